From an optimization exercise on the open Yosys and OpenROAD flow, aimed at small area, a short achievable clock period and few clock cycles per item; shortcuts taken in it are not production practice. RTL that was checked went through simulation tests only; none was proved equivalent to the original. The runs stand in the order in which they began. Some may have run side by side, so a run need not build on the results above it, and the first need not be the original design. The series may have gaps, and a smaller design here may also do less where the tests do not look. Only the layout flow was run in runs 5 to 10; the RTL was not checked for function there. Power is estimated from default activity; no workload was simulated.

## design/flow/design.v

```verilog
module muldiv_seq #(
   parameter int XLEN    = 32,
   parameter int MUL_LAT = 2
) (
   input  logic            clk,
   input  logic            rst,
   input  logic            start_i,
   input  logic [2:0]      op_i,
   input  logic [XLEN-1:0] rs1_i,
   input  logic [XLEN-1:0] rs2_i,
   input  logic            flush_i,
   output logic            stall_o,
   output logic            busy_o,
   output logic            done_o,
   output logic [XLEN-1:0] result_o
);
   localparam int CW = $clog2(XLEN) + 1;
   localparam logic [CW-1:0] MUL_END = CW'(MUL_LAT > 1 ? MUL_LAT - 2 : 0);
   localparam logic [CW-1:0] DIV_END = CW'(XLEN - 1);
   typedef enum logic [1:0] {S_IDLE, S_MUL, S_DIV, S_DONE} state_t;
   state_t          state, state_nxt;
   logic [CW-1:0]   cnt;
   logic [1:0]      op_q;           
   logic [XLEN-1:0] opa_q;          
   logic [XLEN-1:0] opb_q;          
   logic [XLEN-1:0] rem_q;
   logic [XLEN-1:0] result_q;
   logic            neg_quo_q, neg_rem_q;
   logic            accept, is_mul, div_signed, div_zero, div_ovf, fast;
   logic [XLEN-1:0] fast_res, rs1_mag, rs2_mag;
   assign accept     = (state == S_IDLE) & start_i & ~flush_i;
   assign is_mul     = ~op_i[2];
   assign div_signed = ~op_i[0];
   assign div_zero   = (rs2_i == '0);
   assign div_ovf    = div_signed & (rs1_i == {1'b1, {(XLEN-1){1'b0}}}) & (rs2_i == '1);
   assign fast       = div_zero | div_ovf;
   assign fast_res   = div_zero ? (op_i[1] ? rs1_i : '1) : (op_i[1] ? '0 : rs1_i);
   assign rs1_mag    = (div_signed & rs1_i[XLEN-1]) ? -rs1_i : rs1_i;
   assign rs2_mag    = (div_signed & rs2_i[XLEN-1]) ? -rs2_i : rs2_i;
   logic              mul_idle, m_a_sgn, m_b_sgn;
   logic [1:0]        m_op;
   logic [XLEN-1:0]   m_a, m_b, mul_res;
   logic [2*XLEN-1:0] m_a_ext, m_b_ext, product;
   assign mul_idle = (state == S_IDLE);
   assign m_op     = mul_idle ? op_i[1:0] : op_q;
   assign m_a      = mul_idle ? rs1_i : opa_q;
   assign m_b      = mul_idle ? rs2_i : opb_q;
   assign m_a_sgn  = (m_op != 2'b11);    
   assign m_b_sgn  = ~m_op[1];           
   assign m_a_ext  = {{XLEN{m_a_sgn & m_a[XLEN-1]}}, m_a};
   assign m_b_ext  = {{XLEN{m_b_sgn & m_b[XLEN-1]}}, m_b};
   assign product  = m_a_ext * m_b_ext;  
   assign mul_res  = (m_op == 2'b00) ? product[XLEN-1:0] : product[2*XLEN-1:XLEN];
   logic [XLEN:0]   div_tmp, div_sub;
   logic            div_ge;
   logic [XLEN-1:0] rem_nxt, quo_nxt, quo_fix, rem_fix, div_res;
   assign div_tmp = {rem_q, opa_q[XLEN-1]};
   assign div_sub = div_tmp - {1'b0, opb_q};
   assign div_ge  = ~div_sub[XLEN];
   assign rem_nxt = div_ge ? div_sub[XLEN-1:0] : div_tmp[XLEN-1:0];
   assign quo_nxt = {opa_q[XLEN-2:0], div_ge};
   assign quo_fix = neg_quo_q ? -quo_nxt : quo_nxt;
   assign rem_fix = neg_rem_q ? -rem_nxt : rem_nxt;
   assign div_res = op_q[1] ? rem_fix : quo_fix;
   logic mul_last, div_last;
   assign mul_last = (cnt == MUL_END);
   assign div_last = (cnt == DIV_END);
   always_ff @(posedge clk or negedge rst) begin
      if (!rst) state <= S_IDLE;
      else      state <= state_nxt;
   end
   always_comb begin
      state_nxt = state;
      case (state)
         S_IDLE: begin
            if (accept) begin
               if (is_mul)    state_nxt = (MUL_LAT == 1) ? S_DONE : S_MUL;
               else if (fast) state_nxt = S_DONE;
               else           state_nxt = S_DIV;
            end
         end
         S_MUL: begin
            if (flush_i)       state_nxt = S_IDLE;
            else if (mul_last) state_nxt = S_DONE;
         end
         S_DIV: begin
            if (flush_i)       state_nxt = S_IDLE;
            else if (div_last) state_nxt = S_DONE;
         end
         S_DONE:  state_nxt = S_IDLE;
         default: state_nxt = S_IDLE;
      endcase
   end
   always_ff @(posedge clk or negedge rst) begin
      if (!rst) begin
         cnt       <= '0;
         op_q      <= '0;
         opa_q     <= '0;
         opb_q     <= '0;
         rem_q     <= '0;
         result_q  <= '0;
         neg_quo_q <= 1'b0;
         neg_rem_q <= 1'b0;
      end else begin
         case (state)
            S_IDLE: begin
               if (accept) begin
                  cnt  <= '0;
                  op_q <= op_i[1:0];
                  if (is_mul) begin
                     opa_q <= rs1_i;
                     opb_q <= rs2_i;
                     if (MUL_LAT == 1) result_q <= mul_res;
                  end else begin
                     opa_q     <= rs1_mag;
                     opb_q     <= rs2_mag;
                     rem_q     <= '0;
                     neg_quo_q <= div_signed & (rs1_i[XLEN-1] ^ rs2_i[XLEN-1]);
                     neg_rem_q <= div_signed & rs1_i[XLEN-1];
                     if (fast) result_q <= fast_res;
                  end
               end
            end
            S_MUL: begin
               cnt <= cnt + 1'b1;
               if (!flush_i && mul_last) result_q <= mul_res;
            end
            S_DIV: begin
               cnt   <= cnt + 1'b1;
               opa_q <= quo_nxt;
               rem_q <= rem_nxt;
               if (!flush_i && div_last) result_q <= div_res;
            end
            default: ;
         endcase
      end
   end
   assign stall_o  = rst & (accept | (state == S_MUL) | (state == S_DIV));
   assign busy_o   = (state != S_IDLE);
   assign done_o   = (state == S_DONE);
   assign result_o = result_q;
endmodule
```

## design/flow/run.sh

```bash
#!/bin/bash
# synth_recipe.tcl (not shown) runs the flow's synth.tcl, then flattens the netlist and writes it again
# the make line also repeats each setting of config.mk as NAME=value (left out here)
make -C /OpenROAD-flow-scripts/flow DESIGN_CONFIG=/design/flow/config.mk WORK_HOME=/design/flow/orfs CLKGATE_MAP_FILE= SYNTH_SCRIPT=/design/flow/synth_recipe.tcl finish
```

## design/flow/config.mk

```make
export PLATFORM = sky130hd
export DESIGN_NAME = muldiv_seq
export DESIGN_NICKNAME = muldiv_seq
export VERILOG_FILES = /design/flow/design.v
export SDC_FILE = /design/flow/constraint.sdc
export NUM_CORES = 4
export LEC_CHECK = 0
export CAP_MARGIN = 20
export CORE_MARGIN = 2
export CORE_UTILIZATION = 40
export SLEW_MARGIN = 20
```

## design/flow/constraint.sdc

```tcl
create_clock -name core_clock -period 11.0 [get_ports {clk}]
set_input_delay 2.2000 -clock core_clock [delete_from_list [all_inputs] [get_ports {clk}]]
set_output_delay 2.2000 -clock core_clock [all_outputs]
set_load 0.01 [all_outputs]
```

==> impl_metrics.tcl, run 1 <==
set metrics [dict create \
    dpl.cell_count 7951 \
    cp-start-kind "input pin" \
    slowest_delay_ns 0.58 \
    drt_first_pass_iters 6 \
    start_util 0.4020 \
    finalSetupViolCount 0 \
    drt_iter0_markers 4216 \
    clock_sinks 140 \
    worst_slew_pin_slew_ns 1.137 \
    crit_slowest_cell "clkdlybuf4s50_1" \
    syn_inst 5956 \
    syn-num-nets 7409 \
    cts_max_level 4 \
    outcome "no timing/DRC/antenna violations" \
    synthArstFlopShare 1.000 \
    n_antenna_cell 0 \
    die_w_um 359.0 \
    wl_um 190700 \
    ff2ff_path_depth 34 \
    postCtsHoldBufs 0 \
    arrival_ns 11.04 \
    whs_endpoint "opb_q[5]" \
    hold_class "register to register" \
    ant_nets 0 \
    area_growth_pct 15.19 \
    multiInputGateArea_um2 41540 \
    max_freq_mhz 93.48 \
    tritoncts "built" \
    coreArea_um2 125400 \
    period_needed_ns 10.70 \
    finalClockSkew_ns 0.01608 \
    nets 7773 \
    track_usage 0.2983 \
    crit_start "rs1_i[17]" \
    grt_pass1_wl_um 288600 \
    antenna_found_initial 6 \
    drv_slew 0 \
    rsz0062_at_grt "false" \
    yosys-top-cells-area "fa_1, inv_1, nand2_1" \
    clockBufferDepth 2 \
    numCtsBuffers 17 \
    min_path_cells 2 \
    syn_avg_cell_area_um2 8.464 \
    reg2reg_slack_ns 0.89 \
    synth_top_area_cell "fa_1" \
    synth_seq_area_share 0.06949 \
    via_per_inst 5.455 \
    drc 0 \
    gp_congestion 0.9872 \
    std_cell_rows 130 \
    yosys.area.top_type_share 0.4471 \
    io_buffers 105 \
    r2r-end "result_q[25]" \
    cts-root-buf "clkbuf_16" \
    wire_per_inst_um 23.88 \
    drive_above_1_share 0.1097 \
    finalCritPeriodShare 0.9725 \
    ys_seq_elements 140 \
    ys.flop_type "dfrtp_1" \
    grt_pass1_vias 45520 \
    clkLatencyLatePin_ns 0.47 \
    final_cell_count_no_fill 7983 \
    syn_area_um2 50410 \
    grt_max_degree 83 \
    hold_start "opb_q[5]" \
    dp_hpwl_um 160900 \
    relSlewSlack 0.2422 \
    worstSetupEndpointType "register" \
    crit_type "input pin to register" \
    synth_edf_count 0 \
    grt_overflow 0 \
    synth_cell_types 93 \
    clk_pin_slew_ns 0.08 \
    required_ns 11.34 \
    hold_viol 0 \
    cp_max_fo 6 \
    r2r-start "state[0]" \
    crit_top_cell "fa_1" \
    fill_cells 12260 \
    io_pins 106 \
    vias 43550 \
    ff_latch_area_um2 3503 \
    die_h_um 359.0 \
    yosys_warnings 1 \
    die_area_um2 128900 \
    cap_violations 0 \
]
==> cell type report <==
type                       count  area share
clock buffer                  17    0.007326
sequential                   140     0.06033
clock inverter                15    0.003641
multi-input combinational   4332      0.7153
timing repair buffer         649      0.1015
inverter                    1180     0.07636
tap                         1650     0.03555
==> metal layers <==
metal  part of all wire  track usage  routed length (um)
met4              0.047       0.1200                8965
met3              0.079      0.04524               14980
met1               0.41       0.3973               77330
met5            0.00021            0                  40
met2               0.47       0.4881               89350
==> synthesized netlist by cell type, drive strengths merged, types with 40 or more instances <==
| cell type | instances |
|---|---|
| fa | 1126 |
| a21oi | 197 |
| nor2 | 532 |
| nand2 | 1012 |
| dfrtp | 140 |
| ha | 256 |
| mux2i | 71 |
| xnor2 | 110 |
| clkbuf | 255 |
| buf | 49 |
| inv | 1178 |
| xor2 | 86 |
| o21ai | 297 |
| nor3 | 40 |
==> per-stage QoR <==
stage	area [um^2]	hold WS (ns)	TNS (ns)	setup slack, ns	util
floorplan	50410	0.4498	0	0.1877	-
global placement	57390	0.4610	-0.4682	-0.3087	0.4577
detailed placement	57390	0.4706	-0.7003	-0.3131	0.4577
CTS	58030	0.4850	0	0.1547	0.4627
global route	58070	0.5150	0	0.01410	0.4630
finish	58070	0.4831	0	0.3029	0.4630
==> state kept, by name (all words and copies together), names as in the netlist <==
signal	count
opa_q	32
opb_q	32
rem_q	32
result_q	32
cnt	6
op_q	2
state	2
neg_quo_q	1
neg_rem_q	1
==> cells in the final DEF, fill, tap and decap left out, types with 34 or more instances in the layout <==
cell,n
a21o_1,36
a21oi_1,192
buf_12,60
buf_4,484
clkdlybuf4s50_1,102
dfrtp_1,140
fa_1,1126
ha_1,254
inv_1,1176
mux2_2,34
mux2i_1,64
nand2_1,1012
nand3_1,34
nor2_1,531
nor3_1,37
o21ai_0,257
xnor2_1,110
xor2_1,86
==> kinds of logic (layout without fill, tap and decap cells) <==
logic type / count (synthesis) / after routing / synth area share
flip-flops: 140 / 140 / 0.06949
multiplexers: 107 / 107 / 0.02214
adder cells (fa/ha/maj): 1392 / 1392 / 0.5127
XOR/XNOR: 196 / 196 / 0.03405
buffers and inverters: 1484 / 1861 / 0.1116
AND/OR/NAND/NOR: 1825 / 1825 / 0.1505
AO/OA/AOI/OAI: 812 / 812 / 0.09950
==> what timing repair did <==
item | 4_1_cts | 5_1_grt
setup buffers | 0 | 0
hold endpoints to repair | 0 | 0
setup endpoints to repair | 0 | 6
resized for setup | 0 | 10
==> critical path: cells and delay by family <==
kind | cells | cell delay (ns)
multiplexers | 1 | 0.30
AND/OR/NAND/NOR | 6 | 1.32
buffers and inverters | 9 | 1.33
AO/OA/AOI/OAI | 7 | 1.62
adder cells (fa/ha/maj) | 9 | 4.26
==> worst max-delay path by stage <==
stage	slack, ns	cells past startpoint	endpoint
after floorplan	0.19	32	result_q[28]
after global placement	-0.31	35	result_q[19]
after detailed placement	-0.31	33	result_q[19]
after CTS	0.15	33	result_q[19]
after global routing	0.01	30	result_q[25]
final	0.30	32	result_q[25]
Testbench counts, summed over its fixed seeds: cycles 43,618, items 2,400.
Power of run 1 is left out: the tool's default activity adds up to more than one toggle a clock period on the data nets, which glitch-free logic cannot reach.
==> run 2: changes to the inputs <==
==> design/flow/design.v (replaced) <==
module muldiv_seq (
   input  logic        clk,
   input  logic        rst,
   input  logic        start_i,
   input  logic [2:0]  op_i,
   input  logic [31:0] rs1_i,
   input  logic [31:0] rs2_i,
   input  logic        flush_i,
   output logic        stall_o,
   output logic        busy_o,
   output logic        done_o,
   output logic [31:0] result_o
);
   logic        busy_q, done_q;
   logic        accept, run, last, fast;
   assign accept = ~busy_q & start_i & ~flush_i;
   assign run    = busy_q & ~done_q;
   always_ff @(posedge clk or negedge rst) begin
      if (!rst) begin
         busy_q <= 1'b0;
         done_q <= 1'b0;
      end else if (!busy_q) begin
         busy_q <= accept;
         done_q <= accept & fast;
      end else if (done_q || flush_i) begin
         busy_q <= 1'b0;
         done_q <= 1'b0;
      end else begin
         done_q <= last;
      end
   end
   assign stall_o = rst & (accept | run);
   assign busy_o  = busy_q;
   assign done_o  = done_q;
   function automatic logic [5:0] bitlen(input logic [31:0] x);
      logic [5:0] n;
      n = '0;
      for (int i = 0; i < 32; i++) if (x[i]) n = i + 1;
      bitlen = n;
   endfunction
   logic        is_mul, sa, sb, an, bn, b_zero, swap;
   logic [31:0] a_m, b_m, a_abs;
   logic [5:0]  na, nb, nmin, na_est;
   logic [6:0]  dq;         
   logic [4:0]  skip;       
   assign is_mul = ~op_i[2];
   assign sa     = is_mul ? (op_i[1:0] != 2'b11) : ~op_i[0];
   assign sb     = is_mul ? ~op_i[1] : ~op_i[0];
   assign an     = sa & rs1_i[31];
   assign bn     = sb & rs2_i[31];
   assign a_m    = rs1_i ^ {32{an}};
   assign b_m    = rs2_i ^ {32{bn}};
   assign a_abs  = a_m + {31'd0, an};
   assign na     = bitlen(a_m);
   assign nb     = bitlen(b_m);
   assign b_zero = (rs2_i == '0);
   assign swap   = (na < nb);                    
   assign nmin   = swap ? na : nb;
   assign na_est = na + {5'd0, an};              
   assign dq     = {1'b0, na_est} - {1'b0, nb};  
   assign skip   = (dq[6] || dq[5]) ? 5'd0 : ~dq[4:0];   
   assign fast   = ~is_mul & (b_zero | dq[6]);
   logic [33:0] hi;
   logic [31:0] lo;
   logic        ylast;
   logic [5:0]  n_q;        
   logic [1:0]  j8_q;       
   logic        j4_q;       
   logic        x_q;        
   logic        mul_q, v_rs2_q, v_sgn_q, bneg_q;
   logic        res_hi_q, res_neg_q, res_one_q, res_zero_q;
   logic [31:0] v;
   logic [34:0] v_ext;
   assign v     = v_rs2_q ? rs2_i : rs1_i;
   assign v_ext = {{3{v_sgn_q & v[31]}}, v};
   logic st_norm, st_j8, st_j4, st_x;
   logic       b1, b0, d_one, d_two, d_neg;
   assign b1    = ~st_x & lo[1];
   assign b0    = ~st_x & lo[0];
   assign d_one = mul_q ? (b0 ^ ylast) : 1'b1;
   assign d_two = mul_q & ((b1 & ~b0 & ~ylast) | (~b1 & b0 & ylast));
   assign d_neg = mul_q ? b1 : ~bneg_q;
   logic [34:0] add_x, add_y, sum;
   assign add_x = mul_q ? {hi[33], hi} : {2'b00, hi[31:0], lo[31]};
   assign add_y = d_one ? v_ext : (d_two ? {v_ext[33:0], 1'b0} : 35'd0);
   assign sum   = add_x + (add_y ^ {35{d_neg}}) + {34'd0, d_neg};
   logic ge;
   assign ge = ~sum[34];
   always_comb begin
      st_norm = 1'b0; st_j8 = 1'b0; st_j4 = 1'b0; st_x = 1'b0;
      if (mul_q) begin
         if (n_q != 0)       st_norm = 1'b1;
         else if (j8_q != 0) st_j8   = 1'b1;
         else                st_x    = 1'b1;
      end else begin
         if (j8_q != 0)      st_j8   = 1'b1;
         else if (j4_q)      st_j4   = 1'b1;
         else                st_norm = 1'b1;
      end
   end
   always_comb begin
      if (mul_q)
         last = x_q ? st_x : ((st_norm & (n_q == 6'd1) & (j8_q == 2'd0)) | (st_j8 & (j8_q == 2'd1)));
      else
         last = st_norm & (n_q == 6'd1);
   end
   always_ff @(posedge clk) begin
      if (accept) begin
         hi        <= '0;
         lo        <= is_mul ? (swap ? rs1_i : rs2_i) : a_abs;
         ylast     <= 1'b0;
         mul_q     <= is_mul;
         v_rs2_q   <= ~is_mul | swap;
         v_sgn_q   <= (is_mul & ~swap) ? sa : sb;
         bneg_q    <= bn;
         if (is_mul) begin
            if (nmin[5]) begin
               n_q  <= 6'd16;
               j8_q <= 2'd0;
               x_q  <= 1'b1;
            end else begin
               n_q  <= {1'b0, {1'b0, nmin[4:3]} + 3'd1, 2'b00};
               j8_q <= ~nmin[4:3];
               x_q  <= 1'b0;
            end
            j4_q <= 1'b0;
         end else begin
            j8_q <= skip[4:3];
            j4_q <= skip[2];
            n_q  <= 6'd32 - {1'b0, skip[4:2], 2'b00};
            x_q  <= 1'b0;
         end
         res_hi_q   <= is_mul ? (op_i[1:0] != 2'b00) : (op_i[1] & ~fast);
         res_neg_q  <= ~is_mul & (op_i[1] ? an : (an ^ bn));
         res_one_q  <= ~is_mul & ~op_i[1] & b_zero;
         res_zero_q <= ~is_mul & ~op_i[1] & ~b_zero & dq[6];
      end else if (run) begin
         if (st_norm) begin
            if (mul_q) begin
               hi    <= {sum[34], sum[34:2]};
               lo    <= {sum[1:0], lo[31:2]};
               ylast <= lo[1];
               n_q   <= n_q - 6'd1;
            end else begin
               hi    <= {2'b00, ge ? sum[31:0] : {hi[30:0], lo[31]}};
               lo    <= {lo[30:0], ge};
               n_q   <= n_q - 6'd1;
            end
         end else if (st_j8) begin
            if (mul_q) begin
               hi <= {{8{hi[33]}}, hi[33:8]};
               lo <= {hi[7:0], lo[31:8]};
            end else begin
               hi <= {2'b00, hi[23:0], lo[31:24]};
               lo <= {lo[23:0], 8'd0};
            end
            j8_q <= j8_q - 2'd1;
         end else if (st_j4) begin
            hi   <= {2'b00, hi[27:0], lo[31:28]};
            lo   <= {lo[27:0], 4'd0};
            j4_q <= 1'b0;
         end else if (st_x) begin
            hi  <= sum[33:0];
            x_q <= 1'b0;
         end
      end
   end
   logic [31:0] res_pre, res_abs;
   assign res_pre  = res_hi_q ? hi[31:0] : lo;
   assign res_abs  = (res_pre ^ {32{res_neg_q}}) + {31'd0, res_neg_q};
   assign result_o = res_one_q ? 32'hFFFF_FFFF : (res_zero_q ? 32'd0 : res_abs);
endmodule
==> impl_metrics.tcl, run 2 <==
set metrics [dict create \
    outcome "no timing/DRC/antenna violations" \
    start_util 0.4039 \
    coreArea_um2 36430 \
    cap_violations 0 \
    cts_resized 0 \
    syn_area_um2 14720 \
    die_w_um 195.8 \
    rsz0062_at_grt "false" \
    crit_type "input pin to register" \
    worstSetupEndpointType "register" \
    tritoncts "built" \
    max_freq_mhz 116.7 \
    wire_per_inst_um 25.61 \
    yosys.cell_count.top_type "a21oi_1" \
    final_cell_count_no_fill 2566 \
    drive_above_1_share 0.04528 \
    layout_commonest_cell "a21oi_1" \
    place_area_um2 15890 \
    layout_common_cells "a21oi_1, nand2_1, o21ai_0" \
    grt_pass1_wl_um 98350 \
    grt_pass1_vias 15610 \
    syn_avg_cell_area_um2 6.892 \
    area_growth_pct 10.59 \
    arrival_ns 8.66 \
    clkLatencyLatePin_ns 0.38 \
    n_antenna_cell 0 \
    drt_first_pass_iters 5 \
    clock_sinks 87 \
    hold_viol 0 \
    largest_reg_flops 34 \
    period_needed_ns 8.565 \
    ys_seq_elements 87 \
    synth_seq_area_share 0.1530 \
    dp_hpwl_um 49650 \
    die_area_um2 38340 \
    clockBufferDepth 2 \
    finalClockSkew_ns 0.01661 \
    top_regs "hi x34, lo x32, n_q x6" \
    fin_tns_setup_ns 0 \
    grt_max_degree 195 \
    postCtsHoldBufs 0 \
    cp_max_fo 56 \
    wl_met2_um 27840 \
    drv_slew 0 \
    track_usage 0.3338 \
    min_path_cells 2 \
    syn_inst 2135 \
    finalSetupViolCount 0 \
    wl_um 65720 \
    ys.flop_type "edfxtp_1" \
    relSlewSlack 0.2631 \
    drc 0 \
    syn-num-nets 2261 \
    fin_area_um2 16270 \
    yosys_warnings 1 \
    die_h_um 195.8 \
    nets 2219 \
    synth_common_cells "a21oi_1, nand2_1, o21ai_0" \
    wl_met1_um 27160 \
    synth_cell_types 93 \
    clk_pin_slew_ns 0.07 \
    grt_overflow 0 \
    numCtsBuffers 9 \
    ant_nets 0 \
    antenna_found_initial 0 \
    required_ns 11.09 \
    io_pins 106 \
    highest_layer "met4" \
    vias 17070 \
    yosys-top-cells-area "edfxtp_1, a21oi_1, mux2i_1" \
    yosys.area.top_type_share 0.1020 \
    synthArstFlopShare 0.02299 \
    gp_congestion 1.004 \
    hold_class "register to register" \
    synth_top_area_cell "edfxtp_1" \
    finalCritPeriodShare 0.7787 \
    peakVddDrop_mv 0.09729 \
    leakagePower_nw 6.310 \
    cts-root-buf "clkbuf_16" \
    cp-start-kind "input pin" \
    std_cell_rows 70 \
    via_per_inst 6.653 \
    wl_met3_um 7212 \
    cts_setup_buffers 0 \
    cts_max_level 3 \
    io_buffers 105 \
    worst_slew_pin_slew_ns 1.101 \
    synth_edf_count 50 \
    ff2ff_path_depth 21 \
    whs_ns 0.4840 \
    dpl.cell_count 2549 \
    regMostFlops "hi" \
    drt_iter0_markers 2528 \
    p_per_area_nw_per_um2 200.2 \
]
==> run 2: cell count changes after synthesis, moves of 35 or more <==
cell      before  now
a21oi_1      194  229
clkbuf_1     255  150
ha_1         256   54
o21ai_0      270  166
nand2_1     1012  225
dfxtp_1        0   35
fa_1        1126    1
edfxtp_1       0   50
inv_1       1177   57
dfrtp_1      140    2
o22ai_1       24   60
nor2_1       532  150
==> run 2: worst paths after layout <==
check,start,end,slack (ns)
setup / recovery,op_i[2],n_q[3],2.43
max in group asynchronous,rst,done_q,8.65
hold reg to reg,hi[32],hi[32],0.48
min in group asynchronous,rst,busy_q,2.09
setup reg to reg,n_q[2],hi[1],4.68
hold / removal,hi[32],hi[32],0.48
==> run 2: logic make-up after synthesis <==
logic type	count (synthesis)	share of synthesized area
simple gates	685	0.2239
compound gates	790	0.3400
xor+xnor	158	0.09404
fa+ha+maj	55	0.04728
flops	87	0.1530
buf+inv	251	0.06641
mux	109	0.07533
==> run 2: through the flow <==
step                      worst slack, ns    util  power [mW]
after CTS                           2.563  0.4459       3.176
after global placement              2.313  0.4362       2.765
after floorplan                     3.052       -       2.103
after global routing                2.055  0.4466       3.460
final                               2.435  0.4466       3.258
after detailed placement            2.197  0.4362       2.781
==> run 2: layout make-up <==
| cell class | count | area [um^2] |
|---|---|---|
| fillers | 3822 | 20160 |
| clock buffers | 9 | 225.2 |
| multi-input cells | 1797 | 11530 |
| repair buffers | 137 | 1324 |
| flip-flops and latches | 87 | 2252 |
| inverters | 61 | 229.0 |
| well taps | 468 | 585.6 |
| clock inverters | 7 | 126.4 |
==> run 2: per-layer routing <==
metal	GRT usage	vias up
met5	0	-
met4	0.1678	0
met3	0.05656	193
met2	0.5060	1150
met1	0.4564	7926
li1	-	7802
==> run 2: power by group <==
group / total [mW] / internal, mW / switching (mW)
combinational: 2.20 / 0.852 / 1.35
sequential: 0.667 / 0.442 / 0.225
clock: 0.392 / 0.226 / 0.166
total: 3.26 / 1.52 / 1.74
==> run 2: critical path: stages <==
cell	delay (ns)
clkdlybuf4s50_1	0.45
buf_4	0.36
o21ai_2	0.18
nand2_2	0.10
buf_4	0.51
inv_2	0.48
ha_1	0.47
o21bai_1	0.14
a21oi_1	0.08
or3_1	0.36
o211ai_1	0.15
a21oi_1	0.11
a221o_1	0.39
nor2_1	0.22
ha_1	0.22
nand3_1	0.09
xnor2_1	0.14
ha_1	0.20
nor2_1	0.15
nand2_1	0.09
or2_2	0.29
or3_1	0.39
a31o_2	0.27
ha_1	0.28
a211oi_1	0.25
a21oi_1	0.06
Testbench counts for the RTL of run 2, summed over its fixed seeds: cycles 28,594, items 2,400.
==> run 3: changes to the inputs <==
--- a/design/flow/design.v
+++ b/design/flow/design.v
@@ -40,5 +40,5 @@
    endfunction
    logic        is_mul, sa, sb, an, bn, b_zero, swap;
-   logic [31:0] a_m, b_m, a_abs;
+   logic [31:0] a_m, b_m;
    logic [5:0]  na, nb, nmin, na_est;
    logic [6:0]  dq;         
@@ -51,5 +51,4 @@
    assign a_m    = rs1_i ^ {32{an}};
    assign b_m    = rs2_i ^ {32{bn}};
-   assign a_abs  = a_m + {31'd0, an};
    assign na     = bitlen(a_m);
    assign nb     = bitlen(b_m);
@@ -68,11 +67,34 @@
    logic        j4_q;       
    logic        x_q;        
-   logic        mul_q, v_rs2_q, v_sgn_q, bneg_q;
-   logic        res_hi_q, res_neg_q, res_one_q, res_zero_q;
-   logic [31:0] v;
+   logic        neg_q;      
+   logic        fix_q;      
+   logic        mul_q, v_rs2_q, v_sgn_q, bneg_q, rem_q;
+   logic        res_hi_q, res_one_q, res_zero_q;
+   logic st_norm, st_j8, st_j4, st_x, st_neg, st_fix;
+   always_comb begin
+      st_norm = 1'b0; st_j8 = 1'b0; st_j4 = 1'b0; st_x = 1'b0; st_neg = 1'b0; st_fix = 1'b0;
+      if (mul_q) begin
+         if (n_q != 0)       st_norm = 1'b1;
+         else if (j8_q != 0) st_j8   = 1'b1;
+         else                st_x    = 1'b1;
+      end else begin
+         if (neg_q)          st_neg  = 1'b1;
+         else if (j8_q != 0) st_j8   = 1'b1;
+         else if (j4_q)      st_j4   = 1'b1;
+         else if (n_q != 0)  st_norm = 1'b1;
+         else                st_fix  = 1'b1;
+      end
+   end
+   always_comb begin
+      if (mul_q)
+         last = st_x | (~x_q & ((st_norm & (n_q == 6'd1) & (j8_q == 2'd0)) | (st_j8 & (j8_q == 2'd1))));
+      else
+         last = st_fix | (st_norm & (n_q == 6'd1) & ~fix_q);
+   end
+   logic [31:0] v, res_pre;
    logic [34:0] v_ext;
-   assign v     = v_rs2_q ? rs2_i : rs1_i;
-   assign v_ext = {{3{v_sgn_q & v[31]}}, v};
-   logic st_norm, st_j8, st_j4, st_x;
+   assign res_pre = res_hi_q ? hi[31:0] : lo;
+   assign v       = st_fix ? res_pre : ((v_rs2_q & ~st_neg) ? rs2_i : rs1_i);
+   assign v_ext   = {{3{v_sgn_q & ~st_fix & v[31]}}, v};
    logic       b1, b0, d_one, d_two, d_neg;
    assign b1    = ~st_x & lo[1];
@@ -80,33 +102,18 @@
    assign d_one = mul_q ? (b0 ^ ylast) : 1'b1;
    assign d_two = mul_q & ((b1 & ~b0 & ~ylast) | (~b1 & b0 & ylast));
-   assign d_neg = mul_q ? b1 : ~bneg_q;
+   assign d_neg = mul_q ? b1 : (~bneg_q | st_neg | st_fix);
+   logic        x_mul, x_div;
    logic [34:0] add_x, add_y, sum;
-   assign add_x = mul_q ? {hi[33], hi} : {2'b00, hi[31:0], lo[31]};
+   assign x_mul = mul_q;
+   assign x_div = ~mul_q & ~st_neg & ~st_fix;
+   assign add_x = ({35{x_mul}} & {hi[33], hi}) | ({35{x_div}} & {2'b00, hi[31:0], lo[31]});
    assign add_y = d_one ? v_ext : (d_two ? {v_ext[33:0], 1'b0} : 35'd0);
    assign sum   = add_x + (add_y ^ {35{d_neg}}) + {34'd0, d_neg};
    logic ge;
    assign ge = ~sum[34];
-   always_comb begin
-      st_norm = 1'b0; st_j8 = 1'b0; st_j4 = 1'b0; st_x = 1'b0;
-      if (mul_q) begin
-         if (n_q != 0)       st_norm = 1'b1;
-         else if (j8_q != 0) st_j8   = 1'b1;
-         else                st_x    = 1'b1;
-      end else begin
-         if (j8_q != 0)      st_j8   = 1'b1;
-         else if (j4_q)      st_j4   = 1'b1;
-         else                st_norm = 1'b1;
-      end
-   end
-   always_comb begin
-      if (mul_q)
-         last = x_q ? st_x : ((st_norm & (n_q == 6'd1) & (j8_q == 2'd0)) | (st_j8 & (j8_q == 2'd1)));
-      else
-         last = st_norm & (n_q == 6'd1);
-   end
    always_ff @(posedge clk) begin
-      if (accept) begin
+      if (!busy_q) begin
          hi        <= '0;
-         lo        <= is_mul ? (swap ? rs1_i : rs2_i) : a_abs;
+         lo        <= (is_mul & ~swap) ? rs2_i : rs1_i;
          ylast     <= 1'b0;
          mul_q     <= is_mul;
@@ -114,4 +121,5 @@
          v_sgn_q   <= (is_mul & ~swap) ? sa : sb;
          bneg_q    <= bn;
+         rem_q     <= op_i[1];
          if (is_mul) begin
             if (nmin[5]) begin
@@ -131,9 +139,10 @@
             x_q  <= 1'b0;
          end
+         neg_q      <= ~is_mul & an;
+         fix_q      <= ~is_mul & (op_i[1] ? an : (an ^ bn));
          res_hi_q   <= is_mul ? (op_i[1:0] != 2'b00) : (op_i[1] & ~fast);
-         res_neg_q  <= ~is_mul & (op_i[1] ? an : (an ^ bn));
          res_one_q  <= ~is_mul & ~op_i[1] & b_zero;
          res_zero_q <= ~is_mul & ~op_i[1] & ~b_zero & dq[6];
-      end else if (run) begin
+      end else begin
          if (st_norm) begin
             if (mul_q) begin
@@ -141,10 +150,9 @@
                lo    <= {sum[1:0], lo[31:2]};
                ylast <= lo[1];
-               n_q   <= n_q - 6'd1;
             end else begin
                hi    <= {2'b00, ge ? sum[31:0] : {hi[30:0], lo[31]}};
                lo    <= {lo[30:0], ge};
-               n_q   <= n_q - 6'd1;
             end
+            n_q <= n_q - 6'd1;
          end else if (st_j8) begin
             if (mul_q) begin
@@ -160,13 +168,13 @@
             lo   <= {lo[27:0], 4'd0};
             j4_q <= 1'b0;
-         end else if (st_x) begin
-            hi  <= sum[33:0];
-            x_q <= 1'b0;
+         end else begin     
+            hi       <= st_neg ? 34'd0 : sum[33:0];
+            lo       <= sum[31:0];
+            res_hi_q <= res_hi_q | ~st_neg;
+            neg_q    <= 1'b0;
+            fix_q    <= fix_q & st_neg;
          end
       end
    end
-   logic [31:0] res_pre, res_abs;
-   assign res_pre  = res_hi_q ? hi[31:0] : lo;
-   assign res_abs  = (res_pre ^ {32{res_neg_q}}) + {31'd0, res_neg_q};
-   assign result_o = res_one_q ? 32'hFFFF_FFFF : (res_zero_q ? 32'd0 : res_abs);
+   assign result_o = res_one_q ? 32'hFFFF_FFFF : (res_zero_q ? 32'd0 : res_pre);
 endmodule
==> impl_metrics.tcl, run 3 <==
set metrics [dict create \
    power_mw 3.623 \
    yosys.area.top_type_share 0.1183 \
    rsz0062_at_grt "false" \
    postCtsHoldBufs 0 \
    cts-root-buf "clkbuf_16" \
    tritoncts "built" \
    synth_top_area_cell "mux2i_1" \
    arrival_ns 7.95 \
    pwr-share-comb 0.724 \
    grt_max_degree 80 \
    pwr-share-clk 0.087 \
    layout_commonest_cell "a21oi_1" \
    drt_iter0_markers 2171 \
    grt_pass1_vias 13160 \
    relSlewSlack 0.2823 \
    clock_sinks 88 \
    finalSetupViolCount 0 \
    fin_tns_setup_ns 0 \
    crit_start "op_i[2]" \
    crit_type "input pin to register" \
    wl_met3_um 5094 \
    dp_hpwl_um 40240 \
    syn_inst 1771 \
    synth_seq_area_share 0.1577 \
    required_ns 11.10 \
    cp_max_fo 23 \
    wire_per_inst_um 24.53 \
    hold_viol 0 \
    gp_congestion 0.9893 \
    start_util 0.4066 \
    outcome "no timing/DRC/antenna violations" \
    peakVddDrop_mv 0.1108 \
    die_w_um 180.3 \
    finalCritPeriodShare 0.7132 \
    wl_met2_um 22860 \
    syn-num-nets 1893 \
    syn_area_um2 12440 \
    grt_pass1_wl_um 80710 \
    numCtsBuffers 9 \
    dpl.cell_count 2157 \
    p_switching_mw 2.043 \
    drt_first_pass_iters 8 \
    period_needed_ns 7.846 \
    p_per_area_nw_per_um2 259.1 \
    io_buffers 105 \
    antenna_found_initial 0 \
    yosys.cell_count.top_type "a21oi_1" \
    cts_setup_buffers 0 \
    cts_max_level 3 \
    final_cell_count_no_fill 2174 \
    die_h_um 180.3 \
    synth_cell_types 79 \
    cap_violations 0 \
    die_area_um2 32520 \
    synthArstFlopShare 0.02273 \
    yosys-top-cells-area "mux2i_1, dfxtp_1, a21oi_1" \
    drc 0 \
    leakagePower_nw 5.593 \
    regMostFlops "hi" \
    vias 14400 \
    worstSetupEndpointType "register" \
    ys_seq_elements 88 \
    drv_slew 0 \
    p_int_mw 1.580 \
    wl_met1_um 22880 \
    area_growth_pct 12.40 \
    grt_overflow 0 \
    coreArea_um2 30590 \
    clkLatencyLatePin_ns 0.37 \
    hold_class "register to register" \
    worst_slew_pin_slew_ns 1.067 \
    clockBufferDepth 2 \
    synth_edf_count 19 \
    nets 1895 \
    layout_common_cells "a21oi_1, nand2_1, o21ai_0" \
    wl_um 53320 \
    ys.flop_type "dfxtp_1" \
    swShare 0.5639 \
    top_regs "hi x34, lo x32, n_q x6" \
    synth_common_cells "a21oi_1, nand2_1, o21ai_0" \
    cts_resized 0 \
    io_pins 106 \
    finalClockSkew_ns 0.01251 \
    max_freq_mhz 127.5 \
    yosys_warnings 1 \
    n_antenna_cell 0 \
    cp-start-kind "input pin" \
    hold_start "hi[33]" \
    r2r-start "mul_q" \
    pwr-share-seq 0.189 \
    syn_avg_cell_area_um2 7.023 \
    track_usage 0.3164 \
    clk_pin_slew_ns 0.07 \
    drive_above_1_share 0.04331 \
    ant_nets 0 \
    via_per_inst 6.621 \
    std_cell_rows 64 \
    largest_reg_flops 34 \
    highest_layer "met4" \
]
[run 3: cell count changes in the layout (fill, tap and decap cells not counted), sizes merged, moves of 31 or more]
| cell | previous run | this run |
|---|---|---|
| a21o | 62 | 24 |
| edfxtp | 50 | 19 |
| xor2 | 65 | 21 |
| dfxtp | 35 | 67 |
| nor3 | 60 | 19 |
| a22o | 5 | 41 |
| mux2i | 98 | 147 |
| nand2 | 226 | 172 |
| xnor2 | 93 | 50 |
| o22ai | 60 | 17 |
[run 3: kinds of logic after synthesis]
| kind of cell | share of synthesized area |
|---|---|
| AOI/OAI and AO/OA | 0.3644 |
| xor gates and xnor gates | 0.05060 |
| adders and majority gates | 0.05191 |
| buffers and inverters | 0.05855 |
| DFF | 0.1577 |
| muxes | 0.1246 |
| and+or+nand+nor | 0.1921 |
[run 3: worst max-delay path: stages]
cell	delay, ns
clkdlybuf4s50_1	0.74
mux2i_1	0.62
nand2_1	0.34
inv_2	0.38
o21ai_0	0.20
a32oi_1	0.20
o22ai_1	0.12
a22oi_1	0.19
a211oi_1	0.09
a21oi_1	0.15
o21ai_0	0.12
a22oi_1	0.19
o21ai_0	0.21
ha_1	0.26
a21oi_1	0.12
nor2b_1	0.05
o21ai_0	0.15
nand2b_1	0.07
a221o_1	0.41
nor2_1	0.35
o21ai_0	0.16
ha_1	0.22
nor3_1	0.18
a22o_1	0.17
a21oi_1	0.04
[run 3: final timing paths]
kind                                to  slack (ns)  cells past startpoint
min in group asynchronous       done_q        2.01                      1
worst min register to register  hi[33]        0.55                      2
worst max register to register  lo[22]        4.28                     20
worst max-delay path            n_q[4]        3.15                     25
worst min-delay path            hi[33]        0.55                      2
max in group asynchronous       busy_q        8.86                      1
[run 3: final cells by class]
type / instances / area, um^2
fillers: 3152 / 16610
multi-input cells: 1493 / 9787
flip-flops and latches: 88 / 1962
repair buffers: 131 / 1266
well taps: 396 / 495.5
clock buffers: 14 / 267.8
inverters: 50 / 187.7
clock inverters: 2 / 15.01
[run 3: power groups by stage]
stage / clock (mW) / combinational [mW] / sequential, mW
2_1_floorplan: 0 / 1.79 / 0.548
3_3_place_gp: 0 / 2.50 / 0.675
3_5_place_dp: 0 / 2.52 / 0.675
4_1_cts: 0.313 / 2.54 / 0.668
5_1_grt: 0.328 / 2.83 / 0.683
6_report: 0.314 / 2.62 / 0.684
[run 3: metal layers]
layer | GRT usage | vias up
met2 | 0.4846 | 867
li1 | - | 6630
met5 | 0 | -
met4 | 0.1400 | 0
met1 | 0.4405 | 6770
met3 | 0.04507 | 128
[run 3: per-stage QoR]
stage,utilization,cell area [um^2],setup WS [ns],hold slack (ns)
CTS,0.4562,13950,3.274,0.5496
finish,0.4571,13980,3.154,0.5497
detailed placement,0.4469,13670,2.902,0.5345
floorplan,-,12440,4.380,0.5019
global placement,0.4469,13670,3.061,0.5285
global route,0.4571,13980,2.655,0.5928
Testbench counts for the RTL of run 3, summed over its fixed seeds: cycles 28,921, items 2,400.
==> run 4: changes to the inputs <==
==> design/flow/design.v (replaced) <==
module muldiv_seq (
   input  logic        clk,
   input  logic        rst,
   input  logic        start_i,
   input  logic [2:0]  op_i,
   input  logic [31:0] rs1_i,
   input  logic [31:0] rs2_i,
   input  logic        flush_i,
   output logic        stall_o,
   output logic        busy_o,
   output logic        done_o,
   output logic [31:0] result_o
);
   logic        busy_q, done_q;
   logic        accept, run, last, fast;
   assign accept = ~busy_q & start_i & ~flush_i;
   assign run    = busy_q & ~done_q;
   always_ff @(posedge clk or negedge rst) begin
      if (!rst) begin
         busy_q <= 1'b0;
         done_q <= 1'b0;
      end else if (!busy_q) begin
         busy_q <= accept;
         done_q <= accept & fast;
      end else if (done_q || flush_i) begin
         busy_q <= 1'b0;
         done_q <= 1'b0;
      end else begin
         done_q <= last;
      end
   end
   assign stall_o = rst & (accept | run);
   assign busy_o  = busy_q;
   assign done_o  = done_q;
   function automatic logic [5:0] bitlen(input logic [31:0] x);
      logic [5:0] n;
      n = '0;
      for (int i = 0; i < 32; i++) if (x[i]) n = i + 1;
      bitlen = n;
   endfunction
   logic        is_mul, sa, sb, an, bn, b_zero, swap;
   logic [31:0] a_m, b_m;
   logic [5:0]  na, nb, na_est;
   logic [6:0]  dq;         
   logic [4:0]  skip;       
   logic        m_short;    
   logic        m_extra;    
   assign is_mul  = ~op_i[2];
   assign sa      = is_mul ? (op_i[1:0] != 2'b11) : ~op_i[0];
   assign sb      = is_mul ? ~op_i[1] : ~op_i[0];
   assign an      = sa & rs1_i[31];
   assign bn      = sb & rs2_i[31];
   assign a_m     = rs1_i ^ {32{an}};
   assign b_m     = rs2_i ^ {32{bn}};
   assign na      = bitlen(a_m);
   assign nb      = bitlen(b_m);
   assign b_zero  = (rs2_i == '0);
   assign swap    = (na < nb);                    
   assign m_short = (a_m[31:15] == '0) | (b_m[31:15] == '0);
   assign m_extra = a_m[31] & b_m[31];
   assign na_est  = na + {5'd0, an};              
   assign dq      = {1'b0, na_est} - {1'b0, nb};  
   assign skip    = (dq[6] || dq[5]) ? 5'd0 : ~dq[4:0];   
   assign fast    = ~is_mul & (b_zero | dq[6]);
   logic [33:0] hi;
   logic [31:0] lo;
   logic [32:0] v;          
   logic        ylast;
   logic [4:0]  n_q;        
   logic [1:0]  j8_q;       
   logic        j4_q;       
   logic        j16_q;      
   logic        x_q;        
   logic        neg_q;      
   logic        fix_q;      
   logic        mul_q, bneg_q, rem_q;
   logic        res_hi_q, res_one_q, res_zero_q;
   logic st_norm, st_j8, st_j4, st_j16, st_x, st_neg, st_fix;
   always_comb begin
      st_norm = 1'b0; st_j8 = 1'b0; st_j4 = 1'b0; st_j16 = 1'b0;
      st_x = 1'b0; st_neg = 1'b0; st_fix = 1'b0;
      if (mul_q) begin
         if (n_q != 0)       st_norm = 1'b1;
         else if (j16_q)     st_j16  = 1'b1;
         else                st_x    = 1'b1;
      end else begin
         if (neg_q)          st_neg  = 1'b1;
         else if (j8_q != 0) st_j8   = 1'b1;
         else if (j4_q)      st_j4   = 1'b1;
         else if (n_q != 0)  st_norm = 1'b1;
         else                st_fix  = 1'b1;
      end
   end
   always_comb begin
      if (mul_q)
         last = st_x | st_j16 | (st_norm & (n_q == 5'd1) & ~j16_q & ~x_q);
      else
         last = st_fix | (st_norm & (n_q == 5'd1) & ~fix_q);
   end
   logic [31:0] res_pre;
   assign res_pre = res_hi_q ? hi[31:0] : lo;
   logic [34:0] v_ext;
   assign v_ext = {{2{v[32]}}, v};
   function automatic logic [2:0] booth(input logic b1, input logic b0, input logic bl);
      booth = {b0 ^ bl, (b1 & ~b0 & ~bl) | (~b1 & b0 & bl), b1};
   endfunction
   logic [2:0]  bda, bdb;
   logic        a_one, a_two, a_neg, b_one, b_two, b_neg;
   assign bda = booth(~st_x & lo[1], ~st_x & lo[0], ylast);
   assign bdb = booth(lo[3], lo[2], lo[1]);
   logic        xa_mul, xa_div, ya_res;
   logic [34:0] xa, ya, suma;
   assign xa_mul = mul_q;
   assign xa_div = ~mul_q & ~st_neg & ~st_fix;
   assign ya_res = st_neg | st_fix;
   assign a_one  = mul_q ? bda[2] : ~ya_res;
   assign a_two  = mul_q & bda[1];
   assign a_neg  = mul_q ? bda[0] : (~bneg_q | ya_res);
   assign xa     = ({35{xa_mul}} & {hi[33], hi}) | ({35{xa_div}} & {2'b00, hi[31:0], lo[31]});
   assign ya     = ({35{a_one}} & v_ext) | ({35{a_two}} & {v_ext[33:0], 1'b0}) |
                   ({35{ya_res}} & {3'b000, res_pre});
   assign suma   = xa + (ya ^ {35{a_neg}}) + {34'd0, a_neg};
   logic        gea;
   logic [31:0] ra;
   assign gea = ~suma[34];
   assign ra  = gea ? suma[31:0] : {hi[30:0], lo[31]};
   logic [34:0] xb, yb, sumb;
   assign b_one = mul_q ? bdb[2] : 1'b1;
   assign b_two = mul_q & bdb[1];
   assign b_neg = mul_q ? bdb[0] : ~bneg_q;
   assign xb    = mul_q ? {{2{suma[34]}}, suma[34:2]} : {2'b00, ra, lo[30]};
   assign yb    = ({35{b_one}} & v_ext) | ({35{b_two}} & {v_ext[33:0], 1'b0});
   assign sumb  = xb + (yb ^ {35{b_neg}}) + {34'd0, b_neg};
   logic geb;
   assign geb = ~sumb[34];
   always_ff @(posedge clk) begin
      if (!busy_q) begin
         hi      <= '0;
         lo      <= (is_mul & ~swap) ? rs2_i : rs1_i;
         if (is_mul & ~swap) v <= {sa & rs1_i[31], rs1_i};
         else                v <= {sb & rs2_i[31], rs2_i};
         ylast   <= 1'b0;
         mul_q   <= is_mul;
         bneg_q  <= bn;
         rem_q   <= op_i[1];
         if (is_mul) begin
            n_q   <= m_short ? 5'd4 : 5'd8;
            j16_q <= m_short;
            x_q   <= m_extra;
            j8_q  <= 2'd0;
            j4_q  <= 1'b0;
         end else begin
            n_q   <= 5'd16 - {1'b0, skip[4:2], 1'b0};
            j16_q <= 1'b0;
            x_q   <= 1'b0;
            j8_q  <= skip[4:3];
            j4_q  <= skip[2];
         end
         neg_q      <= ~is_mul & an;
         fix_q      <= ~is_mul & (op_i[1] ? an : (an ^ bn));
         res_hi_q   <= is_mul ? (op_i[1:0] != 2'b00) : (op_i[1] & ~fast & ~an);
         res_one_q  <= ~is_mul & ~op_i[1] & b_zero;
         res_zero_q <= ~is_mul & ~op_i[1] & ~b_zero & dq[6];
      end else begin
         if (st_norm) begin
            if (mul_q) begin
               hi    <= {sumb[34], sumb[34:2]};
               lo    <= {sumb[1:0], suma[1:0], lo[31:4]};
               ylast <= lo[3];
            end else begin
               hi    <= {2'b00, geb ? sumb[31:0] : {ra[30:0], lo[30]}};
               lo    <= {lo[29:0], gea, geb};
            end
            n_q <= n_q - 5'd1;
         end else if (st_j8) begin
            hi   <= {2'b00, hi[23:0], lo[31:24]};
            lo   <= {lo[23:0], 8'd0};
            j8_q <= j8_q - 2'd1;
         end else if (st_j4) begin
            hi   <= {2'b00, hi[27:0], lo[31:28]};
            lo   <= {lo[27:0], 4'd0};
            j4_q <= 1'b0;
         end else if (st_j16) begin
            hi    <= {{16{hi[33]}}, hi[33:16]};
            lo    <= {hi[15:0], lo[31:16]};
            j16_q <= 1'b0;
         end else begin     
            hi       <= st_neg ? 34'd0 : suma[33:0];
            lo       <= suma[31:0];
            res_hi_q <= ~st_neg | rem_q;
            neg_q    <= 1'b0;
            fix_q    <= fix_q & st_neg;
            x_q      <= 1'b0;
         end
      end
   end
   assign result_o = res_one_q ? 32'hFFFF_FFFF : (res_zero_q ? 32'd0 : res_pre);
endmodule
==> impl_metrics.tcl, run 4 <==
set metrics [dict create \
    cp_top_family "compound AO/OA/AOI/OAI gates" \
    antenna_found_initial 1 \
    dp_hpwl_um 61220 \
    relSlewSlack 0.2706 \
    grt_pass1_vias 17380 \
    clockBufferDepth 2 \
    drc 0 \
    cts_resized 0 \
    synth_cell_types 96 \
    hold_viol 0 \
    clkLatencyLatePin_ns 0.45 \
    tritoncts "built" \
    outcome "no timing/DRC/antenna violations" \
    required_ns 11.34 \
    finalCritPeriodShare 0.9131 \
    ys_seq_elements 120 \
    start_util 0.4045 \
    slowest_delay_ns 0.69 \
    endpoint "hi[0]" \
    drv_slew 0 \
    ys.flop_type "dfxtp_1" \
    r2r-end "hi[0]" \
    io_buffers 105 \
    wl_um 79520 \
    yosys_warnings 1 \
    reg2reg_slack_ns 0.96 \
    ant_nets 0 \
    synth_common_cells "nor2_1, nand2_1, a21oi_1" \
    cts_max_level 4 \
    drt_first_pass_iters 9 \
    cp_max_fo 25 \
    drive_above_1_share 0.09012 \
    grt_overflow 0 \
    nets 2329 \
    synth_seq_area_share 0.1774 \
    std_cell_rows 74 \
    cap_violations 0 \
    postCtsHoldBufs 0 \
    die_h_um 207.0 \
    worst_slew_pin_slew_ns 1.094 \
    yosys.area.top_type_share 0.09293 \
    r2r-start "n_q[0]" \
    largest_reg_flops 34 \
    syn_avg_cell_area_um2 7.577 \
    regMostFlops "hi" \
    synth_top_area_cell "edfxtp_1" \
    worst-path-stages 30 \
    wire_per_inst_um 29.26 \
    fill_cells 4194 \
    clk_pin_slew_ns 0.06 \
    period_needed_ns 10.04 \
    drt_iter0_markers 2396 \
    syn-num-nets 2331 \
    layout_common_cells "nor2_1, nand2_1, a21oi_1" \
    track_usage 0.3660 \
    coreArea_um2 40740 \
    cp-start-kind "register" \
    worstSetupEndpointType "register" \
    crit_slowest_cell "a31o_2" \
    crit_type "register to register" \
    finalClockSkew_ns 0.009584 \
    arrival_ns 10.38 \
    crit_start "n_q[0]" \
    vias 18440 \
    die_w_um 207.0 \
    synth_edf_count 51 \
    syn_area_um2 16480 \
    n_antenna_cell 0 \
    area_growth_pct 12.07 \
    io_pins 106 \
    via_per_inst 6.783 \
    hold_class "register to register" \
    yosys.cell_count.top_type "nor2_1" \
    fin_tns_setup_ns 0 \
    die_area_um2 42840 \
    syn_inst 2175 \
    yosys-top-cells-area "edfxtp_1, dfxtp_1, ha_1" \
    cts_setup_buffers 0 \
    synthArstFlopShare 0.01667 \
    clock_sinks 120 \
    grt_pass1_wl_um 115100 \
    max_freq_mhz 99.57 \
    gp_congestion 1.071 \
    layout_commonest_cell "nor2_1" \
    rsz0062_at_grt "false" \
    cts-root-buf "clkbuf_16" \
    top_regs "hi x34, v x33, lo x32" \
    numCtsBuffers 17 \
    grt_max_degree 139 \
    ff2ff_path_depth 30 \
    finalSetupViolCount 0 \
    worst-path-buf-inv 2 \
]
## run 4: changes by cell type in the layout (fill, tap and decap cells not counted), sizes merged, moves of 35 or more
cell and delta:
a21o +50, a21oi -35, a222oi +37, mux2 +70, mux2i -66, nor2 +50
xor2 +39
## run 4: final cells by class
cell class / instances / area [um^2] / area share
clock buffer: 18 / 429.2 / 0.02324
clock inverter: 14 / 125.1 / 0.006775
inverter: 52 / 195.2 / 0.01057
multi-input combinational: 1838 / 12770 / 0.6917
sequential: 120 / 2923 / 0.1583
tap: 532 / 665.6 / 0.03604
timing repair buffer: 144 / 1356 / 0.07344
## run 4: cells by family (layout without fill, tap and decap cells)
group                    Yosys count  count (layout)  synth area share
AO/OA/AOI/OAI                    839             839            0.3549
XOR/XNOR                         132             132           0.07015
adder cells (fa/ha/maj)           85              85           0.06545
buffers and inverters            217             228           0.05261
multiplexers                     158             158            0.1023
AND/OR/NAND/NOR                  624             624            0.1773
flip-flops                       120             120            0.1774
## run 4: per-layer routing
| layer | global-route usage | wire [um] |
|---|---|---|
| met5 | 0 | 9 |
| met4 | 0.2497 | 6025 |
| met3 | 0.05761 | 6483 |
| met2 | 0.5856 | 36020 |
| met1 | 0.4525 | 30980 |
## run 4: metrics by stage
| stage | hold slack (ns) | cell area [um^2] | utilization | cells | setup slack, ns |
|---|---|---|---|---|---|
| final | 0.5113 | 18470 | 0.4533 | 2718 | 0.9564 |
| after global routing | 0.5311 | 18470 | 0.4533 | 2718 | 0.3441 |
| after CTS | 0.5123 | 18460 | 0.4532 | 2718 | 1.195 |
| after detailed placement | 0.5026 | 17910 | 0.4396 | 2686 | 1.252 |
| after global placement | 0.4727 | 17910 | 0.4396 | 2686 | 1.514 |
| after floorplan | 0.4913 | 16480 | - | 2175 | 2.906 |
## run 4: worst reg2reg max path, delay by kind of cell (launching register included)
family                     cells  cell delay, ns
xor gates and xnor gates       3            0.50
DFF                            1            0.44
muxes                          1            0.24
adders and majority gates      3            0.89
buffers and inverters          2            0.47
and+or+nand+nor                3            0.93
AOI/OAI and AO/OA             18            6.46
## run 4: worst min-delay path by stage
stage,startpoint,endpoint,slack (ns),depth (start not counted)
detailed placement,done_q,busy_q,0.50,1
floorplan,ylast,ylast,0.49,2
finish,done_q,busy_q,0.51,1
global placement,busy_q,busy_q,0.47,1
global route,done_q,busy_q,0.53,1
CTS,done_q,busy_q,0.51,1
Testbench counts for the RTL of run 4, summed over its fixed seeds: cycles 18,903, items 2,400.
Power of run 4 is not shown: the default activity estimate is doubtful for this run.
==> run 5: changes to the inputs <==
--- a/design/flow/design.v
+++ b/design/flow/design.v
@@ -40,6 +40,6 @@
    endfunction
    logic        is_mul, sa, sb, an, bn, b_zero, swap;
-   logic [31:0] a_m, b_m;
-   logic [5:0]  na, nb, na_est;
+   logic [31:0] a_x, b_x;
+   logic [5:0]  la, lb, na, nb, na_est;
    logic [6:0]  dq;         
    logic [4:0]  skip;       
@@ -51,12 +51,14 @@
    assign an      = sa & rs1_i[31];
    assign bn      = sb & rs2_i[31];
-   assign a_m     = rs1_i ^ {32{an}};
-   assign b_m     = rs2_i ^ {32{bn}};
-   assign na      = bitlen(a_m);
-   assign nb      = bitlen(b_m);
+   assign a_x     = rs1_i ^ {32{rs1_i[31]}};
+   assign b_x     = rs2_i ^ {32{rs2_i[31]}};
+   assign la      = bitlen(a_x);
+   assign lb      = bitlen(b_x);
+   assign na      = (rs1_i[31] & ~sa) ? 6'd32 : la;
+   assign nb      = (rs2_i[31] & ~sb) ? 6'd32 : lb;
    assign b_zero  = (rs2_i == '0);
    assign swap    = (na < nb);                    
-   assign m_short = (a_m[31:15] == '0) | (b_m[31:15] == '0);
-   assign m_extra = a_m[31] & b_m[31];
+   assign m_short = ((a_x[30:15] == '0) & (sa | ~rs1_i[31])) | ((b_x[30:15] == '0) & (sb | ~rs2_i[31]));
+   assign m_extra = rs1_i[31] & ~sa & rs2_i[31] & ~sb;
    assign na_est  = na + {5'd0, an};              
    assign dq      = {1'b0, na_est} - {1'b0, nb};  
@@ -76,26 +78,26 @@
    logic        mul_q, bneg_q, rem_q;
    logic        res_hi_q, res_one_q, res_zero_q;
-   logic st_norm, st_j8, st_j4, st_j16, st_x, st_neg, st_fix;
+   logic st_norm, st_j8, st_j4, st_j16, st_x, st_neg, st_fix, st_any;
+   logic x_now_q, fix_now_q;
+   assign st_neg = neg_q;
+   assign st_fix = fix_now_q;
+   assign st_x   = x_now_q;
+   assign st_any = neg_q | fix_now_q | x_now_q;
    always_comb begin
       st_norm = 1'b0; st_j8 = 1'b0; st_j4 = 1'b0; st_j16 = 1'b0;
-      st_x = 1'b0; st_neg = 1'b0; st_fix = 1'b0;
-      if (mul_q) begin
-         if (n_q != 0)       st_norm = 1'b1;
-         else if (j16_q)     st_j16  = 1'b1;
-         else                st_x    = 1'b1;
-      end else begin
-         if (neg_q)          st_neg  = 1'b1;
-         else if (j8_q != 0) st_j8   = 1'b1;
-         else if (j4_q)      st_j4   = 1'b1;
-         else if (n_q != 0)  st_norm = 1'b1;
-         else                st_fix  = 1'b1;
+      if (!st_any) begin
+         if (mul_q) begin
+            if (n_q != 0)       st_norm = 1'b1;
+            else                st_j16  = 1'b1;
+         end else begin
+            if (j8_q != 0)      st_j8   = 1'b1;
+            else if (j4_q)      st_j4   = 1'b1;
+            else                st_norm = 1'b1;
+         end
       end
    end
-   always_comb begin
-      if (mul_q)
-         last = st_x | st_j16 | (st_norm & (n_q == 5'd1) & ~j16_q & ~x_q);
-      else
-         last = st_fix | (st_norm & (n_q == 5'd1) & ~fix_q);
-   end
+   logic norm_end;
+   assign norm_end = st_norm & (n_q == 5'd1);
+   assign last     = st_x | st_fix | st_j16 | (norm_end & ~j16_q & ~x_q & ~fix_q);
    logic [31:0] res_pre;
    assign res_pre = res_hi_q ? hi[31:0] : lo;
@@ -158,4 +160,6 @@
          end
          neg_q      <= ~is_mul & an;
+         x_now_q    <= 1'b0;
+         fix_now_q  <= 1'b0;
          fix_q      <= ~is_mul & (op_i[1] ? an : (an ^ bn));
          res_hi_q   <= is_mul ? (op_i[1:0] != 2'b00) : (op_i[1] & ~fast & ~an);
@@ -172,5 +176,7 @@
                lo    <= {lo[29:0], gea, geb};
             end
-            n_q <= n_q - 5'd1;
+            n_q       <= n_q - 5'd1;
+            x_now_q   <= norm_end & x_q;
+            fix_now_q <= norm_end & fix_q;
          end else if (st_j8) begin
             hi   <= {2'b00, hi[23:0], lo[31:24]};
@@ -190,6 +196,8 @@
             res_hi_q <= ~st_neg | rem_q;
             neg_q    <= 1'b0;
-            fix_q    <= fix_q & st_neg;
-            x_q      <= 1'b0;
+            fix_q     <= fix_q & st_neg;
+            x_q       <= 1'b0;
+            x_now_q   <= 1'b0;
+            fix_now_q <= 1'b0;
          end
       end
--- a/design/flow/config.mk
+++ b/design/flow/config.mk
@@ -9,3 +9,4 @@
 export CORE_MARGIN = 2
 export CORE_UTILIZATION = 40
+export SETUP_SLACK_MARGIN = 5
 export SLEW_MARGIN = 20
==> impl_metrics.tcl, run 5 <==
set metrics [dict create \
    drc 0 \
    crit_start "res_hi_q" \
    io_pins 106 \
    wl_um 86790 \
    arrival_ns 7.81 \
    drive_above_1_share 0.2097 \
    grt_pass1_wl_um 124000 \
    yosys.cell_count.top_type "nand2_1" \
    cts_max_level 4 \
    hold_class "register to register" \
    syn_avg_cell_area_um2 7.318 \
    nets 2562 \
    start_util 0.4047 \
    numCtsBuffers 17 \
    die_h_um 207.0 \
    ant_nets 0 \
    coreArea_um2 40740 \
    finalSetupViolCount 0 \
    period_needed_ns 7.512 \
    postCtsHoldBufs 0 \
    ff2ff_path_depth 28 \
    antenna_found_initial 3 \
    worstSetupEndpointType "register" \
    cp_top_family "compound AO/OA/AOI/OAI gates" \
    top_regs "hi x34, v x33, lo x32" \
    io_buffers 105 \
    clock_sinks 122 \
    cap_violations 0 \
    syn_area_um2 16490 \
    cts-root-buf "clkbuf_16" \
    std_cell_rows 74 \
    clockBufferDepth 2 \
    finalClockSkew_ns 0.01369 \
    required_ns 11.30 \
    ys.flop_type "dfxtp_1" \
    drv_slew 0 \
    synth_cell_types 94 \
    die_area_um2 42860 \
    regMostFlops "hi" \
    gp_congestion 1.067 \
    max_freq_mhz 133.1 \
    track_usage 0.3819 \
    grt_overflow 0 \
    outcome "no timing/DRC/antenna violations" \
    crit_type "register to register" \
    endpoint "hi[7]" \
    min_path_cells 2 \
    area_growth_pct 30.61 \
    dp_hpwl_um 58640 \
    hold_viol 0 \
    synth_top_area_cell "edfxtp_1" \
    synth_edf_count 51 \
    via_per_inst 6.833 \
    syn_inst 2253 \
    slowest_delay_ns 0.56 \
    largest_reg_flops 34 \
    syn-num-nets 2410 \
    rsz0062_at_grt "true" \
    r2r-start "res_hi_q" \
    worst-path-buf-inv 6 \
    fin_tns_setup_ns 0 \
    drt_iter0_markers 2825 \
    grt_max_degree 77 \
    relSlewSlack 0.2233 \
    drt_first_pass_iters 8 \
    yosys-top-cells-area "edfxtp_1, dfxtp_1, mux2i_1" \
    clkLatencyLatePin_ns 0.44 \
    vias 20170 \
    worst-path-stages 28 \
    grt_pass1_vias 18950 \
    yosys_warnings 1 \
    synth_common_cells "nand2_1, nor2_1, a21oi_1" \
    worst_slew_pin_slew_ns 1.161 \
    die_w_um 207.0 \
    clk_pin_slew_ns 0.07 \
    layout_commonest_cell "nand2_1" \
    cp_max_fo 15 \
    ys_seq_elements 122 \
    wire_per_inst_um 29.41 \
    crit_top_cell "buf_12" \
    layout_common_cells "nand2_1, nor2_1, a21oi_1" \
    r2r-end "hi[7]" \
    synthArstFlopShare 0.01639 \
    reg2reg_slack_ns 3.49 \
    yosys.area.top_type_share 0.09289 \
    crit_slowest_cell "or4b_4" \
    finalCritPeriodShare 0.6829 \
    tritoncts "built" \
    synth_seq_area_share 0.1797 \
    cp-start-kind "register" \
]
run 5: cell types whose count changed after synthesis, moves of 15 or more:
cell	change
nand2_1	+91
mux2_2	-54
a21o_1	-39
a222oi_1	-35
mux2i_1	+35
o21bai_1	+31
a21oi_1	+29
a221oi_1	+29
a22o_1	-26
o221ai_1	-19
nor2_1	+18
clkbuf_1	-15
run 5: cell families (layout without fill, tap and decap cells):
logic type	Yosys count	after routing	share of synthesized area
AOI/OAI and AO/OA	817	821	0.3300
xor gates and xnor gates	140	140	0.07483
adders and majority gates	87	87	0.06678
buffers and inverters	208	367	0.05631
DFF	122	122	0.1797
muxes	151	151	0.09463
other	0	1	0
and+or+nand+nor	728	730	0.1978
run 5: worst min-delay path by stage:
stage	slack, ns	to	start
2_1_floorplan	0.47	ylast	ylast
6_report	0.50	ylast	ylast
3_3_place_gp	0.49	x_now_q	x_q
3_5_place_dp	0.49	x_now_q	x_q
5_1_grt	0.52	ylast	ylast
4_1_cts	0.51	busy_q	done_q
run 5: per-layer routing:
metal	track usage	up-vias	share of wire
li1	-	8759	-
met1	0.4816	9513	0.38
met2	0.5703	1478	0.42
met3	0.1157	411	0.13
met5	0	-	0.00075
met4	0.2333	4	0.074
run 5: layout make-up:
| type | instances | area, um^2 |
|---|---|---|
| clock inverter | 13 | 98.84 |
| tap | 532 | 665.6 |
| sequential | 122 | 2977 |
| inverter | 48 | 187.7 |
| multi-input combinational | 1929 | 14230 |
| fill | 3919 | 19210 |
| antenna | 1 | 2.502 |
| timing repair buffer | 287 | 2935 |
| clock buffer | 19 | 432.9 |
run 5: worst register-to-register path, delay by kind of cell (launching register included):
family | cells | cell delay (ns)
xor gates and xnor gates | 1 | 0.15
AOI/OAI and AO/OA | 13 | 3.43
DFF | 1 | 0.32
buffers and inverters | 6 | 1.07
muxes | 2 | 0.76
adders and majority gates | 2 | 0.67
and+or+nand+nor | 4 | 0.97
run 5: timing repair:
item | CTS | global route
resized for setup | 303 | 132
gates cloned | 16 | 2
setup endpoints to repair | 109 | 108
setup buffers | 98 | 38
pin swaps | 91 | 68
run 5: stage by stage:
stage / util / worst slack, ns / instances / cell area (um^2) / hold slack [ns]
after floorplan: - / 4.486 / 2253 / 16780 / 0.4744
after global placement: 0.4406 / 2.342 / 2763 / 17950 / 0.4885
after detailed placement: 0.4406 / 2.096 / 2763 / 17950 / 0.4906
after CTS: 0.5049 / 3.934 / 2909 / 20570 / 0.5083
after global routing: 0.5285 / 3.404 / 2950 / 21530 / 0.5246
final: 0.5286 / 3.488 / 2951 / 21530 / 0.5045
Power of run 5 is not shown: the default activity estimate is doubtful for this run.
==> run 6: changes to the inputs <==
--- a/design/flow/design.v
+++ b/design/flow/design.v
@@ -45,4 +45,5 @@
    logic [4:0]  skip;       
    logic        m_short;    
+   logic        m_tiny;     
    logic        m_extra;    
    assign is_mul  = ~op_i[2];
@@ -60,4 +61,5 @@
    assign swap    = (na < nb);                    
    assign m_short = ((a_x[30:15] == '0) & (sa | ~rs1_i[31])) | ((b_x[30:15] == '0) & (sb | ~rs2_i[31]));
+   assign m_tiny  = ((a_x[30:7] == '0) & (sa | ~rs1_i[31])) | ((b_x[30:7] == '0) & (sb | ~rs2_i[31]));
    assign m_extra = rs1_i[31] & ~sa & rs2_i[31] & ~sb;
    assign na_est  = na + {5'd0, an};              
@@ -72,5 +74,6 @@
    logic [1:0]  j8_q;       
    logic        j4_q;       
-   logic        j16_q;      
+   logic        short_q;    
+   logic        tiny_q;     
    logic        x_q;        
    logic        neg_q;      
@@ -78,5 +81,5 @@
    logic        mul_q, bneg_q, rem_q;
    logic        res_hi_q, res_one_q, res_zero_q;
-   logic st_norm, st_j8, st_j4, st_j16, st_x, st_neg, st_fix, st_any;
+   logic st_norm, st_j8, st_j4, st_x, st_neg, st_fix, st_any;
    logic x_now_q, fix_now_q;
    assign st_neg = neg_q;
@@ -85,9 +88,8 @@
    assign st_any = neg_q | fix_now_q | x_now_q;
    always_comb begin
-      st_norm = 1'b0; st_j8 = 1'b0; st_j4 = 1'b0; st_j16 = 1'b0;
+      st_norm = 1'b0; st_j8 = 1'b0; st_j4 = 1'b0;
       if (!st_any) begin
          if (mul_q) begin
-            if (n_q != 0)       st_norm = 1'b1;
-            else                st_j16  = 1'b1;
+            st_norm = 1'b1;
          end else begin
             if (j8_q != 0)      st_j8   = 1'b1;
@@ -99,5 +101,5 @@
    logic norm_end;
    assign norm_end = st_norm & (n_q == 5'd1);
-   assign last     = st_x | st_fix | st_j16 | (norm_end & ~j16_q & ~x_q & ~fix_q);
+   assign last     = st_x | st_fix | (norm_end & ~x_q & ~fix_q);
    logic [31:0] res_pre;
    assign res_pre = res_hi_q ? hi[31:0] : lo;
@@ -107,8 +109,7 @@
       booth = {b0 ^ bl, (b1 & ~b0 & ~bl) | (~b1 & b0 & bl), b1};
    endfunction
-   logic [2:0]  bda, bdb;
-   logic        a_one, a_two, a_neg, b_one, b_two, b_neg;
+   logic [2:0]  bda;
+   logic        a_one, a_two, a_neg;
    assign bda = booth(~st_x & lo[1], ~st_x & lo[0], ylast);
-   assign bdb = booth(lo[3], lo[2], lo[1]);
    logic        xa_mul, xa_div, ya_res;
    logic [34:0] xa, ya, suma;
@@ -127,13 +128,4 @@
    assign gea = ~suma[34];
    assign ra  = gea ? suma[31:0] : {hi[30:0], lo[31]};
-   logic [34:0] xb, yb, sumb;
-   assign b_one = mul_q ? bdb[2] : 1'b1;
-   assign b_two = mul_q & bdb[1];
-   assign b_neg = mul_q ? bdb[0] : ~bneg_q;
-   assign xb    = mul_q ? {{2{suma[34]}}, suma[34:2]} : {2'b00, ra, lo[30]};
-   assign yb    = ({35{b_one}} & v_ext) | ({35{b_two}} & {v_ext[33:0], 1'b0});
-   assign sumb  = xb + (yb ^ {35{b_neg}}) + {34'd0, b_neg};
-   logic geb;
-   assign geb = ~sumb[34];
    always_ff @(posedge clk) begin
       if (!busy_q) begin
@@ -147,12 +139,10 @@
          rem_q   <= op_i[1];
          if (is_mul) begin
-            n_q   <= m_short ? 5'd4 : 5'd8;
-            j16_q <= m_short;
+            n_q   <= m_tiny ? 5'd4 : (m_short ? 5'd8 : 5'd16);
             x_q   <= m_extra;
             j8_q  <= 2'd0;
             j4_q  <= 1'b0;
          end else begin
-            n_q   <= 5'd16 - {1'b0, skip[4:2], 1'b0};
-            j16_q <= 1'b0;
+            n_q   <= 5'd0 - {skip[4:2], 2'b00};   
             x_q   <= 1'b0;
             j8_q  <= skip[4:3];
@@ -164,4 +154,6 @@
          fix_q      <= ~is_mul & (op_i[1] ? an : (an ^ bn));
          res_hi_q   <= is_mul ? (op_i[1:0] != 2'b00) : (op_i[1] & ~fast & ~an);
+         short_q    <= is_mul & m_short & ~m_tiny;
+         tiny_q     <= is_mul & m_tiny;
          res_one_q  <= ~is_mul & ~op_i[1] & b_zero;
          res_zero_q <= ~is_mul & ~op_i[1] & ~b_zero & dq[6];
@@ -169,10 +161,10 @@
          if (st_norm) begin
             if (mul_q) begin
-               hi    <= {sumb[34], sumb[34:2]};
-               lo    <= {sumb[1:0], suma[1:0], lo[31:4]};
-               ylast <= lo[3];
+               hi    <= {suma[34], suma[34:2]};
+               lo    <= {suma[1:0], lo[31:2]};
+               ylast <= lo[1];
             end else begin
-               hi    <= {2'b00, geb ? sumb[31:0] : {ra[30:0], lo[30]}};
-               lo    <= {lo[29:0], gea, geb};
+               hi    <= {2'b00, ra};
+               lo    <= {lo[30:0], gea};
             end
             n_q       <= n_q - 5'd1;
@@ -187,8 +179,4 @@
             lo   <= {lo[27:0], 4'd0};
             j4_q <= 1'b0;
-         end else if (st_j16) begin
-            hi    <= {{16{hi[33]}}, hi[33:16]};
-            lo    <= {hi[15:0], lo[31:16]};
-            j16_q <= 1'b0;
          end else begin     
             hi       <= st_neg ? 34'd0 : suma[33:0];
@@ -203,4 +191,8 @@
       end
    end
-   assign result_o = res_one_q ? 32'hFFFF_FFFF : (res_zero_q ? 32'd0 : res_pre);
+   logic [31:0] res_short, res_tiny;
+   assign res_short = res_hi_q ? {{14{hi[33]}}, hi[33:16]} : {hi[15:0], lo[31:16]};
+   assign res_tiny  = res_hi_q ? {{22{hi[33]}}, hi[33:24]} : {hi[23:0], lo[31:24]};
+   assign result_o  = res_one_q ? 32'hFFFF_FFFF : (res_zero_q ? 32'd0 :
+                      (short_q ? res_short : (tiny_q ? res_tiny : res_pre)));
 endmodule
==> impl_metrics.tcl, run 6 <==
set metrics [dict create \
    yosys.area.top_type_share 0.1150 \
    drv_slew 0 \
    synth_edf_count 52 \
    cts_max_level 4 \
    grt_max_degree 71 \
    syn_avg_cell_area_um2 7.830 \
    hold_viol 0 \
    worstSetupEndpointType "register" \
    synth_cell_types 89 \
    regMostFlops "hi" \
    finalSetupViolCount 0 \
    cp_top_family "compound AO/OA/AOI/OAI gates" \
    area_growth_pct 16.89 \
    grt_pass1_wl_um 81940 \
    crit_slowest_cell "or3_4" \
    synth_top_area_cell "edfxtp_1" \
    antenna_found_initial 0 \
    wire_per_inst_um 24.56 \
    vias 14430 \
    power_mw 3.864 \
    p_per_area_nw_per_um2 243.5 \
    cp-start-kind "input pin" \
    die_area_um2 35430 \
    drc 0 \
    yosys_warnings 1 \
    grt_overflow 0 \
    synthArstFlopShare 0.01626 \
    postCtsHoldBufs 0 \
    syn-num-nets 1856 \
    arrival_ns 6.30 \
    clk_pin_slew_ns 0.06 \
    cap_violations 0 \
    cp_max_fo 4 \
    relSlewSlack 0.2799 \
    hold_class "register to register" \
    numCtsBuffers 17 \
    layout_common_cells "nand2_1, o21ai_0, nor2_1" \
    leakagePower_nw 6.189 \
    std_cell_rows 67 \
    gp_congestion 0.9901 \
    clock_sinks 123 \
    n_antenna_cell 0 \
    track_usage 0.3006 \
    rsz0062_at_grt "true" \
    yosys-top-cells-area "edfxtp_1, dfxtp_1, mux2i_1" \
    drt_iter0_markers 2263 \
    synth_common_cells "nand2_1, o21ai_0, a21oi_1" \
    dpl.cell_count 2171 \
    grt_pass1_vias 13480 \
    worst_slew_pin_slew_ns 1.080 \
    finalCritPeriodShare 0.5509 \
    min_path_cells 1 \
    layout_commonest_cell "nand2_1" \
    wl_um 54480 \
    drive_above_1_share 0.1260 \
    die_h_um 188.2 \
    die_w_um 188.2 \
    ant_nets 0 \
    final_cell_count_no_fill 2218 \
    cts-root-buf "clkbuf_16" \
    largest_reg_flops 34 \
    nets 1879 \
    worst-path-buf-inv 3 \
    slowest_delay_ns 0.38 \
    dp_hpwl_um 39650 \
    peakVddDrop_mv 0.09477 \
    io_pins 106 \
    max_freq_mhz 165.0 \
    ys_seq_elements 123 \
    io_buffers 105 \
    worst-path-stages 22 \
    coreArea_um2 33450 \
    clockBufferDepth 2 \
    clkLatencyLatePin_ns 0.43 \
    syn_area_um2 13580 \
    required_ns 11.24 \
    crit_type "input pin to register" \
    syn_inst 1734 \
    yosys.cell_count.top_type "nand2_1" \
    fin_tns_setup_ns 0 \
    drt_first_pass_iters 10 \
    tritoncts "built" \
    ys.flop_type "dfxtp_1" \
    outcome "no timing/DRC/antenna violations" \
    via_per_inst 6.506 \
    finalClockSkew_ns 0.009740 \
    post-route-util 0.4745 \
    start_util 0.4059 \
    period_needed_ns 6.060 \
    ff2ff_path_depth 17 \
    top_regs "hi x34, v x33, lo x32" \
    path_cells "buf_12, buf_12, or3_4, o2bb2ai_2, a221o_1, a221oi_2, o221ai_2, a221oi_2, o21ai_2, and2_4, ha_4, nand3_1, xnor2_1, ha_1, nor3_2, a21oi_2, or2_4, a21oi_4, inv_2, ha_4, and3_4, a2111oi_4" \
    synth_seq_area_share 0.2204 \
]
run 6: worst paths after layout:
check	start	end	slack [ns]
max	rs1_i[31]	n_q[4]	4.94
min	x_q	x_now_q	0.51
max reg2reg	mul_q	hi[23]	5.34
min reg2reg	x_q	x_now_q	0.51
max in group asynchronous	rst	busy_q	8.91
min in group asynchronous	rst	done_q	1.94
run 6: power by group:
group          internal, mW  switching, mW  leakage (nW)
Sequential            0.602          0.249          1.14
Clock                 0.333          0.232         0.280
Combinational         0.958           1.49          4.77
Total                  1.89           1.97          6.19
run 6: area by class of cell:
| cell class | instances | area (um^2) |
|---|---|---|
| clock buffer | 17 | 425.4 |
| fill | 3243 | 17580 |
| timing repair buffer | 143 | 1469 |
| sequential | 123 | 2994 |
| tap | 448 | 560.5 |
| multi-input combinational | 1425 | 10100 |
| inverter | 47 | 176.4 |
| clock inverter | 15 | 148.9 |
run 6: cell families (layout without fill, tap and decap cells):
family	Yosys count	in the layout	share of synthesized area
multiplexers	175	175	0.1412
adder cells (fa/ha/maj)	51	51	0.04755
buffers and inverters	186	222	0.05520
AND/OR/NAND/NOR	542	542	0.1873
AO/OA/AOI/OAI	584	584	0.3012
flip-flops	123	123	0.2204
XOR/XNOR	73	73	0.04709
run 6: stage by stage:
step / setup slack (ns) / area [um^2] / hold WS, ns
finish: 4.940 / 15870 / 0.5123
global route: 4.797 / 15870 / 0.5368
CTS: 4.944 / 15750 / 0.5057
detailed placement: 3.639 / 14890 / 0.4882
global placement: 3.755 / 14890 / 0.4763
floorplan: 4.839 / 13650 / 0.4716
run 6: metal layers:
metal,share of wire,wire length [um],vias to the layer above,track usage
li1,-,-,6651,-
met1,0.42,22710,6791,0.4086
met2,0.43,23160,850,0.4512
met3,0.099,5399,138,0.05085
met4,0.059,3213,0,0.1690
met5,0,0,-,0
run 6: what timing repair did:
action / 4_1_cts / 5_1_grt
pin swaps: 17 / 14
resized for setup: 63 / 36
gates cloned: 4 / 1
setup endpoints to repair: 74 / 62
setup buffers: 4 / 6
==> run 7: changes to the inputs <==
--- a/design/flow/design.v
+++ b/design/flow/design.v
@@ -109,15 +109,16 @@
       booth = {b0 ^ bl, (b1 & ~b0 & ~bl) | (~b1 & b0 & bl), b1};
    endfunction
-   logic [2:0]  bda;
-   logic        a_one, a_two, a_neg;
-   assign bda = booth(~st_x & lo[1], ~st_x & lo[0], ylast);
-   logic        xa_mul, xa_div, ya_res;
+   logic        a_one, a_two, a_neg, b_one, b_two, b_neg, ya_res;
+   logic [2:0]  bda_ld, bdb_ld, bda_nx, bdb_nx;
+   logic [3:0]  mlo;
+   assign mlo    = swap ? rs1_i[3:0] : rs2_i[3:0];
+   assign bda_ld = booth(mlo[1], mlo[0], 1'b0);
+   assign bdb_ld = booth(mlo[3], mlo[2], mlo[1]);
+   assign bda_nx = booth(~(norm_end & x_q) & lo[5], ~(norm_end & x_q) & lo[4], lo[3]);
+   assign bdb_nx = booth(lo[7], lo[6], lo[5]);
+   logic        xa_mul, xa_div;
    logic [34:0] xa, ya, suma;
    assign xa_mul = mul_q;
-   assign xa_div = ~mul_q & ~st_neg & ~st_fix;
-   assign ya_res = st_neg | st_fix;
-   assign a_one  = mul_q ? bda[2] : ~ya_res;
-   assign a_two  = mul_q & bda[1];
-   assign a_neg  = mul_q ? bda[0] : (~bneg_q | ya_res);
+   assign xa_div = ~mul_q & ~ya_res;
    assign xa     = ({35{xa_mul}} & {hi[33], hi}) | ({35{xa_div}} & {2'b00, hi[31:0], lo[31]});
    assign ya     = ({35{a_one}} & v_ext) | ({35{a_two}} & {v_ext[33:0], 1'b0}) |
@@ -128,4 +129,10 @@
    assign gea = ~suma[34];
    assign ra  = gea ? suma[31:0] : {hi[30:0], lo[31]};
+   logic [34:0] xb, yb, sumb;
+   assign xb    = mul_q ? {{2{suma[34]}}, suma[34:2]} : {2'b00, ra, lo[30]};
+   assign yb    = ({35{b_one}} & v_ext) | ({35{b_two}} & {v_ext[33:0], 1'b0});
+   assign sumb  = xb + (yb ^ {35{b_neg}}) + {34'd0, b_neg};
+   logic geb;
+   assign geb = ~sumb[34];
    always_ff @(posedge clk) begin
       if (!busy_q) begin
@@ -139,10 +146,10 @@
          rem_q   <= op_i[1];
          if (is_mul) begin
-            n_q   <= m_tiny ? 5'd4 : (m_short ? 5'd8 : 5'd16);
+            n_q   <= m_tiny ? 5'd2 : (m_short ? 5'd4 : 5'd8);
             x_q   <= m_extra;
             j8_q  <= 2'd0;
             j4_q  <= 1'b0;
          end else begin
-            n_q   <= 5'd0 - {skip[4:2], 2'b00};   
+            n_q   <= 5'd16 - {1'b0, skip[4:2], 1'b0};
             x_q   <= 1'b0;
             j8_q  <= skip[4:3];
@@ -150,4 +157,13 @@
          end
          neg_q      <= ~is_mul & an;
+         if (is_mul) begin
+            {a_one, a_two, a_neg} <= bda_ld;
+            {b_one, b_two, b_neg} <= bdb_ld;
+            ya_res                <= 1'b0;
+         end else begin
+            {a_one, a_two, a_neg} <= {~an, 1'b0, ~bn | an};
+            {b_one, b_two, b_neg} <= {1'b1, 1'b0, ~bn};
+            ya_res                <= an;
+         end
          x_now_q    <= 1'b0;
          fix_now_q  <= 1'b0;
@@ -161,14 +177,21 @@
          if (st_norm) begin
             if (mul_q) begin
-               hi    <= {suma[34], suma[34:2]};
-               lo    <= {suma[1:0], lo[31:2]};
-               ylast <= lo[1];
+               hi    <= {sumb[34], sumb[34:2]};
+               lo    <= {sumb[1:0], suma[1:0], lo[31:4]};
+               ylast <= lo[3];
             end else begin
-               hi    <= {2'b00, ra};
-               lo    <= {lo[30:0], gea};
+               hi    <= {2'b00, geb ? sumb[31:0] : {ra[30:0], lo[30]}};
+               lo    <= {lo[29:0], gea, geb};
             end
             n_q       <= n_q - 5'd1;
             x_now_q   <= norm_end & x_q;
             fix_now_q <= norm_end & fix_q;
+            if (mul_q) begin
+               {a_one, a_two, a_neg} <= bda_nx;
+               {b_one, b_two, b_neg} <= bdb_nx;
+            end else if (norm_end & fix_q) begin
+               {a_one, a_two, a_neg} <= 3'b001;
+               ya_res                <= 1'b1;
+            end
          end else if (st_j8) begin
             hi   <= {2'b00, hi[23:0], lo[31:24]};
@@ -188,4 +211,6 @@
             x_now_q   <= 1'b0;
             fix_now_q <= 1'b0;
+            {a_one, a_two, a_neg} <= {1'b1, 1'b0, ~bneg_q};
+            ya_res    <= 1'b0;
          end
       end
==> impl_metrics.tcl, run 7 <==
set metrics [dict create \
    tritoncts "built" \
    drc 0 \
    cp-start-kind "register" \
    hold_viol 0 \
    drt_first_pass_iters 13 \
    r2r-start "res_hi_q" \
    drive_above_1_share 0.2608 \
    grt_overflow 0 \
    crit_top_cell "buf_12" \
    io_pins 106 \
    final_cell_count_no_fill 2932 \
    start_util 0.4069 \
    largest_reg_flops 34 \
    cts-root-buf "clkbuf_16" \
    yosys.area.top_type_share 0.1036 \
    rsz0062_at_grt "true" \
    relSlewSlack 0.1707 \
    crit_type "register to register" \
    std_cell_rows 75 \
    regMostFlops "hi" \
    fin_tns_setup_ns 0 \
    nets 2537 \
    grt_pass1_wl_um 123500 \
    cp_max_fo 7 \
    gp_congestion 1.027 \
    n_antenna_cell 0 \
    clkLatencyLatePin_ns 0.43 \
    wl_um 84610 \
    crit_slowest_cell "edfxtp_1" \
    ys.flop_type "dfxtp_1" \
    yosys-top-cells-area "edfxtp_1, dfxtp_1, mux2i_1" \
    syn_inst 2218 \
    period_needed_ns 6.465 \
    ys_seq_elements 129 \
    arrival_ns 6.78 \
    syn-num-nets 2375 \
    area_growth_pct 33.77 \
    crit_start "res_hi_q" \
    worstSetupEndpointType "register" \
    ff2ff_path_depth 28 \
    top_regs "hi x34, v x33, lo x32" \
    min_path_cells 2 \
    layout_commonest_cell "nand2_1" \
    worst-path-stages 28 \
    max_freq_mhz 154.7 \
    outcome "no timing/DRC/antenna violations" \
    grt_max_degree 99 \
    required_ns 11.32 \
    numCtsBuffers 17 \
    clockBufferDepth 2 \
    antenna_found_initial 6 \
    slowest_delay_ns 0.40 \
    syn_area_um2 17110 \
    die_w_um 210.8 \
    layout_common_cells "nand2_1, buf_4, nor2_1" \
    finalClockSkew_ns 0.009857 \
    io_buffers 105 \
    grt_pass1_vias 19140 \
    cts_max_level 4 \
    track_usage 0.3694 \
    wire_per_inst_um 28.86 \
    r2r-end "hi[15]" \
    syn_avg_cell_area_um2 7.713 \
    dp_hpwl_um 57790 \
    reg2reg_slack_ns 4.54 \
    synth_seq_area_share 0.1861 \
    clk_pin_slew_ns 0.06 \
    die_h_um 210.8 \
    synth_edf_count 59 \
    coreArea_um2 42040 \
    drv_slew 0 \
    ant_nets 0 \
    synth_top_area_cell "edfxtp_1" \
    vias 20090 \
    clock_sinks 129 \
    worst_slew_pin_slew_ns 1.233 \
    synth_cell_types 100 \
    finalSetupViolCount 0 \
    synth_common_cells "nand2_1, o21ai_0, nor2_1" \
    die_area_um2 44440 \
    yosys.cell_count.top_type "nand2_1" \
    via_per_inst 6.853 \
    cap_violations 0 \
    drt_iter0_markers 2958 \
    postCtsHoldBufs 0 \
    cp_top_family "compound AO/OA/AOI/OAI gates" \
    yosys_warnings 1 \
    synthArstFlopShare 0.01550 \
    worst-path-buf-inv 6 \
    dpl.cell_count 2719 \
    endpoint "hi[15]" \
    hold_class "register to register" \
    finalCritPeriodShare 0.5877 \
]
## run 7: changes by cell type in the layout (fill, tap and decap cells not counted), sizes merged, moves of 25 or more
cell / delta
xnor2: +49
a22o: +30
a21oi: +48
a221oi: +25
nor2: +57
a22oi: +36
buf: +183
ha: +34
o21ai: +29
## run 7: cell families (layout without fill, tap and decap cells)
group | Yosys count | count (layout) | share of synthesized area
adders and majority gates | 86 | 86 | 0.06378
xor gates and xnor gates | 137 | 137 | 0.07058
muxes | 191 | 191 | 0.1225
buffers and inverters | 231 | 406 | 0.05449
AOI/OAI and AO/OA | 796 | 796 | 0.3265
and+or+nand+nor | 648 | 648 | 0.1761
DFF | 129 | 129 | 0.1861
## run 7: repair_timing
| action | 4_1_cts | 5_1_grt |
|---|---|---|
| gates cloned | 16 | 2 |
| resized for setup | 370 | 144 |
| setup buffers | 111 | 52 |
| pin swaps | 143 | 117 |
| endpoints found under the setup margin | 115 | 110 |
## run 7: layer usage
| layer | track usage | share of wire | vias to the layer above | wire (um) |
|---|---|---|---|---|
| met4 | 0.2234 | 0.074 | 12 | 6278 |
| met5 | 0 | 0.00091 | - | 77 |
| met1 | 0.4749 | 0.38 | 9593 | 32000 |
| li1 | - | - | 8740 | - |
| met2 | 0.5523 | 0.42 | 1396 | 35790 |
| met3 | 0.09961 | 0.12 | 353 | 10460 |
## run 7: final cells by class
class	count	area, um^2
clock inverter	9	157.7
tap	539	674.4
inverter	55	212.7
multi-input combinational	1858	14940
clock buffer	23	467.9
timing repair buffer	319	3244
fill	3801	19160
sequential	129	3186
## run 7: tightest hold or removal path: cells and delay by family, from the launching register on
kind	cells	cell delay, ns
DFF	1	0.39
and+or+nand+nor	2	0.16
## run 7: how the worst min path moves through the flow
stage | from | to | slack (ns)
2_1_floorplan | fix_q | fix_now_q | 0.52
3_3_place_gp | done_q | busy_q | 0.57
3_5_place_dp | fix_q | fix_now_q | 0.56
4_1_cts | fix_q | fix_now_q | 0.58
5_1_grt | j8_q[0] | j8_q[0] | 0.63
6_report | fix_q | fix_now_q | 0.59
## run 7: through the flow
step	utilization	hold WS (ns)	setup WS (ns)	area [um^2]
after floorplan	-	0.5224	4.823	17250
after global placement	0.4399	0.5656	3.395	18490
after detailed placement	0.4399	0.5638	3.241	18490
after CTS	0.5186	0.5822	4.727	21800
after global routing	0.5443	0.6262	4.344	22880
final	0.5443	0.5888	4.535	22880
Power of run 7 is not shown: the default activity estimate is doubtful for this run.
==> run 8: changes to the inputs <==
--- a/design/flow/design.v
+++ b/design/flow/design.v
@@ -43,5 +43,4 @@
    logic [5:0]  la, lb, na, nb, na_est;
    logic [6:0]  dq;         
-   logic [4:0]  skip;       
    logic        m_short;    
    logic        m_tiny;     
@@ -65,5 +64,4 @@
    assign na_est  = na + {5'd0, an};              
    assign dq      = {1'b0, na_est} - {1'b0, nb};  
-   assign skip    = (dq[6] || dq[5]) ? 5'd0 : ~dq[4:0];   
    assign fast    = ~is_mul & (b_zero | dq[6]);
    logic [33:0] hi;
@@ -71,5 +69,6 @@
    logic [32:0] v;          
    logic        ylast;
-   logic [4:0]  n_q;        
+   logic [2:0]  ng_q;       
+   logic [1:0]  ns_q;       
    logic [1:0]  j8_q;       
    logic        j4_q;       
@@ -100,14 +99,14 @@
    end
    logic norm_end;
-   assign norm_end = st_norm & (n_q == 5'd1);
+   assign norm_end = st_norm & (ng_q == 3'd0) & (ns_q == 2'd3);
    assign last     = st_x | st_fix | (norm_end & ~x_q & ~fix_q);
    logic [31:0] res_pre;
    assign res_pre = res_hi_q ? hi[31:0] : lo;
-   logic [34:0] v_ext;
-   assign v_ext = {{2{v[32]}}, v};
+   logic [36:0] v_ext;
+   assign v_ext = {{4{v[32]}}, v};
    function automatic logic [2:0] booth(input logic b1, input logic b0, input logic bl);
       booth = {b0 ^ bl, (b1 & ~b0 & ~bl) | (~b1 & b0 & bl), b1};
    endfunction
-   logic        a_one, a_two, a_neg, b_one, b_two, b_neg, ya_res;
+   logic        a_one, a_two, a_neg, b_one, b_two, b_neg;
    logic [2:0]  bda_ld, bdb_ld, bda_nx, bdb_nx;
    logic [3:0]  mlo;
@@ -116,23 +115,28 @@
    assign bdb_ld = booth(mlo[3], mlo[2], mlo[1]);
    assign bda_nx = booth(~(norm_end & x_q) & lo[5], ~(norm_end & x_q) & lo[4], lo[3]);
-   assign bdb_nx = booth(lo[7], lo[6], lo[5]);
-   logic        xa_mul, xa_div;
-   logic [34:0] xa, ya, suma;
-   assign xa_mul = mul_q;
-   assign xa_div = ~mul_q & ~ya_res;
-   assign xa     = ({35{xa_mul}} & {hi[33], hi}) | ({35{xa_div}} & {2'b00, hi[31:0], lo[31]});
-   assign ya     = ({35{a_one}} & v_ext) | ({35{a_two}} & {v_ext[33:0], 1'b0}) |
-                   ({35{ya_res}} & {3'b000, res_pre});
-   assign suma   = xa + (ya ^ {35{a_neg}}) + {34'd0, a_neg};
-   logic        gea;
-   logic [31:0] ra;
-   assign gea = ~suma[34];
-   assign ra  = gea ? suma[31:0] : {hi[30:0], lo[31]};
-   logic [34:0] xb, yb, sumb;
-   assign xb    = mul_q ? {{2{suma[34]}}, suma[34:2]} : {2'b00, ra, lo[30]};
-   assign yb    = ({35{b_one}} & v_ext) | ({35{b_two}} & {v_ext[33:0], 1'b0});
-   assign sumb  = xb + (yb ^ {35{b_neg}}) + {34'd0, b_neg};
-   logic geb;
-   assign geb = ~sumb[34];
+   assign bdb_nx = booth(~(norm_end & x_q) & lo[7], ~(norm_end & x_q) & lo[6], ~(norm_end & x_q) & lo[5]);
+   logic [36:0] pa, pb, pc, cs_s, cs_c;
+   assign pa   = {{3{hi[33]}}, hi};
+   assign pb   = (({37{a_one}} & v_ext) | ({37{a_two}} & {v_ext[35:0], 1'b0})) ^ {37{a_neg}};
+   assign pc   = {(({35{b_one}} & v_ext[34:0]) | ({35{b_two}} & {v_ext[33:0], 1'b0})) ^ {35{b_neg}},
+                  b_neg, b_neg};
+   assign cs_s = pa ^ pb ^ pc;
+   assign cs_c = {(pa[35:0] & pb[35:0]) | (pa[35:0] & pc[35:0]) | (pb[35:0] & pc[35:0]), a_neg};
+   logic        div_x, ya_res;
+   logic [36:0] dx, dy;
+   assign ya_res = st_neg | st_fix;
+   assign div_x  = ~ya_res;
+   assign dx     = {4'd0, {32{div_x}} & hi[31:0], div_x & lo[31]};
+   assign dy     = ya_res ? {5'd0, res_pre} ^ {37{1'b1}} : v_ext ^ {37{~bneg_q}};
+   logic [36:0] add_x, add_y, sum;
+   logic        cin;
+   assign add_x = mul_q ? cs_s : dx;
+   assign add_y = mul_q ? cs_c : dy;
+   assign cin   = mul_q ? b_neg : (ya_res | ~bneg_q);
+   assign sum   = add_x + add_y + {36'd0, cin};
+   logic        ge;
+   logic [31:0] r;
+   assign ge = ~sum[36];
+   assign r  = ge ? sum[31:0] : {hi[30:0], lo[31]};
    always_ff @(posedge clk) begin
       if (!busy_q) begin
@@ -145,25 +149,20 @@
          bneg_q  <= bn;
          rem_q   <= op_i[1];
+         {a_one, a_two, a_neg} <= bda_ld;
+         {b_one, b_two, b_neg} <= bdb_ld;
          if (is_mul) begin
-            n_q   <= m_tiny ? 5'd2 : (m_short ? 5'd4 : 5'd8);
+            ng_q  <= {2'b00, ~m_short};           
+            ns_q  <= {m_tiny, 1'b0};              
             x_q   <= m_extra;
             j8_q  <= 2'd0;
             j4_q  <= 1'b0;
          end else begin
-            n_q   <= 5'd16 - {1'b0, skip[4:2], 1'b0};
+            ng_q  <= dq[5] ? 3'd7 : dq[4:2];
+            ns_q  <= 2'd0;
             x_q   <= 1'b0;
-            j8_q  <= skip[4:3];
-            j4_q  <= skip[2];
+            j8_q  <= dq[5] ? 2'd0 : ~dq[4:3];
+            j4_q  <= ~dq[5] & ~dq[2];
          end
          neg_q      <= ~is_mul & an;
-         if (is_mul) begin
-            {a_one, a_two, a_neg} <= bda_ld;
-            {b_one, b_two, b_neg} <= bdb_ld;
-            ya_res                <= 1'b0;
-         end else begin
-            {a_one, a_two, a_neg} <= {~an, 1'b0, ~bn | an};
-            {b_one, b_two, b_neg} <= {1'b1, 1'b0, ~bn};
-            ya_res                <= an;
-         end
          x_now_q    <= 1'b0;
          fix_now_q  <= 1'b0;
@@ -177,21 +176,17 @@
          if (st_norm) begin
             if (mul_q) begin
-               hi    <= {sumb[34], sumb[34:2]};
-               lo    <= {sumb[1:0], suma[1:0], lo[31:4]};
+               hi    <= {sum[36], sum[36:4]};
+               lo    <= {sum[3:0], lo[31:4]};
                ylast <= lo[3];
+               {a_one, a_two, a_neg} <= bda_nx;
+               {b_one, b_two, b_neg} <= bdb_nx;
             end else begin
-               hi    <= {2'b00, geb ? sumb[31:0] : {ra[30:0], lo[30]}};
-               lo    <= {lo[29:0], gea, geb};
+               hi    <= {2'b00, r};
+               lo    <= {lo[30:0], ge};
             end
-            n_q       <= n_q - 5'd1;
+            ns_q      <= ns_q + 2'd1;
+            if (ns_q == 2'd3) ng_q <= ng_q - 3'd1;
             x_now_q   <= norm_end & x_q;
             fix_now_q <= norm_end & fix_q;
-            if (mul_q) begin
-               {a_one, a_two, a_neg} <= bda_nx;
-               {b_one, b_two, b_neg} <= bdb_nx;
-            end else if (norm_end & fix_q) begin
-               {a_one, a_two, a_neg} <= 3'b001;
-               ya_res                <= 1'b1;
-            end
          end else if (st_j8) begin
             hi   <= {2'b00, hi[23:0], lo[31:24]};
@@ -203,14 +198,12 @@
             j4_q <= 1'b0;
          end else begin     
-            hi       <= st_neg ? 34'd0 : suma[33:0];
-            lo       <= suma[31:0];
-            res_hi_q <= ~st_neg | rem_q;
-            neg_q    <= 1'b0;
+            hi        <= st_neg ? 34'd0 : sum[33:0];
+            lo        <= sum[31:0];
+            res_hi_q  <= ~st_neg | rem_q;
+            neg_q     <= 1'b0;
             fix_q     <= fix_q & st_neg;
             x_q       <= 1'b0;
             x_now_q   <= 1'b0;
             fix_now_q <= 1'b0;
-            {a_one, a_two, a_neg} <= {1'b1, 1'b0, ~bneg_q};
-            ya_res    <= 1'b0;
          end
       end
==> impl_metrics.tcl, run 8 <==
set metrics [dict create \
    coreArea_um2 39910 \
    reg2reg_slack_ns 5.27 \
    postCtsHoldBufs 0 \
    hold_class "register to register" \
    arrival_ns 6.08 \
    synth_edf_count 58 \
    drt_first_pass_iters 8 \
    clockBufferDepth 2 \
    track_usage 0.3090 \
    yosys.area.top_type_share 0.1072 \
    worst-path-buf-inv 3 \
    syn_avg_cell_area_um2 7.640 \
    layout_commonest_cell "nand2_1" \
    area_growth_pct 14.37 \
    finalSetupViolCount 0 \
    hold_viol 0 \
    fin_ws_ns 5.091 \
    tritoncts "built" \
    grt_max_degree 178 \
    synth_seq_area_share 0.1940 \
    regMostFlops "hi" \
    max_freq_mhz 169.2 \
    synth_top_area_cell "edfxtp_1" \
    dpl.cell_count 2616 \
    cts-root-buf "clkbuf_16" \
    period_needed_ns 5.909 \
    wire_per_inst_um 24.85 \
    grt_overflow 0 \
    relSlewSlack 0.2232 \
    path_cells "clkdlybuf4s50_1, and3_1, nand3_1, a21boi_0, a21oi_1, o21ai_0, a21oi_2, ha_1, a21o_1, a21o_1, a221oi_4, buf_12, o22a_4, buf_12, mux2_1" \
    finalCritPeriodShare 0.5372 \
    layout_common_cells "nand2_1, nor2_1, o21ai_0" \
    clock_sinks 128 \
    yosys.cell_count.top_type "nand2_1" \
    cap_violations 0 \
    worst_slew_pin_slew_ns 1.147 \
    ant_nets 0 \
    ys.flop_type "dfxtp_1" \
    cp_top_family "compound AO/OA/AOI/OAI gates" \
    p_per_area_nw_per_um2 301.1 \
    top_regs "hi x34, v x33, lo x32" \
    min_path_cells 1 \
    drt_iter0_markers 2188 \
    die_area_um2 42250 \
    drc 0 \
    clk_pin_slew_ns 0.06 \
    dp_hpwl_um 48570 \
    via_per_inst 6.568 \
    n_antenna_cell 0 \
    slowest_delay_ns 0.61 \
    start_util 0.4071 \
    drv_slew 0 \
    ys_seq_elements 128 \
    grt_pass1_vias 16250 \
    fin_tns_setup_ns 0 \
    synthArstFlopShare 0.01563 \
    dp_slack_ns 3.732 \
    gp_congestion 0.9737 \
    antenna_found_initial 0 \
    crit_slowest_cell "clkdlybuf4s50_1" \
    wl_um 66200 \
    finalClockSkew_ns 0.01053 \
    ff2ff_path_depth 18 \
    yosys-top-cells-area "edfxtp_1, dfxtp_1, mux2i_1" \
    grt_pass1_wl_um 100100 \
    hold_start "ns_q[0]" \
    final_cell_count_no_fill 2664 \
    io_pins 106 \
    outcome "no timing/DRC/antenna violations" \
    die_w_um 205.6 \
    synth_cell_types 89 \
    die_h_um 205.6 \
    clkLatencyLatePin_ns 0.43 \
    drive_above_1_share 0.07714 \
    synth_common_cells "nand2_1, nor2_1, o21ai_0" \
    crit_type "input pin to register" \
    nets 2287 \
    largest_reg_flops 34 \
    r2r-end "hi[19]" \
    required_ns 11.17 \
    leakagePower_nw 7.082 \
    cp-start-kind "input pin" \
    yosys_warnings 1 \
    numCtsBuffers 17 \
    whs_endpoint "ns_q[0]" \
    peakVddDrop_mv 0.1941 \
    cts_max_level 4 \
    r2r-start "a_neg" \
    rsz0062_at_grt "false" \
    syn_inst 2127 \
    syn-num-nets 2288 \
    std_cell_rows 73 \
    cp_max_fo 10 \
    post-route-util 0.4656 \
    worstSetupEndpointType "register" \
    vias 17500 \
    io_buffers 105 \
    syn_area_um2 16250 \
    whs_ns 0.5638 \
]
[run 8: cell types whose count changed after synthesis, sizes merged, moves of 25 or more]
cell,change
nand2,+25
a22oi,+28
ha,-32
fa,+36
a21o,-29
a22o,-27
[run 8: metal layers]
metal,GRT usage,routed length (um),part of all wire
met3,0.03595,6501,0.098
met2,0.4733,29060,0.44
met1,0.4351,27790,0.42
met4,0.1372,2855,0.043
met5,0,0,0
[run 8: final cells by class]
class                   count  area (um^2)
clock inverters            11        140.1
repair buffers            150         1541
multi-input cells        1753        12350
clock buffers              21        450.4
flip-flops and latches    128         3154
fillers                  3921        21330
well taps                 525        656.9
inverters                  76        286.5
[run 8: timing repair]
action,4_1_cts,5_1_grt
hold endpoints to repair,0,0
setup endpoints to repair,84,101
resized for setup,21,35
setup buffers,7,4
pin swaps,11,10
gates cloned,4,1
[run 8: worst reg2reg max path: cells and delay by family, from the launching register on]
kind                     cells  cell delay [ns]
buffers and inverters        2             0.87
flip-flops                   1             0.32
multiplexers                 1             0.41
AND/OR/NAND/NOR              2             0.32
AO/OA/AOI/OAI                8             1.88
XOR/XNOR                     2             0.43
adder cells (fa/ha/maj)      3             1.39
[run 8: cell families (layout without fill, tap and decap cells)]
| family | Yosys count | count (layout) | share of synthesized area |
|---|---|---|---|
| buffers and inverters | 249 | 258 | 0.05883 |
| xor gates and xnor gates | 138 | 138 | 0.07554 |
| and+or+nand+nor | 624 | 624 | 0.1725 |
| muxes | 167 | 167 | 0.1096 |
| DFF | 128 | 128 | 0.1940 |
| AOI/OAI and AO/OA | 731 | 734 | 0.3026 |
| adders and majority gates | 90 | 90 | 0.08686 |
[run 8: worst max-delay path by stage]
stage	depth (start not counted)	endpoint	from
after detailed placement	14	lo[30]	rs2_i[31]
after global routing	17	ng_q[0]	rs1_i[14]
after floorplan	18	v[1]	rs1_i[31]
after CTS	16	v[21]	rs2_i[31]
after global placement	14	lo[19]	rs2_i[31]
final	15	v[21]	rs1_i[15]
[run 8: where the power goes]
| part | switching [mW] | internal [mW] |
|---|---|---|
| logic | 2.53 | 1.57 |
| clock network | 0.221 | 0.360 |
| registers | 0.279 | 0.633 |
[run 8: metrics by stage]
stage	instance area (um^2)	power [mW]
2_1_floorplan	16250	3.559
3_3_place_gp	17560	4.798
3_5_place_dp	17570	4.811
4_1_cts	18380	5.443
5_1_grt	18580	5.945
6_report	18580	5.595
==> run 9: changes to the inputs <==
--- a/design/flow/config.mk
+++ b/design/flow/config.mk
@@ -7,6 +7,9 @@
 export LEC_CHECK = 0
 export CAP_MARGIN = 20
+export CELL_PAD_IN_SITES_DETAIL_PLACEMENT = 1
+export CELL_PAD_IN_SITES_GLOBAL_PLACEMENT = 1
 export CORE_MARGIN = 2
 export CORE_UTILIZATION = 40
+export PLACE_DENSITY = 0.5
 export SETUP_SLACK_MARGIN = 5
 export SLEW_MARGIN = 20
==> impl_metrics.tcl, run 9 <==
set metrics [dict create \
    outcome "no timing/DRC/antenna violations" \
    cts-root-buf "clkbuf_16" \
    path_cells "clkdlybuf4s50_1, and3_1, nand3_1, a21boi_1, a21oi_1, o21ai_0, a21oi_2, ha_1, a21o_1, a21o_1, a221oi_2, o22a_4, buf_16, mux2_1, a211o_1" \
    ff2ff_path_depth 18 \
    yosys.cell_count.top_type "nand2_1" \
    wl_um 74110 \
    period_needed_ns 5.873 \
    cts_max_level 4 \
    vias 17440 \
    fill_cells 4872 \
    min_path_cells 1 \
    worstSetupEndpointType "register" \
    dp_hpwl_um 55170 \
    largest_reg_flops 34 \
    synth_top_area_cell "edfxtp_1" \
    synth_comb_area_leader "compound AO/OA/AOI/OAI gates" \
    track_usage 0.3472 \
    ys_seq_elements 128 \
    leakagePower_nw 7.184 \
    layout_common_cells "nand2_1, nor2_1, o21ai_0" \
    required_ns 11.32 \
    hold_start "fix_q" \
    drt_iter0_markers 1958 \
    worst-path-buf-inv 2 \
    synthArstFlopShare 0.01563 \
    synth_simple_gate_area_share 0.1725 \
    numCtsBuffers 17 \
    antenna_found_initial 2 \
    dpl.cell_count 2617 \
    drive_above_1_share 0.08442 \
    clkLatencyLatePin_ns 0.44 \
    reg2reg_slack_ns 5.24 \
    muxShareOfSynthArea 0.1096 \
    drc 0 \
    whs_endpoint "fix_now_q" \
    syn_area_um2 16250 \
    synth_edf_count 58 \
    clock_sinks 128 \
    cp-start-kind "input pin" \
    io_buffers 105 \
    clockBufferDepth 2 \
    r2r-end "hi[19]" \
    grt_max_degree 87 \
    synth_seq_area_share 0.1940 \
    coreArea_um2 39910 \
    arrival_ns 6.19 \
    gp_congestion 0.9086 \
    syn-num-nets 2288 \
    synth_compound_area_frac 0.3026 \
    fin_tns_setup_ns 0 \
    tritoncts "built" \
    synth_cell_types 89 \
    r2r-start "neg_q" \
    crit_type "input pin to register" \
    clk_pin_slew_ns 0.07 \
    slowest_delay_ns 0.59 \
    cp_max_fo 8 \
    finalClockSkew_ns 0.01394 \
    grt_pass1_wl_um 110400 \
    start_util 0.4071 \
    p_per_area_nw_per_um2 304.3 \
    syn_avg_cell_area_um2 7.640 \
    synth_adder_area_share 0.08686 \
    top_regs "hi x34, v x33, lo x32" \
    synth_xor_area_frac 0.07554 \
    hold_viol 0 \
    yosys-top-cells-area "edfxtp_1, dfxtp_1, mux2i_1" \
    std_cell_rows 73 \
    cp_top_family "compound AO/OA/AOI/OAI gates" \
    relSlewSlack 0.1934 \
    crit_top_cell "a21o_1" \
    area_growth_pct 14.76 \
    rsz0062_at_grt "true" \
    die_area_um2 42250 \
    grt_pass1_vias 17200 \
    yosys.area.top_type_share 0.1072 \
    hold_class "register to register" \
    wire_per_inst_um 27.76 \
    crit_slowest_cell "clkdlybuf4s50_1" \
    layout_commonest_cell "nand2_1" \
    die_w_um 205.6 \
    yosys_warnings 1 \
    ant_nets 0 \
    final_cell_count_no_fill 2670 \
    regMostFlops "hi" \
    via_per_inst 6.533 \
    max_freq_mhz 170.3 \
    drt_first_pass_iters 6 \
    worst_slew_pin_slew_ns 1.199 \
    io_pins 106 \
    nets 2292 \
    drv_slew 0 \
    ys.flop_type "dfxtp_1" \
    peakVddDrop_mv 0.1750 \
    die_h_um 205.6 \
    syn_inst 2127 \
    postCtsHoldBufs 0 \
    finalCritPeriodShare 0.5339 \
    grt_overflow 0 \
    finalSetupViolCount 0 \
    cap_violations 0 \
    synth_common_cells "nand2_1, nor2_1, o21ai_0" \
]
run 9: logic make-up (layout without fill, tap and decap cells):
family          after synthesis  in the layout
other cells                   0              1
fa+ha+maj                    90             90
compound gates              731            731
buf+inv                     249            266
simple gates                624            624
xor+xnor                    138            138
flops                       128            128
mux                         167            167
run 9: final cells by class:
type | count | area [um^2] | share of cell area
Antenna cell | 1 | 2.502 | 0.0001342
Clock buffer | 17 | 425.4 | 0.02281
Clock inverter | 15 | 128.9 | 0.006911
Inverter | 76 | 290.3 | 0.01557
Multi-Input combinational cell | 1750 | 12340 | 0.6616
Sequential cell | 128 | 3154 | 0.1691
Tap cell | 525 | 656.9 | 0.03523
Timing Repair Buffer | 158 | 1652 | 0.08857
run 9: power breakdown:
| part | internal (mW) | switching, mW |
|---|---|---|
| Sequential | 0.633 | 0.289 |
| Clock | 0.295 | 0.252 |
| Combinational | 1.58 | 2.62 |
| Total | 2.51 | 3.17 |
run 9: worst max-delay path by stage:
| stage | startpoint | depth (start not counted) | end |
|---|---|---|---|
| after floorplan | rs1_i[31] | 18 | v[1] |
| after global placement | rs1_i[31] | 17 | lo[19] |
| after detailed placement | rs1_i[31] | 17 | lo[30] |
| after CTS | rs2_i[14] | 15 | lo[30] |
| after global routing | rs1_i[21] | 17 | ng_q[0] |
| final | rs1_i[15] | 15 | lo[30] |
run 9: timing repair:
action,in CTS,in global routing
setup endpoints to repair,97,97
gates resized for setup,36,52
setup buffers,8,7
gates cloned,3,2
pin swaps,9,16
run 9: per-stage QoR:
step / hold WS [ns] / worst slack (ns) / power, mW / cell area, um^2 / utilization
3_5_place_dp: 0.5476 / 3.526 / 4.954 / 17560 / 0.4399
5_1_grt: 0.5991 / 4.952 / 6.024 / 18650 / 0.4671
3_3_place_gp: 0.5294 / 3.600 / 4.882 / 17560 / 0.4399
4_1_cts: 0.5713 / 4.985 / 5.557 / 18380 / 0.4605
6_report: 0.5806 / 5.127 / 5.675 / 18650 / 0.4672
2_1_floorplan: 0.5031 / 5.045 / 3.559 / 16250 / -
run 9: metal layers:
metal / track usage / routed length [um]
met1: 0.4736 / 32100
met2: 0.5645 / 34280
met3: 0.03104 / 4563
met4: 0.1398 / 3165
met5: 0 / 0
==> run 10: changes to the inputs <==
--- a/design/flow/design.v
+++ b/design/flow/design.v
@@ -34,13 +34,35 @@
    assign done_o  = done_q;
    function automatic logic [5:0] bitlen(input logic [31:0] x);
-      logic [5:0] n;
-      n = '0;
-      for (int i = 0; i < 32; i++) if (x[i]) n = i + 1;
-      bitlen = n;
+      logic [15:0] v1, p1;
+      logic [7:0]  v2;
+      logic [15:0] p2;
+      logic [3:0]  v3;
+      logic [11:0] p3;
+      logic [1:0]  v4;
+      logic [7:0]  p4;
+      logic [4:0]  p5;
+      for (int i = 0; i < 16; i++) begin
+         v1[i] = x[2*i+1] | x[2*i];
+         p1[i] = x[2*i+1];
+      end
+      for (int i = 0; i < 8; i++) begin
+         v2[i]      = v1[2*i+1] | v1[2*i];
+         p2[2*i+:2] = {v1[2*i+1], v1[2*i+1] ? p1[2*i+1] : p1[2*i]};
+      end
+      for (int i = 0; i < 4; i++) begin
+         v3[i]      = v2[2*i+1] | v2[2*i];
+         p3[3*i+:3] = {v2[2*i+1], v2[2*i+1] ? p2[4*i+2+:2] : p2[4*i+:2]};
+      end
+      for (int i = 0; i < 2; i++) begin
+         v4[i]      = v3[2*i+1] | v3[2*i];
+         p4[4*i+:4] = {v3[2*i+1], v3[2*i+1] ? p3[6*i+3+:3] : p3[6*i+:3]};
+      end
+      p5     = {v4[1], v4[1] ? p4[7:4] : p4[3:0]};
+      bitlen = (v4[1] | v4[0]) ? {1'b0, p5} + 6'd1 : 6'd0;
    endfunction
    logic        is_mul, sa, sb, an, bn, b_zero, swap;
-   logic [31:0] a_x, b_x;
-   logic [5:0]  la, lb, na, nb, na_est;
-   logic [6:0]  dq;         
+   logic [31:0] a_x, b_x, a_e;
+   logic [5:0]  na, nb;
+   logic        a_short, b_short, a_tiny, b_tiny;
    logic        m_short;    
    logic        m_tiny;     
@@ -53,16 +75,21 @@
    assign a_x     = rs1_i ^ {32{rs1_i[31]}};
    assign b_x     = rs2_i ^ {32{rs2_i[31]}};
-   assign la      = bitlen(a_x);
-   assign lb      = bitlen(b_x);
-   assign na      = (rs1_i[31] & ~sa) ? 6'd32 : la;
-   assign nb      = (rs2_i[31] & ~sb) ? 6'd32 : lb;
+   assign a_e     = an ? {a_x[30:0], 1'b1} : a_x;
+   assign na      = (rs1_i[31] & ~sa) ? 6'd32 : bitlen(a_e);
+   assign nb      = (rs2_i[31] & ~sb) ? 6'd32 : bitlen(b_x);
    assign b_zero  = (rs2_i == '0);
-   assign swap    = (na < nb);                    
-   assign m_short = ((a_x[30:15] == '0) & (sa | ~rs1_i[31])) | ((b_x[30:15] == '0) & (sb | ~rs2_i[31]));
-   assign m_tiny  = ((a_x[30:7] == '0) & (sa | ~rs1_i[31])) | ((b_x[30:7] == '0) & (sb | ~rs2_i[31]));
-   assign m_extra = rs1_i[31] & ~sa & rs2_i[31] & ~sb;
-   assign na_est  = na + {5'd0, an};              
-   assign dq      = {1'b0, na_est} - {1'b0, nb};  
-   assign fast    = ~is_mul & (b_zero | dq[6]);
+   assign swap    = na < nb;
+   assign fast    = ~is_mul & (b_zero | swap);
+   assign a_short = (a_x[30:15] == '0) & (sa | ~rs1_i[31]);
+   assign b_short = (b_x[30:15] == '0) & (sb | ~rs2_i[31]);
+   assign a_tiny  = (a_x[30:7] == '0) & (sa | ~rs1_i[31]);
+   assign b_tiny  = (b_x[30:7] == '0) & (sb | ~rs2_i[31]);
+   assign m_short = swap ? a_short : b_short;
+   assign m_tiny  = swap ? a_tiny : b_tiny;
+   assign m_extra = swap ? (rs1_i[31] & ~sa) : (rs2_i[31] & ~sb);
+   logic [5:0]  na_q, nb_q;
+   logic        prep_q;
+   logic [6:0]  dq;         
+   assign dq      = {1'b0, na_q} - {1'b0, nb_q};
    logic [33:0] hi;
    logic [31:0] lo;
@@ -85,5 +112,5 @@
    assign st_fix = fix_now_q;
    assign st_x   = x_now_q;
-   assign st_any = neg_q | fix_now_q | x_now_q;
+   assign st_any = neg_q | fix_now_q | x_now_q | prep_q;
    always_comb begin
       st_norm = 1'b0; st_j8 = 1'b0; st_j4 = 1'b0;
@@ -158,11 +185,11 @@
             j4_q  <= 1'b0;
          end else begin
-            ng_q  <= dq[5] ? 3'd7 : dq[4:2];
             ns_q  <= 2'd0;
             x_q   <= 1'b0;
-            j8_q  <= dq[5] ? 2'd0 : ~dq[4:3];
-            j4_q  <= ~dq[5] & ~dq[2];
          end
          neg_q      <= ~is_mul & an;
+         prep_q     <= ~is_mul;
+         na_q       <= na;
+         nb_q       <= nb;
          x_now_q    <= 1'b0;
          fix_now_q  <= 1'b0;
@@ -172,6 +199,12 @@
          tiny_q     <= is_mul & m_tiny;
          res_one_q  <= ~is_mul & ~op_i[1] & b_zero;
-         res_zero_q <= ~is_mul & ~op_i[1] & ~b_zero & dq[6];
+         res_zero_q <= ~is_mul & ~op_i[1] & ~b_zero & swap;
       end else begin
+         if (prep_q) begin
+            prep_q <= 1'b0;
+            ng_q   <= dq[5] ? 3'd7 : dq[4:2];
+            j8_q   <= dq[5] ? 2'd0 : ~dq[4:3];
+            j4_q   <= ~dq[5] & ~dq[2];
+         end
          if (st_norm) begin
             if (mul_q) begin
@@ -197,4 +230,7 @@
             lo   <= {lo[27:0], 4'd0};
             j4_q <= 1'b0;
+         end else if (prep_q & ~neg_q) begin
+            hi <= '0;
+            lo <= rs1_i;
          end else begin     
             hi        <= st_neg ? 34'd0 : sum[33:0];
==> design/flow/flow/run.sh (new file) <==
#!/bin/bash
set -euo pipefail
export BUFFER_PORTS_ARGS="-buffer_cell sky130_fd_sc_hd__buf_1"
bash standard.sh > standard_flow.log 2>&1
==> design/flow/standard.sh (new file) <==
#!/bin/bash
# synth_recipe.tcl (not shown) runs the flow's synth.tcl, then flattens the netlist and writes it again
# the make line also repeats each setting of config.mk as NAME=value (left out here)
make -C /OpenROAD-flow-scripts/flow DESIGN_CONFIG=/design/flow/config.mk WORK_HOME=/design/flow/orfs CLKGATE_MAP_FILE= SYNTH_SCRIPT=/design/flow/synth_recipe.tcl "${@:-finish}"
removed: design/flow/run.sh
==> impl_metrics.tcl, run 10 <==
set metrics [dict create \
    clk_pin_slew_ns 0.07 \
    start_util 0.4046 \
    dp_slack_ns 2.628 \
    synth_common_cells "nand2_1, a21oi_1, nor2_1" \
    top_regs "hi x34, v x33, lo x32" \
    coreArea_um2 43080 \
    reg2reg_slack_ns 5.13 \
    synth_top_area_cell "edfxtp_1" \
    dp_hpwl_um 63730 \
    fin_tns_setup_ns 0 \
    syn_avg_cell_area_um2 7.664 \
    yosys-top-cells-area "edfxtp_1, dfxtp_1, mux2i_1" \
    drt_first_pass_iters 6 \
    drive_above_1_share 0.1560 \
    endpoint "lo[23]" \
    synth_edf_count 70 \
    drt_iter0_markers 2050 \
    die_area_um2 45260 \
    drv_slew 0 \
    wl_um 88250 \
    numCtsBuffers 17 \
    arrival_ns 6.71 \
    track_usage 0.3870 \
    fin_ws_ns 4.636 \
    largest_reg_flops 34 \
    required_ns 11.34 \
    outcome "no timing/DRC/antenna violations" \
    synthArstFlopShare 0.01418 \
    yosys_warnings 1 \
    via_per_inst 6.574 \
    vias 19170 \
    finalCritPeriodShare 0.5786 \
    finalSetupViolCount 0 \
    r2r-end "lo[31]" \
    crit_start "rs1_i[11]" \
    leakagePower_nw 7.573 \
    cap_violations 0 \
    ant_nets 0 \
    io_pins 106 \
    layout_common_cells "nand2_1, a21oi_1, nor2_1" \
    syn-num-nets 2434 \
    dpl.cell_count 2803 \
    whs_ns 0.4979 \
    period_needed_ns 6.364 \
    syn_area_um2 17430 \
    tritoncts "built" \
    p_per_area_nw_per_um2 300.7 \
    gp_congestion 0.9781 \
    grtUsageMet1 0.4968 \
    wire_per_inst_um 30.26 \
    peakVddDrop_mv 0.2764 \
    clock_sinks 141 \
    ff2ff_path_depth 16 \
    crit_type "input pin to register" \
    cp-start-kind "input pin" \
    grt_overflow 0 \
    synth_cell_types 93 \
    ys_seq_elements 141 \
    yosys.cell_count.top_type "nand2_1" \
    met2_usage 0.6170 \
    grt_pass1_vias 19230 \
    syn_inst 2274 \
    antenna_found_initial 4 \
    io_buffers 105 \
    ys.flop_type "edfxtp_1" \
    rsz0062_at_grt "true" \
    die_h_um 212.7 \
    clkLatencyLatePin_ns 0.46 \
    drc 0 \
    hold_class "register to register" \
    regMostFlops "hi" \
    std_cell_rows 76 \
    worstSetupEndpointType "register" \
    yosys.area.top_type_share 0.1206 \
    gr-usage-met3 0.07030 \
    nets 2474 \
    worst_slew_pin_slew_ns 1.174 \
    finalClockSkew_ns 0.009760 \
    max_freq_mhz 157.1 \
    r2r-start "b_neg" \
    grt_max_degree 99 \
    top_usage_layer "met2" \
    area_growth_pct 17.10 \
    cts-root-buf "clkbuf_16" \
    hold_viol 0 \
    cp_max_fo 10 \
    fill_cells 5273 \
    synth_seq_area_share 0.2027 \
    relSlewSlack 0.2128 \
    clockBufferDepth 2 \
    grt_pass1_wl_um 128600 \
    die_w_um 212.7 \
    layout_commonest_cell "nand2_1" \
    hold_start "done_q" \
    cts_max_level 4 \
    final_cell_count_no_fill 2916 \
]
## run 10: worst max-delay path: stages
cell	delay, ns
buf_1	0.62
nand2_1	0.24
a32oi_2	0.29
buf_4	0.16
nand2b_4	0.07
nor3_4	0.28
o31ai_4	0.13
ha_4	0.20
xnor2_1	0.13
nor2_1	0.29
ha_4	0.20
and4_4	0.25
nand2_4	0.06
a311oi_4	0.24
o311ai_4	0.17
a31oi_4	0.24
buf_12	0.16
buf_12	0.14
mux2i_2	0.23
nor2_1	0.06
or3_1	0.32
## run 10: final cells by class
cell class                 count  area (um^2)  area share
tap                          585        732.0     0.03587
timing repair buffer         216         1724     0.08448
clock inverter                15        220.2     0.01079
antenna                        4        10.01   0.0004905
sequential                   141         3537      0.1733
inverter                      88        334.1     0.01637
clock buffer                  17        425.4     0.02084
multi-input combinational   1850        13430      0.6578
## run 10: per-layer routing
| layer | share of wire | wire (um) |
|---|---|---|
| met3 | 0.080 | 7073 |
| met1 | 0.40 | 35700 |
| met4 | 0.064 | 5653 |
| met5 | 0 | 0 |
| met2 | 0.45 | 39820 |
## run 10: per-stage QoR
stage	instance area, um^2	utilization	power, mW
2_1_floorplan	17510	-	3.633
3_3_place_gp	18090	0.4201	5.082
3_5_place_dp	18090	0.4201	5.152
4_1_cts	19850	0.4607	5.939
5_1_grt	20400	0.4735	6.500
6_report	20410	0.4738	6.137
## run 10: cell families (layout without fill, tap and decap cells)
logic type,Yosys count,count (layout),share of synthesized area
flops,141,141,0.2027
fa+ha+maj,89,89,0.08026
xor+xnor,150,150,0.07581
simple gates,661,661,0.1740
buf+inv,285,336,0.06662
mux,151,151,0.09541
compound gates,797,799,0.3051
other cells,0,4,0
## run 10: timing repair
item	4_1_cts	5_1_grt
setup endpoints to repair	80	113
cloned	8	0
resized for setup	156	78
setup buffers	45	23
hold buffers	0	0
pin swaps	37	41
## run 10: how the worst min path moves through the flow
stage	slack, ns	to	depth (start not counted)
2_1_floorplan	0.46	x_now_q	2
3_3_place_gp	0.46	busy_q	1
3_5_place_dp	0.48	busy_q	1
4_1_cts	0.49	busy_q	1
5_1_grt	0.53	busy_q	1
6_report	0.50	busy_q	1
## run 10: report_power, final
| group | total [mW] | leakage (nW) | internal [mW] | switching, mW |
|---|---|---|---|---|
| Sequential | 1.01 | 1.31 | 0.691 | 0.321 |
| Clock | 0.660 | 0.317 | 0.371 | 0.289 |
| Combinational | 4.46 | 5.94 | 1.52 | 2.95 |
==> run 11: changes to the inputs <==
--- a/design/flow/design.v
+++ b/design/flow/design.v
@@ -152,6 +152,5 @@
    logic        div_x, ya_res;
    logic [36:0] dx, dy;
-   assign ya_res = st_neg | st_fix;
-   assign div_x  = ~ya_res;
+   assign div_x  = ~ya_res;       
    assign dx     = {4'd0, {32{div_x}} & hi[31:0], div_x & lo[31]};
    assign dy     = ya_res ? {5'd0, res_pre} ^ {37{1'b1}} : v_ext ^ {37{~bneg_q}};
@@ -189,4 +188,5 @@
          end
          neg_q      <= ~is_mul & an;
+         ya_res     <= ~is_mul & an;
          prep_q     <= ~is_mul;
          na_q       <= na;
@@ -201,4 +201,5 @@
          res_zero_q <= ~is_mul & ~op_i[1] & ~b_zero & swap;
       end else begin
+         ya_res <= norm_end & fix_q;
          if (prep_q) begin
             prep_q <= 1'b0;
==> design/flow/run.sh (new file) <==
#!/bin/bash
# synth_recipe.tcl (not shown) runs the flow's synth.tcl, then flattens the netlist and writes it again
# the make line also repeats each setting of config.mk as NAME=value (left out here)
make -C /OpenROAD-flow-scripts/flow DESIGN_CONFIG=/design/flow/config.mk WORK_HOME=/design/flow/orfs CLKGATE_MAP_FILE= SYNTH_SCRIPT=/design/flow/synth_recipe.tcl finish
removed: design/flow/flow/run.sh
removed: design/flow/standard.sh
==> impl_metrics.tcl, run 11 <==
set metrics [dict create \
    io_buffers 105 \
    antenna_found_initial 2 \
    finalClockSkew_ns 0.01960 \
    ys.flop_type "edfxtp_1" \
    fin_ws_ns 4.501 \
    crit_start "rs1_i[11]" \
    regMostFlops "hi" \
    yosys.area.top_type_share 0.1204 \
    rsz0062_at_grt "true" \
    tritoncts "built" \
    syn-num-nets 2452 \
    layout_commonest_cell "nand2_1" \
    finalCritPeriodShare 0.5909 \
    synth_top_area_cell "edfxtp_1" \
    hold_class "register to register" \
    slowest_delay_ns 0.50 \
    die_w_um 212.9 \
    min_path_cells 2 \
    cp-start-kind "input pin" \
    worst-path-buf-inv 5 \
    coreArea_um2 43080 \
    wire_per_inst_um 30.56 \
    wl_um 89030 \
    numCtsBuffers 17 \
    clock_sinks 142 \
    n_antenna_cell 0 \
    clk_pin_slew_ns 0.07 \
    cap_violations 0 \
    grt_overflow 0 \
    area_growth_pct 17.92 \
    cp_max_fo 10 \
    hold_start "x_now_q" \
    drt_iter0_markers 2049 \
    ant_nets 0 \
    std_cell_rows 76 \
    whs_endpoint "x_now_q" \
    r2r-end "lo[31]" \
    drt_first_pass_iters 6 \
    gp_congestion 0.9370 \
    drv_slew 0 \
    path_cells "clkdlybuf4s15_2, or3_1, o32ai_2, o221ai_2, o31a_1, inv_2, ha_4, nand2_1, nor2_1, nor2_1, a211oi_2, ha_4, nor2b_1, o21ai_1, o211ai_1, a21o_1, a22oi_2, buf_6, buf_4, clkbuf_16, mux2_2" \
    crit_slowest_cell "or3_1" \
    start_util 0.4051 \
    fin_tns_setup_ns 0 \
    worst_slew_pin_slew_ns 1.193 \
    largest_reg_flops 34 \
    arrival_ns 6.70 \
    period_needed_ns 6.499 \
    nets 2475 \
    dp_hpwl_um 64150 \
    r2r-start "a_neg" \
    drive_above_1_share 0.1542 \
    ys_seq_elements 142 \
    ff2ff_path_depth 15 \
    synth_edf_count 70 \
    yosys_warnings 1 \
    syn_avg_cell_area_um2 7.614 \
    clkLatencyLatePin_ns 0.45 \
    yosys.cell_count.top_type "nand2_1" \
    clockBufferDepth 2 \
    finalSetupViolCount 0 \
    syn_inst 2292 \
    crit_type "input pin to register" \
    relSlewSlack 0.1821 \
    via_per_inst 6.660 \
    io_pins 106 \
    grt_max_degree 127 \
    cp_top_family "compound AO/OA/AOI/OAI gates" \
    grt_pass1_vias 18960 \
    cts_max_level 4 \
    dp_slack_ns 2.123 \
    die_h_um 212.9 \
    track_usage 0.3843 \
    vias 19400 \
    synth_common_cells "nand2_1, o21ai_0, a21oi_1" \
    max_freq_mhz 153.9 \
    top_regs "hi x34, v x33, lo x32" \
    reg2reg_slack_ns 5.13 \
    synth_seq_area_share 0.2036 \
    required_ns 11.20 \
    outcome "no timing/DRC/antenna violations" \
    yosys-top-cells-area "edfxtp_1, dfxtp_1, o21ai_0" \
    synth_cell_types 92 \
    grt_pass1_wl_um 128400 \
    syn_area_um2 17450 \
    synthArstFlopShare 0.01408 \
    worstSetupEndpointType "register" \
    cts-root-buf "clkbuf_16" \
    layout_common_cells "nand2_1, o21ai_0, a21oi_1" \
    hold_viol 0 \
    drc 0 \
    die_area_um2 45320 \
]
run 11: cell count changes in the layout (fill, tap and decap cells not counted), sizes merged, moves of 15 or more:
cell	before	now
o22ai	37	18
o21ai	171	203
nand3	68	53
dlygate4sd2	0	23
buf	206	120
nand2	242	225
clkdlybuf4s50	0	39
run 11: final cells by class:
cell class | count | area, um^2
clock inverter | 14 | 111.4
inverter | 95 | 362.8
timing repair buffer | 207 | 2081
sequential | 142 | 3556
clock buffer | 18 | 429.2
tap | 585 | 732.0
fill | 5222 | 22500
multi-input combinational | 1852 | 13310
run 11: how the worst max path moves through the flow:
stage | end | slack (ns) | cells after the start
final | v[25] | 4.50 | 21
after global routing | lo[5] | 4.42 | 23
after CTS | lo[26] | 4.66 | 25
after detailed placement | v[3] | 2.12 | 21
after global placement | v[14] | 2.14 | 21
after floorplan | v[21] | 4.52 | 24
run 11: per-layer routing:
metal  global-route usage  vias up  part of all wire
li1                     -     8485                 -
met1               0.5002     9744              0.41
met2               0.6110      956              0.45
met3              0.05045      214             0.069
met4               0.2233        2             0.064
met5                    0        -           0.00045
run 11: what timing repair did:
action / 4_1_cts / 5_1_grt
setup buffers: 46 / 14
endpoints found under the setup margin: 79 / 108
gates resized for setup: 299 / 53
pin swaps: 36 / 17
gates cloned: 8 / 2
hold buffers: 0 / 0
run 11: worst register-to-register path: stages, from the launching register on:
cell and delay [ns]:
edfxtp_1 0.33, buf_4 0.53, xor2_1 0.25, fa_1 0.47, o21ai_0 0.28, ha_1 0.29
nor2b_1 0.15, o31a_1 0.30, o211ai_1 0.37, o211ai_1 0.30, o311ai_0 0.86, nand2_1 0.16
xnor2_1 0.61, a31oi_1 0.22, a21oi_1 0.46, mux2i_1 0.14
run 11: through the flow:
step           utilization  cell area [um^2]  hold slack [ns]  cells
4_1_cts             0.4724             20350           0.4944   2897
2_1_floorplan            -             17590           0.4584   2292
3_3_place_gp        0.4354             18750           0.4792   2811
5_1_grt             0.4777             20580           0.5247   2913
6_report            0.4777             20580           0.4921   2913
3_5_place_dp        0.4355             18760           0.4850   2811
run 11: cells by family (layout without fill, tap and decap cells):
| family | after synthesis | after routing | share of synthesized area |
|---|---|---|---|
| AOI/OAI and AO/OA | 847 | 848 | 0.3229 |
| xor gates and xnor gates | 146 | 146 | 0.07327 |
| adders and majority gates | 89 | 89 | 0.08015 |
| buffers and inverters | 299 | 334 | 0.06732 |
| DFF | 142 | 142 | 0.2036 |
| muxes | 143 | 143 | 0.08639 |
| and+or+nand+nor | 626 | 626 | 0.1663 |
Testbench counts for the RTL of run 11, summed over its fixed seeds: cycles 21,988, items 2,400.
Power of run 11 is not shown: the default activity estimate is doubtful for this run.
==> run 12: changes to the inputs <==
--- a/design/flow/config.mk
+++ b/design/flow/config.mk
@@ -6,4 +6,5 @@
 export NUM_CORES = 4
 export LEC_CHECK = 0
+export ABC_AREA = 1
 export CAP_MARGIN = 20
 export CELL_PAD_IN_SITES_DETAIL_PLACEMENT = 1
==> impl_metrics.tcl, run 12 <==
set metrics [dict create \
    grt_pass1_wl_um 130000 \
    yosys_warnings 1 \
    clock_sinks 142 \
    drc 0 \
    drt_iter0_markers 2018 \
    multiInputGateArea_um2 12060 \
    wl_um 88080 \
    coreArea_um2 42130 \
    std_cell_rows 75 \
    cp-start-kind "register" \
    synth_seq_area_share 0.2075 \
    drv_slew 0 \
    hold_class "register to register" \
    drive_above_1_share 0.06735 \
    cap_violations 0 \
    crit_type "register to output pin" \
    wire_per_inst_um 26.93 \
    ys.flop_type "edfxtp_1" \
    cts_max_level 4 \
    largest_reg_flops 34 \
    die_area_um2 44480 \
    rsz0062_at_grt "true" \
    postCtsHoldBufs 0 \
    yosys.cell_count.top_type "nand2_1" \
    ys_seq_elements 142 \
    synth_common_cells "nand2_1, o21ai_0, inv_1" \
    finalClockSkew_ns 0.01711 \
    via_per_inst 6.260 \
    hold_viol 0 \
    synth_top_area_cell "nand2_1" \
    worstSetupEndpointType "output pin" \
    crit_start "res_hi_q" \
    synth_cell_types 55 \
    max_freq_mhz 168.8 \
    synthArstFlopShare 0.01408 \
    arrival_ns 3.72 \
    io_pins 106 \
    hold_start "fix_now_q" \
    clockBufferDepth 2 \
    cts-root-buf "clkbuf_16" \
    grt_pass1_vias 20380 \
    layout_commonest_cell "nand2_1" \
    nets 2879 \
    tritoncts "built" \
    yosys.area.top_type_share 0.1368 \
    syn_inst 2704 \
    dp_hpwl_um 66470 \
    gp_congestion 1.027 \
    top_regs "hi x34, v x33, lo x32" \
    relSlewSlack 0.1571 \
    track_usage 0.3942 \
    layout_common_cells "nand2_1, o21ai_0, inv_1" \
    syn_area_um2 17120 \
    yosys-top-cells-area "nand2_1, edfxtp_1, o21ai_0" \
    io_buffers 105 \
    finalCritPeriodShare 0.5385 \
    antenna_found_initial 0 \
    required_ns 8.80 \
    n_antenna_cell 0 \
    die_w_um 210.9 \
    regMostFlops "hi" \
    start_util 0.4064 \
    grt_overflow 0 \
    syn-num-nets 2864 \
    fin_tns_setup_ns 0 \
    drt_first_pass_iters 6 \
    synth_edf_count 70 \
    r2r-start "b_one" \
    area_growth_pct 15.31 \
    outcome "no timing/DRC/antenna violations" \
    numCtsBuffers 17 \
    die_h_um 210.9 \
    period_needed_ns 5.924 \
    ff_latch_area_um2 3555 \
    vias 20480 \
    ant_nets 0 \
    clk_pin_slew_ns 0.07 \
    grt_max_degree 75 \
    cp_max_fo 74 \
    worst_slew_pin_slew_ns 1.251 \
    finalSetupViolCount 0 \
    syn_avg_cell_area_um2 6.333 \
    fill_cells 5558 \
    clkLatencyLatePin_ns 0.48 \
]
## run 12: what timing repair did
| action | 4_1_cts | 5_1_grt |
|---|---|---|
| setup buffers | 17 | 5 |
| endpoints found under the setup margin | 130 | 107 |
| resized for setup | 78 | 62 |
| cloned | 7 | 1 |
| pin swaps | 6 | 10 |
| hold endpoints to repair | 0 | 0 |
## run 12: per-stage QoR
step / util / instances / instance area, um^2 / setup slack (ns) / hold WS, ns
floorplan: - / 2704 / 17130 / 5.169 / 0.4453
global placement: 0.4360 / 3209 / 18370 / 2.695 / 0.4600
detailed placement: 0.4360 / 3209 / 18370 / 2.418 / 0.4687
CTS: 0.4619 / 3265 / 19460 / 5.007 / 0.4810
global route: 0.4686 / 3271 / 19750 / 4.946 / 0.5113
finish: 0.4686 / 3271 / 19750 / 5.076 / 0.4882
## run 12: path summary, 6_finish.rpt
kind / slack (ns) / depth (start not counted) / to
max: 5.08 / 8 / result_o[19]
min: 0.49 / 2 / fix_now_q
max reg2reg: 5.30 / 20 / hi[21]
min reg2reg: 0.49 / 2 / fix_now_q
max in group asynchronous: 8.96 / 1 / busy_q
min in group asynchronous: 1.89 / 1 / done_q
## run 12: cell type report
cell class / count / area share
multi-input combinational: 2082 / 0.6105
clock inverter: 14 / 0.01046
tap: 539 / 0.03415
inverter: 315 / 0.06033
timing repair buffer: 161 / 0.08276
clock buffer: 18 / 0.02174
sequential: 142 / 0.1800
## run 12: worst max-delay path, cell delays in order, from the launching register on
cell and delay (ns):
edfxtp_1 0.63, buf_6 0.51, nand2_1 0.30, nand2_2 0.46, nor2_1 0.08, a21oi_1 0.39
o221ai_1 0.19, nand2_1 0.12, clkdlybuf4s50_1 0.56
## run 12: logic make-up after synthesis
group / Yosys count / share of synthesized area
AND/OR/NAND/NOR: 970 / 0.2297
AO/OA/AOI/OAI: 872 / 0.2947
buffers and inverters: 485 / 0.1118
XOR/XNOR: 146 / 0.07467
flip-flops: 142 / 0.2075
adder cells (fa/ha/maj): 89 / 0.08169
## run 12: per-layer routing
metal | part of all wire | GRT usage | vias to the layer above
li1 | - | - | 9207
met1 | 0.40 | 0.4955 | 10030
met2 | 0.45 | 0.6247 | 997
met3 | 0.083 | 0.07984 | 245
met4 | 0.067 | 0.2368 | 0
met5 | 0 | 0 | -
Power of run 12 is not shown: the default activity estimate is doubtful for this run.
==> run 13: changes to the inputs <==
--- a/design/flow/design.v
+++ b/design/flow/design.v
@@ -33,5 +33,5 @@
    assign busy_o  = busy_q;
    assign done_o  = done_q;
-   function automatic logic [5:0] bitlen(input logic [31:0] x);
+   function automatic logic [5:0] topbit(input logic [31:0] x);
       logic [15:0] v1, p1;
       logic [7:0]  v2;
@@ -59,9 +59,9 @@
       end
       p5     = {v4[1], v4[1] ? p4[7:4] : p4[3:0]};
-      bitlen = (v4[1] | v4[0]) ? {1'b0, p5} + 6'd1 : 6'd0;
+      topbit = {v4[1] | v4[0], p5};
    endfunction
-   logic        is_mul, sa, sb, an, bn, b_zero, swap;
+   logic        is_mul, sa, sb, an, bn, b_zero, swap, a_pw;
    logic [31:0] a_x, b_x, a_e;
-   logic [5:0]  na, nb;
+   logic [5:0]  ta, tb;     
    logic        a_short, b_short, a_tiny, b_tiny;
    logic        m_short;    
@@ -75,9 +75,10 @@
    assign a_x     = rs1_i ^ {32{rs1_i[31]}};
    assign b_x     = rs2_i ^ {32{rs2_i[31]}};
-   assign a_e     = an ? {a_x[30:0], 1'b1} : a_x;
-   assign na      = (rs1_i[31] & ~sa) ? 6'd32 : bitlen(a_e);
-   assign nb      = (rs2_i[31] & ~sb) ? 6'd32 : bitlen(b_x);
+   assign a_e     = {a_x[30:0], 1'b1};
+   assign a_pw    = (a_x & ~a_e) == '0;
+   assign ta      = (rs1_i[31] & ~sa) ? 6'd63 : ((rs1_i[31] & a_pw) ? topbit(a_e) : topbit(a_x));
+   assign tb      = (rs2_i[31] & ~sb) ? 6'd63 : topbit(b_x);
    assign b_zero  = (rs2_i == '0);
-   assign swap    = na < nb;
+   assign swap    = tb[5] & (~ta[5] | (ta[4:0] < tb[4:0]));
    assign fast    = ~is_mul & (b_zero | swap);
    assign a_short = (a_x[30:15] == '0) & (sa | ~rs1_i[31]);
@@ -88,8 +89,8 @@
    assign m_tiny  = swap ? a_tiny : b_tiny;
    assign m_extra = swap ? (rs1_i[31] & ~sa) : (rs2_i[31] & ~sb);
-   logic [5:0]  na_q, nb_q;
+   logic [5:0]  ta_q, tb_q;
    logic        prep_q;
    logic [6:0]  dq;         
-   assign dq      = {1'b0, na_q} - {1'b0, nb_q};
+   assign dq      = (ta_q[5] ? {2'b00, ta_q[4:0]} + 7'd1 : 7'd0) - (tb_q[5] ? {2'b00, tb_q[4:0]} + 7'd1 : 7'd0);
    logic [33:0] hi;
    logic [31:0] lo;
@@ -100,4 +101,5 @@
    logic [1:0]  j8_q;       
    logic        j4_q;       
+   logic        j28_q;      
    logic        short_q;    
    logic        tiny_q;     
@@ -107,5 +109,5 @@
    logic        mul_q, bneg_q, rem_q;
    logic        res_hi_q, res_one_q, res_zero_q;
-   logic st_norm, st_j8, st_j4, st_x, st_neg, st_fix, st_any;
+   logic st_norm, st_j8, st_j4, st_j28, st_x, st_neg, st_fix, st_any;
    logic x_now_q, fix_now_q;
    assign st_neg = neg_q;
@@ -114,10 +116,11 @@
    assign st_any = neg_q | fix_now_q | x_now_q | prep_q;
    always_comb begin
-      st_norm = 1'b0; st_j8 = 1'b0; st_j4 = 1'b0;
+      st_norm = 1'b0; st_j8 = 1'b0; st_j4 = 1'b0; st_j28 = 1'b0;
       if (!st_any) begin
          if (mul_q) begin
             st_norm = 1'b1;
          end else begin
-            if (j8_q != 0)      st_j8   = 1'b1;
+            if (j28_q)          st_j28  = 1'b1;
+            else if (j8_q != 0) st_j8   = 1'b1;
             else if (j4_q)      st_j4   = 1'b1;
             else                st_norm = 1'b1;
@@ -183,4 +186,5 @@
             j8_q  <= 2'd0;
             j4_q  <= 1'b0;
+            j28_q <= 1'b0;
          end else begin
             ns_q  <= 2'd0;
@@ -190,6 +194,6 @@
          ya_res     <= ~is_mul & an;
          prep_q     <= ~is_mul;
-         na_q       <= na;
-         nb_q       <= nb;
+         ta_q       <= ta;
+         tb_q       <= tb;
          x_now_q    <= 1'b0;
          fix_now_q  <= 1'b0;
@@ -205,6 +209,7 @@
             prep_q <= 1'b0;
             ng_q   <= dq[5] ? 3'd7 : dq[4:2];
-            j8_q   <= dq[5] ? 2'd0 : ~dq[4:3];
-            j4_q   <= ~dq[5] & ~dq[2];
+            j8_q   <= (dq[5] || dq[4:2] == 3'd0) ? 2'd0 : ~dq[4:3];
+            j4_q   <= ~dq[5] & ~dq[2] & (dq[4:2] != 3'd0);
+            j28_q  <= ~dq[5] & (dq[4:2] == 3'd0);
          end
          if (st_norm) begin
@@ -227,4 +232,8 @@
             lo   <= {lo[23:0], 8'd0};
             j8_q <= j8_q - 2'd1;
+         end else if (st_j28) begin
+            hi    <= {2'b00, hi[3:0], lo[31:4]};
+            lo    <= {lo[3:0], 28'd0};
+            j28_q <= 1'b0;
          end else if (st_j4) begin
             hi   <= {2'b00, hi[27:0], lo[31:28]};
--- a/design/flow/config.mk
+++ b/design/flow/config.mk
@@ -6,5 +6,4 @@
 export NUM_CORES = 4
 export LEC_CHECK = 0
-export ABC_AREA = 1
 export CAP_MARGIN = 20
 export CELL_PAD_IN_SITES_DETAIL_PLACEMENT = 1
==> impl_metrics.tcl, run 13 <==
set metrics [dict create \
    start_util 0.4051 \
    path_cells "buf_4, mux2i_1, nand2_1, nand3_1, a21boi_0, o21bai_1, clkdlybuf4s50_1" \
    yosys_warnings 1 \
    syn_inst 2348 \
    power_mw 6.542 \
    required_ns 8.80 \
    ys_seq_elements 143 \
    wl_um 88140 \
    worst-path-buf-inv 2 \
    relSlewSlack 0.2574 \
    tritoncts "built" \
    peakVddDrop_mv 0.2556 \
    ys.flop_type "edfxtp_1" \
    largest_reg_flops 34 \
    clockBufferDepth 2 \
    grt_max_degree 70 \
    hold_viol 0 \
    clock_sinks 143 \
    wire_per_inst_um 30.21 \
    pwr-share-clk 0.094 \
    layout_common_cells "nand2_1, a21oi_1, nor2_1" \
    dp_hpwl_um 66840 \
    p_per_area_nw_per_um2 327.9 \
    ant_nets 0 \
    synth_edf_count 71 \
    grt_overflow 0 \
    track_usage 0.3699 \
    worst_slew_pin_slew_ns 1.114 \
    finalCritPeriodShare 0.5387 \
    gp_congestion 0.9248 \
    syn-num-nets 2507 \
    yosys.cell_count.top_type "nand2_1" \
    synth_seq_area_share 0.2005 \
    cap_violations 0 \
    vias 19670 \
    drt_first_pass_iters 6 \
    io_buffers 105 \
    cp_top_family "buffers and inverters" \
    die_w_um 215.4 \
    area_growth_pct 11.62 \
    rsz0062_at_grt "true" \
    die_h_um 215.4 \
    regMostFlops "hi" \
    syn_area_um2 17880 \
    cp-start-kind "register" \
    leakagePower_nw 7.509 \
    p_int_mw 2.727 \
    finalSetupViolCount 0 \
    period_needed_ns 5.925 \
    grt_pass1_vias 19590 \
    top_regs "hi x34, v x33, lo x32" \
    grt_pass1_wl_um 129500 \
    drc 0 \
    hold_class "register to register" \
    fin_tns_setup_ns 0 \
    worstSetupEndpointType "output pin" \
    pwr-share-seq 0.162 \
    yosys.area.top_type_share 0.1193 \
    synth_cell_types 100 \
    arrival_ns 3.73 \
    max_freq_mhz 168.8 \
    p_switching_mw 3.816 \
    synth_common_cells "nand2_1, a21oi_1, nor2_1" \
    swShare 0.5832 \
    die_area_um2 46400 \
    drt_iter0_markers 2216 \
    finalClockSkew_ns 0.01283 \
    layout_commonest_cell "nand2_1" \
    clkLatencyLatePin_ns 0.45 \
    std_cell_rows 77 \
    cts_max_level 4 \
    synth_top_area_cell "edfxtp_1" \
    synthArstFlopShare 0.01399 \
    crit_slowest_cell "mux2i_1" \
    crit_type "register to output pin" \
    drive_above_1_share 0.08903 \
    reg2reg_slack_ns 5.24 \
    outcome "no timing/DRC/antenna violations" \
    coreArea_um2 44120 \
    antenna_found_initial 0 \
    whs_ns 0.5077 \
    cp_max_fo 58 \
    nets 2471 \
    pwr-share-comb 0.744 \
    numCtsBuffers 17 \
    via_per_inst 6.741 \
    yosys-top-cells-area "edfxtp_1, dfxtp_1, a21oi_1" \
    clk_pin_slew_ns 0.07 \
    cts-root-buf "clkbuf_16" \
    drv_slew 0 \
    slowest_delay_ns 0.91 \
    io_pins 106 \
    syn_avg_cell_area_um2 7.613 \
]
-- run 13: per-stage QoR --
stage	area [um^2]	util	worst slack, ns	instances
after floorplan	17880	-	5.105	2348
after global placement	19090	0.4326	3.374	2869
after detailed placement	19100	0.4328	3.294	2869
after CTS	19820	0.4491	4.996	2907
after global routing	19950	0.4521	4.976	2917
final	19950	0.4522	5.075	2918
-- run 13: logic make-up after synthesis --
| family | share of synthesized area |
|---|---|
| simple gates | 0.1834 |
| flops | 0.2005 |
| fa+ha+maj | 0.07755 |
| compound gates | 0.3190 |
| xor+xnor | 0.07006 |
| mux | 0.08259 |
| buf+inv | 0.06698 |
-- run 13: power groups by stage --
stage	logic (mW)	clock network (mW)	registers, mW
final	4.87	0.613	1.06
after global routing	5.21	0.635	1.06
after CTS	4.72	0.616	1.04
after detailed placement	4.67	0	1.05
after global placement	4.57	0	1.05
after floorplan	3.12	0	0.846
-- run 13: routing by layer --
layer	vias up	wire [um]	track usage	share of wire
met2	976	39380	0.5925	0.45
li1	8652	-	-	-
met4	0	6357	0.2255	0.072
met3	258	6750	0.04553	0.077
met5	-	0	0	0
met1	9783	35650	0.4765	0.40
-- run 13: layout make-up --
type,instances,area [um^2]
timing repair buffer,153,1386
clock inverter,15,173.9
clock buffer,17,425.4
multi-input combinational,1910,13310
tap,592,740.7
inverter,87,332.8
antenna,1,2.502
sequential,143,3586
fill,5394,24170
-- run 13: worst paths after layout --
path	start	endpoint	depth (start not counted)
min	done_q	busy_q	1
min reg2reg	done_q	busy_q	1
min in group asynchronous	rst	done_q	1
max in group asynchronous	rst	busy_q	1
max reg2reg	b_neg	hi[23]	18
max	res_hi_q	result_o[27]	7
-- run 13: repair_timing --
item	CTS	global route
setup buffers	4	7
endpoints found under the setup margin	85	105
resized for setup	94	78
pin swaps	4	5
hold endpoints to repair	0	0
gates cloned	2	3
hold buffers	0	0
Testbench counts for the RTL of run 13, summed over its fixed seeds: cycles 20,548, items 2,400.
==> run 14: changes to the inputs <==
==> design/flow/flow/run.sh (new file) <==
#!/bin/bash
set -euo pipefail
export BUFFER_PORTS_ARGS="-buffer_cell sky130_fd_sc_hd__buf_1"
bash standard.sh > standard_flow.log 2>&1
==> design/flow/standard.sh (new file) <==
#!/bin/bash
# synth_recipe.tcl (not shown) runs the flow's synth.tcl, then flattens the netlist and writes it again
# the make line also repeats each setting of config.mk as NAME=value (left out here)
make -C /OpenROAD-flow-scripts/flow DESIGN_CONFIG=/design/flow/config.mk WORK_HOME=/design/flow/orfs CLKGATE_MAP_FILE= SYNTH_SCRIPT=/design/flow/synth_recipe.tcl "${@:-finish}"
--- a/design/flow/config.mk
+++ b/design/flow/config.mk
@@ -6,4 +6,5 @@
 export NUM_CORES = 4
 export LEC_CHECK = 0
+export ABC_AREA = 1
 export CAP_MARGIN = 20
 export CELL_PAD_IN_SITES_DETAIL_PLACEMENT = 1
removed: design/flow/run.sh
==> impl_metrics.tcl, run 14 <==
set metrics [dict create \
    outcome "no timing/DRC/antenna violations" \
    final_cell_count_no_fill 3532 \
    via_per_inst 6.383 \
    cts_max_level 4 \
    dp_slack_ns 3.589 \
    hold_class "register to register" \
    ys.flop_type "edfxtp_1" \
    postCtsHoldBufs 0 \
    drt_first_pass_iters 6 \
    wire_per_inst_um 27.90 \
    io_pins 106 \
    synthArstFlopShare 0.01399 \
    r2r-start "mul_q" \
    cts-root-buf "clkbuf_16" \
    grt_overflow 0 \
    clock_sinks 143 \
    hold_viol 0 \
    vias 22550 \
    io_buffers 105 \
    regMostFlops "hi" \
    numCtsBuffers 17 \
    worst_slew_pin_slew_ns 1.185 \
    drive_above_1_share 0.04320 \
    syn_inst 2921 \
    antenna_found_initial 2 \
    layout_commonest_cell "nand2_1" \
    worstSetupEndpointType "register" \
    start_util 0.4060 \
    wl_um 98530 \
    nets 3086 \
    n_antenna_cell 0 \
    gp_congestion 0.9728 \
    finalCritPeriodShare 0.5296 \
    synth_top_area_cell "nand2_1" \
    yosys_warnings 1 \
    drc 0 \
    ys_seq_elements 143 \
    cap_violations 0 \
    relSlewSlack 0.2015 \
    cp-start-kind "register" \
    dp_hpwl_um 73410 \
    synth_seq_area_share 0.1996 \
    fin_tns_setup_ns 0 \
    layout_common_cells "nand2_1, o21ai_0, inv_1" \
    coreArea_um2 44220 \
    grt_pass1_wl_um 143800 \
    rsz0062_at_grt "false" \
    synth_edf_count 71 \
    clk_pin_slew_ns 0.08 \
    ant_nets 0 \
    synth_cell_types 59 \
    clockBufferDepth 2 \
    area_growth_pct 8.745 \
    die_w_um 215.9 \
    hold_start "fix_now_q" \
    arrival_ns 6.20 \
    syn_area_um2 17960 \
    required_ns 11.38 \
    finalClockSkew_ns 0.01885 \
    dpl.cell_count 3484 \
    die_h_um 215.9 \
    fin_ws_ns 5.175 \
    syn-num-nets 3080 \
    clkLatencyLatePin_ns 0.50 \
    die_area_um2 46600 \
    largest_reg_flops 34 \
    period_needed_ns 5.825 \
    finalSetupViolCount 0 \
    cp_max_fo 66 \
    grt_pass1_vias 22480 \
    top_regs "hi x34, v x33, lo x32" \
    tritoncts "built" \
    drt_iter0_markers 2496 \
    yosys.area.top_type_share 0.1651 \
    grt_max_degree 76 \
    syn_avg_cell_area_um2 6.147 \
    yosys.cell_count.top_type "nand2_1" \
    synth_common_cells "nand2_1, o21ai_0, inv_1" \
    crit_start "mul_q" \
    drv_slew 0 \
    yosys-top-cells-area "nand2_1, edfxtp_1, o21ai_0" \
    max_freq_mhz 171.7 \
    crit_type "register to register" \
    track_usage 0.4144 \
    std_cell_rows 77 \
]
run 14: changes by cell type after synthesis, sizes merged, moves of 52 or more:
cell	before	now
mux2	52	0
mux2i	89	1
inv	87	280
o22ai	48	118
nor2	170	245
nand2	230	795
a21oi	180	247
xnor2	75	12
a22oi	75	11
o21ai	175	373
run 14: cell families (layout without fill, tap and decap cells):
family / Yosys count / after routing / synth area share
simple gates: 1185 / 1187 / 0.2649
compound gates: 935 / 935 / 0.3004
buf+inv: 458 / 475 / 0.1032
flops: 143 / 143 / 0.1996
xor+xnor: 111 / 111 / 0.05414
fa+ha+maj: 88 / 88 / 0.07721
mux: 1 / 1 / 0.0005575
run 14: final timing paths:
| kind | cells past startpoint | end | slack (ns) |
|---|---|---|---|
| max | 19 | hi[30] | 5.17 |
| min | 2 | fix_now_q | 0.48 |
| max reg2reg | 19 | hi[30] | 5.17 |
| min reg2reg | 2 | fix_now_q | 0.48 |
| max in group asynchronous | 1 | busy_q | 9.36 |
| min in group asynchronous | 1 | done_q | 1.49 |
run 14: metrics by stage:
stage	hold slack [ns]	util	instance area, um^2
6_report	0.4775	0.4416	19530
5_1_grt	0.5040	0.4416	19530
4_1_cts	0.4774	0.4361	19280
3_5_place_dp	0.4665	0.4210	18620
3_3_place_gp	0.4558	0.4209	18610
2_1_floorplan	0.4453	-	17960
run 14: layout make-up:
cell class	instances	area (um^2)
Tap cell	592	740.7
Fill cell	5974	24690
Multi-Input combinational cell	2322	12600
Timing Repair Buffer	157	905.9
Inverter	286	1115
Clock inverter	13	150.1
Sequential cell	143	3583
Clock buffer	19	432.9
run 14: critical path: stages, from the launching register on:
cell,delay [ns]
edfxtp_1,0.57
inv_4,0.37
buf_4,0.73
o221ai_1,0.27
fa_1,0.50
fa_1,0.53
inv_1,0.20
nand3_1,0.10
nand2_1,0.21
nand2_1,0.09
nand2_1,0.12
nand2_1,0.07
nand2_1,0.13
a21o_1,0.23
nand3_1,0.14
o21ai_0,0.42
xnor2_1,0.44
nor2_1,0.08
o21ai_0,0.38
nand2_1,0.09
run 14: metal layers:
layer / vias to the layer above / GRT usage / share of wire
li1: 9964 / - / -
met1: 11000 / 0.5183 / 0.39
met2: 1249 / 0.6437 / 0.44
met3: 330 / 0.08118 / 0.088
met4: 4 / 0.2846 / 0.079
met5: - / 0 / 0.00026
run 14: what timing repair did:
item / 4_1_cts / 5_1_grt
setup endpoints to repair: 73 / 74
pin swaps: 0 / 1
setup buffers: 0 / 7
gates resized for setup: 13 / 14
cloned: 1 / 6
Power of run 14 is not shown: the default activity estimate is doubtful for this run.
==> run 15: changes to the inputs <==
==> design/flow/run.sh (new file) <==
#!/bin/bash
# synth_recipe.tcl (not shown) runs the flow's synth.tcl, then flattens the netlist and writes it again
# the make line also repeats each setting of config.mk as NAME=value (left out here)
make -C /OpenROAD-flow-scripts/flow DESIGN_CONFIG=/design/flow/config.mk WORK_HOME=/design/flow/orfs CLKGATE_MAP_FILE= SYNTH_SCRIPT=/design/flow/synth_recipe.tcl finish
removed: design/flow/flow/run.sh
removed: design/flow/standard.sh
==> impl_metrics.tcl, run 15 <==
set metrics [dict create \
    numCtsBuffers 17 \
    endpoint "hi[30]" \
    drive_above_1_share 0.04468 \
    std_cell_rows 77 \
    r2r-end "hi[30]" \
    rsz0062_at_grt "false" \
    syn_area_um2 17960 \
    antenna_found_initial 6 \
    crit_start "mul_q" \
    hold_viol 0 \
    required_ns 11.33 \
    synth_edf_count 71 \
    layout_common_cells "nand2_1, o21ai_0, inv_1" \
    start_util 0.4060 \
    finalClockSkew_ns 0.01602 \
    die_area_um2 46600 \
    largest_reg_flops 34 \
    grt_overflow 0 \
    via_per_inst 6.390 \
    clkLatencyLatePin_ns 0.46 \
    grt_pass1_wl_um 144200 \
    yosys.cell_count.top_type "nand2_1" \
    vias 22530 \
    synth_cell_types 59 \
    track_usage 0.4139 \
    drc 0 \
    worstSetupEndpointType "register" \
    wire_per_inst_um 27.81 \
    wl_um 98070 \
    ff2ff_path_depth 24 \
    relSlewSlack 0.1331 \
    coreArea_um2 44220 \
    clock_sinks 143 \
    syn_inst 2921 \
    ys_seq_elements 143 \
    die_w_um 215.9 \
    slowest_delay_ns 0.56 \
    r2r-start "mul_q" \
    period_needed_ns 5.828 \
    dp_hpwl_um 73260 \
    reg2reg_slack_ns 5.17 \
    synth_top_area_cell "nand2_1" \
    clockBufferDepth 2 \
    syn-num-nets 3080 \
    yosys-top-cells-area "nand2_1, edfxtp_1, o21ai_0" \
    cp_max_fo 57 \
    path_cells "buf_6, nor2_2, buf_4, clkinv_1, buf_4, a21oi_1, o21ai_0, o221ai_1, fa_1, fa_1, inv_1, nand3_1, nand2_1, nand2_1, nand2_1, nand2_1, nand2_1, a21o_1, nand3_1, o21ai_1, xnor2_1, a21oi_1, o21ai_0, nand2_1" \
    synthArstFlopShare 0.01399 \
    finalSetupViolCount 0 \
    layout_commonest_cell "nand2_1" \
    ys.flop_type "edfxtp_1" \
    cts_max_level 4 \
    io_pins 106 \
    drv_slew 0 \
    regMostFlops "hi" \
    arrival_ns 6.16 \
    crit_top_cell "nand2_1" \
    synth_seq_area_share 0.1996 \
    worst_slew_pin_slew_ns 1.287 \
    syn_avg_cell_area_um2 6.147 \
    io_buffers 105 \
    drt_iter0_markers 2793 \
    grt_max_degree 85 \
    synth_common_cells "nand2_1, o21ai_0, inv_1" \
    tritoncts "built" \
    grt_pass1_vias 22330 \
    die_h_um 215.9 \
    nets 3078 \
    drt_first_pass_iters 6 \
    crit_slowest_cell "fa_1" \
    outcome "no timing/DRC/antenna violations" \
    gp_congestion 0.9957 \
    ant_nets 0 \
    postCtsHoldBufs 0 \
    cp-start-kind "register" \
    crit_type "register to register" \
    fin_tns_setup_ns 0 \
    area_growth_pct 11.99 \
    cts-root-buf "clkbuf_16" \
    max_freq_mhz 171.6 \
    hold_class "register to register" \
    yosys_warnings 1 \
    top_regs "hi x34, v x33, lo x32" \
    finalCritPeriodShare 0.5298 \
    clk_pin_slew_ns 0.07 \
    yosys.area.top_type_share 0.1651 \
    cap_violations 0 \
]
-- run 15: worst max-delay path: cells and delay by family (launching register included) --
family | cells | cell delay (ns)
AND/OR/NAND/NOR | 9 | 1.01
AO/OA/AOI/OAI | 7 | 1.36
adder cells (fa/ha/maj) | 2 | 1.06
flip-flops | 1 | 0.35
XOR/XNOR | 1 | 0.43
buffers and inverters | 5 | 1.38
-- run 15: area by class of cell --
class	count	area, um^2
fillers	5985	24110
multi-input cells	2321	12590
flip-flops and latches	143	3583
repair buffers	150	1495
inverters	286	1100
well taps	592	740.7
clock buffers	18	450.4
clock inverters	14	142.6
diodes	2	5.005
-- run 15: timing repair --
item                                    CTS  global route
gates resized for setup                  13            31
endpoints found under the setup margin   85            86
cloned                                    1             3
pin swaps                                 0             1
endpoints found under the hold margin     0             0
setup buffers                             2             3
-- run 15: cell families after synthesis --
| group | share of synthesized area |
|---|---|
| AOI/OAI and AO/OA | 0.3004 |
| adders and majority gates | 0.07721 |
| buffers and inverters | 0.1032 |
| and+or+nand+nor | 0.2649 |
| muxes | 0.0005575 |
| DFF | 0.1996 |
| xor gates and xnor gates | 0.05414 |
-- run 15: worst min path at each step --
stage | to | cells after the start | from
2_1_floorplan | fix_now_q | 2 | fix_now_q
3_3_place_gp | fix_now_q | 2 | fix_now_q
3_5_place_dp | fix_now_q | 2 | fix_now_q
4_1_cts | fix_now_q | 2 | fix_now_q
5_1_grt | fix_now_q | 2 | fix_now_q
6_report | fix_now_q | 2 | fix_now_q
-- run 15: stage by stage --
| step | util | instances | area [um^2] | hold slack, ns | setup WS [ns] |
|---|---|---|---|---|---|
| 3_3_place_gp | 0.4355 | 3482 | 19260 | 0.4550 | 3.658 |
| 2_1_floorplan | - | 2921 | 17960 | 0.4453 | 5.788 |
| 5_1_grt | 0.4546 | 3524 | 20100 | 0.5082 | 4.998 |
| 3_5_place_dp | 0.4355 | 3482 | 19260 | 0.4654 | 3.491 |
| 4_1_cts | 0.4508 | 3517 | 19930 | 0.4757 | 5.011 |
| 6_report | 0.4547 | 3526 | 20110 | 0.4763 | 5.172 |
-- run 15: per-layer routing --
metal,track usage,vias up,share of wire
met5,0,-,0.00089
met3,0.07681,328,0.089
met2,0.6519,1198,0.44
met4,0.2680,12,0.078
li1,-,9964,-
met1,0.5190,11030,0.39
Power of run 15 is not shown: the default activity estimate is doubtful for this run.
==> run 16: changes to the inputs <==
--- a/design/flow/design.v
+++ b/design/flow/design.v
@@ -108,4 +108,5 @@
    logic        fix_q;      
    logic        mul_q, bneg_q, rem_q;
+   logic        div_q;      
    logic        res_hi_q, res_one_q, res_zero_q;
    logic st_norm, st_j8, st_j4, st_j28, st_x, st_neg, st_fix, st_any;
@@ -160,7 +161,7 @@
    logic [36:0] add_x, add_y, sum;
    logic        cin;
-   assign add_x = mul_q ? cs_s : dx;
-   assign add_y = mul_q ? cs_c : dy;
-   assign cin   = mul_q ? b_neg : (ya_res | ~bneg_q);
+   assign add_x = div_q ? dx : cs_s;
+   assign add_y = div_q ? dy : cs_c;
+   assign cin   = div_q ? (ya_res | ~bneg_q) : b_neg;
    assign sum   = add_x + add_y + {36'd0, cin};
    logic        ge;
@@ -176,4 +177,5 @@
          ylast   <= 1'b0;
          mul_q   <= is_mul;
+         div_q   <= ~is_mul;
          bneg_q  <= bn;
          rem_q   <= op_i[1];
==> design/flow/flow/run.sh (new file) <==
#!/bin/bash
set -euo pipefail
export BUFFER_PORTS_ARGS="-buffer_cell sky130_fd_sc_hd__buf_1"
export SETUP_SLACK_MARGIN=5.7
bash standard.sh > standard_flow.log 2>&1
==> design/flow/standard.sh (new file) <==
#!/bin/bash
# synth_recipe.tcl (not shown) runs the flow's synth.tcl, then flattens the netlist and writes it again
# the make line also repeats each setting of config.mk as NAME=value (left out here)
make -C /OpenROAD-flow-scripts/flow DESIGN_CONFIG=/design/flow/config.mk WORK_HOME=/design/flow/orfs CLKGATE_MAP_FILE= SYNTH_SCRIPT=/design/flow/synth_recipe.tcl "${@:-finish}"
--- a/design/flow/config.mk
+++ b/design/flow/config.mk
@@ -6,5 +6,4 @@
 export NUM_CORES = 4
 export LEC_CHECK = 0
-export ABC_AREA = 1
 export CAP_MARGIN = 20
 export CELL_PAD_IN_SITES_DETAIL_PLACEMENT = 1
@@ -13,4 +12,3 @@
 export CORE_UTILIZATION = 40
 export PLACE_DENSITY = 0.5
-export SETUP_SLACK_MARGIN = 5
 export SLEW_MARGIN = 20
removed: design/flow/run.sh
==> impl_metrics.tcl, run 16 <==
set metrics [dict create \
    synth_common_cells "nand2_1, o21ai_0, nor2_1" \
    yosys.area.top_type_share 0.1199 \
    hold_viol 0 \
    drt_first_pass_iters 8 \
    max_freq_mhz 174.9 \
    wire_per_inst_um 31.25 \
    finalCritPeriodShare 0.5196 \
    yosys-top-cells-area "edfxtp_1, dfxtp_1, mux2i_1" \
    start_util 0.4068 \
    clock_sinks 144 \
    cp-start-kind "input pin" \
    post-route-util 0.4692 \
    clkLatencyLatePin_ns 0.46 \
    gp_congestion 0.9838 \
    p_per_area_nw_per_um2 326.6 \
    required_ns 11.35 \
    n_antenna_cell 0 \
    grt_max_degree 65 \
    regMostFlops "hi" \
    cts_max_level 4 \
    path_cells "buf_2, or3_1, a22oi_1, o221ai_1, a22oi_1, o22ai_1, a22oi_2, a21oi_2, o31a_1, ha_1, o21a_1, o21a_1, o211ai_1, nand2b_4, o22ai_4, buf_12, buf_12, mux2_2, a211o_1" \
    io_pins 106 \
    die_w_um 216.3 \
    syn_avg_cell_area_um2 7.597 \
    tritoncts "built" \
    multiInputGateArea_um2 13720 \
    nets 2554 \
    rsz0062_at_grt "true" \
    finalClockSkew_ns 0.01269 \
    cts-root-buf "clkbuf_16" \
    reg2reg_slack_ns 5.76 \
    period_needed_ns 5.716 \
    finalSetupViolCount 0 \
    ys_seq_elements 144 \
    drc 0 \
    layout_common_cells "nand2_1, nor2_1, o21ai_0" \
    synthArstFlopShare 0.01389 \
    synth_seq_area_share 0.2004 \
    drv_slew 0 \
    largest_reg_flops 34 \
    syn_inst 2373 \
    syn-num-nets 2532 \
    die_h_um 216.3 \
    worst_slew_pin_slew_ns 1.196 \
    numCtsBuffers 17 \
    yosys_warnings 1 \
    slowest_delay_ns 0.41 \
    top_regs "hi x34, v x33, lo x32" \
    worstSetupEndpointType "register" \
    cp_max_fo 11 \
    leakagePower_nw 7.905 \
    coreArea_um2 44320 \
    clockBufferDepth 2 \
    relSlewSlack 0.1800 \
    track_usage 0.3934 \
    grt_pass1_wl_um 136600 \
    synth_top_area_cell "edfxtp_1" \
    wl_um 93740 \
    die_area_um2 46780 \
    antenna_found_initial 1 \
    ant_nets 0 \
    hold_class "register to register" \
    synth_cell_types 87 \
    dp_hpwl_um 67790 \
    peakVddDrop_mv 0.3627 \
    drive_above_1_share 0.1408 \
    outcome "no timing/DRC/antenna violations" \
    synth_edf_count 72 \
    ff_latch_area_um2 3616 \
    fin_tns_setup_ns 0 \
    std_cell_rows 77 \
    io_buffers 105 \
    yosys.cell_count.top_type "nand2_1" \
    vias 20050 \
    layout_commonest_cell "nand2_1" \
    via_per_inst 6.684 \
    crit_type "input pin to register" \
    syn_area_um2 18030 \
    fill_cells 5386 \
    cap_violations 0 \
    arrival_ns 6.06 \
    area_growth_pct 15.34 \
    drt_iter0_markers 2029 \
    grt_overflow 0 \
    clk_pin_slew_ns 0.07 \
    crit_slowest_cell "or3_1" \
    ys.flop_type "edfxtp_1" \
    grt_pass1_vias 19920 \
]
-- run 16: changes by cell type after synthesis, sizes merged, moves of 63 or more --
cell and change:
inv -191, nand2 -564, nor2 -63, a21oi -82, o22ai -81, o21ai -183
mux2i +124, a22oi +75
-- run 16: power breakdown --
| part | total (mW) | internal (mW) | switching (mW) |
|---|---|---|---|
| Clock | 0.613 | 0.338 | 0.275 |
| Combinational | 5.09 | 1.87 | 3.21 |
| Sequential | 1.09 | 0.710 | 0.382 |
-- run 16: path summary, 6_finish.rpt --
check                      startpoint   endpoint  cells past startpoint
max in group asynchronous         rst     busy_q                      1
max reg2reg                     a_two     lo[15]                     17
min in group asynchronous         rst     done_q                      1
max                          rs1_i[9]      lo[8]                     19
min                         fix_now_q  fix_now_q                      2
min reg2reg                 fix_now_q  fix_now_q                      2
-- run 16: critical path, delay by kind of cell --
family / cells / cell delay, ns
buffers and inverters: 3 / 0.54
multiplexers: 1 / 0.27
AO/OA/AOI/OAI: 12 / 2.13
adder cells (fa/ha/maj): 1 / 0.29
AND/OR/NAND/NOR: 2 / 0.61
-- run 16: what timing repair did --
action | in CTS | in global routing
endpoints found under the hold margin | 0 | 0
endpoints found under the setup margin | 133 | 112
gates cloned | 12 | 0
resized for setup | 150 | 61
hold buffers | 0 | 0
setup buffers | 37 | 13
pin swaps | 22 | 20
-- run 16: cell type report --
class,instances,area share
well taps,592,0.03562
flip-flops and latches,144,0.1739
multi-input cells,1928,0.6598
repair buffers,214,0.08569
clock inverters,14,0.007522
inverters,90,0.01679
clock buffers,18,0.02064
-- run 16: cell families (layout without fill, tap and decap cells) --
family | after synthesis | in the layout | synth area share
buf+inv | 302 | 336 | 0.06566
compound gates | 816 | 817 | 0.3019
flops | 144 | 144 | 0.2004
fa+ha+maj | 88 | 88 | 0.07690
simple gates | 700 | 700 | 0.1815
xor+xnor | 142 | 142 | 0.06899
mux | 181 | 181 | 0.1046
-- run 16: layer usage --
layer	up-vias	routed length (um)	track usage
met3	285	6994	0.05165
met1	9991	37470	0.5019
met5	-	0	0
met4	0	8238	0.2982
li1	8807	-	-
met2	969	41040	0.6056
-- run 16: per-stage QoR --
step / cell area (um^2) / setup slack, ns / total power [mW] / hold WS (ns) / instances
floorplan: 18100 / 5.215 / 3.913 / 0.4753 / 2373
global placement: 18720 / 3.484 / 5.491 / 0.5012 / 2906
detailed placement: 18730 / 3.294 / 5.579 / 0.5225 / 2906
CTS: 20470 / 5.381 / 6.488 / 0.5329 / 2987
global route: 20790 / 5.165 / 7.140 / 0.5700 / 3000
finish: 20790 / 5.284 / 6.790 / 0.5307 / 3000
Testbench counts for the RTL of run 16, summed over its fixed seeds: cycles 20,548, items 2,400.
==> run 17: changes to the inputs <==
==> design/flow/flow/run.sh (replaced) <==
#!/bin/bash
set -euo pipefail
export BUFFER_PORTS_ARGS="-buffer_cell sky130_fd_sc_hd__buf_1"
export SETUP_SLACK_MARGIN=6.2
bash standard.sh > standard_flow.log 2>&1
==> impl_metrics.tcl, run 17 <==
set metrics [dict create \
    syn_area_um2 18030 \
    dpl.cell_count 2904 \
    coreArea_um2 44320 \
    grt_overflow 0 \
    synth_common_cells "nand2_1, o21ai_0, nor2_1" \
    vias 20550 \
    drt_iter0_markers 2054 \
    synth_cell_types 87 \
    io_pins 106 \
    multiInputGateArea_um2 14310 \
    gp_congestion 1.028 \
    die_h_um 216.3 \
    clockBufferDepth 2 \
    cp_max_fo 14 \
    yosys.cell_count.top_type "nand2_1" \
    ys.flop_type "edfxtp_1" \
    whs_ns 0.5189 \
    r2r-start "b_neg" \
    min_path_cells 2 \
    fill_cells 5343 \
    start_util 0.4068 \
    arrival_ns 5.95 \
    syn-num-nets 2532 \
    wire_per_inst_um 32.06 \
    relSlewSlack 0.2447 \
    cts-root-buf "clkbuf_16" \
    hold_class "register to register" \
    crit_type "input pin to register" \
    die_area_um2 46780 \
    finalCritPeriodShare 0.5088 \
    final_cell_count_no_fill 3045 \
    track_usage 0.4052 \
    r2r-end "lo[14]" \
    place_area_um2 18710 \
    synth_top_area_cell "edfxtp_1" \
    hold_start "x_now_q" \
    yosys.area.top_type_share 0.1199 \
    grt_pass1_vias 20380 \
    top_regs "hi x34, v x33, lo x32" \
    layout_common_cells "nand2_1, nor2_1, a21oi_1" \
    die_w_um 216.3 \
    yosys_warnings 1 \
    rsz0062_at_grt "true" \
    yosys-top-cells-area "edfxtp_1, dfxtp_1, mux2i_1" \
    io_buffers 105 \
    syn_inst 2373 \
    worstSetupEndpointType "register" \
    ys_seq_elements 144 \
    synthArstFlopShare 0.01389 \
    reg2reg_slack_ns 6.15 \
    ff_latch_area_um2 3616 \
    std_cell_rows 77 \
    layout_commonest_cell "nand2_1" \
    clock_sinks 144 \
    syn_avg_cell_area_um2 7.597 \
    hold_viol 0 \
    drt_first_pass_iters 7 \
    synth_edf_count 72 \
    finalClockSkew_ns 0.01206 \
    clk_pin_slew_ns 0.07 \
    nets 2599 \
    period_needed_ns 5.596 \
    fin_area_um2 22030 \
    area_growth_pct 22.18 \
    required_ns 11.35 \
    n_antenna_cell 0 \
    outcome "no timing/DRC/antenna violations" \
    regMostFlops "hi" \
    whs_endpoint "x_now_q" \
    grt_pass1_wl_um 140100 \
    drive_above_1_share 0.1916 \
    finalSetupViolCount 0 \
    wl_um 97630 \
    drc 0 \
    cp-start-kind "input pin" \
    cap_violations 0 \
    antenna_found_initial 3 \
    via_per_inst 6.750 \
    drv_slew 0 \
    worst_slew_pin_slew_ns 1.121 \
    cts_max_level 4 \
    dp_hpwl_um 68020 \
    numCtsBuffers 17 \
    ant_nets 0 \
    clkLatencyLatePin_ns 0.47 \
    synth_seq_area_share 0.2004 \
    tritoncts "built" \
    fin_tns_setup_ns 0 \
    grt_max_degree 65 \
    ff2ff_path_depth 21 \
    max_freq_mhz 178.7 \
    largest_reg_flops 34 \
]
[run 17: cell counts after synthesis]
No cell type changed its count.
[run 17: worst max path at each step]
stage / start / endpoint / slack [ns] / depth (start not counted)
3_3_place_gp: rs1_i[31] / lo[8] / 3.54 / 20
2_1_floorplan: rs1_i[31] / v[0] / 5.21 / 21
5_1_grt: rs1_i[31] / lo[8] / 5.21 / 21
6_report: rs1_i[4] / lo[8] / 5.40 / 21
4_1_cts: rs1_i[31] / v[11] / 5.49 / 19
3_5_place_dp: rs1_i[31] / lo[8] / 3.39 / 16
[run 17: routing by layer]
metal / wire length (um) / track usage / up-vias
met5: 25 / 0 / -
met4: 8881 / 0.3194 / 4
met3: 7803 / 0.07481 / 356
met2: 42630 / 0.6243 / 1079
met1: 38290 / 0.4984 / 10220
li1: - / - / 8892
[run 17: metrics by stage]
stage	utilization	worst slack, ns
6_report	0.4970	5.404
5_1_grt	0.4970	5.212
4_1_cts	0.4770	5.489
3_5_place_dp	0.4221	3.389
3_3_place_gp	0.4221	3.545
2_1_floorplan	-	5.215
[run 17: cell type report]
type | instances | area share
flip-flops and latches | 144 | 0.1642
clock inverters | 13 | 0.007896
repair buffers | 260 | 0.1088
multi-input cells | 1927 | 0.6496
inverters | 90 | 0.01574
clock buffers | 19 | 0.02011
well taps | 592 | 0.03363
[run 17: critical path, stage by stage]
cell and delay, ns:
buf_6 0.15, nor2_1 0.09, o211ai_1 0.13, o21ai_2 0.10, a22oi_2 0.21, o221ai_2 0.12
a22oi_2 0.22, o22ai_2 0.10, a22oi_2 0.19, a21oi_1 0.08, o31a_1 0.30, ha_1 0.29
o21a_1 0.18, o21a_1 0.16, o211ai_1 0.26, nand2b_4 0.20, o22ai_4 0.07, buf_12 0.17
buf_12 0.15, mux2_2 0.27, a211o_1 0.29
[run 17: cell families after synthesis]
logic type / synth area share
adder cells (fa/ha/maj): 0.07690
flip-flops: 0.2004
AND/OR/NAND/NOR: 0.1815
AO/OA/AOI/OAI: 0.3019
XOR/XNOR: 0.06899
multiplexers: 0.1046
buffers and inverters: 0.06566
[run 17: what timing repair did]
item                                    in CTS  in global routing
endpoints found under the setup margin     147                129
setup buffers                               60                 33
gates cloned                                15                  1
pin swaps                                   30                 65
endpoints found under the hold margin        0                  0
hold buffers                                 0                  0
gates resized for setup                    267                137
Power of run 17 is not shown: the default activity estimate is doubtful for this run.
==> run 18: changes to the inputs <==
--- a/design/flow/design.v
+++ b/design/flow/design.v
@@ -61,5 +61,5 @@
       topbit = {v4[1] | v4[0], p5};
    endfunction
-   logic        is_mul, sa, sb, an, bn, b_zero, swap, a_pw;
+   logic        is_mul, sa, sb, an, bn, b_zero, swap, a_pw, a_lt_b;
    logic [31:0] a_x, b_x, a_e;
    logic [5:0]  ta, tb;     
@@ -80,10 +80,11 @@
    assign tb      = (rs2_i[31] & ~sb) ? 6'd63 : topbit(b_x);
    assign b_zero  = (rs2_i == '0);
-   assign swap    = tb[5] & (~ta[5] | (ta[4:0] < tb[4:0]));
-   assign fast    = ~is_mul & (b_zero | swap);
+   assign a_lt_b  = tb[5] & (~ta[5] | (ta[4:0] < tb[4:0]));
+   assign fast    = ~is_mul & (b_zero | a_lt_b);
    assign a_short = (a_x[30:15] == '0) & (sa | ~rs1_i[31]);
    assign b_short = (b_x[30:15] == '0) & (sb | ~rs2_i[31]);
    assign a_tiny  = (a_x[30:7] == '0) & (sa | ~rs1_i[31]);
    assign b_tiny  = (b_x[30:7] == '0) & (sb | ~rs2_i[31]);
+   assign swap    = (a_tiny & ~b_tiny) | (a_short & ~b_short) | (~(rs1_i[31] & ~sa) & rs2_i[31] & ~sb);
    assign m_short = swap ? a_short : b_short;
    assign m_tiny  = swap ? a_tiny : b_tiny;
@@ -108,12 +109,12 @@
    logic        fix_q;      
    logic        mul_q, bneg_q, rem_q;
-   logic        div_q;      
    logic        res_hi_q, res_one_q, res_zero_q;
-   logic st_norm, st_j8, st_j4, st_j28, st_x, st_neg, st_fix, st_any;
-   logic x_now_q, fix_now_q;
+   logic st_norm, st_j8, st_j4, st_j28, st_x, st_neg, st_fix, st_corr, st_any;
+   logic x_now_q, fix_now_q, corr_now_q;
    assign st_neg = neg_q;
    assign st_fix = fix_now_q;
    assign st_x   = x_now_q;
-   assign st_any = neg_q | fix_now_q | x_now_q | prep_q;
+   assign st_corr = corr_now_q;
+   assign st_any = neg_q | fix_now_q | x_now_q | corr_now_q | prep_q;
    always_comb begin
       st_norm = 1'b0; st_j8 = 1'b0; st_j4 = 1'b0; st_j28 = 1'b0;
@@ -131,5 +132,5 @@
    logic norm_end;
    assign norm_end = st_norm & (ng_q == 3'd0) & (ns_q == 2'd3);
-   assign last     = st_x | st_fix | (norm_end & ~x_q & ~fix_q);
+   assign last     = st_x | st_fix | (st_corr & ~fix_q) | (norm_end & ~x_q & ~fix_q & ~corr_need);
    logic [31:0] res_pre;
    assign res_pre = res_hi_q ? hi[31:0] : lo;
@@ -147,6 +148,10 @@
    assign bda_nx = booth(~(norm_end & x_q) & lo[5], ~(norm_end & x_q) & lo[4], lo[3]);
    assign bdb_nx = booth(~(norm_end & x_q) & lo[7], ~(norm_end & x_q) & lo[6], ~(norm_end & x_q) & lo[5]);
+   logic        ya_res;     
    logic [36:0] pa, pb, pc, cs_s, cs_c;
-   assign pa   = {{3{hi[33]}}, hi};
+   logic        pa_div;     
+   assign pa_div = ~mul_q & ~corr_now_q;
+   assign pa   = ya_res ? ~{5'd0, res_pre} :
+                 pa_div ? {{2{hi[33]}}, hi[33:0], lo[31]} : {{3{hi[33]}}, hi};
    assign pb   = (({37{a_one}} & v_ext) | ({37{a_two}} & {v_ext[35:0], 1'b0})) ^ {37{a_neg}};
    assign pc   = {(({35{b_one}} & v_ext[34:0]) | ({35{b_two}} & {v_ext[33:0], 1'b0})) ^ {35{b_neg}},
@@ -154,19 +159,9 @@
    assign cs_s = pa ^ pb ^ pc;
    assign cs_c = {(pa[35:0] & pb[35:0]) | (pa[35:0] & pc[35:0]) | (pb[35:0] & pc[35:0]), a_neg};
-   logic        div_x, ya_res;
-   logic [36:0] dx, dy;
-   assign div_x  = ~ya_res;       
-   assign dx     = {4'd0, {32{div_x}} & hi[31:0], div_x & lo[31]};
-   assign dy     = ya_res ? {5'd0, res_pre} ^ {37{1'b1}} : v_ext ^ {37{~bneg_q}};
-   logic [36:0] add_x, add_y, sum;
-   logic        cin;
-   assign add_x = div_q ? dx : cs_s;
-   assign add_y = div_q ? dy : cs_c;
-   assign cin   = div_q ? (ya_res | ~bneg_q) : b_neg;
-   assign sum   = add_x + add_y + {36'd0, cin};
-   logic        ge;
-   logic [31:0] r;
-   assign ge = ~sum[36];
-   assign r  = ge ? sum[31:0] : {hi[30:0], lo[31]};
+   logic [36:0] sum;
+   assign sum = cs_s + cs_c + {36'd0, b_neg | ya_res};
+   logic        ge, corr_need;
+   assign ge        = ~sum[36];
+   assign corr_need = ~mul_q & rem_q & ~ge;    
    always_ff @(posedge clk) begin
       if (!busy_q) begin
@@ -177,9 +172,13 @@
          ylast   <= 1'b0;
          mul_q   <= is_mul;
-         div_q   <= ~is_mul;
          bneg_q  <= bn;
          rem_q   <= op_i[1];
-         {a_one, a_two, a_neg} <= bda_ld;
-         {b_one, b_two, b_neg} <= bdb_ld;
+         if (is_mul) begin
+            {a_one, a_two, a_neg} <= bda_ld;
+            {b_one, b_two, b_neg} <= bdb_ld;
+         end else begin
+            {a_one, a_two, a_neg} <= {~an, 1'b0, ~an & ~bn};    
+            {b_one, b_two, b_neg} <= 3'b000;
+         end
          if (is_mul) begin
             ng_q  <= {2'b00, ~m_short};           
@@ -200,4 +199,5 @@
          x_now_q    <= 1'b0;
          fix_now_q  <= 1'b0;
+         corr_now_q <= 1'b0;
          fix_q      <= ~is_mul & (op_i[1] ? an : (an ^ bn));
          res_hi_q   <= is_mul ? (op_i[1:0] != 2'b00) : (op_i[1] & ~fast & ~an);
@@ -205,7 +205,7 @@
          tiny_q     <= is_mul & m_tiny;
          res_one_q  <= ~is_mul & ~op_i[1] & b_zero;
-         res_zero_q <= ~is_mul & ~op_i[1] & ~b_zero & swap;
+         res_zero_q <= ~is_mul & ~op_i[1] & ~b_zero & a_lt_b;
       end else begin
-         ya_res <= norm_end & fix_q;
+         ya_res <= (norm_end & fix_q & ~corr_need) | (st_corr & fix_q);
          if (prep_q) begin
             prep_q <= 1'b0;
@@ -223,11 +223,15 @@
                {b_one, b_two, b_neg} <= bdb_nx;
             end else begin
-               hi    <= {2'b00, r};
+               hi    <= sum[33:0];
                lo    <= {lo[30:0], ge};
+               if (norm_end && corr_need) {a_one, a_two, a_neg} <= {1'b1, 1'b0, bneg_q};
+               else if (norm_end && fix_q) {a_one, a_two, a_neg} <= 3'b000;
+               else                        a_neg <= bneg_q ^ ge;
             end
             ns_q      <= ns_q + 2'd1;
             if (ns_q == 2'd3) ng_q <= ng_q - 3'd1;
             x_now_q   <= norm_end & x_q;
-            fix_now_q <= norm_end & fix_q;
+            fix_now_q <= norm_end & fix_q & ~corr_need;
+            corr_now_q <= norm_end & corr_need;
          end else if (st_j8) begin
             hi   <= {2'b00, hi[23:0], lo[31:24]};
@@ -250,8 +254,11 @@
             res_hi_q  <= ~st_neg | rem_q;
             neg_q     <= 1'b0;
-            fix_q     <= fix_q & st_neg;
+            fix_q     <= fix_q & (st_neg | st_corr);
             x_q       <= 1'b0;
             x_now_q   <= 1'b0;
-            fix_now_q <= 1'b0;
+            fix_now_q <= st_corr & fix_q;
+            corr_now_q <= 1'b0;
+            if (st_corr) {a_one, a_two, a_neg} <= 3'b000;
+            else         {a_one, a_two, a_neg} <= {1'b1, 1'b0, ~bneg_q};
          end
       end
==> design/flow/flow/run.sh (replaced) <==
#!/bin/bash
set -euo pipefail
export BUFFER_PORTS_ARGS="-buffer_cell sky130_fd_sc_hd__buf_1"
bash standard.sh > standard_flow.log 2>&1
--- a/design/flow/config.mk
+++ b/design/flow/config.mk
@@ -12,3 +12,4 @@
 export CORE_UTILIZATION = 40
 export PLACE_DENSITY = 0.5
+export SETUP_SLACK_MARGIN = 5
 export SLEW_MARGIN = 20
==> impl_metrics.tcl, run 18 <==
set metrics [dict create \
    outcome "no timing/DRC/antenna violations" \
    dp_hpwl_um 64530 \
    syn-num-nets 2514 \
    regMostFlops "hi" \
    cts_setup_buffers 0 \
    track_usage 0.3704 \
    crit_start "rs1_i[31]" \
    synth_simple_gate_area_share 0.1982 \
    ant_nets 0 \
    synth_compound_area_frac 0.3153 \
    vias 19340 \
    ff2ff_path_depth 18 \
    grtUsageMet1 0.4750 \
    hold_viol 0 \
    hold_class "register to register" \
    die_h_um 213.8 \
    period_needed_ns 5.809 \
    required_ns 11.36 \
    grt_pass1_vias 18750 \
    fin_tns_setup_ns 0 \
    layout_common_cells "nand2_1, o21ai_0, a21oi_1" \
    grt_max_degree 69 \
    fill_cells 5441 \
    gp_congestion 0.9624 \
    drc 0 \
    synth_common_cells "nand2_1, o21ai_0, a21oi_1" \
    met2_usage 0.5948 \
    wl_um 85510 \
    arrival_ns 6.17 \
    start_util 0.4068 \
    synth_top_area_cell "edfxtp_1" \
    layout_commonest_cell "nand2_1" \
    endpoint "done_q" \
    synth_edf_count 71 \
    yosys_warnings 1 \
    area_growth_pct 7.280 \
    tritoncts "built" \
    yosys-top-cells-area "edfxtp_1, dfxtp_1, nand2_1" \
    largest_reg_flops 34 \
    multiInputGateArea_um2 12780 \
    postCtsHoldBufs 0 \
    std_cell_rows 76 \
    via_per_inst 6.637 \
    worstSetupEndpointType "register" \
    reg2reg_slack_ns 5.28 \
    top_usage_layer "met2" \
    drt_iter0_markers 2273 \
    cap_violations 0 \
    final_cell_count_no_fill 2914 \
    drive_above_1_share 0.08290 \
    dpl.cell_count 2879 \
    cts-root-buf "clkbuf_16" \
    ff_latch_area_um2 3606 \
    yosys.area.top_type_share 0.1211 \
    synth_seq_area_share 0.2047 \
    ys_seq_elements 144 \
    cts_max_level 4 \
    grt_pass1_wl_um 124400 \
    synth_comb_area_leader "compound AO/OA/AOI/OAI gates" \
    top_regs "hi x34, v x33, lo x32" \
    clockBufferDepth 2 \
    r2r-end "a_neg" \
    cp-start-kind "input pin" \
    coreArea_um2 43270 \
    numCtsBuffers 17 \
    clk_pin_slew_ns 0.07 \
    clock_sinks 144 \
    clkLatencyLatePin_ns 0.47 \
    antenna_found_initial 2 \
    finalSetupViolCount 0 \
    crit_type "input pin to register" \
    synth_adder_area_share 0.07948 \
    ys.flop_type "edfxtp_1" \
    finalClockSkew_ns 0.02260 \
    wire_per_inst_um 29.34 \
    max_freq_mhz 172.2 \
    syn_inst 2354 \
    min_path_cells 1 \
    worst_slew_pin_slew_ns 1.183 \
    cp_max_fo 61 \
    io_buffers 105 \
    syn_avg_cell_area_um2 7.476 \
    r2r-start "mul_q" \
    muxShareOfSynthArea 0.07166 \
    drt_first_pass_iters 7 \
    drv_slew 0 \
    io_pins 106 \
    nets 2475 \
    finalCritPeriodShare 0.5281 \
    synth_cell_types 93 \
    gr-usage-met3 0.05390 \
    grt_overflow 0 \
    yosys.cell_count.top_type "nand2_1" \
    post-route-util 0.4364 \
    relSlewSlack 0.2093 \
    rsz0062_at_grt "true" \
    die_area_um2 45690 \
    syn_area_um2 17600 \
    die_w_um 213.8 \
    synth_xor_area_frac 0.05823 \
    synthArstFlopShare 0.01389 \
]
[run 18: changes by cell type in the layout (fill, tap and decap cells not counted), sizes merged, moves of 17 or more]
cell / change
mux2i: -71
nand2: +52
a21oi: +32
o221ai: -18
nor2: -46
inv: +38
o21ai: +17
buf: -115
xnor2: -43
xor2: +18
[run 18: per-layer routing]
layer,part of all wire,vias up,wire length (um)
met3,0.070,221,5958
met4,0.063,0,5404
met2,0.45,879,38740
met5,0,-,0
li1,-,8571,-
met1,0.41,9670,35410
[run 18: kinds of logic after synthesis]
kind of cell | Yosys count
xor gates and xnor gates | 117
muxes | 112
buffers and inverters | 324
and+or+nand+nor | 732
adders and majority gates | 89
DFF | 144
AOI/OAI and AO/OA | 836
[run 18: area by class of cell]
class,count,share of cell area
tap,585,0.03877
clock inverter,14,0.008482
timing repair buffer,140,0.03579
multi-input combinational,1887,0.6771
inverter,125,0.02492
antenna,1,0.0001325
clock buffer,18,0.02386
sequential,144,0.1910
[run 18: repair_timing]
action | in CTS | in global routing
pin swaps | 0 | 1
setup endpoints to repair | 8 | 16
cloned | 0 | 1
resized for setup | 2 | 12
[run 18: worst min path at each step]
stage,start,end,slack (ns)
2_1_floorplan,fix_now_q,fix_now_q,0.46
3_3_place_gp,done_q,busy_q,0.48
3_5_place_dp,done_q,busy_q,0.50
4_1_cts,done_q,busy_q,0.51
5_1_grt,done_q,busy_q,0.53
6_report,done_q,busy_q,0.51
[run 18: worst max-delay path, cell delays in order]
cell       delay (ns)
clkbuf_2         0.07
buf_4            0.53
clkinv_2         0.47
a311o_1          0.38
o311ai_0         0.15
o2111ai_1        0.20
a21oi_1          0.28
nor2_1           0.07
o21ai_1          0.39
ha_1             0.23
a21o_1           0.12
a21o_1           0.11
a21oi_1          0.10
nand3_1          0.11
o31a_2           0.18
o21ai_2          0.10
o2111a_1         0.27
a31o_1           0.18
[run 18: through the flow]
step	area, um^2	hold slack (ns)	setup slack [ns]
after floorplan	17600	0.4648	5.589
after global placement	18220	0.4792	4.116
after detailed placement	18220	0.4989	4.209
after CTS	18830	0.5126	5.022
after global routing	18880	0.5299	4.989
final	18880	0.5134	5.191
Testbench counts for the RTL of run 18, summed over its fixed seeds: cycles 20,709, items 2,400.
Power of run 18 is not shown: the default activity estimate is doubtful for this run.
==> run 19: changes to the inputs <==
--- a/design/flow/design.v
+++ b/design/flow/design.v
@@ -97,4 +97,5 @@
    logic [31:0] lo;
    logic [32:0] v;          
+   logic        v_rs1_q, v_sgn_q;
    logic        ylast;
    logic [2:0]  ng_q;       
@@ -135,4 +136,5 @@
    logic [31:0] res_pre;
    assign res_pre = res_hi_q ? hi[31:0] : lo;
+   assign v = v_rs1_q ? {v_sgn_q & rs1_i[31], rs1_i} : {v_sgn_q & rs2_i[31], rs2_i};
    logic [36:0] v_ext;
    assign v_ext = {{4{v[32]}}, v};
@@ -168,6 +170,6 @@
          hi      <= '0;
          lo      <= (is_mul & ~swap) ? rs2_i : rs1_i;
-         if (is_mul & ~swap) v <= {sa & rs1_i[31], rs1_i};
-         else                v <= {sb & rs2_i[31], rs2_i};
+         v_rs1_q <= is_mul & ~swap;
+         v_sgn_q <= (is_mul & ~swap) ? sa : sb;
          ylast   <= 1'b0;
          mul_q   <= is_mul;
==> impl_metrics.tcl, run 19 <==
set metrics [dict create \
    syn_avg_cell_area_um2 7.221 \
    ys_seq_elements 113 \
    synthArstFlopShare 0.01770 \
    area_growth_pct 13.78 \
    wl_um 85480 \
    synth_top_area_cell "dfxtp_1" \
    grt_pass1_vias 18490 \
    hold_viol 0 \
    std_cell_rows 74 \
    die_h_um 207.5 \
    finalClockSkew_ns 0.01384 \
    path_cells "buf_1, buf_6, mux2_4, a22oi_1, xor2_1, fa_1, inv_1, ha_1, a21oi_2, nor2_1, nor2_1, o31a_1, o211ai_1, xor2_1, nand2_1, a21o_1, o211ai_1" \
    drt_iter0_markers 2658 \
    start_util 0.4055 \
    crit_slowest_cell "xor2_1" \
    cp_max_fo 12 \
    io_pins 106 \
    arrival_ns 6.34 \
    numCtsBuffers 17 \
    ys.flop_type "dfxtp_1" \
    cts-root-buf "clkbuf_16" \
    io_buffers 105 \
    crit_type "input pin to register" \
    yosys.area.top_type_share 0.08585 \
    worstSetupEndpointType "register" \
    wire_per_inst_um 30.20 \
    syn_area_um2 16560 \
    drc 0 \
    synth_common_cells "nand2_1, o21ai_0, a21oi_1" \
    ant_nets 0 \
    finalSetupViolCount 0 \
    grt_pass1_wl_um 124800 \
    top_regs "hi x34, lo x32" \
    hold_class "register to register" \
    yosys_warnings 1 \
    period_needed_ns 5.957 \
    drv_slew 0 \
    max_freq_mhz 167.9 \
    worst_slew_pin_slew_ns 1.309 \
    drive_above_1_share 0.1476 \
    clock_sinks 113 \
    syn-num-nets 2453 \
    cp-start-kind "input pin" \
    clockBufferDepth 2 \
    drt_first_pass_iters 10 \
    die_area_um2 43040 \
    cp_top_family "compound AO/OA/AOI/OAI gates" \
    synth_seq_area_share 0.1614 \
    fin_tns_setup_ns 0 \
    outcome "no timing/DRC/antenna violations" \
    synth_edf_count 40 \
    gp_congestion 0.9880 \
    yosys-top-cells-area "dfxtp_1, edfxtp_1, o21ai_0" \
    dp_hpwl_um 62480 \
    antenna_found_initial 1 \
    finalCritPeriodShare 0.5416 \
    via_per_inst 6.845 \
    synth_cell_types 87 \
    clk_pin_slew_ns 0.07 \
    syn_inst 2293 \
    tritoncts "built" \
    layout_commonest_cell "nand2_1" \
    rsz0062_at_grt "true" \
    coreArea_um2 40830 \
    regMostFlops "hi" \
    largest_reg_flops 34 \
    yosys.cell_count.top_type "nand2_1" \
    die_w_um 207.5 \
    track_usage 0.3809 \
    cts_max_level 4 \
    nets 2443 \
    grt_max_degree 69 \
    relSlewSlack 0.1239 \
    layout_common_cells "nand2_1, o21ai_0, a21oi_1" \
    worst-path-buf-inv 3 \
    slowest_delay_ns 0.71 \
    vias 19370 \
    grt_overflow 0 \
    required_ns 11.38 \
    clkLatencyLatePin_ns 0.46 \
    cap_violations 0 \
]
## run 19: changes by cell type in the layout (fill, tap and decap cells not counted), sizes merged, moves of 11 or more
cell | previous run | this run
a21o | 15 | 36
a21oi | 197 | 186
a221oi | 20 | 39
a22o | 15 | 3
buf | 134 | 170
edfxtp | 71 | 40
nand2 | 283 | 220
nor2 | 136 | 160
nor3 | 32 | 48
o2111ai | 14 | 2
## run 19: final timing paths
path | start | to | slack, ns | cells after the start
max | rs1_i[12] | lo[23] | 5.04 | 17
min | x_now_q | x_now_q | 0.47 | 2
max reg2reg | res_hi_q | lo[28] | 5.41 | 16
min reg2reg | x_now_q | x_now_q | 0.47 | 2
max in group asynchronous | rst | busy_q | 9.31 | 1
min in group asynchronous | rst | done_q | 1.53 | 1
## run 19: through the flow
step | instances | cell area [um^2] | utilization | setup WS, ns | hold WS, ns
after floorplan | 2293 | 16720 | - | 4.963 | 0.4367
final | 2830 | 18840 | 0.4614 | 5.043 | 0.4670
after CTS | 2815 | 18260 | 0.4473 | 5.002 | 0.4672
after global placement | 2779 | 17310 | 0.4240 | 3.664 | 0.4476
after detailed placement | 2779 | 17310 | 0.4240 | 3.538 | 0.4587
after global routing | 2828 | 18830 | 0.4612 | 4.908 | 0.4835
## run 19: area by class of cell
type	instances	area, um^2
clock inverters	15	172.7
fillers	5047	21990
well taps	532	665.6
flip-flops and latches	113	2675
inverters	124	469.2
repair buffers	183	1132
clock buffers	17	425.4
multi-input cells	1844	13290
diodes	2	5.005
## run 19: worst min-delay path: stages (launching register included)
cell,delay [ns]
dfxtp_1,0.31
nand2_1,0.06
a21oi_1,0.05
## run 19: per-layer routing
metal / wire, um / global-route usage / vias to the layer above
met5: 17 / 0 / -
met4: 3568 / 0.1502 / 2
met3: 7930 / 0.07307 / 215
met2: 36740 / 0.5676 / 1038
met1: 37230 / 0.5395 / 9727
li1: - / - / 8390
## run 19: timing repair
action,in CTS,in global routing
hold buffers,0,0
gates resized for setup,89,98
setup endpoints to repair,52,48
cloned,0,2
pin swaps,10,24
setup buffers,4,9
## run 19: cells by family after synthesis
logic type,synth area share
AOI/OAI and AO/OA,0.3328
muxes,0.08282
xor gates and xnor gates,0.06136
adders and majority gates,0.08449
DFF,0.1614
buffers and inverters,0.08040
and+or+nand+nor,0.1967
Testbench counts for the RTL of run 19, summed over its fixed seeds: cycles 20,709, items 2,400.
Power of run 19 is not shown: the default activity estimate is doubtful for this run.
==> run 20: changes to the inputs <==
--- a/design/flow/design.v
+++ b/design/flow/design.v
@@ -90,8 +90,6 @@
    assign m_tiny  = swap ? a_tiny : b_tiny;
    assign m_extra = swap ? (rs1_i[31] & ~sa) : (rs2_i[31] & ~sb);
-   logic [5:0]  ta_q, tb_q;
-   logic        prep_q;
-   logic [6:0]  dq;         
-   assign dq      = (ta_q[5] ? {2'b00, ta_q[4:0]} + 7'd1 : 7'd0) - (tb_q[5] ? {2'b00, tb_q[4:0]} + 7'd1 : 7'd0);
+   logic [4:0]  dq;
+   assign dq      = ta[4:0] - tb[4:0];
    logic [33:0] hi;
    logic [31:0] lo;
@@ -117,5 +115,5 @@
    assign st_x   = x_now_q;
    assign st_corr = corr_now_q;
-   assign st_any = neg_q | fix_now_q | x_now_q | corr_now_q | prep_q;
+   assign st_any = neg_q | fix_now_q | x_now_q | corr_now_q;
    always_comb begin
       st_norm = 1'b0; st_j8 = 1'b0; st_j4 = 1'b0; st_j28 = 1'b0;
@@ -191,12 +189,13 @@
             j28_q <= 1'b0;
          end else begin
+            ng_q  <= dq[4:2];
             ns_q  <= 2'd0;
+            j8_q  <= (dq[4:2] == 3'd0) ? 2'd0 : ~dq[4:3];
+            j4_q  <= ~dq[2] & (dq[4:2] != 3'd0);
+            j28_q <= dq[4:2] == 3'd0;
             x_q   <= 1'b0;
          end
          neg_q      <= ~is_mul & an;
          ya_res     <= ~is_mul & an;
-         prep_q     <= ~is_mul;
-         ta_q       <= ta;
-         tb_q       <= tb;
          x_now_q    <= 1'b0;
          fix_now_q  <= 1'b0;
@@ -210,11 +209,4 @@
       end else begin
          ya_res <= (norm_end & fix_q & ~corr_need) | (st_corr & fix_q);
-         if (prep_q) begin
-            prep_q <= 1'b0;
-            ng_q   <= dq[5] ? 3'd7 : dq[4:2];
-            j8_q   <= (dq[5] || dq[4:2] == 3'd0) ? 2'd0 : ~dq[4:3];
-            j4_q   <= ~dq[5] & ~dq[2] & (dq[4:2] != 3'd0);
-            j28_q  <= ~dq[5] & (dq[4:2] == 3'd0);
-         end
          if (st_norm) begin
             if (mul_q) begin
@@ -248,7 +240,4 @@
             lo   <= {lo[27:0], 4'd0};
             j4_q <= 1'b0;
-         end else if (prep_q & ~neg_q) begin
-            hi <= '0;
-            lo <= rs1_i;
          end else begin     
             hi        <= st_neg ? 34'd0 : sum[33:0];
==> impl_metrics.tcl, run 20 <==
set metrics [dict create \
    outcome "no timing/DRC/antenna violations" \
    top_regs "hi x34, lo x32, ng_q x3" \
    path_cells "buf_1, mux2_2, a22oi_1, xor2_1, fa_1, inv_1, ha_1, inv_1, o21ai_1, o21a_1, o211ai_1, nand2_1, a221o_1, nor2_1, xor2_1, xor2_1, a31o_2" \
    crit_start "rs2_i[24]" \
    fill_cells 4889 \
    arrival_ns 6.20 \
    synthArstFlopShare 0.02000 \
    hold_class "register to register" \
    whs_ns 0.5282 \
    r2r-start "res_hi_q" \
    gp_congestion 0.9496 \
    drt_first_pass_iters 7 \
    clockBufferDepth 2 \
    layout_commonest_cell "nand2_1" \
    n_antenna_cell 0 \
    track_usage 0.3744 \
    finalSetupViolCount 0 \
    wl_um 78130 \
    std_cell_rows 72 \
    drv_slew 0 \
    nets 2325 \
    antenna_found_initial 1 \
    multiInputGateArea_um2 12840 \
    io_pins 106 \
    die_h_um 201.2 \
    synth_common_cells "nand2_1, nor2_1, a21oi_1" \
    reg2reg_slack_ns 5.29 \
    synth_cell_types 88 \
    die_area_um2 40480 \
    syn-num-nets 2304 \
    ff2ff_path_depth 17 \
    tritoncts "built" \
    grt_pass1_wl_um 115500 \
    synth_simple_gate_area_share 0.1968 \
    wire_per_inst_um 29.00 \
    fin_tns_setup_ns 0 \
    ys.flop_type "dfxtp_1" \
    synth_compound_area_frac 0.3186 \
    ff_latch_area_um2 2295 \
    regMostFlops "hi" \
    numCtsBuffers 9 \
    vias 17820 \
    coreArea_um2 38560 \
    finalCritPeriodShare 0.5504 \
    crit_top_cell "xor2_1" \
    clkLatencyLatePin_ns 0.39 \
    area_growth_pct 13.80 \
    relSlewSlack 0.2413 \
    yosys-top-cells-area "dfxtp_1, mux2i_1, edfxtp_1" \
    yosys_warnings 1 \
    layout_common_cells "nand2_1, nor2_1, a21oi_1" \
    max_freq_mhz 165.2 \
    worstSetupEndpointType "register" \
    muxShareOfSynthArea 0.1129 \
    r2r-end "a_neg" \
    synth_seq_area_share 0.1473 \
    grt_pass1_vias 17340 \
    crit_slowest_cell "fa_1" \
    crit_type "input pin to register" \
    worst_slew_pin_slew_ns 1.109 \
    cp-start-kind "input pin" \
    hold_viol 0 \
    yosys.area.top_type_share 0.09008 \
    cts-root-buf "clkbuf_16" \
    drc 0 \
    synth_edf_count 28 \
    worst-path-buf-inv 3 \
    cp_max_fo 6 \
    place_area_um2 16330 \
    required_ns 11.14 \
    cp_top_family "compound AO/OA/AOI/OAI gates" \
    clock_sinks 100 \
    fin_area_um2 17700 \
    syn_area_um2 15560 \
    clk_pin_slew_ns 0.08 \
    grt_max_degree 69 \
    period_needed_ns 6.054 \
    ant_nets 0 \
    rsz0062_at_grt "true" \
    synth_comb_area_leader "compound AO/OA/AOI/OAI gates" \
    cts_max_level 3 \
    endpoint "a_neg" \
    worst-path-stages 17 \
    yosys.cell_count.top_type "nand2_1" \
    slowest_delay_ns 0.50 \
    syn_inst 2150 \
    cap_violations 0 \
    start_util 0.4035 \
    io_buffers 105 \
    dp_hpwl_um 59410 \
    die_w_um 201.2 \
    synth_top_area_cell "dfxtp_1" \
    syn_avg_cell_area_um2 7.235 \
    finalClockSkew_ns 0.01360 \
    drive_above_1_share 0.1599 \
    ys_seq_elements 100 \
    largest_reg_flops 34 \
    grt_overflow 0 \
    synth_xor_area_frac 0.06193 \
    via_per_inst 6.614 \
    drt_iter0_markers 1868 \
    synth_adder_area_share 0.08510 \
]
[run 20: cell count changes in the layout (fill, tap and decap cells not counted), moves of 14 or more]
cell / delta
a221oi_1: -18
o21ai_0: -37
o211ai_1: -20
a221o_1: -14
mux2i_1: +37
o221ai_1: +15
[run 20: cell families after synthesis]
kind of cell             count (synthesis)
XOR/XNOR                               110
AND/OR/NAND/NOR                        649
multiplexers                           161
AO/OA/AOI/OAI                          739
adder cells (fa/ha/maj)                 83
buffers and inverters                  308
flip-flops                             100
[run 20: routing by layer]
metal,up-vias,global-route usage,routed length (um)
met5,-,0,13
met4,2,0.1166,2607
met3,160,0.05734,6995
met2,890,0.5765,34030
met1,8874,0.5361,34480
li1,7892,-,-
[run 20: worst min path at each step]
stage	from	endpoint	cells after the start
after floorplan	lo[0]	lo[8]	2
after global placement	done_q	busy_q	1
after detailed placement	done_q	busy_q	1
after CTS	done_q	busy_q	1
after global routing	ns_q[0]	ns_q[0]	1
final	done_q	busy_q	1
[run 20: worst register-to-register path, cell delays in order (launching register included)]
cell      delay, ns
edfxtp_1       0.78
buf_4          0.74
mux2_2         0.54
nand2_1        0.08
o21ai_0        0.32
fa_1           0.62
inv_1          0.07
ha_4           0.35
nand4_1        0.16
or2_2          0.35
nor2_1         0.10
o211ai_1       0.11
buf_6          0.18
a211oi_4       0.35
nor2_1         0.10
xor2_1         0.19
xor2_1         0.20
a31o_2         0.23
[run 20: area by class of cell]
type / count / area share
sequential: 100 / 0.1296
multi-input combinational: 1742 / 0.7251
tap: 518 / 0.03661
clock inverter: 7 / 0.003392
clock buffer: 9 / 0.01272
inverter: 125 / 0.02714
timing repair buffer: 193 / 0.06538
[run 20: through the flow]
stage | util | worst slack [ns] | cells
after floorplan | - | 4.995 | 2150
after detailed placement | 0.4236 | 3.781 | 2641
after global routing | 0.4591 | 4.832 | 2694
after CTS | 0.4404 | 4.898 | 2668
after global placement | 0.4236 | 3.789 | 2641
final | 0.4591 | 4.946 | 2694
[run 20: repair_timing]
action | 4_1_cts | 5_1_grt
hold buffers | 0 | 0
setup buffers | 11 | 25
pin swaps | 9 | 28
endpoints found under the setup margin | 58 | 56
resized for setup | 62 | 127
Testbench counts for the RTL of run 20, summed over its fixed seeds: cycles 20,153, items 2,400.
Power of run 20 is not shown: the default activity estimate is doubtful for this run.
==> run 21: changes to the inputs <==
--- a/design/flow/config.mk
+++ b/design/flow/config.mk
@@ -6,4 +6,5 @@
 export NUM_CORES = 4
 export LEC_CHECK = 0
+export ABC_AREA = 1
 export CAP_MARGIN = 20
 export CELL_PAD_IN_SITES_DETAIL_PLACEMENT = 1
==> impl_metrics.tcl, run 21 <==
set metrics [dict create \
    io_pins 106 \
    hold_viol 0 \
    dp_slack_ns 3.902 \
    postCtsHoldBufs 0 \
    finalSetupViolCount 0 \
    grt_max_degree 84 \
    worst-path-buf-inv 2 \
    gp_congestion 1.012 \
    yosys-top-cells-area "nand2_1, dfxtp_1, o21ai_0" \
    crit_type "input pin to register" \
    grt_pass1_vias 18260 \
    grt_overflow 0 \
    dp_hpwl_um 63110 \
    syn_inst 2564 \
    cap_violations 0 \
    synth_common_cells "nand2_1, inv_1, o21ai_0" \
    cts_max_level 3 \
    synth_top_area_cell "nand2_1" \
    drt_iter0_markers 1866 \
    cp-start-kind "input pin" \
    crit_slowest_cell "fa_1" \
    clock_sinks 100 \
    coreArea_um2 37310 \
    multiInputGateArea_um2 11310 \
    io_buffers 105 \
    rsz0062_at_grt "true" \
    ff_latch_area_um2 2292 \
    syn_avg_cell_area_um2 5.863 \
    slowest_delay_ns 0.58 \
    wire_per_inst_um 26.07 \
    layout_commonest_cell "nand2_1" \
    outcome "no timing/DRC/antenna violations" \
    required_ns 11.14 \
    synth_edf_count 28 \
    grt_pass1_wl_um 116900 \
    die_area_um2 39150 \
    die_h_um 197.9 \
    cts-root-buf "clkbuf_16" \
    place_area_um2 15620 \
    tritoncts "built" \
    period_needed_ns 5.996 \
    worst_slew_pin_slew_ns 1.112 \
    track_usage 0.4025 \
    synth_cell_types 58 \
    drc 0 \
    relSlewSlack 0.2507 \
    top_regs "hi x34, lo x32, ng_q x3" \
    regMostFlops "hi" \
    layout_common_cells "nand2_1, inv_1, o21ai_0" \
    fin_area_um2 16430 \
    path_cells "buf_1, o21ai_2, o22ai_1, xor2_1, fa_1, inv_1, ha_1, a21oi_1, o21ai_1, a21oi_2, o22ai_1, nor3_1, nand3_1, or2_4, nand4_1, nand2_1, o21bai_1, nand2_1" \
    nets 2746 \
    drt_first_pass_iters 8 \
    fin_ws_ns 5.004 \
    fill_cells 5234 \
    finalCritPeriodShare 0.5451 \
    hold_class "register to register" \
    max_freq_mhz 166.8 \
    synthArstFlopShare 0.02000 \
    arrival_ns 6.14 \
    synth_seq_area_share 0.1525 \
    ys.flop_type "dfxtp_1" \
    clkLatencyLatePin_ns 0.39 \
    syn_area_um2 15030 \
    n_antenna_cell 0 \
    area_growth_pct 9.331 \
    die_w_um 197.9 \
    cp_max_fo 5 \
    cp_top_family "compound AO/OA/AOI/OAI gates" \
    via_per_inst 6.181 \
    ant_nets 0 \
    numCtsBuffers 9 \
    start_util 0.4029 \
    largest_reg_flops 34 \
    drive_above_1_share 0.06199 \
    finalClockSkew_ns 0.007500 \
    wl_um 80050 \
    worstSetupEndpointType "register" \
    fin_tns_setup_ns 0 \
    yosys.area.top_type_share 0.1883 \
    syn-num-nets 2718 \
    antenna_found_initial 0 \
    vias 18980 \
    drv_slew 0 \
    std_cell_rows 71 \
    yosys.cell_count.top_type "nand2_1" \
    clockBufferDepth 2 \
    clk_pin_slew_ns 0.08 \
    ys_seq_elements 100 \
    yosys_warnings 1 \
]
-- run 21: area by class of cell --
cell class / count / area share
timing repair inverter: 1 / 0.0005329
clock buffer: 9 / 0.01370
clock inverter: 7 / 0.004187
tap: 474 / 0.03609
sequential: 100 / 0.1395
inverter: 309 / 0.07263
multi-input combinational: 2027 / 0.6882
timing repair buffer: 144 / 0.04522
-- run 21: worst paths after layout --
path                            startpoint      end  slack [ns]  cells past startpoint
worst max-delay path             rs2_i[21]    a_one        5.00                     18
worst min-delay path                   x_q  x_now_q        0.58                      2
worst max register to register       mul_q   lo[25]        5.35                     20
worst min register to register         x_q  x_now_q        0.58                      2
max in group asynchronous              rst   busy_q        9.27                      1
min in group asynchronous              rst   done_q        1.59                      1
-- run 21: what timing repair did --
item / in CTS / in global routing
setup buffers: 4 / 8
gates resized for setup: 49 / 69
pin swaps: 1 / 7
cloned: 1 / 2
endpoints found under the hold margin: 0 / 0
endpoints found under the setup margin: 53 / 64
-- run 21: stage by stage --
stage / hold slack (ns) / util / instances
after CTS: 0.5610 / 0.4312 / 3061
after floorplan: 0.4666 / - / 2564
after global routing: 0.6131 / 0.4405 / 3071
after detailed placement: 0.5534 / 0.4187 / 3040
after global placement: 0.5371 / 0.4187 / 3040
final: 0.5828 / 0.4405 / 3071
-- run 21: cell families after synthesis --
kind of cell    Yosys count  share of synthesized area
compound gates          729                     0.2813
xor+xnor                106                    0.06176
fa+ha+maj                83                    0.08806
buf+inv                 437                     0.1169
flops                   100                     0.1525
simple gates           1109                     0.2994
-- run 21: worst register-to-register path, stage by stage (launching register included) --
cell,delay (ns)
edfxtp_1,0.69
nor2_2,0.17
buf_4,0.47
clkinvlp_4,0.53
o21ai_0,0.29
a21oi_1,0.07
a21oi_1,0.38
fa_1,0.51
ha_1,0.38
a21oi_1,0.22
nand2_1,0.13
a21o_1,0.21
nand2_1,0.07
nand2_1,0.18
a21oi_2,0.29
o21bai_1,0.16
or2_2,0.34
nand3_1,0.18
o21ai_0,0.12
nand2_1,0.09
nand3b_1,0.07
-- run 21: per-layer routing --
layer,GRT usage,up-vias,routed length (um)
met5,0,-,0
met4,0.2523,0,5843
met3,0.07733,211,6571
met2,0.6128,937,34270
met1,0.5231,9213,33370
li1,-,8621,-
Power of run 21 is left out: the tool's default activity adds up to more than one toggle a clock period on the data nets, which glitch-free logic cannot reach.
==> run 22: changes to the inputs <==
--- a/design/flow/design.v
+++ b/design/flow/design.v
@@ -14,4 +14,5 @@
    logic        busy_q, done_q;
    logic        accept, run, last, fast;
+   logic        ge, corr_need;
    assign accept = ~busy_q & start_i & ~flush_i;
    assign run    = busy_q & ~done_q;
@@ -161,5 +162,4 @@
    logic [36:0] sum;
    assign sum = cs_s + cs_c + {36'd0, b_neg | ya_res};
-   logic        ge, corr_need;
    assign ge        = ~sum[36];
    assign corr_need = ~mul_q & rem_q & ~ge;    
--- a/design/flow/config.mk
+++ b/design/flow/config.mk
@@ -6,5 +6,4 @@
 export NUM_CORES = 4
 export LEC_CHECK = 0
-export ABC_AREA = 1
 export CAP_MARGIN = 20
 export CELL_PAD_IN_SITES_DETAIL_PLACEMENT = 1
@@ -15,2 +14,3 @@
 export SETUP_SLACK_MARGIN = 5
 export SLEW_MARGIN = 20
+export TNS_END_PERCENT = 5
==> impl_metrics.tcl, run 22 <==
set metrics [dict create \
    std_cell_rows 72 \
    cp_max_fo 6 \
    finalSetupViolCount 0 \
    layout_commonest_cell "nand2_1" \
    die_area_um2 40480 \
    ys_seq_elements 100 \
    outcome "no timing/DRC/antenna violations" \
    cts_max_level 3 \
    fin_tns_setup_ns 0 \
    synth_top_area_cell "dfxtp_1" \
    clkLatencyLatePin_ns 0.39 \
    synthArstFlopShare 0.02000 \
    place_area_um2 16330 \
    numCtsBuffers 9 \
    yosys.cell_count.top_type "nand2_1" \
    finalCritPeriodShare 0.5568 \
    min_path_cells 1 \
    cp_top_family "compound AO/OA/AOI/OAI gates" \
    ant_nets 0 \
    io_pins 106 \
    yosys.area.top_type_share 0.09008 \
    clock_sinks 100 \
    ys.flop_type "dfxtp_1" \
    hold_viol 0 \
    cap_violations 0 \
    syn_avg_cell_area_um2 7.235 \
    relSlewSlack 0.2427 \
    start_util 0.4035 \
    synth_common_cells "nand2_1, nor2_1, a21oi_1" \
    nets 2308 \
    cp-start-kind "input pin" \
    antenna_found_initial 1 \
    yosys_warnings 1 \
    syn_inst 2150 \
    dp_slack_ns 3.781 \
    path_cells "buf_1, mux2_2, a22oi_1, xor2_1, fa_1, inv_1, ha_4, a21o_1, a31o_2, a221o_1, a31oi_4, o41ai_1, buf_4, a31oi_4, nand2_1, xnor2_2, o22ai_1, a21o_1" \
    io_buffers 105 \
    required_ns 11.29 \
    drt_iter0_markers 2028 \
    drc 0 \
    layout_common_cells "nand2_1, nor2_1, a21oi_1" \
    grt_pass1_vias 17310 \
    rsz0062_at_grt "true" \
    track_usage 0.3742 \
    hold_class "register to register" \
    drt_first_pass_iters 9 \
    drv_slew 0 \
    crit_slowest_cell "fa_1" \
    via_per_inst 6.644 \
    tritoncts "built" \
    grt_overflow 0 \
    clk_pin_slew_ns 0.09 \
    worst-path-buf-inv 3 \
    drive_above_1_share 0.1403 \
    whs_ns 0.5277 \
    yosys-top-cells-area "dfxtp_1, mux2i_1, edfxtp_1" \
    worstSetupEndpointType "register" \
    synth_cell_types 88 \
    max_freq_mhz 163.3 \
    coreArea_um2 38560 \
    synth_edf_count 28 \
    n_antenna_cell 0 \
    gp_congestion 0.9496 \
    wl_um 78100 \
    vias 17790 \
    arrival_ns 6.42 \
    cts-root-buf "clkbuf_16" \
    ff2ff_path_depth 17 \
    syn_area_um2 15560 \
    clockBufferDepth 2 \
    period_needed_ns 6.125 \
    fin_ws_ns 4.875 \
    die_w_um 201.2 \
    worst-path-stages 18 \
    die_h_um 201.2 \
    finalClockSkew_ns 0.01499 \
    dp_hpwl_um 59410 \
    crit_type "input pin to register" \
    syn-num-nets 2304 \
    area_growth_pct 11.71 \
    fin_area_um2 17380 \
    worst_slew_pin_slew_ns 1.107 \
    grt_max_degree 69 \
    wire_per_inst_um 29.17 \
    largest_reg_flops 34 \
    synth_seq_area_share 0.1473 \
    grt_pass1_wl_um 115400 \
    regMostFlops "hi" \
    slowest_delay_ns 0.56 \
    top_regs "hi x34, lo x32, ng_q x3" \
]
run 22: cell count changes after synthesis, moves of 56 or more:
cell	before	now
a22oi_1	4	72
inv_1	298	122
mux2_2	0	56
mux2i_1	0	99
nand2_1	754	216
o21ai_0	270	157
o22ai_1	100	36
run 22: metal layers:
layer,GRT usage,up-vias,part of all wire
li1,-,7859,-
met1,0.5369,8914,0.45
met2,0.5732,866,0.44
met3,0.05701,144,0.085
met4,0.1205,2,0.033
met5,0,-,0.00017
run 22: logic make-up (layout without fill, tap and decap cells):
group | after synthesis | count (layout) | synth area share
compound gates | 739 | 739 | 0.3186
xor+xnor | 110 | 110 | 0.06193
fa+ha+maj | 83 | 83 | 0.08510
buf+inv | 308 | 317 | 0.07729
flops | 100 | 100 | 0.1473
mux | 161 | 161 | 0.1129
simple gates | 649 | 649 | 0.1968
run 22: per-stage QoR:
step	util	cells
2_1_floorplan	-	2150
3_3_place_gp	0.4236	2641
3_5_place_dp	0.4236	2641
4_1_cts	0.4361	2664
5_1_grt	0.4507	2677
6_report	0.4507	2677
run 22: layout make-up:
cell class	instances	area, um^2
Clock buffer	9	225.2
Clock inverter	7	60.06
Fill cell	4905	21180
Inverter	125	476.7
Multi-Input combinational cell	1742	12650
Sequential cell	100	2295
Tap cell	518	648.1
Timing Repair Buffer	176	1018
run 22: worst paths after layout:
path                       slack [ns]  startpoint     end
max                              4.87    rs2_i[5]  hi[23]
min                              0.53      done_q  busy_q
max reg2reg                      5.11    res_hi_q  hi[23]
min reg2reg                      0.53      done_q  busy_q
max in group asynchronous        9.22         rst  busy_q
min in group asynchronous        1.61         rst  done_q
run 22: worst register-to-register path, cell delays in order, from the launching register on:
cell and delay (ns):
edfxtp_1 0.78, buf_4 0.75, mux2i_1 0.38, a21oi_1 0.60
fa_1 0.52, inv_1 0.10, ha_4 0.23, a21o_1 0.19
a31o_2 0.24, a221o_1 0.39, a31oi_4 0.23, o41ai_1 0.10
buf_4 0.18, a31oi_4 0.32, nand2_1 0.16, xnor2_2 0.32
o22ai_1 0.14, a21o_1 0.18
run 22: timing repair:
item                                    CTS  global route
hold endpoints to repair                  0             0
endpoints found under the setup margin   58            59
gates resized for setup                  38           100
pin swaps                                 3            19
cloned                                    0             1
setup buffers                             7            11
hold buffers                              0             0
Testbench counts for the RTL of run 22, summed over its fixed seeds: cycles 20,153, items 2,400.
Power of run 22 is not shown: the default activity estimate is doubtful for this run.
==> run 23: changes to the inputs <==
--- a/design/flow/config.mk
+++ b/design/flow/config.mk
@@ -6,4 +6,5 @@
 export NUM_CORES = 4
 export LEC_CHECK = 0
+export ABC_AREA = 1
 export CAP_MARGIN = 20
 export CELL_PAD_IN_SITES_DETAIL_PLACEMENT = 1
==> impl_metrics.tcl, run 23 <==
set metrics [dict create \
    finalCritPeriodShare 0.5439 \
    yosys.cell_count.top_type "nand2_1" \
    top_regs "hi x34, lo x32, ng_q x3" \
    clkLatencyLatePin_ns 0.39 \
    cp-start-kind "input pin" \
    std_cell_rows 71 \
    hold_viol 0 \
    crit_type "input pin to register" \
    outcome "no timing/DRC/antenna violations" \
    layout_commonest_cell "nand2_1" \
    drt_iter0_markers 1861 \
    fin_tns_setup_ns 0 \
    grt_pass1_wl_um 116900 \
    ys.flop_type "dfxtp_1" \
    grt_pass1_vias 18250 \
    ys_seq_elements 100 \
    finalSetupViolCount 0 \
    drt_first_pass_iters 6 \
    yosys.area.top_type_share 0.1883 \
    clock_sinks 100 \
    wire_per_inst_um 26.12 \
    vias 19000 \
    area_growth_pct 8.973 \
    n_antenna_cell 0 \
    dp_hpwl_um 63110 \
    syn-num-nets 2718 \
    die_h_um 197.9 \
    io_pins 106 \
    syn_inst 2564 \
    rsz0062_at_grt "true" \
    grt_overflow 0 \
    finalClockSkew_ns 0.008728 \
    cts-root-buf "clkbuf_16" \
    largest_reg_flops 34 \
    post-route-util 0.4390 \
    worst_slew_pin_slew_ns 1.120 \
    gp_congestion 1.012 \
    max_freq_mhz 167.1 \
    required_ns 11.14 \
    start_util 0.4029 \
    antenna_found_initial 0 \
    layout_common_cells "nand2_1, inv_1, o21ai_0" \
    synth_common_cells "nand2_1, inv_1, o21ai_0" \
    drive_above_1_share 0.05622 \
    tritoncts "built" \
    regMostFlops "hi" \
    clk_pin_slew_ns 0.08 \
    die_w_um 197.9 \
    nets 2746 \
    yosys-top-cells-area "nand2_1, dfxtp_1, o21ai_0" \
    postCtsHoldBufs 0 \
    cp_max_fo 5 \
    via_per_inst 6.188 \
    syn_avg_cell_area_um2 5.863 \
    relSlewSlack 0.2453 \
    worstSetupEndpointType "register" \
    grt_max_degree 84 \
    synth_top_area_cell "nand2_1" \
    ant_nets 0 \
    wl_um 80220 \
    synth_seq_area_share 0.1525 \
    drv_slew 0 \
    synth_cell_types 58 \
    hold_class "register to register" \
    clockBufferDepth 2 \
    syn_area_um2 15030 \
    synth_edf_count 28 \
    period_needed_ns 5.983 \
    numCtsBuffers 9 \
    cts_max_level 3 \
    drc 0 \
    cap_violations 0 \
    io_buffers 105 \
    track_usage 0.4027 \
    synthArstFlopShare 0.02000 \
    arrival_ns 6.12 \
    die_area_um2 39150 \
    coreArea_um2 37310 \
    yosys_warnings 1 \
]
==> run 23: cell count changes after synthesis, sizes merged, moves of 50 or more <==
cell	before	now
mux2i	99	0
a22oi	72	4
o21ai	161	316
inv	122	304
nand2	216	757
mux2	56	0
clkbuf	148	98
o22ai	36	100
==> run 23: routing by layer <==
| metal | wire length (um) | vias to the layer above | track usage |
|---|---|---|---|
| met5 | 0 | - | 0 |
| met4 | 5831 | 0 | 0.2526 |
| met3 | 6738 | 210 | 0.07750 |
| met2 | 34200 | 876 | 0.6124 |
| met1 | 33450 | 9279 | 0.5239 |
| li1 | - | 8637 | - |
==> run 23: cells by family (layout without fill, tap and decap cells) <==
family          after synthesis  count (layout)  synth area share
simple gates               1109            1109            0.2994
compound gates              729             729            0.2813
buf+inv                     437             470            0.1169
xor+xnor                    106             106           0.06176
flops                       100             100            0.1525
fa+ha+maj                    83              83           0.08806
==> run 23: repair_timing <==
action                                  4_1_cts  5_1_grt
pin swaps                                     1        7
setup buffers                                 4        8
endpoints found under the setup margin       53       64
cloned                                        1        2
gates resized for setup                      48       53
==> run 23: cell type report <==
type                    instances  area (um^2)
clock inverters                 7        68.82
inverters                     309         1186
multi-input cells            2027        11260
clock buffers                   9        225.2
repair buffers                144        742.0
well taps                     474        593.1
flip-flops and latches        100         2292
repair inverters                1        8.758
fillers                      5241        20930
==> run 23: per-stage QoR <==
step           std cells  worst slack [ns]  hold WS [ns]  area (um^2)
4_1_cts             3061             4.967        0.5610        16080
3_5_place_dp        3040             3.902        0.5534        15620
5_1_grt             3071             4.797        0.6131        16380
6_report            3071             5.017        0.5771        16380
3_3_place_gp        3040             3.998        0.5371        15620
2_1_floorplan       2564             5.194        0.4666        15030
==> run 23: worst paths after layout <==
kind	start	endpoint	slack [ns]	cells past startpoint
max reg2reg	mul_q	lo[23]	5.10	23
min reg2reg	x_q	x_now_q	0.58	2
max in group asynchronous	rst	busy_q	9.27	1
max	rs2_i[20]	a_one	5.02	18
min in group asynchronous	rst	done_q	1.59	1
min	x_q	x_now_q	0.58	2
==> run 23: worst max-delay path, cell delays in order <==
cell	delay [ns]
buf_1	0.22
o21ai_2	0.40
o22ai_1	0.14
xor2_1	0.19
fa_1	0.58
inv_1	0.05
ha_1	0.38
a21oi_1	0.27
o21ai_1	0.24
a21oi_2	0.25
o22ai_1	0.11
nor3_1	0.15
nand3_1	0.20
or2_4	0.35
nand4_1	0.14
nand2_1	0.07
o21bai_1	0.13
nand2_1	0.06
Power of run 23 is left out: the tool's default activity adds up to more than one toggle a clock period on the data nets, which glitch-free logic cannot reach.
==> run 24: changes to the inputs <==
--- a/design/flow/config.mk
+++ b/design/flow/config.mk
@@ -11,6 +11,6 @@
 export CELL_PAD_IN_SITES_GLOBAL_PLACEMENT = 1
 export CORE_MARGIN = 2
-export CORE_UTILIZATION = 40
-export PLACE_DENSITY = 0.5
+export CORE_UTILIZATION = 55
+export PLACE_DENSITY = 0.65
 export SETUP_SLACK_MARGIN = 5
 export SLEW_MARGIN = 20
==> impl_metrics.tcl, run 24 <==
set metrics [dict create \
    crit_type "input pin to register" \
    clkLatencyLatePin_ns 0.38 \
    period_needed_ns 6.244 \
    syn_avg_cell_area_um2 5.863 \
    cp-start-kind "input pin" \
    syn_area_um2 15030 \
    synth_top_area_cell "nand2_1" \
    ff_latch_area_um2 2292 \
    vias 21550 \
    track_usage 0.5687 \
    regMostFlops "hi" \
    yosys.cell_count.top_type "nand2_1" \
    layout_common_cells "nand2_1, inv_1, o21ai_0" \
    die_h_um 169.3 \
    largest_reg_flops 34 \
    layout_commonest_cell "nand2_1" \
    worst-path-buf-inv 3 \
    drt_iter0_markers 3917 \
    area_growth_pct 8.823 \
    synth_edf_count 28 \
    tritoncts "built" \
    grt_max_degree 84 \
    syn-num-nets 2718 \
    clk_pin_slew_ns 0.09 \
    io_buffers 105 \
    die_w_um 169.3 \
    drc 0 \
    coreArea_um2 26880 \
    arrival_ns 6.37 \
    antenna_found_initial 4 \
    yosys-top-cells-area "nand2_1, dfxtp_1, o21ai_0" \
    multiInputGateArea_um2 11370 \
    grt_overflow 0 \
    crit_top_cell "nand2_1" \
    dp_hpwl_um 60540 \
    relSlewSlack 0.08040 \
    max_freq_mhz 160.2 \
    nets 2747 \
    synth_seq_area_share 0.1525 \
    hold_class "register to register" \
    yosys.area.top_type_share 0.1883 \
    wl_um 85690 \
    ys.flop_type "dfxtp_1" \
    cp_max_fo 6 \
    fill_cells 3883 \
    yosys_warnings 1 \
    finalClockSkew_ns 0.01539 \
    path_cells "buf_1, inv_1, nand2_1, o21ai_2, o22ai_1, xor2_1, fa_1, inv_1, ha_1, nand2_1, nand2_1, a31oi_1, a21boi_0, o21ai_1, nand2_1, nand3_2, or2_4, nand4_1, nand2_1, o21bai_1, nand2_1" \
    drv_slew 0 \
    die_area_um2 28670 \
    io_pins 106 \
    crit_slowest_cell "fa_1" \
    hold_viol 0 \
    fin_tns_setup_ns 0 \
    top_regs "hi x34, lo x32, ng_q x3" \
    finalSetupViolCount 0 \
    reg2reg_slack_ns 5.11 \
    syn_inst 2564 \
    clock_sinks 100 \
    gp_congestion 1.152 \
    synth_common_cells "nand2_1, inv_1, o21ai_0" \
    rsz0062_at_grt "true" \
    cp_top_family "simple AND/OR/NAND/NOR gates" \
    finalCritPeriodShare 0.5676 \
    cts-root-buf "clkbuf_16" \
    synthArstFlopShare 0.02000 \
    numCtsBuffers 9 \
    start_util 0.5593 \
    outcome "no timing/DRC/antenna violations" \
    required_ns 11.13 \
    drt_first_pass_iters 22 \
    slowest_delay_ns 0.58 \
    grt_pass1_vias 21000 \
    drive_above_1_share 0.06659 \
    ys_seq_elements 100 \
    ant_nets 0 \
    std_cell_rows 60 \
    worst_slew_pin_slew_ns 1.365 \
    grt_pass1_wl_um 124200 \
    wire_per_inst_um 29.15 \
    cts_max_level 3 \
    via_per_inst 7.331 \
    worstSetupEndpointType "register" \
    synth_cell_types 58 \
    clockBufferDepth 2 \
    cap_violations 0 \
]
run 24: cell count changes in the layout (fill, tap and decap cells not counted), sizes merged:
cell / before / now
buf: 139 / 136
clkbuf: 14 / 17
inv: 307 / 309
bufbuf: 0 / 1
clkinv: 8 / 7
clkinvlp: 2 / 1
diode: 0 / 1
run 24: cells by family (layout without fill, tap and decap cells):
family	count (synthesis)	in the layout	share of synthesized area
compound gates	729	729	0.2813
xor+xnor	106	106	0.06176
fa+ha+maj	83	83	0.08806
buf+inv	437	471	0.1169
flops	100	100	0.1525
other cells	0	1	0
simple gates	1109	1109	0.2994
run 24: path summary, 6_finish.rpt:
kind,startpoint,endpoint,cells after the start
hold / removal,lo[19],lo[15],2
setup / recovery,rs1_i[15],a_one,21
hold reg to reg,lo[19],lo[15],2
setup reg to reg,mul_q,a_one,21
min in group asynchronous,rst,done_q,1
max in group asynchronous,rst,busy_q,1
run 24: area by class of cell:
cell class	instances	area share
antenna	1	0.0001530
clock buffer	9	0.01377
clock inverter	7	0.005278
inverter	309	0.07213
multi-input combinational	2027	0.6949
sequential	100	0.1401
tap	341	0.02608
timing repair buffer	145	0.04704
timing repair inverter	1	0.0005354
run 24: stage by stage:
step                      cells  instance area [um^2]  hold WS, ns  utilization  worst slack (ns)
final                      2940                 16360       0.5724       0.6087             4.756
after global routing       2940                 16360       0.5851       0.6087             4.693
after CTS                  2927                 16010       0.5545       0.5957             4.965
after detailed placement   2907                 15450       0.5305       0.5750             3.881
after global placement     2907                 15450       0.5170       0.5750             4.310
after floorplan            2564                 15030       0.4666            -             5.194
run 24: worst reg2reg max path, cell delays in order, from the launching register on:
cell	delay, ns
edfxtp_1	0.71
nor2_2	0.22
buf_4	0.52
clkinvlp_4	0.32
buf_4	0.27
o211ai_1	0.16
o21ai_0	0.31
fa_1	0.60
inv_1	0.05
ha_1	0.40
nand2_1	0.12
nand2_1	0.09
a31oi_1	0.24
a21boi_0	0.22
o21ai_1	0.15
nand2_1	0.10
nand3_2	0.21
or2_4	0.35
nand4_1	0.17
nand2_1	0.11
o21bai_1	0.23
nand2_1	0.09
run 24: per-layer routing:
metal  share of wire  GRT usage  wire length (um)  vias to the layer above
met1            0.33     0.6416             28010                     9947
met3            0.16     0.2395             13310                      839
met2            0.40     0.8293             34120                     2139
met4            0.12     0.4805             10220                        4
met5         0.00050   0.006957                43                        -
li1                -          -                 -                     8624
run 24: what timing repair did:
action,4_1_cts,5_1_grt
setup endpoints to repair,47,56
hold buffers,0,0
pin swaps,3,7
setup buffers,2,9
cloned,2,1
resized for setup,79,52
Power of run 24 is left out for the same reason.
==> run 25: changes to the inputs <==
--- a/design/flow/config.mk
+++ b/design/flow/config.mk
@@ -11,7 +11,7 @@
 export CELL_PAD_IN_SITES_GLOBAL_PLACEMENT = 1
 export CORE_MARGIN = 2
-export CORE_UTILIZATION = 55
-export PLACE_DENSITY = 0.65
-export SETUP_SLACK_MARGIN = 5
+export CORE_UTILIZATION = 40
+export PLACE_DENSITY = 0.5
+export SETUP_SLACK_MARGIN = 4.5
 export SLEW_MARGIN = 20
 export TNS_END_PERCENT = 5
==> impl_metrics.tcl, run 25 <==
set metrics [dict create \
    layout_common_cells "nand2_1, inv_1, o21ai_0" \
    largest_reg_flops 34 \
    place_area_um2 15620 \
    layout_commonest_cell "nand2_1" \
    synth_common_cells "nand2_1, inv_1, o21ai_0" \
    synth_top_area_cell "nand2_1" \
    fin_tns_setup_ns 0 \
    clock_sinks 100 \
    n_antenna_cell 0 \
    drt_iter0_markers 1951 \
    grt_overflow 0 \
    regMostFlops "hi" \
    cp_max_fo 5 \
    final_cell_count_no_fill 3063 \
    yosys.cell_count.top_type "nand2_1" \
    drv_slew 0 \
    drive_above_1_share 0.03901 \
    nets 2738 \
    clockBufferDepth 2 \
    tritoncts "built" \
    wl_um 79200 \
    rsz0062_at_grt "true" \
    syn_inst 2564 \
    antenna_found_initial 0 \
    max_freq_mhz 156.9 \
    fill_cells 5272 \
    yosys-top-cells-area "nand2_1, dfxtp_1, o21ai_0" \
    crit_type "input pin to register" \
    yosys_warnings 1 \
    synthArstFlopShare 0.02000 \
    ys_seq_elements 100 \
    area_growth_pct 7.133 \
    finalCritPeriodShare 0.5792 \
    vias 18940 \
    drc 0 \
    fin_area_um2 16100 \
    finalClockSkew_ns 0.008509 \
    worstSetupEndpointType "register" \
    grt_max_degree 84 \
    std_cell_rows 71 \
    dp_hpwl_um 63110 \
    syn_avg_cell_area_um2 5.863 \
    synth_cell_types 58 \
    required_ns 11.14 \
    wire_per_inst_um 25.86 \
    coreArea_um2 37310 \
    die_h_um 197.9 \
    top_regs "hi x34, lo x32, ng_q x3" \
    dpl.cell_count 3040 \
    numCtsBuffers 9 \
    worst_slew_pin_slew_ns 1.219 \
    io_buffers 105 \
    wl_met3_um 6876 \
    clkLatencyLatePin_ns 0.39 \
    via_per_inst 6.185 \
    drt_first_pass_iters 6 \
    synth_seq_area_share 0.1525 \
    hold_class "register to register" \
    wl_met2_um 33860 \
    grt_pass1_wl_um 116500 \
    hold_viol 0 \
    cap_violations 0 \
    clk_pin_slew_ns 0.08 \
    wl_met1_um 32620 \
    cts-root-buf "clkbuf_16" \
    yosys.area.top_type_share 0.1883 \
    io_pins 106 \
    syn_area_um2 15030 \
    start_util 0.4029 \
    finalSetupViolCount 0 \
    synth_edf_count 28 \
    highest_layer "met4" \
    period_needed_ns 6.372 \
    cp-start-kind "input pin" \
    outcome "no timing/DRC/antenna violations" \
    arrival_ns 6.51 \
    syn-num-nets 2718 \
    grt_pass1_vias 18210 \
    track_usage 0.4009 \
    die_w_um 197.9 \
    relSlewSlack 0.1788 \
    ys.flop_type "dfxtp_1" \
    die_area_um2 39150 \
    cts_max_level 3 \
    ant_nets 0 \
    gp_congestion 1.012 \
]
[run 25: per-stage QoR]
step	hold slack (ns)	utilization	setup slack, ns
floorplan	0.4666	-	5.194
global placement	0.5371	0.4187	3.998
detailed placement	0.5534	0.4187	3.902
CTS	0.5610	0.4269	4.458
global route	0.6131	0.4316	4.440
finish	0.5852	0.4316	4.628
[run 25: timing repair]
| action | in CTS | in global routing |
|---|---|---|
| hold endpoints to repair | 0 | 0 |
| hold buffers | 0 | 0 |
| gates cloned | 0 | 1 |
| resized for setup | 3 | 35 |
| setup buffers | 0 | 6 |
| setup endpoints to repair | 8 | 32 |
| pin swaps | 0 | 2 |
[run 25: cell type report]
class	count	area, um^2	share of cell area
sequential	100	2292	0.1423
tap	474	593.1	0.03683
timing repair buffer	137	669.4	0.04157
clock buffer	9	225.2	0.01398
clock inverter	7	68.82	0.004273
multi-input combinational	2027	11070	0.6874
inverter	309	1186	0.07365
[run 25: worst max-delay path, cell delays in order]
cell and delay (ns):
buf_1 0.16, o21ai_1 0.58, o22ai_1 0.20, xor2_1 0.20
fa_1 0.53, inv_1 0.04, ha_1 0.39, a21oi_1 0.26
o21ai_0 0.22, a21oi_1 0.38, o22ai_1 0.15, nor3_1 0.16
nand3_1 0.18, or2_2 0.42, nand3_1 0.12, nand2_1 0.11
nand4_1 0.09, nand3b_1 0.09
[run 25: per-layer routing]
layer	up-vias	GRT usage
met5	-	0
met1	9173	0.5197
met2	915	0.6123
li1	8634	-
met3	222	0.07818
met4	0	0.2487
[run 25: cell families (layout without fill, tap and decap cells)]
kind of cell	count (synthesis)	count (layout)	synth area share
and+or+nand+nor	1109	1109	0.2994
buffers and inverters	437	462	0.1169
adders and majority gates	83	83	0.08806
AOI/OAI and AO/OA	729	729	0.2813
xor gates and xnor gates	106	106	0.06176
DFF	100	100	0.1525
[run 25: path summary, 6_finish.rpt]
| check | from | endpoint | slack [ns] | cells after the start |
|---|---|---|---|---|
| max | rs2_i[21] | a_neg | 4.63 | 18 |
| min | x_q | x_now_q | 0.59 | 2 |
| max reg2reg | mul_q | lo[23] | 5.04 | 24 |
| min reg2reg | x_q | x_now_q | 0.59 | 2 |
| max in group asynchronous | rst | busy_q | 9.27 | 1 |
| min in group asynchronous | rst | done_q | 1.59 | 1 |
Power of run 25 is left out for the same reason.

-- port drivers added, routing unchanged --
The flow's constraints put no driver on any port. The routed layouts listed below were extracted and timed again, unchanged, in two steps.
Step 1: set_driving_cell puts a clkbuf_16 on clk and a buf_2 on each other input, an assumption about the parent block.
Step 2 times the ports against the registers' clock, not the clock port: input delays grow and output delays shrink by t, the midpoint of the rising clock arrivals with the driver on.
a / b / c = ideal ports / drivers / drivers and shift; a / b = the first two.
| run | shift t [ns] | slack for setup (ns) | worst setup path after step 2 | worst data-port slew with drivers (ns) |
|---|---|---|---|---|
| run 1 | 0.519 | 0.303 / 0.340 / -0.179 | input to register | 0.07 |
| run 2 | 0.419 | 2.435 / 2.461 / 2.042 | input to register | 0.05 |
| run 3 | 0.417 | 3.154 / 3.183 / 2.766 | input to register | 0.04 |
| run 4 | 0.497 | 0.956 / 0.956 / 0.956 | register to register | 0.04 |
| run 5 | 0.488 | 3.488 / 3.488 / 3.488 | register to register | 0.06 |
| run 6 | 0.478 | 4.940 / 4.947 / 4.469 | input to register | 0.06 |
| run 7 | 0.482 | 4.535 / 4.535 / 4.512 | input to register | 0.05 |
| run 8 | 0.474 | 5.091 / 5.110 / 4.636 | input to register | 0.05 |
| run 9 | 0.479 | 5.127 / 5.157 / 4.678 | input to register | 0.04 |
| run 10 | 0.515 | 4.636 / 4.668 / 4.153 | input to register | 0.14 |
| run 11 | 0.497 | 4.501 / 4.528 / 4.031 | input to register | 0.07 |
| run 12 | 0.524 | 5.076 / 5.020 / 4.598 | input to register | 0.05 |
| run 13 | 0.499 | 5.075 / 5.023 / 4.617 | input to register | 0.05 |
| run 14 | 0.546 | 5.175 / 5.175 / 4.698 | input to register | 0.06 |
| run 15 | 0.513 | 5.172 / 5.172 / 4.750 | input to register | 0.06 |
| run 16 | 0.516 | 5.284 / 5.265 / 4.749 | input to register | 0.09 |
| run 17 | 0.518 | 5.404 / 5.303 / 4.785 | input to register | 0.15 |
| run 18 | 0.519 | 5.191 / 5.224 / 4.705 | input to register | 0.05 |
| run 19 | 0.506 | 5.043 / 5.075 / 4.569 | input to register | 0.06 |
| run 20 | 0.430 | 4.946 / 4.966 / 4.536 | input to register | 0.08 |
| run 21 | 0.436 | 5.004 / 5.030 / 4.594 | input to register | 0.04 |
| run 22 | 0.431 | 4.875 / 4.896 / 4.464 | input to register | 0.07 |
| run 23 | 0.433 | 5.017 / 5.040 / 4.607 | input to register | 0.04 |
| run 24 | 0.426 | 4.756 / 4.776 / 4.350 | input to register | 0.04 |
| run 25 | 0.437 | 4.628 / 4.659 / 4.222 | input to register | 0.04 |
Met with ideal ports but missed after step 2: setup timing in run 1. The setup slack of run 17, which loses most, moves by -0.101 ns with the drivers and by -0.619 ns with both steps.
